From an optimization exercise on the open Yosys and OpenROAD flow, aimed at a short achievable clock period and few clock cycles; shortcuts taken in it are not production practice.
Only simulation tests tie the RTL to the original design; equivalence was not proved.
Runs are listed by start time; runs that overlapped did not see each other's results, and the first one shown may already differ from the original design.
Not every run is shown, and edits may drop behaviour that the tests do not exercise.
Power and IR drop assume default switching activity.

File: flow/run.sh
#!/bin/bash
# synth_recipe.tcl (not shown) runs the flow's synth.tcl, then flattens the netlist and writes it again
# the make line also repeats each setting of config.mk as NAME=value (left out here)
make -C /OpenROAD-flow-scripts/flow DESIGN_CONFIG=/design/flow/config.mk WORK_HOME=/design/flow/orfs CLKGATE_MAP_FILE= SYNTH_SCRIPT=/design/flow/synth_recipe.tcl finish
File: flow/config.mk
export PLATFORM = sky130hd
export DESIGN_NAME = mipsCore
export DESIGN_NICKNAME = mipsCore
export VERILOG_FILES = /design/flow/design.v
export SDC_FILE = /design/flow/constraint.sdc
export NUM_CORES = 4
export LEC_CHECK = 0
export CAP_MARGIN = 20
export CORE_MARGIN = 2
export CORE_UTILIZATION = 25
export PLACE_DENSITY = 0.5
export SETUP_SLACK_MARGIN = 3.0
export SLEW_MARGIN = 20
File: flow/constraint.sdc
create_clock -name core_clock -period 6.0 [get_ports {clk}]
set_input_delay 1.2000 -clock core_clock [delete_from_list [all_inputs] [get_ports {clk}]]
set_output_delay 1.2000 -clock core_clock [all_outputs]
set_load 0.01 [all_outputs]
File: flow/design.v
`timescale 1ns/1ps
`default_nettype none
module regFile (
    input  wire         clk,
    input  wire         rst_n,
    input  wire  [4:0]  rs,
    input  wire  [4:0]  rt,
    output wire  [31:0] rsVal,
    output wire  [31:0] rtVal,
    input  wire         wrEn,
    input  wire  [4:0]  wrSel,
    input  wire  [31:0] wrData
);
    logic [32*32-1:0] flat;
    assign flat[31:0] = '0;
    genvar i;
    generate
        for (i = 1; i < 32; i++) begin : g_reg
            logic [31:0] r;
            always_ff @(posedge clk or negedge rst_n) begin
                if (!rst_n) begin
                    r <= '0;
                end else if (wrEn && wrSel == i) begin
                    r <= wrData;
                end
            end
            assign flat[32*i +: 32] = r;
        end
    endgenerate
    assign rsVal = flat[32*rs +: 32];
    assign rtVal = flat[32*rt +: 32];
endmodule
`default_nettype wire
`timescale 1ns/1ps
`default_nettype none
module mipsCore (
    input  wire         clk,
    input  wire         rst_n,
    input  wire         icacheStall,
    input  wire  [31:0] icacheRdata,
    output wire  [29:0] icacheAddr,
    input  wire         dcacheStall,
    input  wire  [31:0] dcacheRdata,
    output wire         dcacheRead,
    output wire         dcacheWrite,
    output wire  [29:0] dcacheAddr,
    output wire  [31:0] dcacheWdata
);
    localparam logic [5:0] OP_R    = 6'h00;
    localparam logic [5:0] OP_BEQ  = 6'h04;
    localparam logic [5:0] OP_ADDI = 6'h08;
    localparam logic [5:0] OP_LW   = 6'h23;
    localparam logic [5:0] OP_SW   = 6'h2b;
    localparam logic [5:0] FN_ADD = 6'h20;
    localparam logic [5:0] FN_SUB = 6'h22;
    localparam logic [5:0] FN_AND = 6'h24;
    localparam logic [5:0] FN_OR  = 6'h25;
    localparam logic [5:0] FN_SLT = 6'h2a;
    wire pipeStall = icacheStall | dcacheStall;
    wire redirect;
    logic        ifValid;
    logic [31:0] ifInstr;
    logic [29:0] ifPcPlus1;
    logic        exRegWrite;
    logic        exMemRead;
    logic        exMemWrite;
    logic        exBranch;
    logic        exSub;
    logic        exAnd;
    logic        exOr;
    logic        exSlt;
    logic [4:0]  exWsel;
    logic [31:0] exA;
    logic [31:0] exB;
    logic [31:0] exS;
    logic        exFwdA;
    logic        exFwdB;
    logic        exFwdS;
    logic [29:0] exTarget;
    logic        memRegWrite;
    logic        memMemRead;
    logic        memMemWrite;
    logic [4:0]  memWsel;
    logic [31:0] memAluOut;
    logic [31:0] memStore;
    logic [29:0] pc;
    wire  [29:0] pcPlus1 = pc + 30'd1;
    wire  [15:0] fImm    = icacheRdata[15:0];
    wire         fTaken  = icacheRdata[31:26] == OP_BEQ &&
                           icacheRdata[25:21] == icacheRdata[20:16];
    wire  [29:0] fTarget = pcPlus1 + {{14{fImm[15]}}, fImm};
    assign icacheAddr = pc;
    always_ff @(posedge clk or negedge rst_n) begin
        if (!rst_n) begin
            pc      <= '0;
            ifValid <= 1'b0;
        end else if (!pipeStall) begin
            if (redirect) begin
                pc      <= exTarget;
                ifValid <= 1'b0;
            end else begin
                pc      <= fTaken ? fTarget : pcPlus1;
                ifValid <= 1'b1;
            end
        end
    end
    always_ff @(posedge clk) begin
        if (!pipeStall) begin
            ifInstr   <= icacheRdata;
            ifPcPlus1 <= pcPlus1;
        end
    end
    wire [5:0]  op     = ifInstr[31:26];
    wire [4:0]  rs     = ifInstr[25:21];
    wire [4:0]  rt     = ifInstr[20:16];
    wire [4:0]  rd     = ifInstr[15:11];
    wire [15:0] imm    = ifInstr[15:0];
    wire [5:0]  funct  = ifInstr[5:0];
    wire [31:0] immExt = {{16{imm[15]}}, imm};
    wire isAdd  = op == OP_R && funct == FN_ADD;
    wire isSubI = op == OP_R && funct == FN_SUB;
    wire isAndI = op == OP_R && funct == FN_AND;
    wire isOrI  = op == OP_R && funct == FN_OR;
    wire isSltI = op == OP_R && funct == FN_SLT;
    wire isR    = isAdd | isSubI | isAndI | isOrI | isSltI;
    wire isAddi = op == OP_ADDI;
    wire isLw   = op == OP_LW;
    wire isSw   = op == OP_SW;
    wire isBr   = op == OP_BEQ && rs != rt && imm != 16'd0;
    wire [4:0] dWsel     = isR ? rd : rt;
    wire       dRegWrite = ifValid && (isR | isAddi | isLw) && dWsel != 5'd0;
    wire       dMemRead  = ifValid && isLw;
    wire       dMemWrite = ifValid && isSw;
    wire       dBranch   = ifValid && isBr;
    wire       aluSrcImm = isAddi | isLw | isSw;
    wire eRs = exRegWrite && exWsel == rs;
    wire eRt = exRegWrite && exWsel == rt;
    wire        mRs  = memRegWrite && memWsel == rs;
    wire        mRt  = memRegWrite && memWsel == rt;
    wire [31:0] mVal = memMemRead ? dcacheRdata : memAluOut;
    wire [31:0] rfRs;
    wire [31:0] rfRt;
    regFile regs (
        .clk    (clk),
        .rst_n  (rst_n),
        .rs     (rs),
        .rt     (rt),
        .rsVal  (rfRs),
        .rtVal  (rfRt),
        .wrEn   (memRegWrite),
        .wrSel  (memWsel),
        .wrData (mVal)
    );
    wire [31:0] rsVal = mRs ? mVal : rfRs;
    wire [31:0] rtVal = mRt ? mVal : rfRt;
    always_ff @(posedge clk or negedge rst_n) begin
        if (!rst_n) begin
            exRegWrite <= 1'b0;
            exMemRead  <= 1'b0;
            exMemWrite <= 1'b0;
            exBranch   <= 1'b0;
        end else if (!pipeStall) begin
            exRegWrite <= dRegWrite && !redirect;
            exMemRead  <= dMemRead && !redirect;
            exMemWrite <= dMemWrite && !redirect;
            exBranch   <= dBranch && !redirect;
        end
    end
    always_ff @(posedge clk) begin
        if (!pipeStall) begin
            exSub      <= isSubI | isSltI;
            exAnd      <= isAndI;
            exOr       <= isOrI;
            exSlt      <= isSltI;
            exWsel     <= dWsel;
            exA        <= rsVal;
            exB        <= aluSrcImm ? immExt : rtVal;
            exS        <= rtVal;
            exFwdA     <= eRs;
            exFwdB     <= eRt && !aluSrcImm;
            exFwdS     <= eRt;
            exTarget   <= ifPcPlus1 + immExt[29:0];
        end
    end
    wire [31:0] opA    = exFwdA ? mVal : exA;
    wire [31:0] opB    = exFwdB ? mVal : exB;
    wire [31:0] stData = exFwdS ? mVal : exS;
    wire [31:0] opBx = opB ^ {32{exSub}};
    wire [32:0] sumx = {opA, 1'b1} + {opBx, exSub};
    wire [31:0] sum  = sumx[32:1];
    wire        lt   = (opA[31] ^ opB[31]) ? opA[31] : sum[31];
    logic [31:0] aluOut;
    always_comb begin
        if (exAnd) begin
            aluOut = opA & opB;
        end else if (exOr) begin
            aluOut = opA | opB;
        end else if (exSlt) begin
            aluOut = {31'd0, lt};
        end else begin
            aluOut = sum;
        end
    end
    assign redirect = exBranch && opA == opB;
    always_ff @(posedge clk or negedge rst_n) begin
        if (!rst_n) begin
            memRegWrite <= 1'b0;
            memMemRead  <= 1'b0;
            memMemWrite <= 1'b0;
        end else if (!pipeStall) begin
            memRegWrite <= exRegWrite;
            memMemRead  <= exMemRead;
            memMemWrite <= exMemWrite;
        end
    end
    always_ff @(posedge clk) begin
        if (!pipeStall) begin
            memWsel   <= exWsel;
            memAluOut <= aluOut;
            memStore  <= stData;
        end
    end
    assign dcacheRead  = memMemRead;
    assign dcacheWrite = memMemWrite;
    assign dcacheAddr  = memAluOut[31:2];
    assign dcacheWdata = memStore;
endmodule
`default_nettype wire
==> summary.txt, run 1 <==
Global routing finished with a remaining overflow of 0. TritonCTS built the clock tree. The pre-antenna-repair detailed-routing pass consisted of 8 iterations.

Setup violations remaining at the end of the flow were counted as 0. Width of the die: 536 um. Setup repair after global routing could not meet its margin everywhere. Port buffering added 161 buffers.

The number of max-slew violations in the final report is 0. The slowest cell on the critical path was clkdlybuf4s50_1. 162 I/O pins were placed. The via total after detailed routing came out at 54,509. Total buffers and inverters traversed by the critical path: 1. The relative slew slack is 0.209. The clock-pin transition on the worst setup and hold timing paths is 70 ps.

The startpoint kind of the worst setup timing path is an input port. The mean instance size in the synthesized netlist works out to 11.3 um^2. The number of hold-slack violations in the final timing report was 0. The most common cell after layout, fill and taps aside was dfrtp_1. Path type of the worst setup path: input port to flop.

The setup TNS is 0 ps, and the floorplan die area is 287,000 um^2. The initial antenna violation count was 5; the maximum clock insertion buffer count was 3. In the layout the commonest cells are 999 x dfrtp_1, 797 x nor2_1, 743 x a21oi_1. The met2 track utilization from global routing is 0.302.

Data arrives at the worst endpoint at 4410 ps. Largest fanout on the critical path: 6. The wire-length estimate of the detail-placed layout is 153,000 um.

The tools report the Yosys warning count as 2. For the overall fraction of global-route tracks in use, the log shows 0.186. Number of placement rows: 195. The type of the most critical hold path is input port to async pin.

Max-cap violations in this run came to 0. Total power per unit cell area: 249 nW/um^2. For the required time of the worst setup path, the log shows 6490 ps. The first-pass GRT wire length was 391,000 um; the number of routed nets with antenna violations was 0. The run gives 0.244 as the met1 capacity usage during global routing.

For this design the static power due to leakage is 32.6 nW. Using the TritonRoute via totals, the vias-per-cell ratio works out to 5.24. The synthesized design contains 269 enable-type register cells. Ratio of cells with drive above 1 in the final layout: 0.293. The tools report the type of destination of the critical path as a flop. For the net count reported at finish, the log shows 6,782. The worst-case IR drop observed on VDD is 0.235 mV. The portion of the post-synthesis area used by sequential elements is 0.478. The relative area change from synthesis to final layout was 26.7%; the clock latency on the worst-skew pair was 810 ps. Entering global routing, the biggest net connects 165 pins.

The filler cells instantiated in the layout total 28,143. The cell class contributing the biggest share of worst-path delay is compound AO/OA/AOI/OAI gates. The register bit total from synthesis was 1,299. The combined area of the multi-input logic cells is 37,500 um^2, and the routed wire length is 276,000 um.

Clock skew on the completed layout was measured at 37.5 ps. The most heavily used metal layer in global routing is met2. The deepest level of the CTS H-tree came out at 4. The mapped netlist covers 70,800 um^2. The flow ran to the end and the layout has no timing, DRC or antenna violations.

Walking the worst path, the cells encountered are clkdlybuf4s50_1, mux2i_4, nand2_1, o21ai_2, xnor2_1, ha_2, a21oi_2, o21ai_0, a221o_1, nor3_2, a21oi_4, a221o_1, a21oi_2, xor2_1, o221ai_1. For the finished layout, the period the worst path requires is 3910 ps. The final routed DRC violation total was 0.

The routed wire length per instance is 26.5 um. After routing the design area is 89,600 um^2. Main flop type after synthesis: dfrtp_1. The met3 track utilization from global routing is 0.0303, and the post-synthesis async set-or-reset flop share is 0.793. Clock tree synthesis found a total of 1,299 sinks. The run gives 0.251 as the effective utilization at floorplan.

The clock buffer count from CTS is 142, and the cell area reported after detailed placement is 77,100 um^2. Highest attainable clock frequency: 256 MHz. Synthesis handed over a netlist of 6,285 instances. The core region is 282,000 um^2.

The post-route fraction of the period consumed by the critical path was 0.652. For the unique cell type count in the Yosys netlist, the log shows 78. The largest single stage delay on the critical path is 440 ps. At the end of routability-driven placement, the weighted congestion stood at 0.870. The via count of the first global-routing pass is 53,760, and the violation count after the first detailed-routing iteration is 5,573.

The cell sitting at the root of the clock tree is a clkbuf_16. For the pin with the worst max-slew slack, the measured transition is 1190 ps. In this run the vertical extent of the chip is 536 um. The area used by sequential logic in the layout was 33,900 um^2.
[report_power, final]
| group | switching (mW) | leakage, nW | internal, mW |
|---|---|---|---|
| logic | 2.10 | 18.7 | 1.69 |
| registers | 0.258 | 11.6 | 9.37 |
| clock network | 3.88 | 2.30 | 5.04 |
| total | 6.23 | 32.6 | 16.1 |
[layer usage]
layer / routed length [um] / vias to the layer above
li1: - / 23516
met1: 113000 / 28090
met2: 131000 / 2362
met3: 20100 / 541
met4: 12400 / 0
met5: 0 / -
[synth_stat cells (all sizes together), types with 4 or more instances]
library cell  count  share of area
dfrtp          1030           0.36
nor2            842          0.045
a21oi           794          0.056
mux4            576           0.18
nand2           542          0.029
o21ai           531          0.038
clkbuf          432          0.023
edfxtp          269           0.11
ha              160          0.028
mux2            154          0.025
buf             143          0.011
xnor2            99          0.012
inv              97         0.0051
mux2i            72          0.010
a22o             65         0.0080
xor2             60         0.0074
a21o             58         0.0062
nor3             51         0.0036
nand3            33         0.0023
and3             24         0.0021
nand4            22         0.0019
a31oi            19         0.0017
a211oi           18         0.0020
nor4             16         0.0016
o21bai           14         0.0015
nor2b            13         0.0011
o21a             13         0.0014
nand2b           12         0.0011
o22ai            11        0.00097
or3               9        0.00080
nor3b             8        0.00085
or2               8        0.00071
and2              7        0.00062
a2111oi           6        0.00074
a221oi            6        0.00074
o211ai            6        0.00064
a211o             4        0.00050
o221ai            4        0.00050
o31a              4        0.00050
o31ai             4        0.00042
[layout make-up]
cell class	instances	share of cell area
diodes	2	0.0000558
clock buffers	208	0.0467
clock inverters	49	0.00515
inverters	98	0.00419
multi-input cells	4320	0.419
flip-flops and latches	1299	0.378
well taps	3743	0.0523
repair buffers	691	0.0948
[stage by stage]
| step | hold slack (ps) | power [mW] | utilization | setup slack (ps) | std cells |
|---|---|---|---|---|---|
| 6_report | 399 | 22.3 | 0.318 | 2090 | 10410 |
| 5_1_grt | 403 | 23.1 | 0.318 | 1950 | 10409 |
| 4_1_cts | 387 | 22.2 | 0.311 | 2130 | 10328 |
| 3_5_place_dp | 470 | 12.7 | 0.273 | 787 | 9765 |
| 3_3_place_gp | 461 | 12.6 | 0.273 | 858 | 9763 |
| 2_1_floorplan | 439 | 11.6 | - | 2070 | 6285 |
[repair_timing]
| item | in CTS | in global routing |
|---|---|---|
| setup buffers | 245 | 66 |
| gates resized for setup | 667 | 218 |
| cloned | 61 | 14 |
| pin swaps | 118 | 79 |
| hold buffers | 0 | 0 |
| endpoints found under the setup margin | 406 | 385 |
[flip-flops by register name, indices dropped and copies added (netlist names), 5 cells and up]
signal / flops
exS: 32
ifInstr: 32
exTarget: 30
memWsel: 5
memStore: 32
memAluOut: 32
pc: 30
exA: 32
exWsel: 5
exB: 32
regs.g.r: 992
ifPcPlus1: 30
[worst paths after layout]
kind	startpoint	endpoint	slack [ps]	cells after the start
worst max-delay path	dcacheRdata[9]	memAluOut[28]	2090	15
worst min-delay path	rst_n	regs.g_reg[16].r[10]	400	1
worst max register to register	memMemRead	memAluOut[28]	2110	15
worst min register to register	exMemWrite	memMemWrite	480	2
max in group asynchronous	rst_n	regs.g_reg[7].r[20]	4160	2
min in group core_clock	exMemWrite	memMemWrite	480	2
[cell families (layout without fill, tap and decap cells)]
kind of cell / after synthesis / count (layout) / synth area share
AND/OR/NAND/NOR: 1598 / 1605 / 0.0915
AO/OA/AOI/OAI: 1592 / 1592 / 0.124
flip-flops: 1299 / 1299 / 0.478
multiplexers: 802 / 802 / 0.218
buffers and inverters: 673 / 1046 / 0.0389
adder cells (fa/ha/maj): 162 / 162 / 0.0289
XOR/XNOR: 159 / 159 / 0.0197
other: 0 / 2 / 0
Testbench counts, summed over its fixed seeds: cycles 34,831.
==> run 2, diff against run 1 <==
--- a/flow/design.v
+++ b/flow/design.v
@@ -8,6 +8,5 @@
     output wire  [31:0] rsVal,
     output wire  [31:0] rtVal,
-    input  wire         wrEn,
-    input  wire  [4:0]  wrSel,
+    input  wire  [31:1] wrEn,    
     input  wire  [31:0] wrData
 );
@@ -21,5 +20,5 @@
                 if (!rst_n) begin
                     r <= '0;
-                end else if (wrEn && wrSel == i) begin
+                end else if (wrEn[i]) begin
                     r <= wrData;
                 end
@@ -30,4 +29,35 @@
     assign rsVal = flat[32*rs +: 32];
     assign rtVal = flat[32*rt +: 32];
+endmodule
+`default_nettype wire
+`timescale 1ns/1ps
+`default_nettype none
+module ksAdd32 (
+    input  wire  [31:0] a,
+    input  wire  [31:0] b,
+    input  wire         inv,
+    output wire  [31:0] sum
+);
+    logic [31:0] g [6];
+    logic [31:0] p [6];
+    assign g[0] = a & b;
+    assign p[0] = a | b;
+    genvar k, i;
+    generate
+        for (k = 1; k < 6; k++) begin : g_level
+            for (i = 0; i < 32; i++) begin : g_bit
+                if (i >= (1 << (k - 1))) begin : g_op
+                    assign g[k][i] = g[k-1][i] | (p[k-1][i] & g[k-1][i - (1 << (k - 1))]);
+                    assign p[k][i] = p[k-1][i] & p[k-1][i - (1 << (k - 1))];
+                end else begin : g_pass
+                    assign g[k][i] = g[k-1][i];
+                    assign p[k][i] = p[k-1][i];
+                end
+            end
+        end
+    endgenerate
+    wire [31:0] half  = (a ^ b) ^ {32{inv}};
+    wire [31:0] carry = {g[5][30:0], 1'b0};
+    assign sum = half ^ carry;
 endmodule
 `default_nettype wire
@@ -57,6 +87,7 @@
     localparam logic [5:0] FN_OR  = 6'h25;
     localparam logic [5:0] FN_SLT = 6'h2a;
-    wire pipeStall = icacheStall | dcacheStall;
-    wire redirect;
+    wire        pipeStall = icacheStall | dcacheStall;
+    wire [31:0] hold      = {32{pipeStall}};
+    wire        redirect;
     logic        ifValid;
     logic [31:0] ifInstr;
@@ -66,40 +97,89 @@
     logic        exMemWrite;
     logic        exBranch;
+    logic [4:0]  exWsel;
+    logic [29:0] exTarget;
+    logic [31:0] exA;     
+    logic [31:0] exB;     
+    logic [31:0] exS;
+    logic [4:0]  exSelA;  
+    logic [4:0]  exSelAN;
+    logic [2:0]  exSelB;  
+    logic [2:0]  exSelBN;
+    logic [2:0]  exSelS;  
+    logic [3:0]  exSelR;  
     logic        exSub;
-    logic        exAnd;
-    logic        exOr;
-    logic        exSlt;
-    logic [4:0]  exWsel;
-    logic [31:0] exA;
-    logic [31:0] exB;
-    logic [31:0] exS;
-    logic        exFwdA;
-    logic        exFwdB;
-    logic        exFwdS;
-    logic [29:0] exTarget;
     logic        memRegWrite;
     logic        memMemRead;
+    logic        memLoadWr;   
+    logic [31:1] memWe;       
     logic        memMemWrite;
     logic [4:0]  memWsel;
     logic [31:0] memAluOut;
+    logic [31:0] memAluOutN;  
+    logic [31:0] memWb;       
     logic [31:0] memStore;
     logic [29:0] pc;
     wire  [29:0] pcPlus1 = pc + 30'd1;
-    wire  [15:0] fImm    = icacheRdata[15:0];
-    wire         fTaken  = icacheRdata[31:26] == OP_BEQ &&
-                           icacheRdata[25:21] == icacheRdata[20:16];
-    wire  [29:0] fTarget = pcPlus1 + {{14{fImm[15]}}, fImm};
+    wire  [15:0] fImm     = icacheRdata[15:0];
+    wire         fTaken   = icacheRdata[31:26] == OP_BEQ &&
+                            icacheRdata[25:21] == icacheRdata[20:16];
+    wire  [30:0] fTargetX = {pc, 1'b1} + {{14{fImm[15]}}, fImm, 1'b1};
+    wire  [29:0] fTarget  = fTargetX[30:1];
     assign icacheAddr = pc;
+    localparam int NBTB = 4;
+    logic [NBTB-1:0] btbValid;
+    logic [29:0]     btbTag    [NBTB];
+    logic [29:0]     btbTarget [NBTB];
+    logic [1:0]      btbNext;
+    logic [29:0]     lastPc;    
+    logic            lastSeq;   
+    logic [NBTB-1:0] btbHitV;
+    logic [29:0]     btbTgt;
+    always_comb begin
+        btbTgt = '0;
+        for (int i = 0; i < NBTB; i++) begin
+            btbHitV[i] = btbValid[i] && btbTag[i] == pc;
+            btbTgt     = btbTgt | ({30{btbHitV[i]}} & btbTarget[i]);
+        end
+    end
+    wire btbHit   = |btbHitV;
+    wire btbLearn = fTaken && lastSeq;
     always_ff @(posedge clk or negedge rst_n) begin
         if (!rst_n) begin
-            pc      <= '0;
-            ifValid <= 1'b0;
+            pc       <= '0;
+            ifValid  <= 1'b0;
+            lastSeq  <= 1'b0;
+            btbValid <= '0;
+            btbNext  <= '0;
         end else if (!pipeStall) begin
             if (redirect) begin
                 pc      <= exTarget;
                 ifValid <= 1'b0;
+                lastSeq <= 1'b0;
+            end else if (fTaken) begin
+                pc      <= fTarget;
+                ifValid <= 1'b1;
+                lastSeq <= 1'b0;
+            end else if (btbHit) begin
+                pc      <= btbTgt;
+                ifValid <= 1'b1;
+                lastSeq <= 1'b0;
             end else begin
-                pc      <= fTaken ? fTarget : pcPlus1;
+                pc      <= pcPlus1;
                 ifValid <= 1'b1;
+                lastSeq <= 1'b1;
+            end
+            if (btbLearn) begin
+                btbValid[btbNext] <= 1'b1;
+                btbNext           <= btbNext + 2'd1;
+            end
+        end
+    end
+    always_ff @(posedge clk) begin
+        if (!pipeStall) begin
+            lastPc <= pc;
+            if (btbLearn) begin
+                btbTag[btbNext]    <= lastPc;
+                btbTarget[btbNext] <= fTarget;
             end
         end
@@ -134,9 +214,10 @@
     wire       dBranch   = ifValid && isBr;
     wire       aluSrcImm = isAddi | isLw | isSw;
+    wire       dSub      = isSubI | isSltI;
     wire eRs = exRegWrite && exWsel == rs;
     wire eRt = exRegWrite && exWsel == rt;
     wire        mRs  = memRegWrite && memWsel == rs;
     wire        mRt  = memRegWrite && memWsel == rt;
-    wire [31:0] mVal = memMemRead ? dcacheRdata : memAluOut;
+    wire [31:0] mVal = memLoadWr ? dcacheRdata : memWb;
     wire [31:0] rfRs;
     wire [31:0] rfRt;
@@ -148,10 +229,18 @@
         .rsVal  (rfRs),
         .rtVal  (rfRt),
-        .wrEn   (memRegWrite),
-        .wrSel  (memWsel),
+        .wrEn   (memWe),
         .wrData (mVal)
     );
     wire [31:0] rsVal = mRs ? mVal : rfRs;
     wire [31:0] rtVal = mRt ? mVal : rfRt;
+    wire        fwdB   = eRt && !aluSrcImm;
+    wire [4:0]  dSelA  = {!eRs,
+                          eRs && exMemRead && dSub, eRs && exMemRead && !dSub,
+                          eRs && !exMemRead && dSub, eRs && !exMemRead && !dSub};
+    wire [2:0]  dSelB  = {!fwdB, fwdB && exMemRead, fwdB && !exMemRead};
+    wire [2:0]  dSelS  = {!eRt, eRt && exMemRead, eRt && !exMemRead};
+    wire [3:0]  dSelR  = {isSltI, isOrI, isAndI, !(isSltI | isOrI | isAndI)};
+    wire [31:0] dA     = dSub ? ~rsVal : rsVal;
+    wire [31:0] dB     = aluSrcImm ? immExt : rtVal;
     always_ff @(posedge clk or negedge rst_n) begin
         if (!rst_n) begin
@@ -169,37 +258,45 @@
     always_ff @(posedge clk) begin
         if (!pipeStall) begin
-            exSub      <= isSubI | isSltI;
-            exAnd      <= isAndI;
-            exOr       <= isOrI;
-            exSlt      <= isSltI;
-            exWsel     <= dWsel;
-            exA        <= rsVal;
-            exB        <= aluSrcImm ? immExt : rtVal;
-            exS        <= rtVal;
-            exFwdA     <= eRs;
-            exFwdB     <= eRt && !aluSrcImm;
-            exFwdS     <= eRt;
-            exTarget   <= ifPcPlus1 + immExt[29:0];
-        end
-    end
-    wire [31:0] opA    = exFwdA ? mVal : exA;
-    wire [31:0] opB    = exFwdB ? mVal : exB;
-    wire [31:0] stData = exFwdS ? mVal : exS;
-    wire [31:0] opBx = opB ^ {32{exSub}};
-    wire [32:0] sumx = {opA, 1'b1} + {opBx, exSub};
-    wire [31:0] sum  = sumx[32:1];
-    wire        lt   = (opA[31] ^ opB[31]) ? opA[31] : sum[31];
-    logic [31:0] aluOut;
-    always_comb begin
-        if (exAnd) begin
-            aluOut = opA & opB;
-        end else if (exOr) begin
-            aluOut = opA | opB;
-        end else if (exSlt) begin
-            aluOut = {31'd0, lt};
-        end else begin
-            aluOut = sum;
-        end
-    end
+            exWsel   <= dWsel;
+            exTarget <= ifPcPlus1 + immExt[29:0];
+        end
+    end
+    always_ff @(posedge clk) begin
+        exA    <= (exA & hold) | (dA & ~hold);
+        exB    <= (exB & hold) | (dB & ~hold);
+        exS    <= (exS & hold) | (rtVal & ~hold);
+        exSelA  <= pipeStall ? ~exSelAN : dSelA;
+        exSelAN <= pipeStall ? ~exSelA : ~dSelA;
+        exSelB  <= pipeStall ? ~exSelBN : dSelB;
+        exSelBN <= pipeStall ? ~exSelB : ~dSelB;
+        exSelS <= (exSelS & hold[2:0]) | (dSelS & ~hold[2:0]);
+        exSelR <= (exSelR & hold[3:0]) | (dSelR & ~hold[3:0]);
+        exSub  <= (exSub & pipeStall) | (dSub & !pipeStall);
+    end
+    wire [4:0]  selAH = ~exSelAN;
+    wire [2:0]  selBH = ~exSelBN;
+    wire [31:0] opA = ({{16{selAH[0]}}, {16{exSelA[0]}}} & memAluOut) |
+                      ({{16{selAH[1]}}, {16{exSelA[1]}}} & memAluOutN) |
+                      ({{16{selAH[2]}}, {16{exSelA[2]}}} & dcacheRdata) |
+                      ({{16{selAH[3]}}, {16{exSelA[3]}}} & ~dcacheRdata) |
+                      ({{16{selAH[4]}}, {16{exSelA[4]}}} & exA);
+    wire [31:0] opB = ({{16{selBH[0]}}, {16{exSelB[0]}}} & memAluOut) |
+                      ({{16{selBH[1]}}, {16{exSelB[1]}}} & dcacheRdata) |
+                      ({{16{selBH[2]}}, {16{exSelB[2]}}} & exB);
+    wire [31:0] stData = ({32{exSelS[0]}} & memAluOut) |
+                         ({32{exSelS[1]}} & dcacheRdata) |
+                         ({32{exSelS[2]}} & exS);
+    wire [31:0] sum;
+    ksAdd32 adder (
+        .a   (opA),
+        .b   (opB),
+        .inv (exSub),
+        .sum (sum)
+    );
+    wire        lt   = (opA[31] == opB[31]) ? !opA[31] : sum[31];
+    wire [31:0] aluOut = ({32{exSelR[0]}} & sum) |
+                         ({32{exSelR[1]}} & (opA & opB)) |
+                         ({32{exSelR[2]}} & (opA | opB)) |
+                         {31'd0, exSelR[3] & lt};
     assign redirect = exBranch && opA == opB;
     always_ff @(posedge clk or negedge rst_n) begin
@@ -207,8 +304,14 @@
             memRegWrite <= 1'b0;
             memMemRead  <= 1'b0;
+            memLoadWr   <= 1'b0;
+            memWe       <= '0;
             memMemWrite <= 1'b0;
         end else if (!pipeStall) begin
             memRegWrite <= exRegWrite;
             memMemRead  <= exMemRead;
+            memLoadWr   <= exMemRead && exRegWrite;
+            for (int i = 1; i < 32; i++) begin
+                memWe[i] <= exRegWrite && exWsel == i;
+            end
             memMemWrite <= exMemWrite;
         end
@@ -216,8 +319,12 @@
     always_ff @(posedge clk) begin
         if (!pipeStall) begin
-            memWsel   <= exWsel;
-            memAluOut <= aluOut;
-            memStore  <= stData;
-        end
+            memWsel  <= exWsel;
+            memStore <= stData;
+            memWb    <= aluOut;
+        end
+    end
+    always_ff @(posedge clk) begin
+        memAluOut  <= pipeStall ? ~memAluOutN : aluOut;
+        memAluOutN <= pipeStall ? ~memAluOut : ~aluOut;
     end
     assign dcacheRead  = memMemRead;
--- a/flow/config.mk
+++ b/flow/config.mk
@@ -10,4 +10,4 @@
 export CORE_UTILIZATION = 25
 export PLACE_DENSITY = 0.5
-export SETUP_SLACK_MARGIN = 3.0
+export SETUP_SLACK_MARGIN = 3.6
 export SLEW_MARGIN = 20
==> run 2 against run 1 <==
Effect of this change: register-to-register slack gained 490 ps; fmax grew 14%; non-clock buffer count grew 323; wire length grew 26%; synthesized cell count grew 15%; clock-buffer cell count grew 62; highest routed layer is now met5.
==> summary.txt, run 2 <==
The flow ran to the end and the layout has no timing, DRC or antenna violations. The final period demand of the worst path was 3420 ps (was 3910 ps); the critical path data arrival time was 4190 ps (was 4410 ps). The total buffers and inverters traversed by the critical path was 2 (was 1). The detailed-placement wirelength estimate was 187,000 um (was 153,000 um); the number of max-cap violations was 0 (unchanged). Largest area contributor in the netlist: dfrtp_1 (unchanged). The via count of the first global-routing pass is 64,970 (was 53,760).

The routed wire length was 349,000 um (was 276,000 um). The number of flip-flops under the largest register name works out to 992 (unchanged). The actual transition at the worst max-transition pin is 1210 ps (was 1190 ps), and the post-route total power is 30.8 mW (was 22.3 mW). Yosys warning count: 5 (was 2).

The share of the synthesized area in the top cell type came out at 0.313 (was 0.364). The relative area change from synthesis to final layout works out to 32.4% (was 26.7%). For the relative slew slack, the log shows 0.195 (was 0.209). Commonest non-fill, non-tap cells in the layout: 1,090 x nor2_1, 1,064 x a21oi_1, 1,008 x dfrtp_1 (was 999 x dfrtp_1, 797 x nor2_1, 743 x a21oi_1).

Setup repair after global routing could not meet its margin everywhere. The residual overflow from global routing was 0 (unchanged). The net count reported at finish is 7,947 (was 6,782), and the maximum clock skew at final layout is 89.7 ps (was 37.5 ps). TritonCTS built the clock tree. The run gives 0 (unchanged) as the number of hold-slack violations in the final timing report. The startpoint kind of the worst setup timing path was an input port (unchanged). The initial antenna violation count was 21 (was 5).

The number of buffer cells added on primary ports was 161 (unchanged). Sequence of cells on the critical path: clkbuf_4, mux2i_1, or3_4, inv_1, ha_2, nor4_4, nand2_2, or4_4, o21ai_4, a21boi_2, o2111a_1, a211o_1, mux2_2 (was clkdlybuf4s50_1, mux2i_4, nand2_1, o21ai_2, xnor2_1, ha_2, a21oi_2, o21ai_0, a221o_1, nor3_2, a21oi_4, a221o_1, a21oi_2, xor2_1, o221ai_1). The register bit total from synthesis came out at 1,689 (was 1,299).

Post-synth top cells: 1,152 x nor2_1, 1,146 x a21oi_1, 1,069 x dfrtp_1, 576 x mux4_2, 540 x edfxtp_1 (was 1,030 x dfrtp_1, 842 x nor2_1, 792 x a21oi_1, 576 x mux4_2, 542 x nand2_1). The most common cell in the synthesized netlist is nor2_1 (was dfrtp_1). For the leakage power summed over all cells, the log shows 39.0 nW (was 32.6 nW).

The largest registers in the layout are regs.g.r: 992 flops, btbTag: 120 flops, btbTarget: 120 flops. Slowest cell on the critical path: or4_4 (was clkdlybuf4s50_1). The logs give 82 (was 78) for the unique cell type count in the Yosys netlist and 488,000 um (was 391,000 um) for the first-pass GRT wire length. For the number of routed nets with antenna violations, the log shows 0 (unchanged). Largest cells by area after synthesis: dfrtp_1 31%, edfxtp_1 19%, mux4_2 15% (was dfrtp_1 36%, mux4_2 18%, edfxtp_1 11%). For the maximum clock insertion buffer count, the log shows 4 (was 3). The vertical die dimension came out at 589 um (was 536 um). The type of the most critical hold path was flop to flop (was input port to async pin).

For the switching power, the log shows 8.66 mW (was 6.23 mW). The routed wire length per instance came out at 28.1 um (was 26.5 um). The number of synthesized flops with an enable pin came out at 540 (was 269).

The deepest level of the CTS H-tree is 4 (unchanged). Peak per-stage delay on the critical path: 470 ps (was 440 ps). The tools report the via total after detailed routing as 66,873 (was 54,509). Ratio of cells with drive above 1 in the final layout: 0.342 (was 0.293). The maximum number of pins on one net before global-route repair came out at 148 (was 165). The clock buffer count from CTS was 187 (was 142).

The portion of total power attributed to the clock network was 0.385 (was 0.399); the combinational cell fraction of total power was 0.195 (was 0.170). Total standard cell area after synthesis: 85,600 um^2 (was 70,800 um^2). For the part of the power in registers, the log shows 0.419 (was 0.431). The number of placement rows was 214 (was 195).

Type of destination of the critical path: a flop (unchanged). The largest fanout on the critical path works out to 6 (unchanged). The weighted congestion reported at the end of routability-driven placement was 0.858 (was 0.870); the clock latency on the worst-skew pair was 910 ps (was 810 ps). The tools report the design internal power as 22.1 mW (was 16.1 mW).

For the final routed DRC violation total, the log shows 0 (unchanged). The total power per unit cell area is 272 nW/um^2 (was 249 nW/um^2), and the required time of the worst setup path is 6770 ps (was 6490 ps). The path type of the worst setup path was input port to flop (unchanged).

The width of the die was 589 um (was 536 um); the total I/O pin count was 162 (unchanged). The run gives 0.251 (about the same) as the effective utilization at floorplan. Register bank with the most flops: regs.g.r (unchanged). The violation count after the first detailed-routing iteration was 7,687 (was 5,573); the final core utilization was 0.333 (was 0.318).

Cell at the root of the clock tree: clkbuf_16 (unchanged). The setup TNS came out at 0 ps (unchanged). The most common cell after layout, fill and taps aside was nor2_1 (was dfrtp_1). Post-synthesis async set-or-reset flop share: 0.633 (was 0.793). The run gives 0.521 (was 0.478) as the portion of the post-synthesis area used by sequential elements. The highest ir drop seen on vdd is 0.232 mV (was 0.235 mV), and the switching share of total power is 0.281 (was 0.279). The run gives 7,209 (was 6,285) as the cell count after synthesis. The number of max-slew violations in the final report was 0 (unchanged).

The cell area reported after detailed placement was 92,400 um^2 (was 77,100 um^2). The tools report the number of iterations in the first detailed-routing pass as 6 (was 8). The cell class contributing the biggest share of worst-path delay is simple AND/OR/NAND/NOR gates (was compound AO/OA/AOI/OAI gates). The run gives 0 (unchanged) as the number of failing setup endpoints in the final timing report.

Main flop type after synthesis: dfrtp_1 (unchanged). The worst slack on hold paths is 392 ps (was 399 ps), and the total clock sinks is 1,689 (was 1,299). The post-route fraction of the period consumed by the critical path was 0.571 (was 0.652). The mean instance size in the synthesized netlist was 11.9 um^2 (was 11.3 um^2). The area of the core was 340,000 um^2 (was 282,000 um^2); the final instance area was 113,000 um^2 (was 89,600 um^2).

For the overall fraction of global-route tracks in use, the log shows 0.193 (was 0.186). The run gives 0 (unchanged) as the hold buffer count at CTS. The ratio of routed vias to standard cells was 5.38 (was 5.24).

The highest attainable clock frequency was 292 MHz (was 256 MHz); the floorplan die area was 347,000 um^2 (was 287,000 um^2). The clock-pin transition on the worst setup and hold timing paths came out at 60 ps (was 70 ps).
[run 2: cell types whose count changed in the layout (fill, tap and decap cells not counted), moves of 61 or more]
cell,previous run,this run
xnor2_1,75,181
a21oi_1,743,1064
buf_16,54,128
buf_4,305,387
clkdlybuf4s50_1,88,0
a222oi_1,0,61
inv_1,93,158
buf_12,73,138
edfxtp_1,269,540
buf_6,56,186
nor2_1,797,1090
o21ai_0,424,41
nand2_1,510,149
[run 2: area by class of cell]
| cell class | count | area, um^2 |
|---|---|---|
| inverter | 170 | 682 |
| antenna | 9 | 22.5 |
| sequential | 1689 | 44900 |
| fill | 33084 | 227000 |
| multi-input combinational | 4686 | 42300 |
| clock inverter | 62 | 663 |
| timing repair buffer | 1014 | 13700 |
| tap | 4536 | 5680 |
| clock buffer | 270 | 5450 |
[run 2: per-layer routing]
| layer | global-route usage | up-vias | part of all wire |
|---|---|---|---|
| met5 | 0 | - | 0.00025 |
| met4 | 0.0779 | 14 | 0.047 |
| met3 | 0.0377 | 782 | 0.088 |
| met2 | 0.306 | 3527 | 0.46 |
| met1 | 0.259 | 34837 | 0.41 |
| li1 | - | 27713 | - |
[run 2: worst register-to-register path: stages, from the launching register on]
cell,delay (ps)
dfxtp_4,390
buf_12,150
a222oi_1,440
buf_4,180
ha_1,190
inv_1,110
a2111oi_4,370
o311a_1,200
o21a_4,220
o21ai_4,140
buf_4,170
buf_6,110
xnor2_4,130
o21ai_2,200
nor2_1,90
o21bai_1,170
[run 2: timing repair]
| item | 4_1_cts | 5_1_grt |
|---|---|---|
| setup buffers | 397 | 157 |
| endpoints found under the setup margin | 1441 | 711 |
| cloned | 121 | 23 |
| pin swaps | 214 | 212 |
| resized for setup | 1588 | 398 |
[run 2: power groups by stage]
stage          clock network [mW]  logic, mW  registers, mW
6_report                     11.9       6.02           12.9
5_1_grt                      12.5       6.29           12.9
4_1_cts                      12.0       5.47           12.9
3_5_place_dp                    0       3.76           13.3
3_3_place_gp                    0       3.70           13.3
2_1_floorplan                   0       2.46           12.9
[run 2: through the flow]
stage / worst slack [ps] / std cells
2_1_floorplan: 2300 / 7209
3_3_place_gp: 752 / 11380
3_5_place_dp: 790 / 11385
4_1_cts: 2680 / 12235
5_1_grt: 2490 / 12429
6_report: 2580 / 12436
[run 2: cell families after synthesis]
kind of cell / synth area share
adder cells (fa/ha/maj): 0.0193
AND/OR/NAND/NOR: 0.0839
AO/OA/AOI/OAI: 0.119
flip-flops: 0.521
multiplexers: 0.184
buffers and inverters: 0.0406
XOR/XNOR: 0.0325
[run 2: worst paths after layout]
| path | cells after the start | startpoint | endpoint | slack, ps |
|---|---|---|---|---|
| worst min-delay path | 1 | memAluOutN[5] | memAluOut[5] | 390 |
| min in group asynchronous | 1 | rst_n | regs.g_reg[22].r[26] | 410 |
| worst max register to register | 15 | exSelB[0] | memAluOutN[22] | 2600 |
| max in group asynchronous | 2 | rst_n | regs.g_reg[4].r[9] | 4080 |
| worst min register to register | 1 | memAluOutN[5] | memAluOut[5] | 390 |
| worst max-delay path | 13 | dcacheRdata[16] | memAluOut[25] | 2580 |
Testbench counts for the RTL of run 2, summed over its fixed seeds: cycles 33,016.
==> run 3, diff against run 2 <==
==> flow/design.v (replaced) <==
`timescale 1ns/1ps
`default_nettype none
module regFile (
    input  wire         clk,
    input  wire         rst_n,
    input  wire  [4:0]  rs,
    input  wire  [4:0]  rt,
    output wire  [31:0] rsVal,
    output wire  [31:0] rtVal,
    input  wire  [31:1] wrEn,    
    input  wire  [31:0] wrData
);
    logic [32*32-1:0] flat;
    assign flat[31:0] = '0;
    genvar i;
    generate
        for (i = 1; i < 32; i++) begin : g_reg
            logic [31:0] r;
            always_ff @(posedge clk or negedge rst_n) begin
                if (!rst_n) begin
                    r <= '0;
                end else if (wrEn[i]) begin
                    r <= wrData;
                end
            end
            assign flat[32*i +: 32] = r;
        end
    endgenerate
    assign rsVal = flat[32*rs +: 32];
    assign rtVal = flat[32*rt +: 32];
endmodule
`default_nettype wire
`timescale 1ns/1ps
`default_nettype none
module ksAdd #(parameter int W = 32) (
    input  wire [W-1:0] a,
    input  wire [W-1:0] b,
    input  wire         cin,
    input  wire         inv,
    output wire [W-1:0] sum
);
    wire [W-1:0] g0N, p0N, g1, p1, g2N, p2N, g3, p3, g4N, p4N, g5, p5, h;
    ksPg    #(.W(W))        u0 (.a(a), .b(b), .cin(cin), .gN(g0N), .pN(p0N));
    ksLvlNT #(.W(W), .D(1))  u1 (.gN(g0N), .pN(p0N), .g(g1), .p(p1));
    ksLvlTN #(.W(W), .D(2))  u2 (.g(g1), .p(p1), .gN(g2N), .pN(p2N));
    ksLvlNT #(.W(W), .D(4))  u3 (.gN(g2N), .pN(p2N), .g(g3), .p(p3));
    ksLvlTN #(.W(W), .D(8))  u4 (.g(g3), .p(p3), .gN(g4N), .pN(p4N));
    ksLvlNT #(.W(W), .D(16)) u5 (.gN(g4N), .pN(p4N), .g(g5), .p(p5));
    ksHalf  #(.W(W))        u6 (.a(a), .b(b), .inv(inv), .h(h));
    ksSum   #(.W(W))        u7 (.h(h), .c({g5[W-2:0], cin}), .s(sum));
endmodule
module ksPg #(parameter int W = 32) (
    input  wire [W-1:0] a,
    input  wire [W-1:0] b,
    input  wire         cin,
    output wire [W-1:0] gN,
    output wire [W-1:0] pN
);
    assign gN = ~{a[W-1:1] & b[W-1:1], (a[0] & b[0]) | ((a[0] | b[0]) & cin)};
    assign pN = ~(a | b);
endmodule
module ksLvlNT #(parameter int W = 32, parameter int D = 1) (
    input  wire [W-1:0] gN,
    input  wire [W-1:0] pN,
    output wire [W-1:0] g,
    output wire [W-1:0] p
);
    genvar i;
    generate
        for (i = 0; i < W; i++) begin : g_bit
            if (i >= D) begin : g_op
                assign g[i] = ~(gN[i] & (pN[i] | gN[i-D]));
                assign p[i] = ~(pN[i] | pN[i-D]);
            end else begin : g_pass
                assign g[i] = ~gN[i];
                assign p[i] = ~pN[i];
            end
        end
    endgenerate
endmodule
module ksLvlTN #(parameter int W = 32, parameter int D = 1) (
    input  wire [W-1:0] g,
    input  wire [W-1:0] p,
    output wire [W-1:0] gN,
    output wire [W-1:0] pN
);
    genvar i;
    generate
        for (i = 0; i < W; i++) begin : g_bit
            if (i >= D) begin : g_op
                assign gN[i] = ~(g[i] | (p[i] & g[i-D]));
                assign pN[i] = ~(p[i] & p[i-D]);
            end else begin : g_pass
                assign gN[i] = ~g[i];
                assign pN[i] = ~p[i];
            end
        end
    endgenerate
endmodule
module ksHalf #(parameter int W = 32) (
    input  wire [W-1:0] a,
    input  wire [W-1:0] b,
    input  wire         inv,
    output wire [W-1:0] h
);
    assign h = a ^ b ^ {W{inv}};
endmodule
module ksSum #(parameter int W = 32) (
    input  wire [W-1:0] h,
    input  wire [W-1:0] c,
    output wire [W-1:0] s
);
    assign s = h ^ c;
endmodule
module eqCmp #(parameter int W = 32) (
    input  wire [W-1:0] a,
    input  wire [W-1:0] b,
    output wire         eq
);
    assign eq = ~|(a ^ b);
endmodule
`default_nettype wire
`timescale 1ns/1ps
`default_nettype none
module mipsCore (
    input  wire         clk,
    input  wire         rst_n,
    input  wire         icacheStall,
    input  wire  [31:0] icacheRdata,
    output wire  [29:0] icacheAddr,
    input  wire         dcacheStall,
    input  wire  [31:0] dcacheRdata,
    output wire         dcacheRead,
    output wire         dcacheWrite,
    output wire  [29:0] dcacheAddr,
    output wire  [31:0] dcacheWdata
);
    localparam logic [5:0] OP_R    = 6'h00;
    localparam logic [5:0] OP_BEQ  = 6'h04;
    localparam logic [5:0] OP_ADDI = 6'h08;
    localparam logic [5:0] OP_LW   = 6'h23;
    localparam logic [5:0] OP_SW   = 6'h2b;
    localparam logic [5:0] FN_ADD = 6'h20;
    localparam logic [5:0] FN_SUB = 6'h22;
    localparam logic [5:0] FN_AND = 6'h24;
    localparam logic [5:0] FN_OR  = 6'h25;
    localparam logic [5:0] FN_SLT = 6'h2a;
    localparam int NBTB = 4;
    wire        pipeStall = icacheStall | dcacheStall;
    wire        redirect;
    logic        ifValid;
    logic [31:0] ifInstr;
    logic [29:0] ifTarget;   
    logic        exRegWrite;
    logic        exMemRead;
    logic        exMemWrite;
    logic        exBranch;
    logic [4:0]  exWsel;
    logic [29:0] exTarget;
    logic [31:0] exA;        
    logic [31:0] exAN;       
    logic [31:0] exB;        
    logic [31:0] exBN;       
    logic [31:0] exS;        
    logic [2:0]  exSelL;     
    logic [2:0]  exSelLN;
    logic [1:0]  exSelS;     
    logic [3:0]  exSelR;     
    logic        exInv;      
    logic        exCin;      
    logic        memRegWrite;
    logic        memMemRead;
    logic        memLoadWr;   
    logic        memMemWrite;
    logic [31:1] memWe;       
    logic [4:0]  memWsel;
    logic [31:0] memAluOut;
    logic [31:0] memAluOutN;  
    logic [31:0] memStore;
    logic [29:0] pc;
    wire  [29:0] pcPlus1 = pc + 30'd1;
    wire  [15:0] fImm     = icacheRdata[15:0];
    wire         fTaken   = icacheRdata[31:26] == OP_BEQ &&
                            icacheRdata[25:21] == icacheRdata[20:16];
    wire  [29:0] fTarget;
    ksAdd #(.W(30)) targetAdder (
        .a   (pc),
        .b   ({{14{fImm[15]}}, fImm}),
        .cin (1'b1),
        .inv (1'b0),
        .sum (fTarget)
    );
    assign icacheAddr = pc;
    logic [NBTB-1:0] btbValid;
    logic [29:0]     btbTag    [NBTB];
    logic [29:0]     btbTagM1  [NBTB];
    logic [29:0]     btbTarget [NBTB];
    logic [1:0]      btbNext;
    logic [29:0]     lastPc;     
    logic            lastSeq;    
    logic            btbWr;
    logic [29:0]     btbWrTag;
    logic [29:0]     btbWrTarget;
    wire  [29:0]     btbWrTagM1;
    ksAdd #(.W(30)) tagDecrement (
        .a   (btbWrTag),
        .b   ({30{1'b1}}),
        .cin (1'b0),
        .inv (1'b0),
        .sum (btbWrTagM1)
    );
    logic            btbHit;
    logic [29:0]     btbHitTarget;
    logic [NBTB-1:0] hitSeqV;
    logic [NBTB-1:0] hitRedV;
    logic [29:0]     hitSeqTgt;
    logic [29:0]     hitRedTgt;
    always_comb begin
        hitSeqTgt = '0;
        hitRedTgt = '0;
        for (int i = 0; i < NBTB; i++) begin
            hitSeqV[i] = btbValid[i] && btbTagM1[i] == pc;
            hitRedV[i] = btbValid[i] && btbTag[i] == exTarget;
            hitSeqTgt  = hitSeqTgt | ({30{hitSeqV[i]}} & btbTarget[i]);
            hitRedTgt  = hitRedTgt | ({30{hitRedV[i]}} & btbTarget[i]);
        end
    end
    always_ff @(posedge clk or negedge rst_n) begin
        if (!rst_n) begin
            pc       <= '0;
            ifValid  <= 1'b0;
            lastSeq  <= 1'b0;
            btbHit   <= 1'b0;
            btbValid <= '0;
            btbNext  <= '0;
            btbWr    <= 1'b0;
        end else if (!pipeStall) begin
            if (redirect) begin
                pc      <= exTarget;
                ifValid <= 1'b0;
                lastSeq <= 1'b0;
                btbHit  <= |hitRedV;
            end else if (fTaken) begin
                pc      <= fTarget;
                ifValid <= 1'b1;
                lastSeq <= 1'b0;
                btbHit  <= 1'b0;
            end else if (btbHit) begin
                pc      <= btbHitTarget;
                ifValid <= 1'b1;
                lastSeq <= 1'b0;
                btbHit  <= 1'b0;
            end else begin
                pc      <= pcPlus1;
                ifValid <= 1'b1;
                lastSeq <= 1'b1;
                btbHit  <= |hitSeqV;
            end
            btbWr <= fTaken && lastSeq;
            if (btbWr) begin
                btbValid[btbNext] <= 1'b1;
                btbNext           <= btbNext + 2'd1;
            end
        end
    end
    always_ff @(posedge clk) begin
        if (!pipeStall) begin
            btbHitTarget <= redirect ? hitRedTgt : hitSeqTgt;
            lastPc       <= pc;
            btbWrTag     <= lastPc;
            btbWrTarget  <= fTarget;
            if (btbWr) begin
                btbTag[btbNext]    <= btbWrTag;
                btbTagM1[btbNext]  <= btbWrTagM1;
                btbTarget[btbNext] <= btbWrTarget;
            end
            ifInstr  <= icacheRdata;
            ifTarget <= fTarget;
        end
    end
    wire [5:0]  op     = ifInstr[31:26];
    wire [4:0]  rs     = ifInstr[25:21];
    wire [4:0]  rt     = ifInstr[20:16];
    wire [4:0]  rd     = ifInstr[15:11];
    wire [15:0] imm    = ifInstr[15:0];
    wire [5:0]  funct  = ifInstr[5:0];
    wire [31:0] immExt = {{16{imm[15]}}, imm};
    wire isAdd  = op == OP_R && funct == FN_ADD;
    wire isSubI = op == OP_R && funct == FN_SUB;
    wire isAndI = op == OP_R && funct == FN_AND;
    wire isOrI  = op == OP_R && funct == FN_OR;
    wire isSltI = op == OP_R && funct == FN_SLT;
    wire isR    = isAdd | isSubI | isAndI | isOrI | isSltI;
    wire isAddi = op == OP_ADDI;
    wire isLw   = op == OP_LW;
    wire isSw   = op == OP_SW;
    wire isBr   = op == OP_BEQ && rs != rt && imm != 16'd0;
    wire [4:0] dWsel     = isR ? rd : rt;
    wire       dRegWrite = ifValid && (isR | isAddi | isLw) && dWsel != 5'd0;
    wire       dMemRead  = ifValid && isLw;
    wire       dMemWrite = ifValid && isSw;
    wire       dBranch   = ifValid && isBr;
    wire       aluSrcImm = isAddi | isLw | isSw;
    wire       dSub      = isSubI | isSltI;
    wire       dZero     = dSub && rs == rt;
    wire eRs = exRegWrite && exWsel == rs;
    wire eRt = exRegWrite && exWsel == rt;
    wire        mRs  = memRegWrite && memWsel == rs;
    wire        mRt  = memRegWrite && memWsel == rt;
    wire [31:0] mVal = memLoadWr ? dcacheRdata : ~memAluOutN;
    wire [31:0] rfRs;
    wire [31:0] rfRt;
    regFile regs (
        .clk    (clk),
        .rst_n  (rst_n),
        .rs     (rs),
        .rt     (rt),
        .rsVal  (rfRs),
        .rtVal  (rfRt),
        .wrEn   (memWe),
        .wrData (mVal)
    );
    wire [31:0] rsVal = mRs ? mVal : rfRs;
    wire [31:0] rtVal = mRt ? mVal : rfRt;
    wire        fAe  = eRs && !exMemRead;
    wire        fBe  = eRt && !exMemRead && !aluSrcImm;
    wire        dM2  = dSub && fAe;
    wire        dM1  = dSub && !fAe;
    wire [31:0] aluOut;
    wire [31:0] nA = ({32{!eRs && !dM1}} & rsVal) | ({32{!eRs && dM1}} & ~rsVal) |
                     ({32{fAe}} & aluOut);
    wire [31:0] nB = ({32{aluSrcImm}} & immExt) |
                     ({32{!aluSrcImm && !eRt && !dM2}} & rtVal) |
                     ({32{!aluSrcImm && !eRt && dM2}} & ~rtVal) |
                     ({32{fBe}} & aluOut);
    wire [2:0]  dSelL  = {eRt && exMemRead && !aluSrcImm,
                          eRs && exMemRead && dM1, eRs && exMemRead && !dM1};
    wire [1:0]  dSelS  = {eRt && exMemRead, eRt && !exMemRead};
    wire [3:0]  dSelR  = {isSltI && !dZero, isOrI, isAndI,
                          !(isSltI | isOrI | isAndI | dZero)};
    always_ff @(posedge clk or negedge rst_n) begin
        if (!rst_n) begin
            exRegWrite <= 1'b0;
            exMemRead  <= 1'b0;
            exMemWrite <= 1'b0;
            exBranch   <= 1'b0;
        end else if (!pipeStall) begin
            exRegWrite <= dRegWrite && !redirect;
            exMemRead  <= dMemRead && !redirect;
            exMemWrite <= dMemWrite && !redirect;
            exBranch   <= dBranch && !redirect;
        end
    end
    always_ff @(posedge clk) begin
        if (!pipeStall) begin
            exWsel   <= dWsel;
            exTarget <= ifTarget;
            exS      <= eRt ? 32'd0 : rtVal;
            exSelS   <= dSelS;
            exSelR   <= dSelR;
            exInv    <= dM1;
            exCin    <= dM2;
        end
    end
    always_ff @(posedge clk) begin
        exA     <= pipeStall ? ~exAN : nA;
        exAN    <= pipeStall ? ~exA : ~nA;
        exB     <= pipeStall ? ~exBN : nB;
        exBN    <= pipeStall ? ~exB : ~nB;
        exSelL  <= pipeStall ? ~exSelLN : dSelL;
        exSelLN <= pipeStall ? ~exSelL : ~dSelL;
    end
    wire [2:0]  selL  = exSelL;
    wire [2:0]  selLH = ~exSelLN;
    wire [31:0] opA = exA |
                      ({{16{selLH[0]}}, {16{selL[0]}}} & dcacheRdata) |
                      ({{16{selLH[1]}}, {16{selL[1]}}} & ~dcacheRdata);
    wire [31:0] opB = exB |
                      ({{16{selLH[2]}}, {16{selL[2]}}} & dcacheRdata);
    wire [31:0] stData = exS | ({32{exSelS[0]}} & memAluOut) |
                         ({32{exSelS[1]}} & dcacheRdata);
    wire [31:0] sum;
    ksAdd #(.W(32)) adder (
        .a   (opA),
        .b   (opB),
        .cin (exCin),
        .inv (exInv),
        .sum (sum)
    );
    wire        aSign = opA[31] ^ exInv;
    wire        bSign = opB[31] ^ exCin;
    wire        lt    = (aSign != bSign) ? aSign : sum[31];
    assign aluOut = ({32{exSelR[0]}} & sum) |
                    ({32{exSelR[1]}} & (opA & opB)) |
                    ({32{exSelR[2]}} & (opA | opB)) |
                    {31'd0, exSelR[3] & lt};
    wire opEq;
    eqCmp #(.W(32)) branchCmp (
        .a  (opA),
        .b  (opB),
        .eq (opEq)
    );
    assign redirect = exBranch && opEq;
    always_ff @(posedge clk or negedge rst_n) begin
        if (!rst_n) begin
            memRegWrite <= 1'b0;
            memMemRead  <= 1'b0;
            memLoadWr   <= 1'b0;
            memMemWrite <= 1'b0;
            memWe       <= '0;
        end else if (!pipeStall) begin
            memRegWrite <= exRegWrite;
            memMemRead  <= exMemRead;
            memLoadWr   <= exMemRead && exRegWrite;
            memMemWrite <= exMemWrite;
            for (int i = 1; i < 32; i++) begin
                memWe[i] <= exRegWrite && exWsel == i;
            end
        end
    end
    always_ff @(posedge clk) begin
        if (!pipeStall) begin
            memWsel  <= exWsel;
            memStore <= stData;
        end
    end
    always_ff @(posedge clk) begin
        memAluOut  <= pipeStall ? ~memAluOutN : aluOut;
        memAluOutN <= pipeStall ? ~memAluOut : ~aluOut;
    end
    assign dcacheRead  = memMemRead;
    assign dcacheWrite = memMemWrite;
    assign dcacheAddr  = memAluOut[31:2];
    assign dcacheWdata = memStore;
endmodule
`default_nettype wire
--- a/flow/config.mk
+++ b/flow/config.mk
@@ -12,2 +12,4 @@
 export SETUP_SLACK_MARGIN = 3.6
 export SLEW_MARGIN = 20
+export SYNTH_HIERARCHICAL = 1
+export SYNTH_MINIMUM_KEEP_SIZE = 0
==> run 3 against run 2 <==
Effect of this change: die area rose by 15%; fmax rose by 2.0%; core utilization down 0.89 points; global-route usage barely moved; critical endpoint is now btbHitTarget[7]; largest power group unchanged; highest routed layer unchanged.
==> summary.txt, run 3 <==
The run finished with no timing, DRC or antenna violations. The effective utilization at floorplan came out at 0.251 (about the same). The startpoint kind of the worst setup timing path was a flop (was an input port).

The hold buffer count at CTS came out at 0 (unchanged). The ratio of routed vias to standard cells was 5.25 (was 5.38); the final routed DRC violation total was 0 (unchanged). The tools report the clock buffer count from CTS as 203 (was 187). Type of the most critical hold path: input port to async pin (was flop to flop).

Relative area change from synthesis to final layout: 29.0% (was 32.4%). The logs give 6670 ps (was 6770 ps) for the required time of the worst setup path and 4 (unchanged) for the deepest level of the CTS H-tree. The net count reported at finish came out at 8,387 (was 7,947). The maximum clock skew at final layout was 66.6 ps (was 89.7 ps); the via total after detailed routing was 71,879 (was 66,873). The highest attainable clock frequency is 298 MHz (was 292 MHz). Path type of the worst setup path: flop to flop (was input port to flop).

The initial antenna violation count came out at 10 (was 21). The detailed-placement wirelength estimate was 233,000 um (was 187,000 um). The cell count after synthesis is 7,682 (was 7,209). The width of the die is 632 um (was 589 um). The logs give 0 ps (unchanged) for the setup TNS and 400,000 um^2 (was 347,000 um^2) for the floorplan die area. The logs give 0.137 (was 0.195) for the relative slew slack and 567 ps (was 790 ps) for the worst setup slack before clock tree synthesis. The residual overflow from global routing is 0 (unchanged), and the number of flip-flops under the largest register name is 992 (unchanged).

The tools report the number of max-cap violations as 0 (unchanged). Slowest cell on the critical path: dfxtp_4 (was or4_4). The leakage power summed over all cells came out at 52.5 nW (was 39.0 nW).

The worst slack on hold paths came out at 204 ps (was 392 ps). The critical path data arrival time is 4030 ps (was 4190 ps), and the post-route fraction of the period consumed by the critical path is 0.559 (was 0.571). The largest fanout on the critical path is 7 (was 6), and the overall fraction of global-route tracks in use is 0.193 (about the same).

The tools report the total standard cell area after synthesis as 98,700 um^2 (was 85,600 um^2). TritonCTS built the clock tree. The clock-pin transition on the worst setup and hold timing paths was 60 ps (about the same).

The register bank with the most flops was regs.g.r (unchanged). The final period demand of the worst path works out to 3360 ps (was 3420 ps). The number of routed nets with antenna violations is 0 (unchanged). The total clock sinks is 1,893 (was 1,689).

The Yosys warning count was 8 (was 5). Vertical die dimension: 632 um (was 589 um). The cell at the root of the clock tree was clkbuf_16 (unchanged). The actual transition at the worst max-transition pin came out at 1280 ps (was 1210 ps). The run gives 2640 ps (was 2580 ps) as the final worst slack. Peak per-stage delay on the critical path: 390 ps (was 470 ps). The tools report the post-route total power as 37.2 mW (was 30.8 mW). The mean instance size in the synthesized netlist is 12.8 um^2 (was 11.9 um^2), and the via count of the first global-routing pass is 71,903 (was 64,970). The highest ir drop seen on vdd is 0.220 mV (was 0.232 mV).

The maximum number of pins on one net before global-route repair is 122 (was 148), and the weighted congestion reported at the end of routability-driven placement is 0.910 (was 0.858). The number of placement rows is 230 (was 214). Commonest non-fill, non-tap cells in the layout: 1,061 x mux2_2, 1,009 x dfrtp_1, 624 x edfxtp_1 (was 1,090 x nor2_1, 1,064 x a21oi_1, 1,008 x dfrtp_1). For the violation count after the first detailed-routing iteration, the log shows 7,147 (was 7,687). The logs give 6 (unchanged) for the number of iterations in the first detailed-routing pass and 558,000 um (was 488,000 um) for the first-pass GRT wire length. The routed wire length per instance works out to 29.2 um (was 28.1 um). The most common cell after layout, fill and taps aside was mux2_2 (was nor2_1). The number of hold-slack violations in the final timing report was 0 (unchanged); the total power per unit cell area was 292 nW/um^2 (was 272 nW/um^2). The number of max-slew violations in the final report came out at 0 (unchanged).

Sequence of cells on the critical path: buf_12, and2_4, a211o_4, xor2_4, nor4_2, nand4_1, nor2_4, buf_6, and2_4, nand4_1, o21ai_4, buf_6, buf_12, nand2_1, o21ai_1 (was clkbuf_4, mux2i_1, or3_4, inv_1, ha_2, nor4_4, nand2_2, or4_4, o21ai_4, a21boi_2, o2111a_1, a211o_1, mux2_2). The area of the core is 393,000 um^2 (was 340,000 um^2). The number of buffer cells added on primary ports was 161 (unchanged); the maximum clock insertion buffer count was 4 (unchanged). The total I/O pin count came out at 162 (unchanged). The run gives 0 (unchanged) as the number of failing setup endpoints in the final timing report.

Setup repair after global routing could not meet its margin everywhere. The clock latency on the worst-skew pair came out at 890 ps (was 910 ps). The ratio of cells with drive above 1 in the final layout was 0.446 (was 0.342); the routed wire length was 400,000 um (was 349,000 um). The tools report the type of destination of the critical path as a flop (unchanged).
-- run 3: layout make-up --
cell class,instances,area (um^2)
fill,38604,266000
multi-input combinational,5017,51200
sequential,1893,49700
timing repair buffer,1001,12200
tap,5220,6530
clock buffer,263,5630
clock inverter,99,1140
inverter,193,806
antenna,11,27.5
timing repair inverter,3,26.3
-- run 3: metrics by stage --
stage / instances / area, um^2 / util
finish: 13700 / 127000 / 0.324
global route: 13691 / 127000 / 0.324
CTS: 13570 / 125000 / 0.317
detailed placement: 12707 / 106000 / 0.271
global placement: 12704 / 106000 / 0.271
floorplan: 7779 / 99100 / -
-- run 3: timing repair --
action,CTS,global route
setup buffers,418,107
gates cloned,83,11
pin swaps,257,210
endpoints found under the setup margin,1120,541
gates resized for setup,1998,417
-- run 3: worst paths after layout --
path | startpoint | to | slack, ps | cells past startpoint
setup / recovery | exSelL[0] | btbHitTarget[7] | 2640 | 15
hold / removal | rst_n | regs.g_reg[27].r[26] | 200 | 1
setup reg to reg | exSelL[0] | btbHitTarget[7] | 2640 | 15
hold reg to reg | exBN[21] | exB[21] | 380 | 1
max in group asynchronous | rst_n | pc[18] | 4120 | 3
min in group core_clock | exBN[21] | exB[21] | 380 | 1
-- run 3: per-layer routing --
layer	vias up	routed length, um	GRT usage
met5	-	13	0
met4	2	20500	0.0839
met3	802	28300	0.0312
met2	3138	186000	0.312
met1	38071	166000	0.254
li1	29866	-	-
-- run 3: critical path, delay by kind of cell, from the launching register on --
| family | cells | cell delay (ps) |
|---|---|---|
| AO/OA/AOI/OAI | 3 | 630 |
| XOR/XNOR | 1 | 190 |
| AND/OR/NAND/NOR | 7 | 1320 |
| flip-flops | 1 | 390 |
| buffers and inverters | 4 | 600 |
-- run 3: where the power goes --
group | switching [mW] | total [mW] | internal [mW]
combinational | 5.41 | 9.07 | 3.66
clock | 5.63 | 13.2 | 7.60
sequential | 0.681 | 14.9 | 14.2
total | 11.7 | 37.2 | 25.5
Testbench counts for the RTL of run 3, summed over its fixed seeds: cycles 33,016.
==> run 4, diff against run 3 <==
--- a/flow/design.v
+++ b/flow/design.v
@@ -4,29 +4,32 @@
     input  wire         clk,
     input  wire         rst_n,
-    input  wire  [4:0]  rs,
-    input  wire  [4:0]  rt,
-    output wire  [31:0] rsVal,
-    output wire  [31:0] rtVal,
+    input  wire  [31:1] rsSel,   
+    input  wire  [31:1] rtSel,
+    output logic [31:0] rsVal,
+    output logic [31:0] rtVal,
     input  wire  [31:1] wrEn,    
     input  wire  [31:0] wrData
 );
-    logic [32*32-1:0] flat;
-    assign flat[31:0] = '0;
+    logic [31:0] r [1:31];
     genvar i;
     generate
         for (i = 1; i < 32; i++) begin : g_reg
-            logic [31:0] r;
             always_ff @(posedge clk or negedge rst_n) begin
                 if (!rst_n) begin
-                    r <= '0;
+                    r[i] <= '0;
                 end else if (wrEn[i]) begin
-                    r <= wrData;
+                    r[i] <= wrData;
                 end
             end
-            assign flat[32*i +: 32] = r;
         end
     endgenerate
-    assign rsVal = flat[32*rs +: 32];
-    assign rtVal = flat[32*rt +: 32];
+    always_comb begin
+        rsVal = '0;
+        rtVal = '0;
+        for (int k = 1; k < 32; k++) begin
+            rsVal = rsVal | ({32{rsSel[k]}} & r[k]);
+            rtVal = rtVal | ({32{rtSel[k]}} & r[k]);
+        end
+    end
 endmodule
 `default_nettype wire
@@ -120,4 +123,75 @@
     assign eq = ~|(a ^ b);
 endmodule
+module ksAddOr #(parameter int W = 32) (
+    input  wire [W-1:0] a1,
+    input  wire [W-1:0] a2,
+    input  wire [W-1:0] b1,
+    input  wire [W-1:0] b2,
+    input  wire         cin,
+    input  wire         inv,
+    output wire [W-1:0] sum
+);
+    wire [W-1:0] g0N, p0N, g1, p1, g2N, p2N, g3, p3, g4N, p4N, g5, p5, h;
+    ksPgOr  #(.W(W))        u0 (.a1(a1), .a2(a2), .b1(b1), .b2(b2), .cin(cin),
+                                .gN(g0N), .pN(p0N));
+    ksLvlNT #(.W(W), .D(1))  u1 (.gN(g0N), .pN(p0N), .g(g1), .p(p1));
+    ksLvlTN #(.W(W), .D(2))  u2 (.g(g1), .p(p1), .gN(g2N), .pN(p2N));
+    ksLvlNT #(.W(W), .D(4))  u3 (.gN(g2N), .pN(p2N), .g(g3), .p(p3));
+    ksLvlTN #(.W(W), .D(8))  u4 (.g(g3), .p(p3), .gN(g4N), .pN(p4N));
+    ksLvlNT #(.W(W), .D(16)) u5 (.gN(g4N), .pN(p4N), .g(g5), .p(p5));
+    ksHalfOr #(.W(W))       u6 (.a1(a1), .a2(a2), .b1(b1), .b2(b2), .inv(inv), .h(h));
+    ksSum   #(.W(W))        u7 (.h(h), .c({g5[W-2:0], cin}), .s(sum));
+endmodule
+module ksPgOr #(parameter int W = 32) (
+    input  wire [W-1:0] a1,
+    input  wire [W-1:0] a2,
+    input  wire [W-1:0] b1,
+    input  wire [W-1:0] b2,
+    input  wire         cin,
+    output wire [W-1:0] gN,
+    output wire [W-1:0] pN
+);
+    wire [W-1:0] a = a1 | a2;
+    wire [W-1:0] b = b1 | b2;
+    assign gN = ~{a[W-1:1] & b[W-1:1], (a[0] & b[0]) | ((a[0] | b[0]) & cin)};
+    assign pN = ~(a | b);
+endmodule
+module ksHalfOr #(parameter int W = 32) (
+    input  wire [W-1:0] a1,
+    input  wire [W-1:0] a2,
+    input  wire [W-1:0] b1,
+    input  wire [W-1:0] b2,
+    input  wire         inv,
+    output wire [W-1:0] h
+);
+    assign h = (a1 | a2) ^ (b1 | b2) ^ {W{inv}};
+endmodule
+module eqCmpOr #(parameter int W = 32) (
+    input  wire [W-1:0] a1,
+    input  wire [W-1:0] a2,
+    input  wire [W-1:0] b1,
+    input  wire [W-1:0] b2,
+    output wire         eq
+);
+    assign eq = ~|((a1 | a2) ^ (b1 | b2));
+endmodule
+module fwdMux #(parameter int W = 32, parameter bit INV = 1'b0) (
+    input  wire [W-1:0] sum,
+    input  wire [W-1:0] early,
+    input  wire         k,
+    input  wire         k31,
+    output wire [W-1:0] out
+);
+    wire [W-1:0] t = (sum & {W{k}}) | early | {{(W-1){1'b0}}, sum[W-1] & k31};
+    assign out = INV ? ~t : t;
+endmodule
+module pcMux #(parameter int W = 30) (
+    input  wire         sel,
+    input  wire [W-1:0] a,
+    input  wire [W-1:0] b,
+    output wire [W-1:0] out
+);
+    assign out = ({W{sel}} & a) | ({W{~sel}} & b);
+endmodule
 `default_nettype wire
 `timescale 1ns/1ps
@@ -149,6 +223,9 @@
     wire        pipeStall = icacheStall | dcacheStall;
     wire        redirect;
+    logic       redirectD;   
     logic        ifValid;
     logic [31:0] ifInstr;
+    logic [31:1] ifRsSel;    
+    logic [31:1] ifRtSel;
     logic [29:0] ifTarget;   
     logic        exRegWrite;
@@ -213,21 +290,33 @@
     logic [29:0]     btbHitTarget;
     logic [NBTB-1:0] hitSeqV;
-    logic [NBTB-1:0] hitRedV;
     logic [29:0]     hitSeqTgt;
-    logic [29:0]     hitRedTgt;
     always_comb begin
         hitSeqTgt = '0;
-        hitRedTgt = '0;
         for (int i = 0; i < NBTB; i++) begin
             hitSeqV[i] = btbValid[i] && btbTagM1[i] == pc;
-            hitRedV[i] = btbValid[i] && btbTag[i] == exTarget;
             hitSeqTgt  = hitSeqTgt | ({30{hitSeqV[i]}} & btbTarget[i]);
-            hitRedTgt  = hitRedTgt | ({30{hitRedV[i]}} & btbTarget[i]);
         end
     end
+    wire [29:0] pcNormal = fTaken ? fTarget : btbHit ? btbHitTarget : pcPlus1;
+    wire [29:0] pcHold   = pipeStall ? pc : pcNormal;
+    wire [29:0] pcNext;
+    wire        redirectPc;
+    pcMux #(.W(30)) nextPc (
+        .sel (redirectPc && !pipeStall),
+        .a   (exTarget),
+        .b   (pcHold),
+        .out (pcNext)
+    );
     always_ff @(posedge clk or negedge rst_n) begin
         if (!rst_n) begin
-            pc       <= '0;
-            ifValid  <= 1'b0;
+            pc <= '0;
+        end else begin
+            pc <= pcNext;
+        end
+    end
+    always_ff @(posedge clk or negedge rst_n) begin
+        if (!rst_n) begin
+            ifValid   <= 1'b0;
+            redirectD <= 1'b0;
             lastSeq  <= 1'b0;
             btbHit   <= 1'b0;
@@ -236,22 +325,10 @@
             btbWr    <= 1'b0;
         end else if (!pipeStall) begin
-            if (redirect) begin
-                pc      <= exTarget;
-                ifValid <= 1'b0;
-                lastSeq <= 1'b0;
-                btbHit  <= |hitRedV;
-            end else if (fTaken) begin
-                pc      <= fTarget;
-                ifValid <= 1'b1;
-                lastSeq <= 1'b0;
-                btbHit  <= 1'b0;
-            end else if (btbHit) begin
-                pc      <= btbHitTarget;
-                ifValid <= 1'b1;
+            ifValid   <= 1'b1;
+            redirectD <= redirect;
+            if (redirect || fTaken || btbHit) begin
                 lastSeq <= 1'b0;
                 btbHit  <= 1'b0;
             end else begin
-                pc      <= pcPlus1;
-                ifValid <= 1'b1;
                 lastSeq <= 1'b1;
                 btbHit  <= |hitSeqV;
@@ -266,5 +343,5 @@
     always_ff @(posedge clk) begin
         if (!pipeStall) begin
-            btbHitTarget <= redirect ? hitRedTgt : hitSeqTgt;
+            btbHitTarget <= hitSeqTgt;
             lastPc       <= pc;
             btbWrTag     <= lastPc;
@@ -276,4 +353,8 @@
             end
             ifInstr  <= icacheRdata;
+            for (int i = 1; i < 32; i++) begin
+                ifRsSel[i] <= icacheRdata[25:21] == i;
+                ifRtSel[i] <= icacheRdata[20:16] == i;
+            end
             ifTarget <= fTarget;
         end
@@ -296,14 +377,19 @@
     wire isSw   = op == OP_SW;
     wire isBr   = op == OP_BEQ && rs != rt && imm != 16'd0;
+    wire       idValid   = ifValid && !redirectD;
     wire [4:0] dWsel     = isR ? rd : rt;
-    wire       dRegWrite = ifValid && (isR | isAddi | isLw) && dWsel != 5'd0;
-    wire       dMemRead  = ifValid && isLw;
-    wire       dMemWrite = ifValid && isSw;
-    wire       dBranch   = ifValid && isBr;
+    wire       dRegWrite = idValid && (isR | isAddi | isLw) && dWsel != 5'd0;
+    wire       dMemRead  = idValid && isLw;
+    wire       dMemWrite = idValid && isSw;
+    wire       dBranch   = idValid && isBr;
     wire       aluSrcImm = isAddi | isLw | isSw;
     wire       dSub      = isSubI | isSltI;
     wire       dZero     = dSub && rs == rt;
-    wire eRs = exRegWrite && exWsel == rs;
-    wire eRt = exRegWrite && exWsel == rt;
+    wire exRegWriteV = exRegWrite && !redirectD;
+    wire exMemReadV  = exMemRead && !redirectD;
+    wire exMemWriteV = exMemWrite && !redirectD;
+    wire exBranchV   = exBranch && !redirectD;
+    wire eRs = exRegWriteV && exWsel == rs;
+    wire eRt = exRegWriteV && exWsel == rt;
     wire        mRs  = memRegWrite && memWsel == rs;
     wire        mRt  = memRegWrite && memWsel == rt;
@@ -314,6 +400,6 @@
         .clk    (clk),
         .rst_n  (rst_n),
-        .rs     (rs),
-        .rt     (rt),
+        .rsSel  (ifRsSel),
+        .rtSel  (ifRtSel),
         .rsVal  (rfRs),
         .rtVal  (rfRt),
@@ -327,11 +413,6 @@
     wire        dM2  = dSub && fAe;
     wire        dM1  = dSub && !fAe;
-    wire [31:0] aluOut;
-    wire [31:0] nA = ({32{!eRs && !dM1}} & rsVal) | ({32{!eRs && dM1}} & ~rsVal) |
-                     ({32{fAe}} & aluOut);
-    wire [31:0] nB = ({32{aluSrcImm}} & immExt) |
-                     ({32{!aluSrcImm && !eRt && !dM2}} & rtVal) |
-                     ({32{!aluSrcImm && !eRt && dM2}} & ~rtVal) |
-                     ({32{fBe}} & aluOut);
+    wire [31:0] rsX = dM1 ? ~rsVal : rsVal;
+    wire [31:0] bX  = aluSrcImm ? immExt : eRt ? 32'd0 : dM2 ? ~rtVal : rtVal;
     wire [2:0]  dSelL  = {eRt && exMemRead && !aluSrcImm,
                           eRs && exMemRead && dM1, eRs && exMemRead && !dM1};
@@ -346,8 +427,8 @@
             exBranch   <= 1'b0;
         end else if (!pipeStall) begin
-            exRegWrite <= dRegWrite && !redirect;
-            exMemRead  <= dMemRead && !redirect;
-            exMemWrite <= dMemWrite && !redirect;
-            exBranch   <= dBranch && !redirect;
+            exRegWrite <= dRegWrite;
+            exMemRead  <= dMemRead;
+            exMemWrite <= dMemWrite;
+            exBranch   <= dBranch;
         end
     end
@@ -364,8 +445,4 @@
     end
     always_ff @(posedge clk) begin
-        exA     <= pipeStall ? ~exAN : nA;
-        exAN    <= pipeStall ? ~exA : ~nA;
-        exB     <= pipeStall ? ~exBN : nB;
-        exBN    <= pipeStall ? ~exB : ~nB;
         exSelL  <= pipeStall ? ~exSelLN : dSelL;
         exSelLN <= pipeStall ? ~exSelL : ~dSelL;
@@ -373,33 +450,101 @@
     wire [2:0]  selL  = exSelL;
     wire [2:0]  selLH = ~exSelLN;
-    wire [31:0] opA = exA |
-                      ({{16{selLH[0]}}, {16{selL[0]}}} & dcacheRdata) |
+    wire [31:0] ldA = ({{16{selLH[0]}}, {16{selL[0]}}} & dcacheRdata) |
                       ({{16{selLH[1]}}, {16{selL[1]}}} & ~dcacheRdata);
-    wire [31:0] opB = exB |
-                      ({{16{selLH[2]}}, {16{selL[2]}}} & dcacheRdata);
+    wire [31:0] ldB = ({{16{selLH[2]}}, {16{selL[2]}}} & dcacheRdata);
+    wire [31:0] opA = exA | ldA;
+    wire [31:0] opB = exB | ldB;
     wire [31:0] stData = exS | ({32{exSelS[0]}} & memAluOut) |
                          ({32{exSelS[1]}} & dcacheRdata);
     wire [31:0] sum;
-    ksAdd #(.W(32)) adder (
-        .a   (opA),
-        .b   (opB),
+    ksAddOr #(.W(32)) adder (
+        .a1  (exA),
+        .a2  (ldA),
+        .b1  (exB),
+        .b2  (ldB),
         .cin (exCin),
         .inv (exInv),
         .sum (sum)
     );
-    wire        aSign = opA[31] ^ exInv;
-    wire        bSign = opB[31] ^ exCin;
-    wire        lt    = (aSign != bSign) ? aSign : sum[31];
-    assign aluOut = ({32{exSelR[0]}} & sum) |
-                    ({32{exSelR[1]}} & (opA & opB)) |
-                    ({32{exSelR[2]}} & (opA | opB)) |
-                    {31'd0, exSelR[3] & lt};
+    wire        aSign    = opA[31] ^ exInv;
+    wire        bSign    = opB[31] ^ exCin;
+    wire        sltLate  = exSelR[3] && aSign == bSign;
+    wire [31:0] logicRes = ({32{exSelR[1]}} & (opA & opB)) |
+                           ({32{exSelR[2]}} & (opA | opB)) |
+                           {31'd0, exSelR[3] && aSign != bSign && aSign};
     wire opEq;
-    eqCmp #(.W(32)) branchCmp (
-        .a  (opA),
-        .b  (opB),
+    eqCmpOr #(.W(32)) branchCmp (
+        .a1 (exA),
+        .a2 (ldA),
+        .b1 (exB),
+        .b2 (ldB),
         .eq (opEq)
     );
-    assign redirect = exBranch && opEq;
+    assign redirect = exBranchV && opEq;
+    wire opEqPc;
+    eqCmpOr #(.W(32)) branchCmpPc (
+        .a1 (exA),
+        .a2 (ldA),
+        .b1 (exB),
+        .b2 (ldB),
+        .eq (opEqPc)
+    );
+    assign redirectPc = exBranchV && opEqPc;
+    wire        st = pipeStall;
+    wire [31:0] nA, nAN, nB, nBN, nM, nMN;
+    fwdMux #(.W(32), .INV(1'b0)) fwdA (
+        .sum   (sum),
+        .early (({32{!st && fAe}} & logicRes) | ({32{!st && !eRs}} & rsX) |
+                ({32{st}} & ~exAN)),
+        .k     (!st && fAe && exSelR[0]),
+        .k31   (!st && fAe && sltLate),
+        .out   (nA)
+    );
+    fwdMux #(.W(32), .INV(1'b1)) fwdAN (
+        .sum   (sum),
+        .early (({32{!st && fAe}} & logicRes) | ({32{!st && !eRs}} & rsX) |
+                ({32{st}} & exA)),
+        .k     (!st && fAe && exSelR[0]),
+        .k31   (!st && fAe && sltLate),
+        .out   (nAN)
+    );
+    fwdMux #(.W(32), .INV(1'b0)) fwdB (
+        .sum   (sum),
+        .early (({32{!st && fBe}} & logicRes) | ({32{!st && !fBe}} & bX) |
+                ({32{st}} & ~exBN)),
+        .k     (!st && fBe && exSelR[0]),
+        .k31   (!st && fBe && sltLate),
+        .out   (nB)
+    );
+    fwdMux #(.W(32), .INV(1'b1)) fwdBN (
+        .sum   (sum),
+        .early (({32{!st && fBe}} & logicRes) | ({32{!st && !fBe}} & bX) |
+                ({32{st}} & exB)),
+        .k     (!st && fBe && exSelR[0]),
+        .k31   (!st && fBe && sltLate),
+        .out   (nBN)
+    );
+    fwdMux #(.W(32), .INV(1'b0)) fwdM (
+        .sum   (sum),
+        .early (({32{!st}} & logicRes) | ({32{st}} & ~memAluOutN)),
+        .k     (!st && exSelR[0]),
+        .k31   (!st && sltLate),
+        .out   (nM)
+    );
+    fwdMux #(.W(32), .INV(1'b1)) fwdMN (
+        .sum   (sum),
+        .early (({32{!st}} & logicRes) | ({32{st}} & memAluOut)),
+        .k     (!st && exSelR[0]),
+        .k31   (!st && sltLate),
+        .out   (nMN)
+    );
+    always_ff @(posedge clk) begin
+        exA        <= nA;
+        exAN       <= nAN;
+        exB        <= nB;
+        exBN       <= nBN;
+        memAluOut  <= nM;
+        memAluOutN <= nMN;
+    end
     always_ff @(posedge clk or negedge rst_n) begin
         if (!rst_n) begin
@@ -410,10 +555,10 @@
             memWe       <= '0;
         end else if (!pipeStall) begin
-            memRegWrite <= exRegWrite;
-            memMemRead  <= exMemRead;
-            memLoadWr   <= exMemRead && exRegWrite;
-            memMemWrite <= exMemWrite;
+            memRegWrite <= exRegWriteV;
+            memMemRead  <= exMemReadV;
+            memLoadWr   <= exMemReadV && exRegWriteV;
+            memMemWrite <= exMemWriteV;
             for (int i = 1; i < 32; i++) begin
-                memWe[i] <= exRegWrite && exWsel == i;
+                memWe[i] <= exRegWriteV && exWsel == i;
             end
         end
@@ -425,8 +570,4 @@
         end
     end
-    always_ff @(posedge clk) begin
-        memAluOut  <= pipeStall ? ~memAluOutN : aluOut;
-        memAluOutN <= pipeStall ? ~memAluOut : ~aluOut;
-    end
     assign dcacheRead  = memMemRead;
     assign dcacheWrite = memMemWrite;
==> run 4 against run 3 <==
Effect of this change: combinational power grew 94%; critical path depth shrank 5; via count grew 4.8%; hold slack gained 100 ps; wire length grew 6.3%; power grew 26%; register-to-register slack gained 150 ps; sequential cell count shrank 57; critical path type is now input port to flop; critical endpoint is now pc[5].
==> summary.txt, run 4 <==
The routed wire length per instance is 31.3 um (was 29.2 um). The highest attainable clock frequency was 303 MHz (was 298 MHz); the clock buffer count from CTS was 211 (was 203). Number of routed nets with antenna violations: 0 (unchanged).

The total clock sinks was 1,836 (was 1,893). The ratio of routed vias to standard cells was 5.54 (was 5.25). The cell area reported after detailed placement was 99,900 um^2 (was 106,000 um^2); the mean instance size in the synthesized netlist was 11.6 um^2 (was 12.8 um^2).

The actual transition at the worst max-transition pin works out to 1130 ps (was 1280 ps). The detailed-placement wirelength estimate is 239,000 um (was 233,000 um), and the relative area change from synthesis to final layout is 26.2% (was 29.0%). The run gives 26 (was 10) as the initial antenna violation count. The highest ir drop seen on vdd was 0.271 mV (was 0.220 mV). Setup repair after global routing could not meet its margin everywhere. Post-route fraction of the period consumed by the critical path: 0.550 (was 0.559). Commonest non-fill, non-tap cells in the layout: 1,020 x dfrtp_1, 1,001 x mux2_2, 782 x a22oi_1 (was 1,061 x mux2_2, 1,009 x dfrtp_1, 624 x edfxtp_1). The cell count of the worst reg-to-reg path was 11 (was 15); the total power per unit cell area was 401 nW/um^2 (was 292 nW/um^2).

The ratio of cells with drive above 1 in the final layout is 0.342 (was 0.446). The number of flip-flops under the largest register name was 992 (unchanged). The type of the most critical hold path was input port to async pin (unchanged). The tools report the relative slew slack as 0.248 (was 0.137).

Most common cell after layout, fill and taps aside: dfrtp_1 (was mux2_2). The maximum number of pins on one net before global-route repair came out at 149 (was 122). For the total I/O pin count, the log shows 162 (unchanged). The tools report the number of failing setup endpoints in the final timing report as 0 (unchanged). The required time of the worst setup path was 6810 ps (was 6670 ps).

The tools report the floorplan die area as 375,000 um^2 (was 400,000 um^2). The net count reported at finish came out at 8,531 (was 8,387). The maximum clock skew at final layout was 144 ps (was 66.6 ps); the deepest level of the CTS H-tree was 4 (unchanged). The maximum clock insertion buffer count is 4 (unchanged).

The vertical die dimension came out at 613 um (was 632 um). The run gives 0 (unchanged) as the final routed DRC violation total. The flow ran to the end and the layout has no timing, DRC or antenna violations. The run gives 0.216 (was 0.193) as the overall fraction of global-route tracks in use. The number of max-slew violations in the final report was 0 (unchanged). Path type of the worst setup path: input port to flop (was flop to flop). The clock-pin transition on the worst setup and hold timing paths is 60 ps (about the same). The violation count after the first detailed-routing iteration came out at 9,205 (was 7,147). The logs give 37,033 (was 38,604) for the number of filler instances in the final layout and 426,000 um (was 400,000 um) for the routed wire length. The total standard cell area after synthesis is 92,600 um^2 (was 98,700 um^2), and the width of the die is 613 um (was 632 um). The via count of the first global-routing pass was 73,441 (was 71,903); the number of iterations in the first detailed-routing pass was 9 (was 6). In the final layout, the registers with the most flip-flops are regs.r: 992 flops, btbTagM1: 120 flops, btbTarget: 120 flops. The worst setup slack before clock tree synthesis is 452 ps (was 567 ps). The type of destination of the critical path is a flop (unchanged). The run gives 46,500 um^2 (was 51,200 um^2) as the combined area of the multi-input logic cells. The area used by sequential logic in the layout is 48,100 um^2 (was 49,700 um^2). For the leakage power summed over all cells, the log shows 48.7 nW (was 52.5 nW). The logs give 0 (unchanged) for the number of hold-slack violations in the final timing report and 0.251 (about the same) for the effective utilization at floorplan. The cell count after synthesis was 8,017 (was 7,682); the placed instance count was 12,783 (was 12,707). The via total after detailed routing was 75,359 (was 71,879); the number of buffer cells added on primary ports was 161 (unchanged).

The setup TNS was 0 ps (unchanged); the residual overflow from global routing was 0 (unchanged). Final period demand of the worst path: 3300 ps (was 3360 ps). The final worst slack was 2700 ps (was 2640 ps); the number of placement rows was 223 (was 230). The tools report the startpoint kind of the worst setup timing path as an input port (was a flop).

The register bank with the most flops was regs.r (was regs.g.r). The final instance area was 117,000 um^2 (was 127,000 um^2); the area of the core was 369,000 um^2 (was 393,000 um^2). Cell at the root of the clock tree: clkbuf_16 (unchanged). The tools report the Yosys warning count as 9 (was 8).

The number of cells in the finished layout apart from fillers was 13,602 (was 13,700); the clock latency on the worst-skew pair was 980 ps (was 890 ps). The logs give 576,000 um (was 558,000 um) for the first-pass GRT wire length and 4110 ps (was 4030 ps) for the critical path data arrival time. The number of max-cap violations is 0 (unchanged), and the weighted congestion reported at the end of routability-driven placement is 0.940 (was 0.910). TritonCTS built the clock tree.

The largest fanout on the critical path works out to 6 (was 7).
-- run 4: final timing paths --
| path | to | slack (ps) | startpoint |
|---|---|---|---|
| worst min-delay path | regs.r[30][12] | 310 | rst_n |
| max in group asynchronous | regs.r[23][29] | 4130 | rst_n |
| worst max-delay path | pc[5] | 2700 | dcacheRdata[31] |
| worst max register to register | pc[5] | 2790 | exSelL[0] |
| worst min register to register | btbWrTag[26] | 410 | lastPc[26] |
| min in group core_clock | btbWrTag[26] | 410 | lastPc[26] |
-- run 4: layout make-up --
cell class	count	share of cell area
Clock buffer	299	0.0513
Sequential cell	1836	0.411
Timing Repair Buffer	758	0.0726
Multi-Input combinational cell	5512	0.398
Clock inverter	95	0.00875
Tap cell	4950	0.0530
Inverter	136	0.00476
Antenna cell	15	0.000321
Timing Repair inverter	1	0.000139
-- run 4: layer usage --
metal | wire, um | GRT usage
met1 | 158000 | 0.254
met2 | 197000 | 0.352
met3 | 39300 | 0.0527
met4 | 31400 | 0.135
met5 | 52 | 0.00400
-- run 4: repair_timing --
item / in CTS / in global routing
endpoints found under the setup margin: 1241 / 423
cloned: 33 / 12
pin swaps: 123 / 307
gates resized for setup: 1441 / 459
hold buffers: 0 / 0
setup buffers: 249 / 110
-- run 4: report_power, final --
group / total, mW / internal [mW] / switching [mW]
clock network: 13.4 / 7.60 / 5.75
logic: 17.6 / 6.90 / 10.7
registers: 15.9 / 14.5 / 1.48
total: 46.9 / 29.0 / 17.9
-- run 4: critical path, stage by stage --
cell and delay, ps:
clkdlybuf4s15_2 370, mux2i_2 360, nor2_1 110, xnor2_1 280
nand4_1 280, nor4_4 480, and3_4 400, buf_6 170
buf_16 140, mux2_4 290
-- run 4: per-stage QoR --
stage	hold WS, ps	util	power (mW)
floorplan	400	-	23.0
global placement	401	0.271	28.4
detailed placement	405	0.271	28.6
CTS	308	0.308	44.9
global route	344	0.317	48.4
finish	306	0.317	46.9
Testbench counts for the RTL of run 4, summed over its fixed seeds: cycles 33,016.
==> run 5, diff against run 4 <==
--- a/flow/design.v
+++ b/flow/design.v
@@ -6,6 +6,6 @@
     input  wire  [31:1] rsSel,   
     input  wire  [31:1] rtSel,
-    output logic [31:0] rsVal,
-    output logic [31:0] rtVal,
+    output wire  [31:0] rsVal,
+    output wire  [31:0] rtVal,
     input  wire  [31:1] wrEn,    
     input  wire  [31:0] wrData
@@ -24,12 +24,64 @@
         end
     endgenerate
-    always_comb begin
-        rsVal = '0;
-        rtVal = '0;
-        for (int k = 1; k < 32; k++) begin
-            rsVal = rsVal | ({32{rsSel[k]}} & r[k]);
-            rtVal = rtVal | ({32{rtSel[k]}} & r[k]);
+    wire [32*32-1:0] flat;
+    assign flat[31:0] = '0;
+    generate
+        for (i = 1; i < 32; i++) begin : g_flat
+            assign flat[32*i +: 32] = r[i];
         end
-    end
+    endgenerate
+    rfRead readRs (.sel({rsSel, 1'b0}), .regs(flat), .val(rsVal));
+    rfRead readRt (.sel({rtSel, 1'b0}), .regs(flat), .val(rtVal));
+endmodule
+module rfRead (
+    input  wire  [31:0]      sel,
+    input  wire  [32*32-1:0] regs,
+    output wire  [31:0]      val
+);
+    wire [16*32-1:0] t1N;
+    wire [4*32-1:0]  t2;
+    wire [2*32-1:0]  t3N;
+    rfReadL1 l1 (.sel(sel), .regs(regs), .outN(t1N));
+    rfReadL2 l2 (.inN(t1N), .out(t2));
+    rfReadL3 l3 (.in(t2), .outN(t3N));
+    rfReadL4 l4 (.inN(t3N), .out(val));
+endmodule
+module rfReadL1 (
+    input  wire  [31:0]      sel,
+    input  wire  [32*32-1:0] regs,
+    output wire  [16*32-1:0] outN
+);
+    genvar j;
+    generate
+        for (j = 0; j < 16; j++) begin : g_pair
+            assign outN[32*j +: 32] = ~(({32{sel[2*j]}} & regs[32*(2*j) +: 32]) |
+                                        ({32{sel[2*j+1]}} & regs[32*(2*j+1) +: 32]));
+        end
+    endgenerate
+endmodule
+module rfReadL2 (
+    input  wire  [16*32-1:0] inN,
+    output wire  [4*32-1:0]  out
+);
+    genvar j;
+    generate
+        for (j = 0; j < 4; j++) begin : g_quad
+            assign out[32*j +: 32] = ~(inN[32*(4*j) +: 32] & inN[32*(4*j+1) +: 32] &
+                                       inN[32*(4*j+2) +: 32] & inN[32*(4*j+3) +: 32]);
+        end
+    endgenerate
+endmodule
+module rfReadL3 (
+    input  wire  [4*32-1:0] in,
+    output wire  [2*32-1:0] outN
+);
+    assign outN[31:0]  = ~(in[31:0] | in[63:32]);
+    assign outN[63:32] = ~(in[95:64] | in[127:96]);
+endmodule
+module rfReadL4 (
+    input  wire  [2*32-1:0] inN,
+    output wire  [31:0]     out
+);
+    assign out = ~(inN[31:0] & inN[63:32]);
 endmodule
 `default_nettype wire
@@ -194,4 +246,50 @@
     assign out = ({W{sel}} & a) | ({W{~sel}} & b);
 endmodule
+module ksAddLd #(parameter int W = 32) (
+    input  wire [W-1:0] a,
+    input  wire [W-1:0] b,
+    input  wire [W-1:0] ld,
+    input  wire [W-1:0] selA,
+    input  wire [W-1:0] selB,
+    input  wire         cin,
+    input  wire         inv,
+    output wire [W-1:0] sum
+);
+    wire [W-1:0] g0N, p0N, g1, p1, g2N, p2N, g3, p3, g4N, p4N, g5, p5, h;
+    ksPgLd  #(.W(W))        u0 (.a(a), .b(b), .ld(ld), .selA(selA), .selB(selB),
+                                .cin(cin), .gN(g0N), .pN(p0N));
+    ksLvlNT #(.W(W), .D(1))  u1 (.gN(g0N), .pN(p0N), .g(g1), .p(p1));
+    ksLvlTN #(.W(W), .D(2))  u2 (.g(g1), .p(p1), .gN(g2N), .pN(p2N));
+    ksLvlNT #(.W(W), .D(4))  u3 (.gN(g2N), .pN(p2N), .g(g3), .p(p3));
+    ksLvlTN #(.W(W), .D(8))  u4 (.g(g3), .p(p3), .gN(g4N), .pN(p4N));
+    ksLvlNT #(.W(W), .D(16)) u5 (.gN(g4N), .pN(p4N), .g(g5), .p(p5));
+    ksHalfOr #(.W(W))       u6 (.a1(a), .a2(selA & ld), .b1(b), .b2(selB & ld),
+                                .inv(inv), .h(h));
+    ksSum   #(.W(W))        u7 (.h(h), .c({g5[W-2:0], cin}), .s(sum));
+endmodule
+module ksPgLd #(parameter int W = 32) (
+    input  wire [W-1:0] a,
+    input  wire [W-1:0] b,
+    input  wire [W-1:0] ld,
+    input  wire [W-1:0] selA,
+    input  wire [W-1:0] selB,
+    input  wire         cin,
+    output wire [W-1:0] gN,
+    output wire [W-1:0] pN
+);
+    wire [W-1:0] gLd = (selA & b) | (selB & a) | (selA & selB);
+    wire [W-1:0] g   = (a & b) | (ld & gLd);
+    wire [W-1:0] p   = a | b | (ld & (selA | selB));
+    assign gN = ~{g[W-1:1], g[0] | (p[0] & cin)};
+    assign pN = ~p;
+endmodule
+module eqCmpEn #(parameter int W = 32) (
+    input  wire [W-1:0] a,
+    input  wire [W-1:0] b,
+    input  wire         en,
+    output wire         eq
+);
+    assign eq = en & ~|(a ^ b);
+endmodule
 `default_nettype wire
 `timescale 1ns/1ps
@@ -224,8 +322,30 @@
     wire        redirect;
     logic       redirectD;   
-    logic        ifValid;
+    wire        brWait;      
+    wire        ifHold = pipeStall || brWait;
+    logic       ifValid;
+    wire        idValid = ifValid && !redirectD;
     logic [31:0] ifInstr;
     logic [31:1] ifRsSel;    
     logic [31:1] ifRtSel;
+    typedef struct packed {
+        logic       add;
+        logic       sub;
+        logic       andOp;
+        logic       orOp;
+        logic       slt;
+        logic       addi;
+        logic       lw;
+        logic       sw;
+        logic       br;         
+        logic       regWrite;   
+        logic       zero;       
+        logic [4:0] wsel;
+    } decT;
+    decT         ifDec;
+    logic        ifBrWait;   
+    logic        ifMatchRs;  
+    logic        ifMatchRt;  
+    logic        brWaitD;    
     logic [29:0] ifTarget;   
     logic        exRegWrite;
@@ -240,6 +360,8 @@
     logic [31:0] exBN;       
     logic [31:0] exS;        
-    logic [2:0]  exSelL;     
-    logic [2:0]  exSelLN;
+    logic [1:0]  exSelL;
+    logic [1:0]  exSelLN;
+    logic [1:0]  exSelLQ;
+    logic [1:0]  exSelLQN;
     logic [1:0]  exSelS;     
     logic [3:0]  exSelR;     
@@ -255,6 +377,14 @@
     logic [31:0] memAluOutN;  
     logic [31:0] memStore;
+    logic [31:0] memStoreN;   
     logic [29:0] pc;
-    wire  [29:0] pcPlus1 = pc + 30'd1;
+    wire  [29:0] pcPlus1;
+    ksAdd #(.W(30)) pcIncrement (
+        .a   (pc),
+        .b   (30'd0),
+        .cin (1'b1),
+        .inv (1'b0),
+        .sum (pcPlus1)
+    );
     wire  [15:0] fImm     = icacheRdata[15:0];
     wire         fTaken   = icacheRdata[31:26] == OP_BEQ &&
@@ -268,5 +398,6 @@
         .sum (fTarget)
     );
-    assign icacheAddr = pc;
+    logic [29:0] pcOut;
+    assign icacheAddr = pcOut;
     logic [NBTB-1:0] btbValid;
     logic [29:0]     btbTag    [NBTB];
@@ -298,19 +429,52 @@
         end
     end
+    decT fDec;
+    always_comb begin
+        logic [5:0] fOp;
+        logic [5:0] fFn;
+        logic       fR;
+        fOp        = icacheRdata[31:26];
+        fFn        = icacheRdata[5:0];
+        fDec.add   = fOp == OP_R && fFn == FN_ADD;
+        fDec.sub   = fOp == OP_R && fFn == FN_SUB;
+        fDec.andOp = fOp == OP_R && fFn == FN_AND;
+        fDec.orOp  = fOp == OP_R && fFn == FN_OR;
+        fDec.slt   = fOp == OP_R && fFn == FN_SLT;
+        fDec.addi  = fOp == OP_ADDI;
+        fDec.lw    = fOp == OP_LW;
+        fDec.sw    = fOp == OP_SW;
+        fDec.br    = fOp == OP_BEQ && icacheRdata[25:21] != icacheRdata[20:16] &&
+                     icacheRdata[15:0] != 16'd0;
+        fR         = fDec.add | fDec.sub | fDec.andOp | fDec.orOp | fDec.slt;
+        fDec.wsel  = fR ? icacheRdata[15:11] : icacheRdata[20:16];
+        fDec.regWrite = (fR | fDec.addi | fDec.lw) && fDec.wsel != 5'd0;
+        fDec.zero  = (fDec.sub | fDec.slt) && icacheRdata[25:21] == icacheRdata[20:16];
+    end
     wire [29:0] pcNormal = fTaken ? fTarget : btbHit ? btbHitTarget : pcPlus1;
-    wire [29:0] pcHold   = pipeStall ? pc : pcNormal;
+    wire [29:0] pcHold   = ifHold ? pc : pcNormal;
     wire [29:0] pcNext;
-    wire        redirectPc;
+    wire        redirectPc;      
+    wire        redirectPcOut;   
     pcMux #(.W(30)) nextPc (
-        .sel (redirectPc && !pipeStall),
+        .sel (redirectPc),
         .a   (exTarget),
         .b   (pcHold),
         .out (pcNext)
     );
+    wire [29:0] pcOutHold = ifHold ? pcOut : pcNormal;
+    wire [29:0] pcOutNext;
+    pcMux #(.W(30)) nextPcOut (
+        .sel (redirectPcOut),
+        .a   (exTarget),
+        .b   (pcOutHold),
+        .out (pcOutNext)
+    );
     always_ff @(posedge clk or negedge rst_n) begin
         if (!rst_n) begin
-            pc <= '0;
+            pc    <= '0;
+            pcOut <= '0;
         end else begin
-            pc <= pcNext;
+            pc    <= pcNext;
+            pcOut <= pcOutNext;
         end
     end
@@ -327,12 +491,12 @@
             ifValid   <= 1'b1;
             redirectD <= redirect;
-            if (redirect || fTaken || btbHit) begin
+            if (redirect || ((fTaken || btbHit) && !brWait)) begin
                 lastSeq <= 1'b0;
                 btbHit  <= 1'b0;
-            end else begin
+            end else if (!brWait) begin
                 lastSeq <= 1'b1;
                 btbHit  <= |hitSeqV;
             end
-            btbWr <= fTaken && lastSeq;
+            btbWr <= fTaken && lastSeq && !brWait;
             if (btbWr) begin
                 btbValid[btbNext] <= 1'b1;
@@ -342,14 +506,14 @@
     end
     always_ff @(posedge clk) begin
-        if (!pipeStall) begin
+        if (!pipeStall && btbWr) begin
+            btbTag[btbNext]    <= btbWrTag;
+            btbTagM1[btbNext]  <= btbWrTagM1;
+            btbTarget[btbNext] <= btbWrTarget;
+        end
+        if (!ifHold) begin
             btbHitTarget <= hitSeqTgt;
             lastPc       <= pc;
             btbWrTag     <= lastPc;
             btbWrTarget  <= fTarget;
-            if (btbWr) begin
-                btbTag[btbNext]    <= btbWrTag;
-                btbTagM1[btbNext]  <= btbWrTagM1;
-                btbTarget[btbNext] <= btbWrTarget;
-            end
             ifInstr  <= icacheRdata;
             for (int i = 1; i < 32; i++) begin
@@ -358,38 +522,42 @@
             end
             ifTarget <= fTarget;
+            ifDec    <= fDec;
+            ifMatchRs <= ifDec.wsel == icacheRdata[25:21];
+            ifMatchRt <= ifDec.wsel == icacheRdata[20:16];
+            ifBrWait <= fDec.br && idValid && ifDec.lw && ifDec.regWrite &&
+                        (ifDec.wsel == icacheRdata[25:21] ||
+                         ifDec.wsel == icacheRdata[20:16]);
         end
     end
-    wire [5:0]  op     = ifInstr[31:26];
     wire [4:0]  rs     = ifInstr[25:21];
     wire [4:0]  rt     = ifInstr[20:16];
-    wire [4:0]  rd     = ifInstr[15:11];
     wire [15:0] imm    = ifInstr[15:0];
-    wire [5:0]  funct  = ifInstr[5:0];
     wire [31:0] immExt = {{16{imm[15]}}, imm};
-    wire isAdd  = op == OP_R && funct == FN_ADD;
-    wire isSubI = op == OP_R && funct == FN_SUB;
-    wire isAndI = op == OP_R && funct == FN_AND;
-    wire isOrI  = op == OP_R && funct == FN_OR;
-    wire isSltI = op == OP_R && funct == FN_SLT;
-    wire isR    = isAdd | isSubI | isAndI | isOrI | isSltI;
-    wire isAddi = op == OP_ADDI;
-    wire isLw   = op == OP_LW;
-    wire isSw   = op == OP_SW;
-    wire isBr   = op == OP_BEQ && rs != rt && imm != 16'd0;
-    wire       idValid   = ifValid && !redirectD;
-    wire [4:0] dWsel     = isR ? rd : rt;
-    wire       dRegWrite = idValid && (isR | isAddi | isLw) && dWsel != 5'd0;
-    wire       dMemRead  = idValid && isLw;
-    wire       dMemWrite = idValid && isSw;
+    wire isSltI = ifDec.slt;
+    wire isAndI = ifDec.andOp;
+    wire isOrI  = ifDec.orOp;
+    wire isBr   = ifDec.br;
+    wire [4:0] dWsel     = ifDec.wsel;
+    wire       dRegWrite = idValid && ifDec.regWrite;
+    wire       dMemRead  = idValid && ifDec.lw;
+    wire       dMemWrite = idValid && ifDec.sw;
     wire       dBranch   = idValid && isBr;
-    wire       aluSrcImm = isAddi | isLw | isSw;
-    wire       dSub      = isSubI | isSltI;
-    wire       dZero     = dSub && rs == rt;
+    wire       aluSrcImm = ifDec.addi | ifDec.lw | ifDec.sw;
+    wire       dSub      = ifDec.sub | ifDec.slt;
+    wire       dZero     = ifDec.zero;
     wire exRegWriteV = exRegWrite && !redirectD;
     wire exMemReadV  = exMemRead && !redirectD;
     wire exMemWriteV = exMemWrite && !redirectD;
     wire exBranchV   = exBranch && !redirectD;
-    wire eRs = exRegWriteV && exWsel == rs;
-    wire eRt = exRegWriteV && exWsel == rt;
+    wire eRs = exRegWriteV && ifMatchRs;
+    wire eRt = exRegWriteV && ifMatchRt;
+    assign brWait = idValid && ifBrWait && !brWaitD;
+    always_ff @(posedge clk or negedge rst_n) begin
+        if (!rst_n) begin
+            brWaitD <= 1'b0;
+        end else if (!pipeStall) begin
+            brWaitD <= brWait;
+        end
+    end
     wire        mRs  = memRegWrite && memWsel == rs;
     wire        mRt  = memRegWrite && memWsel == rt;
@@ -411,10 +579,9 @@
     wire        fAe  = eRs && !exMemRead;
     wire        fBe  = eRt && !exMemRead && !aluSrcImm;
-    wire        dM2  = dSub && fAe;
-    wire        dM1  = dSub && !fAe;
+    wire        dM2  = dSub && eRs;
+    wire        dM1  = dSub && !eRs;
     wire [31:0] rsX = dM1 ? ~rsVal : rsVal;
     wire [31:0] bX  = aluSrcImm ? immExt : eRt ? 32'd0 : dM2 ? ~rtVal : rtVal;
-    wire [2:0]  dSelL  = {eRt && exMemRead && !aluSrcImm,
-                          eRs && exMemRead && dM1, eRs && exMemRead && !dM1};
+    wire [1:0]  dSelL  = {eRt && exMemRead && !aluSrcImm, eRs && exMemRead};
     wire [1:0]  dSelS  = {eRt && exMemRead, eRt && !exMemRead};
     wire [3:0]  dSelR  = {isSltI && !dZero, isOrI, isAndI,
@@ -430,5 +597,5 @@
             exMemRead  <= dMemRead;
             exMemWrite <= dMemWrite;
-            exBranch   <= dBranch;
+            exBranch   <= dBranch && !brWait;
         end
     end
@@ -445,12 +612,17 @@
     end
     always_ff @(posedge clk) begin
-        exSelL  <= pipeStall ? ~exSelLN : dSelL;
-        exSelLN <= pipeStall ? ~exSelL : ~dSelL;
-    end
-    wire [2:0]  selL  = exSelL;
-    wire [2:0]  selLH = ~exSelLN;
-    wire [31:0] ldA = ({{16{selLH[0]}}, {16{selL[0]}}} & dcacheRdata) |
-                      ({{16{selLH[1]}}, {16{selL[1]}}} & ~dcacheRdata);
-    wire [31:0] ldB = ({{16{selLH[2]}}, {16{selL[2]}}} & dcacheRdata);
+        exSelL   <= pipeStall ? ~exSelLN : dSelL;
+        exSelLN  <= pipeStall ? ~exSelL : ~dSelL;
+        exSelLQ  <= pipeStall ? ~exSelLQN : dSelL;
+        exSelLQN <= pipeStall ? ~exSelLQ : ~dSelL;
+    end
+    wire [1:0]  sel0 = exSelL;
+    wire [1:0]  sel1 = ~exSelLN;
+    wire [1:0]  sel2 = exSelLQ;
+    wire [1:0]  sel3 = ~exSelLQN;
+    wire [31:0] selA = {{8{sel3[0]}}, {8{sel2[0]}}, {8{sel1[0]}}, {8{sel0[0]}}};
+    wire [31:0] selB = {{8{sel3[1]}}, {8{sel2[1]}}, {8{sel1[1]}}, {8{sel0[1]}}};
+    wire [31:0] ldA = selA & dcacheRdata;
+    wire [31:0] ldB = selB & dcacheRdata;
     wire [31:0] opA = exA | ldA;
     wire [31:0] opB = exB | ldB;
@@ -458,9 +630,10 @@
                          ({32{exSelS[1]}} & dcacheRdata);
     wire [31:0] sum;
-    ksAddOr #(.W(32)) adder (
-        .a1  (exA),
-        .a2  (ldA),
-        .b1  (exB),
-        .b2  (ldB),
+    ksAddLd #(.W(32)) adder (
+        .a   (exA),
+        .b   (exB),
+        .ld  (dcacheRdata),
+        .selA(selA),
+        .selB(selB),
         .cin (exCin),
         .inv (exInv),
@@ -474,21 +647,22 @@
                            {31'd0, exSelR[3] && aSign != bSign && aSign};
     wire opEq;
-    eqCmpOr #(.W(32)) branchCmp (
-        .a1 (exA),
-        .a2 (ldA),
-        .b1 (exB),
-        .b2 (ldB),
+    eqCmp #(.W(32)) branchCmp (
+        .a  (exA),
+        .b  (exB),
         .eq (opEq)
     );
     assign redirect = exBranchV && opEq;
-    wire opEqPc;
-    eqCmpOr #(.W(32)) branchCmpPc (
-        .a1 (exA),
-        .a2 (ldA),
-        .b1 (exB),
-        .b2 (ldB),
-        .eq (opEqPc)
+    eqCmpEn #(.W(32)) branchCmpPc (
+        .a  (exA),
+        .b  (exB),
+        .en (exBranchV && !pipeStall),
+        .eq (redirectPc)
+    );
+    eqCmpEn #(.W(32)) branchCmpPcOut (
+        .a  (exA),
+        .b  (exB),
+        .en (exBranchV && !pipeStall),
+        .eq (redirectPcOut)
     );
-    assign redirectPc = exBranchV && opEqPc;
     wire        st = pipeStall;
     wire [31:0] nA, nAN, nB, nBN, nM, nMN;
@@ -567,5 +741,4 @@
         if (!pipeStall) begin
             memWsel  <= exWsel;
-            memStore <= stData;
         end
     end
@@ -574,4 +747,8 @@
     assign dcacheAddr  = memAluOut[31:2];
     assign dcacheWdata = memStore;
+    always_ff @(posedge clk) begin
+        memStore  <= pipeStall ? ~memStoreN : stData;
+        memStoreN <= pipeStall ? ~memStore : ~stData;
+    end
 endmodule
 `default_nettype wire
--- a/flow/config.mk
+++ b/flow/config.mk
@@ -8,6 +8,6 @@
 export CAP_MARGIN = 20
 export CORE_MARGIN = 2
-export CORE_UTILIZATION = 25
-export PLACE_DENSITY = 0.5
+export CORE_UTILIZATION = 45
+export PLACE_DENSITY = 0.6
 export SETUP_SLACK_MARGIN = 3.6
 export SLEW_MARGIN = 20
==> run 5 against run 4 <==
Effect of this change: non-clock buffer count shrank 28; synthesized cell count rose by 9.2%; wire length is 8.4% lower; sequential cell count is 77 higher; fmax up 23%; largest cell class is now multi-input combinational cells; largest power group unchanged.
==> summary.txt, run 5 <==
The run finished with no timing, DRC or antenna violations. The routed wire length was 390,000 um (was 426,000 um). The weighted congestion reported at the end of routability-driven placement is 0.944 (was 0.940). The cell at the root of the clock tree was clkbuf_16 (unchanged). The total power per unit cell area is 457 nW/um^2 (was 401 nW/um^2). The number of hold-slack violations in the final timing report was 0 (unchanged). Startpoint kind of the worst setup timing path: a flop (was an input port). The relative area change from synthesis to final layout was 22.5% (was 26.2%); the number of routed nets with antenna violations was 0 (unchanged).

The number of cells in the finished layout apart from fillers came out at 12,478 (was 13,602). The floorplan die area came out at 228,000 um^2 (was 375,000 um^2). The run gives 0 (unchanged) as the number of failing setup endpoints in the final timing report. The start of the worst register-to-register path was ifRtSel[15] (was exSelL[0]). The mean instance size in the synthesized netlist is 11.5 um^2 (was 11.6 um^2), and the hold buffer count at CTS is 0 (unchanged). For the number of placement rows, the log shows 173 (was 223). The residual overflow from global routing is 0 (unchanged), and the total I/O pin count is 162 (unchanged). The required time of the worst setup path was 6770 ps (was 6810 ps). The tools report the cell count after synthesis as 8,755 (was 8,017). The routed wire length per instance is 31.2 um (was 31.3 um), and the ratio of cells with drive above 1 in the final layout is 0.356 (was 0.342).

The path type of the worst setup path was flop to flop (was input port to flop). The peak per-stage delay on the critical path works out to 410 ps (was 480 ps). The final period demand of the worst path works out to 2690 ps (was 3300 ps). The most common cell after layout, fill and taps aside was dfrtp_1 (unchanged). TritonCTS built the clock tree. The total standard cell area after synthesis came out at 101,000 um^2 (was 92,600 um^2).

Largest registers: regs.r: 992 flops, btbTagM1: 120 flops, btbTarget: 120 flops (unchanged). The final routed DRC violation total is 0 (unchanged). The logs give 35,800 um (was 39,300 um) for the met3 routed wirelength and 18,661 (was 37,033) for the number of filler instances in the final layout. The clock-pin transition on the worst setup and hold timing paths was 70 ps (was 60 ps). The violation count after the first detailed-routing iteration was 10,343 (was 9,205). The area of the core is 223,000 um^2 (was 369,000 um^2). The clock latency on the worst-skew pair was 890 ps (was 980 ps). The area used by sequential logic in the layout was 49,700 um^2 (was 48,100 um^2); the Yosys warning count was 9 (unchanged). The tools report the type of destination of the critical path as a flop (unchanged).

The net count reported at finish is 9,398 (was 8,531). The launch point of the critical path was ifRtSel[15] (was dcacheRdata[31]). The number of max-slew violations in the final report is 0 (unchanged). The maximum number of pins on one net before global-route repair was 176 (was 149); the vertical die dimension was 478 um (was 613 um).

For the final core utilization, the log shows 0.556 (was 0.317). The highest metal layer with signal wires was met5 (unchanged). The via count of the first global-routing pass was 78,580 (was 73,441); the deepest level of the CTS H-tree was 4 (unchanged). The tools report the maximum clock insertion buffer count as 3 (was 4). The post-route fraction of the period consumed by the critical path came out at 0.448 (was 0.550). Setup repair after global routing could not meet its margin everywhere. The slowest cell on the critical path is edfxtp_1 (was nor4_4).

Critical path data arrival time: 3460 ps (was 4110 ps). The first-pass GRT wire length was 555,000 um (was 576,000 um). The setup TNS came out at 0 ps (unchanged). The logs give 51.1 nW (was 48.7 nW) for the leakage power summed over all cells and 0.454 (was 0.251) for the effective utilization at floorplan. The detailed-placement wirelength estimate is 223,000 um (was 239,000 um), and the placed instance count is 11,685 (was 12,783). The largest fanout on the critical path is 8 (was 6).

The run gives 80,293 (was 75,359) as the via total after detailed routing. The number of iterations in the first detailed-routing pass is 9 (unchanged). Commonest non-fill, non-tap cells in the layout: 1,049 x dfrtp_1, 1,025 x a22oi_1, 633 x mux2_2 (was 1,020 x dfrtp_1, 1,001 x mux2_2, 782 x a22oi_1).

The width of the die was 478 um (was 613 um). The met2 wire length came out at 175,000 um (was 197,000 um). The actual transition at the worst max-transition pin came out at 1170 ps (was 1130 ps). The overall fraction of global-route tracks in use came out at 0.329 (was 0.216). Sequence of cells on the critical path: buf_8, buf_12, clkbuf_16, a22oi_1, nand4_1, nor2_2, nand2_2, mux2i_4, mux2i_1, o211ai_1, a21o_1 (was clkdlybuf4s15_2, mux2i_2, nor2_1, xnor2_1, nand4_1, nor4_4, and3_4, buf_6, buf_16, mux2_4). Maximum clock skew at final layout: 66.4 ps (was 144 ps). The number of flip-flops under the largest register name works out to 992 (unchanged). The ratio of routed vias to standard cells came out at 6.43 (was 5.54). The number of buffer cells added on primary ports was 161 (unchanged). The combined area of the multi-input logic cells is 54,000 um^2 (was 46,500 um^2). The number of max-cap violations came out at 0 (unchanged). The relative slew slack is 0.223 (was 0.248), and the highest attainable clock frequency is 372 MHz (was 303 MHz). The run gives 0.285 mV (was 0.271 mV) as the highest ir drop seen on vdd. The register bank with the most flops was regs.r (unchanged). Initial antenna violation count: 5 (was 26).

The run gives 1,913 (was 1,836) as the total clock sinks. The type of the most critical hold path was input port to async pin (unchanged). The tools report the clock buffer count from CTS as 202 (was 211). The tools report the met1 wire length as 150,000 um (was 158,000 um).
==> run 5: cell types whose count changed in the layout (fill, tap and decap cells not counted), sizes merged, moves of 70 or more <==
cell,change
nand2,+104
a22oi,+297
mux2i,+112
nand4,+120
or4,-70
o21ai,+126
a21oi,+182
conb,+167
nand3,-73
==> run 5: worst max-delay path, delay by kind of cell, from the launching register on <==
family	cells	cell delay [ps]
AND/OR/NAND/NOR	3	720
buffers and inverters	3	500
AO/OA/AOI/OAI	3	490
multiplexers	2	490
flip-flops	1	410
==> run 5: what timing repair did <==
item,4_1_cts,5_1_grt
cloned,66,5
resized for setup,1911,731
hold endpoints to repair,0,0
setup endpoints to repair,1710,611
pin swaps,249,348
setup buffers,248,91
==> run 5: layout make-up <==
cell class | instances | area share
multi-input combinational | 6301 | 0.437
sequential | 1913 | 0.401
timing repair buffer | 730 | 0.0684
clock buffer | 287 | 0.0471
tap | 2975 | 0.0301
clock inverter | 92 | 0.00986
inverter | 169 | 0.00573
timing repair inverter | 7 | 0.000607
antenna | 4 | 0.0000809
==> run 5: stage by stage <==
stage                     area, um^2  power (mW)  setup WS [ps]  hold WS, ps
after floorplan               102000        30.6            495          393
after global routing          124000        58.5           3240          301
after global placement        105000        36.5           1370          402
after detailed placement      105000        37.0           1230          407
final                         124000        56.5           3310          290
after CTS                     120000        53.8           3290          290
==> run 5: metal layers <==
layer,GRT usage,vias up
li1,-,33394
met5,0,-
met2,0.505,4851
met1,0.428,40906
met4,0.205,2
met3,0.0639,1140
==> run 5: final timing paths <==
| path | end | slack, ps | depth (start not counted) |
|---|---|---|---|
| max in group asynchronous | regs.r[31][18] | 4090 | 3 |
| hold reg to reg | btbWrTag[2] | 380 | 0 |
| min in group core_clock | btbWrTag[2] | 380 | 0 |
| setup / recovery | exB[3] | 3310 | 11 |
| hold / removal | regs.r[4][25] | 290 | 1 |
| setup reg to reg | exB[3] | 3310 | 11 |
==> run 5: report_power, final <==
part	switching [mW]	internal, mW
logic	12.7	9.99
clock network	5.67	7.71
registers	3.46	17.0
total	21.9	34.6
Testbench counts for the RTL of run 5, summed over its fixed seeds: cycles 33,047.
==> run 6, diff against run 5 <==
--- a/flow/design.v
+++ b/flow/design.v
@@ -1,9 +1,22 @@
 `timescale 1ns/1ps
 `default_nettype none
+module beqTaken (
+    input  wire  [15:0] hi,      
+    output wire         taken
+);
+    wire opBeq  = ~(hi[15] | hi[14] | hi[13] | hi[11] | hi[10]) & hi[12];
+    wire sameRs = ~|(hi[9:5] ^ hi[4:0]);
+    assign taken = opBeq & sameRs;
+endmodule
+`default_nettype wire
+`timescale 1ns/1ps
+`default_nettype none
 module regFile (
     input  wire         clk,
     input  wire         rst_n,
-    input  wire  [31:1] rsSel,   
-    input  wire  [31:1] rtSel,
+    input  wire  [31:1] rsSelLo,
+    input  wire  [31:1] rsSelHi,
+    input  wire  [31:1] rtSelLo,
+    input  wire  [31:1] rtSelHi,
     output wire  [31:0] rsVal,
     output wire  [31:0] rtVal,
@@ -31,9 +44,12 @@
         end
     endgenerate
-    rfRead readRs (.sel({rsSel, 1'b0}), .regs(flat), .val(rsVal));
-    rfRead readRt (.sel({rtSel, 1'b0}), .regs(flat), .val(rtVal));
+    rfRead readRs (.selLo({rsSelLo, 1'b0}), .selHi({rsSelHi, 1'b0}), .regs(flat),
+                   .val(rsVal));
+    rfRead readRt (.selLo({rtSelLo, 1'b0}), .selHi({rtSelHi, 1'b0}), .regs(flat),
+                   .val(rtVal));
 endmodule
 module rfRead (
-    input  wire  [31:0]      sel,
+    input  wire  [31:0]      selLo,
+    input  wire  [31:0]      selHi,
     input  wire  [32*32-1:0] regs,
     output wire  [31:0]      val
@@ -42,5 +58,5 @@
     wire [4*32-1:0]  t2;
     wire [2*32-1:0]  t3N;
-    rfReadL1 l1 (.sel(sel), .regs(regs), .outN(t1N));
+    rfReadL1 l1 (.selLo(selLo), .selHi(selHi), .regs(regs), .outN(t1N));
     rfReadL2 l2 (.inN(t1N), .out(t2));
     rfReadL3 l3 (.in(t2), .outN(t3N));
@@ -48,5 +64,6 @@
 endmodule
 module rfReadL1 (
-    input  wire  [31:0]      sel,
+    input  wire  [31:0]      selLo,
+    input  wire  [31:0]      selHi,
     input  wire  [32*32-1:0] regs,
     output wire  [16*32-1:0] outN
@@ -55,6 +72,7 @@
     generate
         for (j = 0; j < 16; j++) begin : g_pair
-            assign outN[32*j +: 32] = ~(({32{sel[2*j]}} & regs[32*(2*j) +: 32]) |
-                                        ({32{sel[2*j+1]}} & regs[32*(2*j+1) +: 32]));
+            assign outN[32*j +: 32] =
+                ~(({{16{selHi[2*j]}}, {16{selLo[2*j]}}} & regs[32*(2*j) +: 32]) |
+                  ({{16{selHi[2*j+1]}}, {16{selLo[2*j+1]}}} & regs[32*(2*j+1) +: 32]));
         end
     endgenerate
@@ -318,5 +336,5 @@
     localparam logic [5:0] FN_OR  = 6'h25;
     localparam logic [5:0] FN_SLT = 6'h2a;
-    localparam int NBTB = 4;
+    localparam int NBTB = 2;
     wire        pipeStall = icacheStall | dcacheStall;
     wire        redirect;
@@ -327,6 +345,8 @@
     wire        idValid = ifValid && !redirectD;
     logic [31:0] ifInstr;
-    logic [31:1] ifRsSel;    
+    logic [31:1] ifRsSel;
+    logic [31:1] ifRsSelN;
     logic [31:1] ifRtSel;
+    logic [31:1] ifRtSelN;
     typedef struct packed {
         logic       add;
@@ -388,6 +408,10 @@
     );
     wire  [15:0] fImm     = icacheRdata[15:0];
-    wire         fTaken   = icacheRdata[31:26] == OP_BEQ &&
-                            icacheRdata[25:21] == icacheRdata[20:16];
+    wire         fTaken;      
+    wire         fTakenPc;    
+    wire         fTakenOut;   
+    beqTaken predecode    (.hi(icacheRdata[31:16]), .taken(fTaken));
+    beqTaken predecodePc  (.hi(icacheRdata[31:16]), .taken(fTakenPc));
+    beqTaken predecodeOut (.hi(icacheRdata[31:16]), .taken(fTakenOut));
     wire  [29:0] fTarget;
     ksAdd #(.W(30)) targetAdder (
@@ -404,5 +428,5 @@
     logic [29:0]     btbTagM1  [NBTB];
     logic [29:0]     btbTarget [NBTB];
-    logic [1:0]      btbNext;
+    logic            btbNext;
     logic [29:0]     lastPc;     
     logic            lastSeq;    
@@ -451,6 +475,6 @@
         fDec.zero  = (fDec.sub | fDec.slt) && icacheRdata[25:21] == icacheRdata[20:16];
     end
-    wire [29:0] pcNormal = fTaken ? fTarget : btbHit ? btbHitTarget : pcPlus1;
-    wire [29:0] pcHold   = ifHold ? pc : pcNormal;
+    wire [29:0] pcSeq    = btbHit ? btbHitTarget : pcPlus1;
+    wire [29:0] pcHold   = ifHold ? pc : fTakenPc ? fTarget : pcSeq;
     wire [29:0] pcNext;
     wire        redirectPc;      
@@ -462,5 +486,5 @@
         .out (pcNext)
     );
-    wire [29:0] pcOutHold = ifHold ? pcOut : pcNormal;
+    wire [29:0] pcOutHold = ifHold ? pcOut : fTakenOut ? fTarget : pcSeq;
     wire [29:0] pcOutNext;
     pcMux #(.W(30)) nextPcOut (
@@ -501,5 +525,5 @@
             if (btbWr) begin
                 btbValid[btbNext] <= 1'b1;
-                btbNext           <= btbNext + 2'd1;
+                btbNext           <= !btbNext;
             end
         end
@@ -517,8 +541,4 @@
             btbWrTarget  <= fTarget;
             ifInstr  <= icacheRdata;
-            for (int i = 1; i < 32; i++) begin
-                ifRsSel[i] <= icacheRdata[25:21] == i;
-                ifRtSel[i] <= icacheRdata[20:16] == i;
-            end
             ifTarget <= fTarget;
             ifDec    <= fDec;
@@ -530,4 +550,18 @@
         end
     end
+    logic [31:1] fRsSel;
+    logic [31:1] fRtSel;
+    always_comb begin
+        for (int i = 1; i < 32; i++) begin
+            fRsSel[i] = icacheRdata[25:21] == i;
+            fRtSel[i] = icacheRdata[20:16] == i;
+        end
+    end
+    always_ff @(posedge clk) begin
+        ifRsSel  <= ifHold ? ~ifRsSelN : fRsSel;
+        ifRsSelN <= ifHold ? ~ifRsSel : ~fRsSel;
+        ifRtSel  <= ifHold ? ~ifRtSelN : fRtSel;
+        ifRtSelN <= ifHold ? ~ifRtSel : ~fRtSel;
+    end
     wire [4:0]  rs     = ifInstr[25:21];
     wire [4:0]  rt     = ifInstr[20:16];
@@ -568,6 +602,8 @@
         .clk    (clk),
         .rst_n  (rst_n),
-        .rsSel  (ifRsSel),
-        .rtSel  (ifRtSel),
+        .rsSelLo(ifRsSel),
+        .rsSelHi(~ifRsSelN),
+        .rtSelLo(ifRtSel),
+        .rtSelHi(~ifRtSelN),
         .rsVal  (rfRs),
         .rtVal  (rfRt),
==> run 6 against run 5 <==
Effect of this change: still clean on timing, DRC and antenna; clock skew rose by 9.5 ps; synthesized area hardly changed; first-iteration DRC count decreased by 12%; critical path depth is 10 lower; die area hardly changed; fmax shrank 0.35%; combinational power is 19% lower; synthesized cell count up 1.5%; core utilization is 0.061 points higher; critical endpoint is now icacheAddr[16]; highest routed layer unchanged.
==> summary.txt, run 6 <==
The run finished with no timing, DRC or antenna violations. Largest registers: regs.r: 992 flops, btbTagM1: 60 flops, btbTarget: 60 flops (was regs.r: 992 flops, btbTagM1: 120 flops, btbTarget: 120 flops). The register bank with the most flops is regs.r (unchanged).

The tools report the number of max-slew violations in the final report as 0 (unchanged). The total I/O pin count came out at 162 (unchanged). Reg-to-reg critical path endpoint: exB[30] (was exB[3]). The number of routed nets with antenna violations is 0 (unchanged), and the number of hold-slack violations in the final timing report is 0 (unchanged).

The cell count after synthesis was 8,885 (was 8,755). The slowest cell on the critical path is dfrtp_2 (was edfxtp_1). The mean instance size in the synthesized netlist was 11.3 um^2 (was 11.5 um^2). The required time of the worst setup path was 4800 ps (was 6770 ps); the deepest level of the CTS H-tree was 4 (unchanged).

The clock buffer count from CTS came out at 199 (was 202). The path type of the worst setup path was flop to primary output (was flop to flop). Startpoint kind of the worst setup timing path: a flop (unchanged). Total standard cell area after synthesis: 101,000 um^2 (about the same). Setup repair after global routing could not meet its margin everywhere.

Net count reported at finish: 9,642 (was 9,398). The initial antenna violation count is 18 (was 5), and the hold buffer count at CTS is 0 (unchanged). The tools report the final routed DRC violation total as 0 (unchanged).

The launch point of the worst hold path was lastPc[2]. The run gives 0.925 (was 0.944) as the weighted congestion reported at the end of routability-driven placement. The width of the die is 477 um (was 478 um), and the worst setup slack for register-to-register paths is 3330 ps (was 3310 ps).

The Yosys warning count was 9 (unchanged). Final period demand of the worst path: 2700 ps (was 2690 ps). The number of buffer cells added on primary ports came out at 161 (unchanged). The path with the worst hold slack has its endpoint at btbWrTag[2].

The ratio of routed vias to standard cells came out at 6.28 (was 6.43). Start of the worst register-to-register path: ifRtSelN[17] (was ifRtSel[15]). The tools report the first-pass GRT wire length as 540,000 um (was 555,000 um). The peak per-stage delay on the critical path is 470 ps (was 410 ps), and the relative slew slack is 0.175 (was 0.223). The via total after detailed routing was 80,008 (was 80,293); the floorplan die area was 228,000 um^2 (about the same).

The number of flip-flops under the largest register name is 992 (unchanged). The detailed-placement wirelength estimate came out at 229,000 um (was 223,000 um). Commonest non-fill, non-tap cells in the layout: 1,043 x dfrtp_1, 723 x a22oi_1, 605 x mux2_2 (was 1,049 x dfrtp_1, 1,025 x a22oi_1, 633 x mux2_2).

The largest fanout on the critical path was 2 (was 8). Area of the core: 223,000 um^2 (unchanged). Sequence of cells on the critical path: buf_6 (was buf_8, buf_12, clkbuf_16, a22oi_1, nand4_1, nor2_2, nand2_2, mux2i_4, mux2i_1, o211ai_1, a21o_1). The cell class contributing the biggest share of worst-path delay was flip-flops (was simple AND/OR/NAND/NOR gates). Most common cell after layout, fill and taps aside: dfrtp_1 (unchanged).

The leakage power summed over all cells is 51.0 nW (was 51.1 nW), and the maximum clock skew at final layout is 75.9 ps (was 66.4 ps). The number of failing setup endpoints in the final timing report is 0 (unchanged). Type of destination of the critical path: a primary output (was a flop). The highest ir drop seen on vdd was 0.290 mV (was 0.285 mV); the total power per unit cell area was 408 nW/um^2 (was 457 nW/um^2).

The via count of the first global-routing pass was 77,517 (was 78,580). The tools report the cell at the root of the clock tree as clkbuf_16 (unchanged). The run gives 11,772 (was 11,685) as the placed instance count. The run gives 375 ps (was 290 ps) as the worst slack on hold paths. TritonCTS built the clock tree.

The post-route total power was 50.5 mW (was 56.5 mW). The total buffers and inverters traversed by the critical path came out at 1 (was 3). The ratio of cells with drive above 1 in the final layout was 0.401 (was 0.356); the number of iterations in the first detailed-routing pass was 11 (was 9). The logs give 173 (unchanged) for the number of placement rows and 12,733 (was 12,478) for the number of cells in the finished layout apart from fillers. The routed wire length came out at 383,000 um (was 390,000 um). The highest attainable clock frequency is 370 MHz (was 372 MHz), and the total clock sinks is 1,852 (was 1,913). The setup TNS was 0 ps (unchanged); the number of stages on the worst hold path was 0.

For the maximum number of pins on one net before global-route repair, the log shows 167 (was 176). Type of the most critical hold path: flop to flop (was input port to async pin). The overall fraction of global-route tracks in use is 0.319 (was 0.329), and the effective utilization at floorplan is 0.453 (was 0.454). The violation count after the first detailed-routing iteration came out at 9,121 (was 10,343). The actual transition at the worst max-transition pin is 1210 ps (was 1170 ps), and the cell count of the worst reg-to-reg path is 11 (unchanged). Clock-pin transition on the worst setup and hold timing paths: 60 ps (was 70 ps). Post-route fraction of the period consumed by the critical path: 0.450 (was 0.448). The critical path data arrival time came out at 1500 ps (was 3460 ps).

The relative area change from synthesis to final layout came out at 22.8% (was 22.5%). The routed wire length per instance is 30.1 um (was 31.2 um), and the number of max-cap violations is 0 (unchanged). The clock latency on the worst-skew pair is 880 ps (was 890 ps). The run gives 18,568 (was 18,661) as the number of filler instances in the final layout. The maximum clock insertion buffer count came out at 3 (unchanged).

The residual overflow from global routing is 0 (unchanged), and the vertical die dimension is 477 um (was 478 um).
-- run 6: worst max-delay path by stage --
stage | start | endpoint | slack (ps) | depth (start not counted)
6_report | pcOut[16] | icacheAddr[16] | 3300 | 1
5_1_grt | pcOut[16] | icacheAddr[16] | 3270 | 1
4_1_cts | pcOut[4] | icacheAddr[4] | 3270 | 1
3_5_place_dp | dcacheStall | pc[24] | 1290 | 7
3_3_place_gp | dcacheStall | pcOut[12] | 1280 | 7
2_1_floorplan | dcacheStall | btbTagM1[0][0] | 2870 | 6
-- run 6: stage by stage --
step	utilization	cell area, um^2	setup slack, ps
5_1_grt	0.556	124000	3270
3_3_place_gp	0.466	104000	1280
4_1_cts	0.536	119000	3270
6_report	0.556	124000	3300
3_5_place_dp	0.466	104000	1290
2_1_floorplan	-	102000	2870
-- run 6: timing repair --
action / CTS / global route
setup endpoints to repair: 1086 / 433
setup buffers: 369 / 156
resized for setup: 1679 / 806
cloned: 38 / 11
pin swaps: 226 / 340
-- run 6: cell type report --
| type | count | area, um^2 | area share |
|---|---|---|---|
| sequential | 1852 | 46600 | 0.377 |
| timing repair buffer | 933 | 10400 | 0.0836 |
| multi-input combinational | 6352 | 54900 | 0.443 |
| clock buffer | 288 | 5810 | 0.0469 |
| inverter | 231 | 1210 | 0.00978 |
| clock inverter | 89 | 1090 | 0.00878 |
| tap | 2975 | 3720 | 0.0301 |
| antenna | 8 | 20.0 | 0.000162 |
| timing repair inverter | 5 | 66.3 | 0.000536 |
-- run 6: layer usage --
| metal | routed length [um] | track usage |
|---|---|---|
| met2 | 169000 | 0.489 |
| met5 | 219 | 0 |
| met1 | 148000 | 0.413 |
| met4 | 27900 | 0.193 |
| met3 | 37000 | 0.0706 |
-- run 6: where the power goes --
group          switching [mW]  internal (mW)
Clock                    5.52           7.49
Sequential               3.22           16.0
Combinational            10.2           8.11
Testbench counts for the RTL of run 6, summed over its fixed seeds: cycles 33,047.
==> run 7, diff against run 6 <==
--- a/flow/config.mk
+++ b/flow/config.mk
@@ -8,6 +8,6 @@
 export CAP_MARGIN = 20
 export CORE_MARGIN = 2
-export CORE_UTILIZATION = 45
-export PLACE_DENSITY = 0.6
+export CORE_UTILIZATION = 55
+export PLACE_DENSITY = 0.65
 export SETUP_SLACK_MARGIN = 3.6
 export SLEW_MARGIN = 20
==> run 7 against run 6 <==
Effect of this change: combinational power is 6% lower; via count is 1.1% higher; clock power is 4% lower; synthesized cell count stayed put; wire length is 2.4% lower; critical path type is now flop to flop; critical endpoint is now pc[5].
==> summary.txt, run 7 <==
The floorplan die area came out at 187,000 um^2 (was 228,000 um^2). For the routed wire length, the log shows 374,000 um (was 383,000 um). The logs give 2 (was 18) for the initial antenna violation count and 13,529 (was 18,568) for the number of filler instances in the final layout. The total clock sinks is 1,852 (unchanged).

Setup repair after global routing could not meet its margin everywhere. The tools report the cell at the root of the clock tree as clkbuf_16 (unchanged). The ratio of cells with drive above 1 in the final layout was 0.376 (was 0.401). The clock latency on the worst-skew pair came out at 870 ps (was 880 ps). The tools report the start of the worst register-to-register path as exB[19] (was ifRtSelN[17]).

The cell area reported after detailed placement was 103,000 um^2 (was 104,000 um^2). The maximum number of pins on one net before global-route repair was 143 (was 167). Number of stages on the worst hold path: 0 (unchanged). The type of the most critical hold path was flop to flop (unchanged). The violation count after the first detailed-routing iteration was 10,892 (was 9,121); the width of the die was 432 um (was 477 um).

The via total after detailed routing was 80,877 (was 80,008); the worst setup slack for register-to-register paths was 3280 ps (was 3330 ps). Cell count of the worst reg-to-reg path: 8 (was 11). The startpoint kind of the worst setup timing path was a flop (unchanged). The run gives 0 (unchanged) as the number of max-cap violations. For the total I/O pin count, the log shows 162 (unchanged). The run gives 0.660 (was 0.556) as the final core utilization.

The largest fanout on the critical path was 7 (was 2). Last element of the critical path: pc[5] (was icacheAddr[16]). The number of placement rows is 157 (was 173), and the actual transition at the worst max-transition pin is 1240 ps (was 1210 ps).

The logs give 4 (unchanged) for the deepest level of the CTS H-tree and 44.4 ps (was 75.9 ps) for the maximum clock skew at final layout. The run finished with no timing, DRC or antenna violations. The final instance area was 121,000 um^2 (was 124,000 um^2).

By instance count, the cell type seen most on the critical path is buf_12. The setup TNS is 0 ps (unchanged). The register bank with the most flops was regs.r (unchanged). The final period demand of the worst path works out to 2720 ps (was 2700 ps).

TritonCTS built the clock tree. Reg-to-reg critical path endpoint: pc[5] (was exB[30]). The routed wire length per instance is 31.0 um (was 30.1 um), and the number of stages on the worst setup path is 8 (was 1). The tools report the type of destination of the critical path as a flop (was a primary output). Cell class contributing the biggest share of worst-path delay: simple AND/OR/NAND/NOR gates (was flip-flops).

The area of the core was 183,000 um^2 (was 223,000 um^2); the highest ir drop seen on vdd was 0.360 mV (was 0.290 mV). The peak per-stage delay on the critical path was 510 ps (was 470 ps). The clock-pin transition on the worst setup and hold timing paths was 60 ps (about the same); the critical path data arrival time was 3460 ps (was 1500 ps). Largest registers: regs.r: 992 flops, btbTagM1: 60 flops, btbTarget: 60 flops (unchanged). The tools report the number of failing setup endpoints in the final timing report as 0 (unchanged). The clock buffer count from CTS was 195 (was 199); the relative area change from synthesis to final layout was 19.6% (was 22.8%).

The cell count after synthesis is 8,885 (unchanged). Most common cell after layout, fill and taps aside: dfrtp_1 (unchanged). Commonest non-fill, non-tap cells in the layout: 1,047 x dfrtp_1, 725 x a22oi_1, 605 x mux2_2 (was 1,043 x dfrtp_1, 723 x a22oi_1, 605 x mux2_2). The tools report the overall fraction of global-route tracks in use as 0.387 (was 0.319). The maximum clock insertion buffer count is 3 (unchanged), and the first-pass GRT wire length is 534,000 um (was 540,000 um). For the final routed DRC violation total, the log shows 0 (unchanged).

The vertical die dimension was 432 um (was 477 um); the leakage power summed over all cells was 50.0 nW (was 51.0 nW). The logs give 0.160 (was 0.175) for the relative slew slack and 0 (unchanged) for the number of max-slew violations in the final report. The mean instance size in the synthesized netlist came out at 11.3 um^2 (unchanged). The tools report the launch point of the critical path as exB[19] (was pcOut[16]).

For the net count reported at finish, the log shows 9,573 (was 9,642). For the number of hold-slack violations in the final timing report, the log shows 0 (unchanged). The Yosys warning count was 9 (unchanged); the via count of the first global-routing pass was 79,278 (was 77,517).

Sequence of cells on the critical path: xor2_2, nor4_4, nand4_1, nor3_4, buf_12, buf_12, buf_16, mux2_4 (was buf_6). The tools report the number of iterations in the first detailed-routing pass as 7 (was 11). The run gives 6730 ps (was 4800 ps) as the required time of the worst setup path. The highest attainable clock frequency was 367 MHz (was 370 MHz).

The number of flip-flops under the largest register name is 992 (unchanged). The path type of the worst setup path is flop to flop (was flop to primary output). The number of routed nets with antenna violations is 0 (unchanged), and the total power per unit cell area is 406 nW/um^2 (was 408 nW/um^2).

The detailed-placement wirelength estimate was 219,000 um (was 229,000 um); the total buffers and inverters traversed by the critical path was 3 (was 1). The ratio of routed vias to standard cells was 6.71 (was 6.28); the effective utilization at floorplan was 0.552 (was 0.453). The tools report the post-route total power as 49.0 mW (was 50.5 mW).

The number of buffer cells added on primary ports was 161 (unchanged). The residual overflow from global routing is 0 (unchanged), and the total standard cell area after synthesis is 101,000 um^2 (unchanged). The weighted congestion reported at the end of routability-driven placement was 0.986 (was 0.925); the post-route fraction of the period consumed by the critical path was 0.454 (was 0.450). Slowest cell on the critical path: nand4_1 (was dfrtp_2).
run 7: routing by layer:
| layer | share of wire | vias up | track usage |
|---|---|---|---|
| met2 | 0.44 | 5267 | 0.588 |
| met3 | 0.10 | 1328 | 0.0825 |
| met4 | 0.083 | 0 | 0.267 |
| met5 | 0 | - | 0 |
| met1 | 0.38 | 40630 | 0.495 |
| li1 | - | 33652 | - |
run 7: timing repair:
| action | 4_1_cts | 5_1_grt |
|---|---|---|
| pin swaps | 175 | 137 |
| setup buffers | 393 | 83 |
| setup endpoints to repair | 1468 | 508 |
| gates cloned | 46 | 10 |
| endpoints found under the hold margin | 0 | 0 |
| hold buffers | 0 | 0 |
| gates resized for setup | 1719 | 368 |
run 7: worst register-to-register path: stages, from the launching register on:
cell and delay [ps]:
dfxtp_4 380, xor2_2 200, nor4_4 420, nand4_1 510, nor3_4 360, buf_12 160
buf_12 120, buf_16 150, mux2_4 310
run 7: per-stage QoR:
step | hold slack, ps | setup WS (ps) | std cells
finish | 392 | 3280 | 12061
floorplan | 393 | 2870 | 9142
detailed placement | 405 | 1370 | 11159
CTS | 388 | 3320 | 11962
global placement | 398 | 1440 | 11159
global route | 403 | 3260 | 12058
run 7: how the worst min path moves through the flow:
stage                        from           end  slack (ps)
floorplan            memStoreN[0]   memStore[0]         390
global placement    memStoreN[20]  memStore[20]         400
detailed placement     lastPc[16]  btbWrTag[16]         400
CTS                    lastPc[29]  btbWrTag[29]         390
global route            lastPc[3]   btbWrTag[3]         400
finish                 lastPc[29]  btbWrTag[29]         390
run 7: power by group:
part / internal (mW) / switching (mW)
clock: 7.15 / 5.36
combinational: 7.54 / 9.64
sequential: 16.0 / 3.24
run 7: final cells by class:
| cell class | count | area, um^2 | area share |
|---|---|---|---|
| multi-input cells | 6362 | 53600 | 0.444 |
| flip-flops and latches | 1852 | 46700 | 0.387 |
| repair buffers | 854 | 9490 | 0.0787 |
| clock buffers | 291 | 5740 | 0.0476 |
| well taps | 2385 | 2980 | 0.0247 |
| inverters | 231 | 1190 | 0.00983 |
| clock inverters | 73 | 853 | 0.00707 |
| repair inverters | 9 | 93.8 | 0.000778 |
| diodes | 4 | 10.0 | 0.0000830 |
==> run 8, diff against run 7 <==
--- a/flow/config.mk
+++ b/flow/config.mk
@@ -8,6 +8,6 @@
 export CAP_MARGIN = 20
 export CORE_MARGIN = 2
-export CORE_UTILIZATION = 55
-export PLACE_DENSITY = 0.65
+export CORE_UTILIZATION = 60
+export PLACE_DENSITY = 0.7
 export SETUP_SLACK_MARGIN = 3.6
 export SLEW_MARGIN = 20
==> run 8 against run 7 <==
Effect of this change: still clean; register-to-register slack better by 20 ps; final cell count fell by 1.5%; synthesized cell count did not move; sequential power about the same; hold slack lost 69 ps; clock skew grew 12 ps; critical path depth increased by 7.
==> summary.txt, run 8 <==
The clock buffer count from CTS was 192 (was 195). For the setup TNS, the log shows 0 ps (unchanged). The post-route fraction of the period consumed by the critical path works out to 0.451 (was 0.454). Detailed-placement wirelength estimate: 218,000 um (was 219,000 um). Setup repair after global routing could not meet its margin everywhere. The startpoint kind of the worst setup timing path was a flop (unchanged). The number of filler instances in the final layout is 11,144 (was 13,529).

The total buffers and inverters traversed by the critical path is 5 (was 3). The first-pass GRT wire length was 536,000 um (was 534,000 um); the combinational cell fraction of total power was 0.364 (was 0.351). The slowest cell on the critical path was dfrtp_4 (was nand4_1). For the maximum clock insertion buffer count, the log shows 3 (unchanged). The switching share of total power works out to 0.376 (was 0.372).

The run gives 0 (unchanged) as the hold buffer count at CTS. The final instance area was 121,000 um^2 (about the same); the largest fanout on the critical path was 3 (was 7). The design internal power was 31.6 mW (was 30.7 mW); the highest ir drop seen on vdd was 0.372 mV (was 0.360 mV). Total power per unit cell area: 417 nW/um^2 (was 406 nW/um^2).

The run gives 50.5 nW (was 50.0 nW) as the leakage power summed over all cells. Cell class contributing the biggest share of worst-path delay: compound AO/OA/AOI/OAI gates (was simple AND/OR/NAND/NOR gates). The tools report the area of the core as 167,000 um^2 (was 183,000 um^2). The tools report the number of cells in the finished layout apart from fillers as 11,876 (was 12,061). Largest registers: regs.r: 992 flops, btbTagM1: 60 flops, btbTarget: 60 flops (unchanged). The overall fraction of global-route tracks in use came out at 0.425 (was 0.387). The weighted congestion reported at the end of routability-driven placement is 0.986 (about the same), and the total I/O pin count is 162 (unchanged).

The register bank with the most flops was regs.r (unchanged). The run gives 150 (was 157) as the number of placement rows. The most repeated library cell on the critical path was inv_4 (was buf_12). The flow ran to the end and the layout has no timing, DRC or antenna violations. The relative area change from synthesis to final layout is 20.5% (was 19.6%).

The run gives 377,000 um (was 374,000 um) as the routed wire length. The number of iterations in the first detailed-routing pass came out at 10 (was 7). The type of destination of the critical path was a flop (unchanged). Commonest non-fill, non-tap cells in the layout: 1,041 x dfrtp_1, 725 x a22oi_1, 605 x mux2_2 (was 1,047 x dfrtp_1, 725 x a22oi_1, 605 x mux2_2). The run gives 0 (unchanged) as the number of max-cap violations.

The number of failing setup endpoints in the final timing report came out at 0 (unchanged). The switching power came out at 19.1 mW (was 18.2 mW). The cell area reported after detailed placement was 103,000 um^2 (about the same). The tools report the effective utilization at floorplan as 0.604 (was 0.552).

For the net count reported at finish, the log shows 9,572 (was 9,573). The run gives 0.185 (was 0.160) as the relative slew slack. The final period demand of the worst path came out at 2710 ps (was 2720 ps). The run gives 0.384 (was 0.394) as the part of the power in registers. For the number of routed nets with antenna violations, the log shows 0 (unchanged).

The number of flip-flops under the largest register name works out to 992 (unchanged). The ratio of cells with drive above 1 in the final layout came out at 0.392 (was 0.376). Mean instance size in the synthesized netlist: 11.3 um^2 (unchanged). The path type of the worst setup path was flop to flop (unchanged). For the maximum clock skew at final layout, the log shows 56.8 ps (was 44.4 ps). Sequence of cells on the critical path: a21o_1, o21ai_2, buf_4, inv_4, a21oi_4, inv_2, buf_6, inv_4, o21ai_4, xor2_2, mux2i_1, nor2_1, a21oi_1, o21ai_1, mux2_4 (was xor2_2, nor4_4, nand4_1, nor3_4, buf_12, buf_12, buf_16, mux2_4). Required time of the worst setup path: 6740 ps (was 6730 ps). The ratio of routed vias to standard cells is 6.90 (was 6.71), and the width of the die is 414 um (was 432 um). The Yosys warning count was 9 (unchanged); the maximum number of pins on one net before global-route repair was 151 (was 143). The tools report the via count of the first global-routing pass as 80,160 (was 79,278). Cell at the root of the clock tree: clkbuf_16 (unchanged). The floorplan die area was 171,000 um^2 (was 187,000 um^2).

For the portion of total power attributed to the clock network, the log shows 0.252 (was 0.256). The run gives 870 ps (about the same) as the clock latency on the worst-skew pair. The number of buffer cells added on primary ports was 161 (unchanged). Initial antenna violation count: 3 (was 2).

TritonCTS built the clock tree. The total standard cell area after synthesis is 101,000 um^2 (unchanged), and the number of max-slew violations in the final report is 0 (unchanged). The logs give 0 (unchanged) for the residual overflow from global routing and 4 (unchanged) for the deepest level of the CTS H-tree. The logs give 10,973 (was 11,159) for the placed instance count and 0.727 (was 0.660) for the final core utilization. The final routed DRC violation total came out at 0 (unchanged).

The most common cell after layout, fill and taps aside is dfrtp_1 (unchanged). The vertical die dimension came out at 414 um (was 432 um). Total clock sinks: 1,852 (unchanged). The actual transition at the worst max-transition pin was 1220 ps (was 1240 ps). The logs give 3450 ps (was 3460 ps) for the critical path data arrival time and 11,109 (was 10,892) for the violation count after the first detailed-routing iteration. The routed wire length per instance is 31.8 um (was 31.0 um).

The clock-pin transition on the worst setup and hold timing paths was 60 ps (about the same). Highest attainable clock frequency: 369 MHz (was 367 MHz). The via total after detailed routing was 81,919 (was 80,877); the cell count after synthesis was 8,885 (unchanged). The peak per-stage delay on the critical path is 550 ps (was 510 ps). The type of the most critical hold path is input port to async pin (was flop to flop).

The number of hold-slack violations in the final timing report is 0 (unchanged).
## run 8: path summary, 6_finish.rpt
| path | cells after the start | slack [ps] | startpoint | endpoint |
|---|---|---|---|---|
| worst max-delay path | 15 | 3290 | pc[0] | pc[19] |
| worst min-delay path | 1 | 320 | rst_n | regs.r[5][24] |
| worst max register to register | 15 | 3290 | pc[0] | pc[19] |
| worst min register to register | 1 | 370 | memStoreN[6] | memStore[6] |
| max in group asynchronous | 2 | 4190 | rst_n | regs.r[12][1] |
| min in group core_clock | 1 | 370 | memStoreN[6] | memStore[6] |
## run 8: area by class of cell
type | instances | area [um^2] | area share
Clock inverter | 98 | 1210 | 0.00995
Inverter | 231 | 1140 | 0.00940
Sequential cell | 1852 | 46700 | 0.384
Timing Repair inverter | 3 | 33.8 | 0.000278
Clock buffer | 260 | 5530 | 0.0455
Tap cell | 2204 | 2760 | 0.0227
Antenna cell | 4 | 10.0 | 0.0000824
Multi-Input combinational cell | 6360 | 54500 | 0.449
Timing Repair Buffer | 864 | 9610 | 0.0791
## run 8: through the flow
| stage | hold slack [ps] | setup slack, ps | total power [mW] |
|---|---|---|---|
| floorplan | 393 | 2870 | 27.5 |
| global placement | 398 | 1420 | 32.1 |
| detailed placement | 403 | 1350 | 32.5 |
| CTS | 345 | 3300 | 48.2 |
| global route | 370 | 3220 | 52.2 |
| finish | 324 | 3290 | 50.7 |
## run 8: what timing repair did
item	in CTS	in global routing
pin swaps	273	246
cloned	44	7
gates resized for setup	1903	496
setup buffers	371	117
setup endpoints to repair	1456	435
## run 8: power groups by stage
stage / clock, mW / sequential (mW) / combinational (mW)
floorplan: 0 / 18.3 / 9.23
global placement: 0 / 19.2 / 12.9
detailed placement: 0 / 19.4 / 13.2
CTS: 12.8 / 19.2 / 16.2
global route: 13.3 / 19.7 / 19.2
finish: 12.8 / 19.4 / 18.5
## run 8: worst reg2reg max path: cells and delay by family (launching register included)
family                 cells  cell delay (ps)
flip-flops                 1              550
AO/OA/AOI/OAI              6              860
multiplexers               2              470
XOR/XNOR                   1              200
AND/OR/NAND/NOR            1               60
buffers and inverters      5              460
## run 8: layer usage
layer	up-vias	GRT usage	wire length, um
li1	33626	-	-
met1	40743	0.526	136000
met2	5876	0.639	166000
met3	1672	0.100	39500
met4	2	0.343	35900
met5	-	0	12

## what the ideal ports hide
Ports are ideal in the flow. The routed layouts listed here were re-timed in OpenROAD.
Step 1, drivers: a clkbuf_16 drives clk and a buf_2 each remaining input, both assumed.
Step 2 times the ports against the registers' clock, not the clock port: input delays grow and output delays shrink by t, the midpoint of the rising clock arrivals with the driver on.
Slacks: ideal / step 1 / step 2; pairs: ideal / step 1.
run	t (ns)	setup WS [ns]	latest minus earliest clock arrival (ns)	pins driven straight from the clock port
run 1	0.861	2.088 / 2.114 / 1.268	0.039 / 0.040	1
run 2	0.954	2.575 / 2.485 / 1.531	0.089 / 0.090	1
run 3	0.972	2.644 / 2.644 / 1.725	0.088 / 0.087	1
run 4	1.020	2.699 / 2.700 / 1.680	0.145 / 0.144	1
run 5	0.961	3.310 / 3.214 / 2.440	0.067 / 0.068	1
run 6	0.948	3.301 / 3.207 / 2.527	0.100 / 0.099	1
run 7	0.940	3.276 / 3.265 / 2.467	0.048 / 0.048	1
run 8	0.938	3.293 / 3.214 / 2.481	0.063 / 0.063	1
After both steps setup and hold are still met in every run listed. The setup slack of run 2, which loses most, moves by -0.090 ns with the drivers and by -1.044 ns with both steps.
